From an optimization exercise on the open Yosys and OpenROAD flow, aimed at small area, a short achievable clock period and few clock cycles per item; shortcuts taken in it are not production practice. RTL that was checked went through simulation tests only; none was proved equivalent to the original. Order is by start time. A run may have started before the one above it ended, and the first run may already hold edits. The series may have gaps, and a smaller design here may also do less where the tests do not look. No functional check of the RTL was part of runs 2 to 4, 6, 8 to 15 and 19.

$ cat design/flow/design.v
package rmvs_pkg;
    localparam int FRAC_BITS = 16;
    localparam int CNT_W     = 32;
    localparam int VAL_W     = 32;
    localparam int SQ_W      = 64;
    localparam int BUSY_W    = 48;
    localparam int UTIL_W    = 17;
    localparam logic MODE_SAMPLE = 1'b0;
    localparam logic MODE_BUSY   = 1'b1;
endpackage
module running_mean_variance_stats (
    input  logic        aclk,
    input  logic        aresetn,
    input  logic        cfg_valid,
    output logic        cfg_ready,
    input  logic [47:0] cfg_data,
    input  logic        s_tvalid,
    output logic        s_tready,
    input  logic [31:0] s_tdata,    
    input  logic        s_tuser,    
    output logic        m_tvalid,
    input  logic        m_tready,
    output logic [119:0] m_tdata
);
    typedef enum logic [3:0] {
        ST_IDLE, ST_MDIV, ST_MUPD, ST_PROD, ST_VDIV, ST_SQRT,
        ST_UDIV, ST_OUT
    } state_t;
    state_t state_reg;
    logic [47:0] total_reg;
    logic [31:0] count_reg, mean_reg, x_reg, d1_reg, sd_reg;
    logic [63:0] m2_reg;
    logic [47:0] busy_reg;
    logic        neg_reg;
    logic [63:0] num_reg, quo_reg, rem_reg, div_reg;
    logic [6:0]  step_reg;
    logic [63:0] rt_x_reg, rt_res_reg;
    logic [16:0] util_reg;
    logic [16:0] util_one;
    assign util_one = 17'd1 << rmvs_pkg::FRAC_BITS;
    logic [64:0] rem_sh;
    logic        ge;
    assign rem_sh = {rem_reg, num_reg[63]};
    assign ge     = rem_sh >= {1'b0, div_reg};
    logic [31:0] cnt_inc;
    assign cnt_inc = (count_reg == 32'hFFFF_FFFF) ? count_reg : count_reg + 32'd1;
    logic [31:0] mean_new, d2;
    assign mean_new = neg_reg ? mean_reg - quo_reg[31:0] : mean_reg + quo_reg[31:0];
    assign d2 = neg_reg ? mean_new - x_reg : x_reg - mean_new;
    logic [63:0] prod, m2_sum;
    logic        m2_ovf;
    assign prod = {32'd0, d1_reg} * {32'd0, x_reg};
    assign {m2_ovf, m2_sum} = {1'b0, m2_reg} + {1'b0, prod};
    logic [63:0] rt_bit, rt_sum;
    assign rt_bit = 64'd1 << {step_reg[4:0], 1'b0};
    assign rt_sum = rt_res_reg + rt_bit;
    logic [48:0] busy_sum;
    assign busy_sum = {1'b0, busy_reg} + {17'd0, s_tdata};
    assign s_tready  = (state_reg == ST_IDLE);
    assign cfg_ready = (state_reg == ST_IDLE);
    assign m_tvalid  = (state_reg == ST_OUT);
    assign m_tdata   = {7'd0, util_reg, sd_reg,
                        (count_reg == 32'd0) ? 32'd0 : mean_reg, count_reg};
    always_ff @(posedge aclk) begin
        if (!aresetn) begin
            state_reg <= ST_IDLE;
            total_reg <= '0;
            count_reg <= '0;
            mean_reg  <= '0;
            m2_reg    <= '0;
            busy_reg  <= '0;
        end else begin
            unique case (state_reg)
                ST_IDLE: begin
                    if (cfg_valid) total_reg <= cfg_data;
                    if (s_tvalid) begin
                        x_reg <= s_tdata;
                        if (s_tuser == rmvs_pkg::MODE_SAMPLE) begin
                            count_reg <= cnt_inc;
                            neg_reg   <= s_tdata < mean_reg;
                            d1_reg    <= (s_tdata < mean_reg) ? mean_reg - s_tdata
                                                              : s_tdata - mean_reg;
                            num_reg   <= {(s_tdata < mean_reg) ? mean_reg - s_tdata
                                                               : s_tdata - mean_reg, 32'd0};
                            div_reg   <= {32'd0, cnt_inc};
                            rem_reg   <= '0;
                            quo_reg   <= '0;
                            step_reg  <= 7'd32;
                            state_reg <= ST_MDIV;
                        end else begin
                            busy_reg  <= busy_sum[48] ? 48'hFFFF_FFFF_FFFF : busy_sum[47:0];
                            state_reg <= ST_VDIV;
                            num_reg   <= m2_reg;
                            div_reg   <= {32'd0, count_reg - 32'd1};
                            rem_reg   <= '0;
                            quo_reg   <= '0;
                            step_reg  <= 7'd64;
                        end
                    end
                end
                ST_MDIV, ST_VDIV, ST_UDIV: begin
                    rem_reg  <= ge ? rem_sh[63:0] - div_reg : rem_sh[63:0];
                    quo_reg  <= {quo_reg[62:0], ge};
                    num_reg  <= {num_reg[62:0], 1'b0};
                    step_reg <= step_reg - 7'd1;
                    if (step_reg == 7'd1) begin
                        if (state_reg == ST_MDIV) state_reg <= ST_MUPD;
                        else if (state_reg == ST_VDIV) begin
                            rt_x_reg   <= {quo_reg[62:0], ge};
                            rt_res_reg <= '0;
                            step_reg   <= 7'd31;
                            state_reg  <= ST_SQRT;
                        end else begin
                            util_reg  <= {1'b0, quo_reg[14:0], ge};
                            state_reg <= ST_OUT;
                        end
                    end
                end
                ST_MUPD: begin
                    mean_reg  <= mean_new;
                    x_reg     <= d2;
                    state_reg <= ST_PROD;
                end
                ST_PROD: begin
                    m2_reg    <= m2_ovf ? 64'hFFFF_FFFF_FFFF_FFFF : m2_sum;
                    num_reg   <= m2_ovf ? 64'hFFFF_FFFF_FFFF_FFFF : m2_sum;
                    div_reg   <= {32'd0, count_reg - 32'd1};
                    rem_reg   <= '0;
                    quo_reg   <= '0;
                    step_reg  <= 7'd64;
                    state_reg <= ST_VDIV;
                end
                ST_SQRT: begin
                    if (rt_x_reg >= rt_sum) begin
                        rt_x_reg   <= rt_x_reg - rt_sum;
                        rt_res_reg <= (rt_res_reg >> 1) + rt_bit;
                    end else begin
                        rt_res_reg <= rt_res_reg >> 1;
                    end
                    step_reg <= step_reg - 7'd1;
                    if (step_reg == 7'd0) begin
                        state_reg <= ST_UDIV;
                        num_reg   <= 64'(busy_reg) << rmvs_pkg::FRAC_BITS;
                        div_reg   <= {16'd0, total_reg};
                        rem_reg   <= '0;
                        quo_reg   <= '0;
                        step_reg  <= 7'd48 + 7'(rmvs_pkg::FRAC_BITS);
                    end
                end
                ST_OUT: begin
                    if (m_tready) state_reg <= ST_IDLE;
                end
                default: state_reg <= ST_IDLE;
            endcase
            if (state_reg == ST_SQRT && step_reg == 7'd0) begin
                sd_reg <= (count_reg < 32'd2) ? 32'd0 :
                          ((rt_x_reg >= rt_sum) ? 32'((rt_res_reg >> 1) + rt_bit)
                                                : 32'(rt_res_reg >> 1));
            end
            if (state_reg == ST_UDIV && step_reg == 7'd1) begin
                if (total_reg == 48'd0) util_reg <= '0;
                else if (busy_reg >= total_reg) util_reg <= util_one;
            end
        end
    end
endmodule
$ cat design/flow/run.sh
#!/bin/bash
# synth_recipe.tcl (not shown) runs the flow's synth.tcl, then flattens the netlist and writes it again
# the make line also repeats each setting of config.mk as NAME=value (left out here)
make -C /OpenROAD-flow-scripts/flow DESIGN_CONFIG=/design/flow/config.mk WORK_HOME=/design/flow/orfs CLKGATE_MAP_FILE= SYNTH_SCRIPT=/design/flow/synth_recipe.tcl finish
$ cat design/flow/config.mk
export PLATFORM = sky130hd
export DESIGN_NAME = running_mean_variance_stats
export DESIGN_NICKNAME = running_mean_variance_stats
export VERILOG_FILES = /design/flow/design.v
export SDC_FILE = /design/flow/constraint.sdc
export NUM_CORES = 4
export LEC_CHECK = 0
export CAP_MARGIN = 20
export CORE_MARGIN = 2
export CORE_UTILIZATION = 40
export SLEW_MARGIN = 20
$ cat design/flow/constraint.sdc
create_clock -name core_clock -period 10.0 [get_ports {aclk}]
set_input_delay 2.0000 -clock core_clock [delete_from_list [all_inputs] [get_ports {aclk}]]
set_output_delay 2.0000 -clock core_clock [all_outputs]
set_load 0.01 [all_outputs]
==> results_dict.tcl, run 1 <==
set metrics [dict create \
    status "complete, no violations" \
    coreArea_sq_mm 0.2191 \
    period_needed_ns 9.235 \
    ys_seq_area_share_pct 21.83 \
    fin_setup_tns_ns 0 \
    portBuffers 201 \
    postCtsSetupRepairBufs 0 \
    fin_cells 13137 \
    wirelength_mm 301.4 \
    clk_latency_ns 0.73 \
    synth-main-ff-cell "edfxtp_1" \
    fillers 21511 \
    rsz0062_at_grt "no" \
    final_util_pct 43.91 \
    die_area_sq_mm 0.2236 \
    dp_hpwl_mm 243.2 \
    start_kind "register" \
    hold_viol 0 \
    clockBufferDepth 3 \
    drv_slew 0 \
    reg2reg_slack_ns 0.76 \
    relSlewSlack_pct 19.12 \
    grt_overflow 0 \
    initial_core_util_pct 40.14 \
    io_pins 209 \
    cp_max_fo 22 \
    grt_pass1_wl_mm 460.2 \
    synthArstFlopShare_pct 0 \
    drv_cap 0 \
    cp-end-kind "register" \
    final_antenna_net_count 0 \
    cts_buffers 92 \
    grt_use_total_pct 26.69 \
    drive_gt1_share_pct 4.221 \
    post-route-period-util_pct 92.35 \
    cts_root_buf "clkbuf_16" \
    top_usage_layer "met2" \
    cp.required_ns 10.48 \
    grt_util_met2_pct 44.12 \
    synth_cells 10273 \
    wl_per_cell_microns 22.95 \
    syn_to_final_growth_pct 9.392 \
    ys_ff_latch 715 \
    crit_type "register to register" \
    drtPass1Iterations 10 \
    placementRows 172 \
    clock_skew_ns 0.04343 \
    place.gp.congestion 0.9963 \
    vias 73689 \
    synth.distinct_cells 93 \
    synth_edf_count 488 \
    dp.cells 12956 \
    path_clk_slew_ns 0.06 \
    holdCritPathClass "register to register" \
    die_width_microns 472.9 \
    worst_slew_pin_slew_ns 1.205 \
    cts_htree_levels 3 \
    use_met1_pct 35.60 \
    nets 11908 \
    drtIter0Drc 6389 \
    drc 0 \
    clock.fmax_mhz 108.3 \
    clock_sinks 715 \
    setup_violations 0 \
    cp.arrival_ns 9.71 \
    antenna_found_initial 8 \
    use_met3_pct 2.859 \
    yosys_warnings 1 \
    vias_per_cell 5.609 \
    grt_max_degree 154 \
    syn-cell-area_sq_mm 0.08793 \
    first_global_vias 75119 \
    post_cts_resized 0 \
    fp.dieH_microns 472.9 \
    avgSynthCellArea_sq_um 8.560 \
    cts_tree "built" \
    ctsHoldBuffers 0 \
]
[path summary, 6_finish.rpt]
kind / start / endpoint / depth (start not counted)
min: total_reg[20] / total_reg[20] / 2
max: d1_reg[25] / num_reg[62] / 27
min reg2reg: total_reg[20] / total_reg[20] / 2
max reg2reg: d1_reg[25] / num_reg[62] / 27
[critical path, cell delays in order, from the launching register on]
cell and delay [ns]:
edfxtp_1 1.03, nand2_1 0.19, fa_1 0.55, fa_1 0.56
inv_1 0.05, fa_1 0.49, inv_1 0.09, fa_1 0.54
inv_1 0.05, fa_1 0.49, fa_1 0.54, fa_1 0.54
inv_1 0.07, fa_1 0.48, inv_1 0.07, ha_1 0.40
o21ai_0 0.15, o21ai_0 0.51, o211ai_1 0.20, a311oi_1 0.40
o311ai_0 0.24, buf_4 0.21, nand4_1 0.08, o211ai_1 0.15
o21ai_0 0.26, xnor2_1 0.18, nand2_1 0.08, a221o_1 0.34
[through the flow]
| step | worst slack (ns) | cell area (sq um) | hold slack (ns) |
|---|---|---|---|
| 3_5_place_dp | 0.8897 | 92870 | 0.4615 |
| 5_1_grt | 0.3922 | 96180 | 0.4880 |
| 6_report | 0.7646 | 96190 | 0.4710 |
| 2_1_floorplan | 0.01643 | 88070 | 0.4489 |
| 4_1_cts | 0.8507 | 96150 | 0.4694 |
| 3_3_place_gp | 0.9980 | 92840 | 0.4574 |
[cells in the final DEF, fill, tap and decap left out, types with 53 or more instances in the layout]
cell type | Yosys | layout
and2_1 | 543 | 543
nor2_1 | 584 | 574
a211oi_1 | 66 | 66
dfxtp_1 | 227 | 227
o21ai_0 | 480 | 480
nor2b_1 | 75 | 74
nand3_1 | 124 | 124
xor2_1 | 253 | 253
xnor2_1 | 266 | 265
a21oi_1 | 695 | 692
nand2_1 | 1464 | 1462
nand2b_1 | 53 | 53
ha_1 | 672 | 671
nand4_1 | 141 | 141
inv_1 | 1399 | 1399
edfxtp_1 | 488 | 488
fa_1 | 969 | 969
and3_1 | 57 | 57
buf_4 | 11 | 158
a21o_1 | 230 | 229
a31oi_1 | 108 | 105
o21bai_1 | 66 | 66
nor3_1 | 85 | 84
clkdlybuf4s50_1 | 0 | 200
clkbuf_16 | 0 | 98
[routing by layer]
metal,routed length [microns],vias up
li1,-,33827
met2,140700,2715
met1,128600,36632
met3,18710,507
met4,13430,8
met5,77,-
[synth_stat cells (all sizes together), types with 230 or more instances]
library cell / count / area [sq um]
a21o: 230 / 1727
fa: 969 / 19400
nand2: 1465 / 5502
a21oi: 697 / 3496
inv: 1401 / 5259
xnor2: 266 / 2330
ha: 672 / 8408
edfxtp: 488 / 14650
xor2: 253 / 2216
clkbuf: 488 / 1832
nor2: 584 / 2192
o21ai: 499 / 2501
and2: 544 / 3403
[cell type report]
cell class	instances	area (sq um)	share of cell area (%)
clock buffer	126	2650	2.755
timing repair buffer	367	3333	3.465
antenna	7	17.52	0.01821
tap	2871	3592	3.734
clock inverter	46	630.6	0.6556
multi-input combinational	7604	61510	63.94
sequential	715	19200	19.96
inverter	1401	5264	5.472
[logic make-up after synthesis]
| kind of cell | count (synthesis) | share of synthesized area [%] |
|---|---|---|
| fa+ha+maj | 1641 | 31.62 |
| flops | 715 | 21.83 |
| mux | 39 | 0.4539 |
| simple gates | 3298 | 17.55 |
| compound gates | 2100 | 14.88 |
| buf+inv | 1960 | 8.480 |
| xor+xnor | 519 | 5.169 |
| other cells | 1 | 0.004265 |
Testbench counts, summed over its fixed seeds: cycles 378,940, items 2,048.
Power of run 1 is not shown: default switching activity piles up to over one toggle a cycle in this logic, so the estimate is an artifact.
==> inputs of run 2 (changes only) <==
==> design/flow/design.v (replaced) <==
package rmvs_pkg;
    localparam int FRAC_BITS = 16;
    localparam int CNT_W     = 32;
    localparam int VAL_W     = 32;
    localparam int SQ_W      = 64;
    localparam int BUSY_W    = 48;
    localparam int UTIL_W    = 17;
    localparam logic MODE_SAMPLE = 1'b0;
    localparam logic MODE_BUSY   = 1'b1;
endpackage
module running_mean_variance_stats (
    input  logic        aclk,
    input  logic        aresetn,
    input  logic        cfg_valid,
    output logic        cfg_ready,
    input  logic [47:0] cfg_data,
    input  logic        s_tvalid,
    output logic        s_tready,
    input  logic [31:0] s_tdata,    
    input  logic        s_tuser,    
    output logic        m_tvalid,
    input  logic        m_tready,
    output logic [119:0] m_tdata
);
    logic [31:0] n_reg, mean_reg;
    logic [63:0] s_reg;
    logic [47:0] busy_reg, total_reg;
    logic [31:0] sd_reg;           
    logic [16:0] util_reg;
    logic        pend_reg;         
    logic        stale_reg;        
    logic        xv_reg, xm_reg;
    logic [31:0] x_reg;
    logic        f_busy, f_neg, f_dbit, f_qbit, f_util;
    logic [5:0]  f_cnt;
    logic [31:0] f_rem, f_nq, f_d1;
    logic [63:0] f_acc;
    logic        r_busy, r_kz;
    logic [4:0]  r_cnt;
    logic [31:0] r_k;
    logic [63:0] r_rem, r_q;
    logic        u_run, u_done, u_isbusy, u_bit, u_tz;
    logic [4:0]  u_cnt;
    logic [47:0] u_rem;
    logic [16:0] u_q;
    logic s_fire, c_fire, m_fire;
    assign s_tready  = !xv_reg;
    assign cfg_ready = !xv_reg && !u_run;
    assign m_tvalid  = pend_reg && !r_busy;
    assign m_tdata   = {7'd0, util_reg, sd_reg, mean_reg, n_reg};
    assign s_fire = s_tvalid && s_tready;
    assign c_fire = cfg_valid && cfg_ready;
    assign m_fire = m_tvalid && m_tready;
    logic n_max;
    assign n_max = &n_reg;
    logic u_free;
    assign u_free = !u_run && !u_done;
    logic need_u;
    assign need_u = xm_reg || stale_reg;
    logic disp;
    assign disp = xv_reg && !f_busy && (!need_u || u_free);
    logic [32:0] xm_diff;
    logic [31:0] d1_new;
    assign xm_diff = {1'b0, x_reg} - {1'b0, mean_reg};
    assign d1_new  = xm_diff[32] ? mean_reg - x_reg : xm_diff[31:0];
    logic [48:0] b_sum;
    logic [47:0] b_new;
    assign b_sum = {1'b0, busy_reg} + {17'd0, x_reg};
    assign b_new = b_sum[48] ? 48'hFFFF_FFFF_FFFF : b_sum[47:0];
    logic [32:0] f_sh;
    logic [33:0] f_diff;
    logic        f_ge;
    assign f_sh   = {f_rem, f_nq[31]};
    assign f_diff = {1'b0, f_sh} - {2'b0, n_reg} - {33'd0, !n_max};
    assign f_ge   = !f_diff[33];
    logic [63:0] f_acc2, f_hor;
    assign f_acc2 = {f_acc[62:0], 1'b0};
    always_comb begin
        case ({f_dbit, f_qbit})
            2'b10:   f_hor = f_acc2 + {32'd0, f_d1};
            2'b01:   f_hor = f_acc2 - {32'd0, f_d1};
            default: f_hor = f_acc2;
        endcase
    end
    logic [64:0] s_sum;
    logic [63:0] s_new;
    logic [31:0] mean_new, n_new, k_new;
    assign s_sum    = {1'b0, s_reg} + {1'b0, f_hor};
    assign s_new    = s_sum[64] ? 64'hFFFF_FFFF_FFFF_FFFF : s_sum[63:0];
    assign mean_new = f_neg ? mean_reg - f_nq : mean_reg + f_nq;
    assign n_new    = n_max ? n_reg : n_reg + 32'd1;
    assign k_new    = n_max ? 32'hFFFF_FFFE : n_reg;
    logic f_fin;
    assign f_fin = f_busy && f_cnt[5];    
    logic commit_s;
    assign commit_s = f_fin && !pend_reg && !(u_done && u_isbusy) &&
                      !(f_util && !u_done);
    logic commit_b;
    assign commit_b = u_done && u_isbusy && !pend_reg;
    logic [65:0] r_r4, r_t;
    logic [66:0] r_diff;
    logic        r_b;
    assign r_r4   = {r_rem, s_reg[63:62]};
    assign r_t    = {r_q, 2'b00} + {34'd0, r_k};
    assign r_diff = {1'b0, r_r4} - {1'b0, r_t};
    assign r_b    = !r_diff[66] && !r_kz;
    logic [63:0] r_q2, r_qk;
    assign r_q2 = {r_q[62:0], 1'b0};
    assign r_qk = r_q2 + {32'd0, r_k};
    logic [48:0] u_sh;
    logic [49:0] u_diff;
    logic        u_ge;
    assign u_sh   = {u_rem, u_bit};
    assign u_diff = {1'b0, u_sh} - {2'b0, total_reg};
    assign u_ge   = !u_diff[49];
    logic [16:0] u_val;
    assign u_val = u_tz ? 17'd0 : (u_q[16] ? 17'h10000 : {1'b0, u_q[15:0]});
    always_ff @(posedge aclk) begin
        if (!aresetn) begin
            n_reg     <= '0;
            mean_reg  <= '0;
            s_reg     <= '0;
            busy_reg  <= '0;
            total_reg <= '0;
            sd_reg    <= '0;
            util_reg  <= '0;
            pend_reg  <= 1'b0;
            stale_reg <= 1'b0;
            xv_reg    <= 1'b0;
            f_busy    <= 1'b0;
            r_busy    <= 1'b0;
            u_run     <= 1'b0;
            u_done    <= 1'b0;
        end else begin
            if (s_fire) begin
                xv_reg <= 1'b1;
                x_reg  <= s_tdata;
                xm_reg <= s_tuser;
            end else if (disp) begin
                xv_reg <= 1'b0;
            end
            if (c_fire) begin
                total_reg <= cfg_data;
                stale_reg <= 1'b1;
            end else if (disp && need_u) begin
                stale_reg <= 1'b0;
            end
            if (disp) begin
                if (need_u) begin
                    u_run    <= 1'b1;
                    u_isbusy <= xm_reg;
                    u_cnt    <= 5'd0;
                    u_tz     <= (total_reg == 48'd0);
                    u_rem    <= {1'b0, (xm_reg ? b_new[47:1] : busy_reg[47:1])};
                    u_bit    <= xm_reg ? b_new[0] : busy_reg[0];
                end
                if (xm_reg) begin
                    busy_reg <= b_new;
                end else begin
                    f_busy <= 1'b1;
                    f_util <= stale_reg;
                    f_cnt  <= 6'd0;
                    f_neg  <= xm_diff[32];
                    f_d1   <= d1_new;
                    f_nq   <= d1_new;
                    f_rem  <= '0;
                    f_acc  <= '0;
                    f_dbit <= 1'b0;
                    f_qbit <= 1'b0;
                end
            end
            if (f_busy && !f_cnt[5]) begin
                f_rem  <= f_ge ? f_diff[31:0] : f_sh[31:0];
                f_nq   <= {f_nq[30:0], f_ge};
                f_dbit <= f_nq[31];
                f_qbit <= f_ge;
                f_acc  <= f_hor;
                f_cnt  <= f_cnt + 6'd1;
            end
            if (u_run) begin
                u_rem <= u_ge ? u_diff[47:0] : u_sh[47:0];
                u_bit <= 1'b0;
                u_q   <= {u_q[15:0], u_ge};
                u_cnt <= u_cnt + 5'd1;
                if (u_cnt == 5'd16) begin
                    u_run  <= 1'b0;
                    u_done <= 1'b1;
                end
            end
            if (r_busy) begin
                r_rem  <= r_b ? r_diff[63:0] : r_r4[63:0];
                r_q    <= r_b ? r_qk : r_q2;
                sd_reg <= {sd_reg[30:0], r_b};
                s_reg  <= {s_reg[61:0], s_reg[63:62]};
                r_cnt  <= r_cnt + 5'd1;
                if (r_cnt == 5'd31) r_busy <= 1'b0;
            end
            if (commit_s) begin
                f_busy   <= 1'b0;
                n_reg    <= n_new;
                mean_reg <= mean_new;
                s_reg    <= s_new;
                pend_reg <= 1'b1;
                r_busy   <= 1'b1;
                r_cnt    <= 5'd0;
                r_k      <= k_new;
                r_kz     <= n_reg == 32'd0;
                r_rem    <= '0;
                r_q      <= '0;
                if (f_util) begin
                    util_reg <= u_val;
                    u_done   <= 1'b0;
                end
            end else if (commit_b) begin
                util_reg <= u_val;
                u_done   <= 1'b0;
                pend_reg <= 1'b1;
            end else if (m_fire) begin
                pend_reg <= 1'b0;
            end
        end
    end
endmodule
==> run 2 against run 1 <==
Still clean on timing, DRC and antenna; critical endpoint is now s_reg[10]; utilization is 0.74 points higher; critical path depth is 6 lower; die area is 32% lower; first-iteration DRC count is 33% lower; maximum frequency is 29% higher; largest cell class unchanged; non-clock buffer count is 112 lower; global-route usage is 2.6 points lower.
==> results_dict.tcl, run 2 <==
set metrics [dict create \
    avgSynthCellArea_sq_um 8.128 \
    drtPass1Iterations 7 \
    yosysMostFrequentCell "nand2_1" \
    vias 54294 \
    relSlewSlack_pct 18.55 \
    yosysTopAreaCell "edfxtp_1" \
    synth-main-ff-cell "edfxtp_1" \
    clock.fmax_mhz 139.2 \
    cp_max_fo 29 \
    drv_slew 0 \
    cp-end-kind "register" \
    grt_max_degree 175 \
    ctsHoldBuffers 0 \
    r2r_start "f_acc[0]" \
    vias_per_cell 5.875 \
    grt_pass1_wl_mm 293.7 \
    final_common_cell "nand2_1" \
    wl_per_cell_microns 20.34 \
    placementRows 141 \
    clockBufferDepth 3 \
    cp.arrival_ns 7.81 \
    reg2reg_slack_ns 2.81 \
    cts_root_buf "clkbuf_16" \
    wirelength_mm 187.9 \
    portBuffers 201 \
    setup_violations 0 \
    synth.distinct_cells 94 \
    clock_sinks 721 \
    synthTopCellsByCount "nand2_1 (835), a21oi_1 (797), nor2_1 (645)" \
    hold_viol 0 \
    synth.area.top_cells "edfxtp_1 (22%), ha_1 (11%), dfxtp_1 (9.5%)" \
    reg2reg_depth 21 \
    clock_skew_ns 0.04135 \
    fillers 14672 \
    synth_top_area_share_pct 22.38 \
    die_area_sq_mm 0.1510 \
    mostFrequentLayoutCells "nand2_1 (833), a21oi_1 (796), nor2_1 (641)" \
    grt_overflow 0 \
    drive_gt1_share_pct 4.350 \
    synthArstFlopShare_pct 0 \
    crit_type "register to register" \
    postCtsSetupRepairBufs 0 \
    drc 0 \
    path_clk_slew_ns 0.06 \
    fp.dieH_microns 388.6 \
    holdCritPathClass "register to register" \
    holdPathStages 0 \
    status "complete, no violations" \
    dp_hpwl_mm 138.4 \
    synth_edf_count 441 \
    io_pins 209 \
    period_needed_ns 7.186 \
    timing.rr.end "s_reg[10]" \
    cp.required_ns 10.63 \
    yosys_warnings 1 \
    die_width_microns 388.6 \
    place.gp.congestion 0.9252 \
    cts_htree_levels 3 \
    rsz0062_at_grt "no" \
    whs_ns 0.4526 \
    antenna_found_initial 4 \
    fin_setup_tns_ns 0 \
    initial_core_util_pct 40.17 \
    hold_end "u_q[16]" \
    ys_seq_area_share_pct 31.85 \
    final_antenna_net_count 0 \
    hold_start "u_q[15]" \
    post-route-period-util_pct 71.86 \
    post_cts_resized 0 \
    syn_to_final_growth_pct 11.13 \
    syn-cell-area_sq_mm 0.05918 \
    grt_use_total_pct 24.06 \
    nets 7832 \
    first_global_vias 52012 \
    drv_cap 0 \
    coreArea_sq_mm 0.1473 \
    cts_tree "built" \
    clk_latency_ns 0.71 \
    ys_ff_latch 721 \
    n_antenna_cell 0 \
    worst_slew_pin_slew_ns 1.222 \
    cts_buffers 91 \
    synth_cells 7281 \
    start_kind "register" \
    drtIter0Drc 4300 \
]
==> run 2: changes by cell type after synthesis, sizes merged, moves of 49 or more <==
cell and change:
clkbuf -153, a21oi +101, inv -973, nand2 -630
nor2 +61, nand3 +64, xor2 -51, fa -956
dfxtp +53, o21ai -142, ha -172, a211oi +54
mux2i +49, and2 -461
==> run 2: area by class of cell <==
| cell class | instances | area (sq um) | share of cell area [%] |
|---|---|---|---|
| inverters | 429 | 1618 | 2.460 |
| multi-input cells | 5735 | 37230 | 56.62 |
| clock buffers | 121 | 2586 | 3.932 |
| well taps | 1930 | 2415 | 3.672 |
| repair buffers | 255 | 2450 | 3.725 |
| flip-flops and latches | 721 | 18850 | 28.67 |
| clock inverters | 50 | 610.6 | 0.9284 |
==> run 2: through the flow <==
| step | instance area [sq um] | utilization [%] | setup WS (ns) | std cells |
|---|---|---|---|---|
| final | 65770 | 44.65 | 2.814 | 9241 |
| after global routing | 65770 | 44.65 | 2.330 | 9241 |
| after CTS | 65760 | 44.64 | 2.936 | 9241 |
| after detailed placement | 62570 | 42.47 | 2.992 | 9070 |
| after global placement | 62570 | 42.47 | 3.097 | 9070 |
| after floorplan | 59200 | - | 0.6571 | 7287 |
==> run 2: kinds of logic after synthesis <==
kind of cell | count (synthesis) | share of synthesized area (%)
mux | 102 | 1.770
other cells | 1 | 0.006337
fa+ha+maj | 513 | 11.01
simple gates | 2416 | 18.86
compound gates | 2254 | 24.50
flops | 721 | 31.85
buf+inv | 831 | 5.444
xor+xnor | 443 | 6.556
==> run 2: layer usage <==
layer	track usage, %	vias to the layer above	share of wire (%)
met1	33.33	25971	46
met2	38.81	1664	45
met5	0	-	0
li1	-	26346	-
met4	8.836	0	3.4
met3	2.332	313	5.3
==> run 2: worst max path at each step <==
| stage | start | endpoint | slack [ns] | cells after the start |
|---|---|---|---|---|
| 3_5_place_dp | r_k[2] | r_rem[57] | 2.99 | 26 |
| 5_1_grt | r_k[2] | r_rem[57] | 2.33 | 26 |
| 3_3_place_gp | f_acc[0] | s_reg[43] | 3.10 | 23 |
| 6_report | f_acc[0] | s_reg[10] | 2.81 | 21 |
| 2_1_floorplan | aresetn | f_acc[0] | 0.66 | 2 |
| 4_1_cts | f_acc[0] | s_reg[10] | 2.94 | 21 |
==> run 2: critical path, stage by stage (launching register included) <==
cell and delay (ns):
edfxtp_1 0.45, ha_1 0.32, nor2b_1 0.15, o31a_1 0.28
a21boi_0 0.33, a21oi_1 0.21, a21bo_2 0.30, a21boi_0 0.53
o21ai_0 0.18, a2111oi_0 0.85, o221ai_1 0.21, a22o_1 0.31
ha_1 0.39, nand4_1 0.18, nor3_1 0.28, nor2b_1 0.31
a41oi_4 0.24, o41ai_4 0.48, o22a_1 0.42, buf_4 0.39
o21ai_0 0.14, a21oi_1 0.15
Power of run 2 is not shown: the default activity estimate is doubtful for this run.
==> inputs of run 3 (changes only) <==
--- a/design/flow/design.v
+++ b/design/flow/design.v
@@ -44,7 +44,10 @@
     logic [47:0] u_rem;
     logic [16:0] u_q;
+    logic        p_v, p_busy;      
+    logic        h_v, h_busy;      
+    logic [16:0] h_val;
     logic s_fire, c_fire, m_fire;
     assign s_tready  = !xv_reg;
-    assign cfg_ready = !xv_reg && !u_run;
+    assign cfg_ready = !xv_reg && !u_run && !p_v;
     assign m_tvalid  = pend_reg && !r_busy;
     assign m_tdata   = {7'd0, util_reg, sd_reg, mean_reg, n_reg};
@@ -54,14 +57,15 @@
     logic n_max;
     assign n_max = &n_reg;
-    logic u_free;
-    assign u_free = !u_run && !u_done;
+    logic u_start;
+    assign u_start = p_v && !u_run && !u_done;
     logic need_u;
     assign need_u = xm_reg || stale_reg;
     logic disp;
-    assign disp = xv_reg && !f_busy && (!need_u || u_free);
+    assign disp = xv_reg && !f_busy && (!need_u || !p_v);
     logic [32:0] xm_diff;
-    logic [31:0] d1_new;
+    logic [31:0] mx_diff, d1_new;
     assign xm_diff = {1'b0, x_reg} - {1'b0, mean_reg};
-    assign d1_new  = xm_diff[32] ? mean_reg - x_reg : xm_diff[31:0];
+    assign mx_diff = mean_reg - x_reg;
+    assign d1_new  = xm_diff[32] ? mx_diff : xm_diff[31:0];
     logic [48:0] b_sum;
     logic [47:0] b_new;
@@ -69,24 +73,34 @@
     assign b_new = b_sum[48] ? 48'hFFFF_FFFF_FFFF : b_sum[47:0];
     logic [32:0] f_sh;
+    logic [34:0] f_dsum;
     logic [33:0] f_diff;
     logic        f_ge;
     assign f_sh   = {f_rem, f_nq[31]};
-    assign f_diff = {1'b0, f_sh} - {2'b0, n_reg} - {33'd0, !n_max};
+    assign f_dsum = {1'b0, f_sh, 1'b1} + {2'b11, ~n_reg, n_max};
+    assign f_diff = f_dsum[34:1];
     assign f_ge   = !f_diff[33];
     logic [63:0] f_acc2, f_hor;
     assign f_acc2 = {f_acc[62:0], 1'b0};
-    always_comb begin
-        case ({f_dbit, f_qbit})
-            2'b10:   f_hor = f_acc2 + {32'd0, f_d1};
-            2'b01:   f_hor = f_acc2 - {32'd0, f_d1};
-            default: f_hor = f_acc2;
-        endcase
-    end
-    logic [64:0] s_sum;
+    logic        f_sub;
+    logic [63:0] f_add;
+    assign f_sub = f_qbit && !f_dbit;
+    assign f_add = (f_dbit ^ f_qbit) ? ({32'd0, f_d1} ^ {64{f_sub}}) : 64'd0;
+    logic [64:0] f_hsum;
+    assign f_hsum = {f_acc2, 1'b1} + {f_add, f_sub};
+    assign f_hor  = f_hsum[64:1];
+    logic [65:0] s_ca, s_cb, s_cc, s_cs, s_cy;
+    logic [66:0] s_sum;
     logic [63:0] s_new;
+    assign s_ca  = {2'b00, s_reg};
+    assign s_cb  = {1'b0, f_acc2[63:0], 1'b0} >> 1;
+    assign s_cc  = {{2{f_add[63]}}, f_add};
+    assign s_cs  = s_ca ^ s_cb ^ s_cc;
+    assign s_cy  = (s_ca & s_cb) | (s_ca & s_cc) | (s_cb & s_cc);
+    assign s_sum = {s_cs, f_sub} + {s_cy[64:0], 1'b0, f_sub};
+    assign s_new = s_sum[65] ? 64'hFFFF_FFFF_FFFF_FFFF : s_sum[64:1];
+    logic [32:0] m_sum;
     logic [31:0] mean_new, n_new, k_new;
-    assign s_sum    = {1'b0, s_reg} + {1'b0, f_hor};
-    assign s_new    = s_sum[64] ? 64'hFFFF_FFFF_FFFF_FFFF : s_sum[63:0];
-    assign mean_new = f_neg ? mean_reg - f_nq : mean_reg + f_nq;
+    assign m_sum    = {mean_reg, 1'b1} + {f_nq ^ {32{f_neg}}, f_neg};
+    assign mean_new = m_sum[32:1];
     assign n_new    = n_max ? n_reg : n_reg + 32'd1;
     assign k_new    = n_max ? 32'hFFFF_FFFE : n_reg;
@@ -94,14 +108,25 @@
     assign f_fin = f_busy && f_cnt[5];    
     logic commit_s;
-    assign commit_s = f_fin && !pend_reg && !(u_done && u_isbusy) &&
-                      !(f_util && !u_done);
+    assign commit_s = f_fin && !pend_reg && !(h_v && h_busy) &&
+                      !((u_run || u_done) && u_isbusy) && !(p_v && p_busy) &&
+                      !(f_util && !h_v);
     logic commit_b;
-    assign commit_b = u_done && u_isbusy && !pend_reg;
-    logic [65:0] r_r4, r_t;
-    logic [66:0] r_diff;
+    assign commit_b = h_v && h_busy && !pend_reg;
+    logic h_pop;
+    assign h_pop = commit_b || (commit_s && f_util);
+    logic h_load;
+    assign h_load = u_done && (!h_v || h_pop);
+    logic [65:0] r_r4;
+    logic [66:0] r_diff, r_ca, r_cb, r_cc, r_cs, r_cy;
     logic        r_b;
     assign r_r4   = {r_rem, s_reg[63:62]};
-    assign r_t    = {r_q, 2'b00} + {34'd0, r_k};
-    assign r_diff = {1'b0, r_r4} - {1'b0, r_t};
+    assign r_ca   = {1'b0, r_r4};
+    assign r_cb   = ~{1'b0, r_q, 2'b00};
+    assign r_cc   = ~{35'd0, r_k};
+    assign r_cs   = r_ca ^ r_cb ^ r_cc;
+    assign r_cy   = (r_ca & r_cb) | (r_ca & r_cc) | (r_cb & r_cc);
+    logic [67:0] r_dsum;
+    assign r_dsum = {r_cs, 1'b1} + {r_cy[65:0], 1'b1, 1'b1};
+    assign r_diff = r_dsum[67:1];
     assign r_b    = !r_diff[66] && !r_kz;
     logic [63:0] r_q2, r_qk;
@@ -132,4 +157,6 @@
             u_run     <= 1'b0;
             u_done    <= 1'b0;
+            h_v       <= 1'b0;
+            p_v       <= 1'b0;
         end else begin
             if (s_fire) begin
@@ -148,10 +175,6 @@
             if (disp) begin
                 if (need_u) begin
-                    u_run    <= 1'b1;
-                    u_isbusy <= xm_reg;
-                    u_cnt    <= 5'd0;
-                    u_tz     <= (total_reg == 48'd0);
-                    u_rem    <= {1'b0, (xm_reg ? b_new[47:1] : busy_reg[47:1])};
-                    u_bit    <= xm_reg ? b_new[0] : busy_reg[0];
+                    p_v    <= 1'b1;
+                    p_busy <= xm_reg;
                 end
                 if (xm_reg) begin
@@ -178,4 +201,13 @@
                 f_cnt  <= f_cnt + 6'd1;
             end
+            if (u_start) begin
+                p_v      <= 1'b0;
+                u_run    <= 1'b1;
+                u_isbusy <= p_busy;
+                u_cnt    <= 5'd0;
+                u_tz     <= (total_reg == 48'd0);
+                u_rem    <= {1'b0, busy_reg[47:1]};
+                u_bit    <= busy_reg[0];
+            end
             if (u_run) begin
                 u_rem <= u_ge ? u_diff[47:0] : u_sh[47:0];
@@ -195,4 +227,12 @@
                 r_cnt  <= r_cnt + 5'd1;
                 if (r_cnt == 5'd31) r_busy <= 1'b0;
+            end
+            if (h_load) begin
+                h_v    <= 1'b1;
+                h_busy <= u_isbusy;
+                h_val  <= u_val;
+                u_done <= 1'b0;
+            end else if (h_pop) begin
+                h_v    <= 1'b0;
             end
             if (commit_s) begin
@@ -208,11 +248,7 @@
                 r_rem    <= '0;
                 r_q      <= '0;
-                if (f_util) begin
-                    util_reg <= u_val;
-                    u_done   <= 1'b0;
-                end
+                if (f_util) util_reg <= h_val;
             end else if (commit_b) begin
-                util_reg <= u_val;
-                u_done   <= 1'b0;
+                util_reg <= h_val;
                 pend_reg <= 1'b1;
             end else if (m_fire) begin
--- a/design/flow/config.mk
+++ b/design/flow/config.mk
@@ -9,3 +9,4 @@
 export CORE_MARGIN = 2
 export CORE_UTILIZATION = 40
+export SETUP_SLACK_MARGIN = 5
 export SLEW_MARGIN = 20
==> run 3 against run 2 <==
Highest routed layer unchanged; via count shrank 13%; still clean; first-iteration DRC count decreased by 26%; sequential share of layout area is 1.8 points higher; largest cell class unchanged; count of clock-buffer cells in the layout is 18 higher; area after synthesis fell by 4.6%; critical path type unchanged; cell area decreased by 2.7%.
==> results_dict.tcl, run 3 <==
set metrics [dict create \
    drv_slew 0 \
    rsz0062_at_grt "yes" \
    first_global_vias 46101 \
    setup_violations 0 \
    yosysTopAreaCell "edfxtp_1" \
    dp.cells 8348 \
    wl_per_cell_microns 19.05 \
    relSlewSlack_pct 26.00 \
    clk_latency_ns 0.73 \
    finalWorstSetupSlack_ns 5.155 \
    final_antenna_net_count 0 \
    drtIter0Drc 3167 \
    synth-main-ff-cell "edfxtp_1" \
    syn-cell-area_sq_mm 0.05646 \
    synthArstFlopShare_pct 0 \
    path_cells "inv_1 -> ha_4 -> buf_12 -> buf_4 -> xor2_1 -> nor2b_1 -> inv_1 -> fa_1 -> inv_1 -> ha_1 -> o21ai_0 -> o21ai_1 -> and3_1 -> o21ai_2 -> o41a_1 -> a21oi_2 -> o21ai_4 -> o21ai_2 -> a41oi_1 -> xor2_2 -> a21oi_1" \
    crit_family "compound AO/OA/AOI/OAI gates" \
    crit_type "register to register" \
    fp.dieH_microns 379.7 \
    portBuffers 201 \
    cts_htree_levels 3 \
    cp_max_fo 13 \
    drive_gt1_share_pct 5.472 \
    period_needed_ns 4.845 \
    synth_edf_count 460 \
    ys_ff_latch 742 \
    cp.required_ns 10.58 \
    final_common_cell "a21oi_1" \
    synth.distinct_cells 90 \
    cp.arrival_ns 5.42 \
    place.gp.congestion 0.9109 \
    fin_cells 8546 \
    status "complete, no violations" \
    cts_tree "built" \
    grt_pass1_wl_mm 256.3 \
    grt_use_total_pct 21.78 \
    seq_area_sq_mm 0.01948 \
    nets 7250 \
    holdCritPathClass "register to register" \
    yosysMostFrequentCell "a21oi_1" \
    multi_input_area_sq_mm 0.03425 \
    die_width_microns 379.7 \
    yosys_warnings 1 \
    clock_sinks 742 \
    path_clk_slew_ns 0.06 \
    coreArea_sq_mm 0.1399 \
    placementRows 137 \
    worst_slew_pin_slew_ns 1.110 \
    synth_cells 6534 \
    drtPass1Iterations 5 \
    synth.area.top_cells "edfxtp_1 (24%), ha_1 (10%), dfxtp_1 (10%)" \
    vias_per_cell 5.554 \
    cts_root_buf "clkbuf_16" \
    drv_cap 0 \
    fillers 13834 \
    wirelength_mm 162.8 \
    initial_core_util_pct 40.37 \
    grt_overflow 0 \
    avgSynthCellArea_sq_um 8.641 \
    synth_top_area_share_pct 24.46 \
    hold_viol 0 \
    dp_hpwl_mm 119.0 \
    ys_seq_area_share_pct 34.46 \
    mostFrequentLayoutCells "a21oi_1 (735), nand2_1 (679), inv_1 (557)" \
    cp-end-kind "register" \
    crit_buf_inv 5 \
    post-route-period-util_pct 48.45 \
    cp_slowest_cell "fa_1" \
    n_antenna_cell 0 \
    vias 47464 \
    clock.fmax_mhz 206.4 \
    ctsHoldBuffers 0 \
    crit_top_cell "inv_1" \
    clock_skew_ns 0.03548 \
    fin_setup_tns_ns 0 \
    io_pins 209 \
    place_ws_ns 3.997 \
    die_area_sq_mm 0.1442 \
    max_stage_delay_ns 0.47 \
    start_kind "register" \
    clockBufferDepth 3 \
    syn_to_final_growth_pct 13.31 \
    grt_max_degree 156 \
    synthTopCellsByCount "a21oi_1 (744), nand2_1 (680), inv_1 (557)" \
    cts_buffers 92 \
    antenna_found_initial 3 \
    drc 0 \
]
==> run 3: repair_timing <==
| item | CTS | global route |
|---|---|---|
| pin swaps | 8 | 16 |
| setup buffers | 12 | 8 |
| endpoints found under the setup margin | 223 | 202 |
| resized for setup | 41 | 74 |
| cloned | 2 | 3 |
==> run 3: layout make-up <==
| type | count | area share [%] |
|---|---|---|
| Timing Repair Buffer | 265 | 4.244 |
| Sequential cell | 742 | 30.45 |
| Inverter | 560 | 3.301 |
| Multi-Input combinational cell | 4930 | 53.53 |
| Clock buffer | 139 | 4.187 |
| Clock inverter | 34 | 0.6239 |
| Tap cell | 1876 | 3.669 |
==> run 3: final timing paths <==
check                   end  slack, ns    from  cells past startpoint
setup / recovery  s_reg[63]       5.15  f_dbit                     21
hold / removal       u_q[6]       0.44  u_q[5]                      0
setup reg to reg  s_reg[63]       5.15  f_dbit                     21
hold reg to reg      u_q[6]       0.44  u_q[5]                      0
==> run 3: cells by family after synthesis <==
kind of cell               after synthesis  share of synthesized area, %
buffers and inverters                  869                         5.914
and+or+nand+nor                       1924                         15.78
DFF                                    742                         34.46
adders and majority gates              573                         14.03
xor gates and xnor gates               452                         7.011
AOI/OAI and AO/OA                     1812                         19.91
muxes                                  161                         2.892
other                                    1                      0.006642
==> run 3: routing by layer <==
metal | vias up | share of wire (%) | global-route usage (%)
met5 | - | 0 | 0
met4 | 0 | 2.9 | 6.283
met3 | 213 | 4.6 | 2.806
met2 | 1095 | 47 | 36.43
met1 | 22874 | 45 | 29.37
li1 | 23282 | - | -
==> run 3: through the flow <==
stage          cell area [sq um]  hold slack, ns  util [%]
6_report                   63980          0.4429     45.74
5_1_grt                    63980          0.4577     45.74
4_1_cts                    63450          0.4433     45.36
3_5_place_dp               60050          0.4281     42.93
3_3_place_gp               60040          0.4233     42.92
2_1_floorplan              56560          0.4174         -
Power of run 3 is not shown: the default activity estimate is doubtful for this run.
==> inputs of run 4 (changes only) <==
--- a/design/flow/config.mk
+++ b/design/flow/config.mk
@@ -9,4 +9,3 @@
 export CORE_MARGIN = 2
 export CORE_UTILIZATION = 40
-export SETUP_SLACK_MARGIN = 5
 export SLEW_MARGIN = 20
==> run 4 against run 3 <==
Cell area down 1.0%; worst hold slack worse by 0.0037 ns; maximum frequency down 25%; sequential cell count unchanged; worst setup slack worse by 1.7 ns; first-iteration DRC count down 1.3%; via count down 0.55%; die area unchanged; synthesized cell count unchanged; clock skew up 0.0075 ns; wire length down 1.1%; area after synthesis unchanged; critical path type unchanged.
==> results_dict.tcl, run 4 <==
set metrics [dict create \
    status "complete, no violations" \
    hold_viol 0 \
    use_met3_pct 2.365 \
    cp.required_ns 10.51 \
    cp.arrival_ns 7.01 \
    relSlewSlack_pct 22.67 \
    synthAdderAreaFrac_pct 14.03 \
    synth_top_area_share_pct 24.46 \
    cp_max_fo 55 \
    multi_input_area_sq_mm 0.03379 \
    drc 0 \
    cts_htree_levels 3 \
    wl_per_cell_microns 18.89 \
    period_needed_ns 6.498 \
    synthTopCellsByCount "a21oi_1 (744), nand2_1 (680), inv_1 (557)" \
    placementRows 137 \
    post_cts_resized 0 \
    synth.area.mux_share_pct 2.892 \
    synth-compound-area-share_pct 19.91 \
    final_antenna_net_count 0 \
    synth.distinct_cells 90 \
    cts_tree "built" \
    syn-cell-area_sq_mm 0.05646 \
    initial_core_util_pct 40.37 \
    synthArstFlopShare_pct 0 \
    yosys_warnings 1 \
    max_stage_delay_ns 0.86 \
    grt_overflow 0 \
    portBuffers 201 \
    clock_skew_ns 0.04295 \
    holdCritPathClass "register to register" \
    crit_top_cell "inv_1" \
    grt_max_degree 123 \
    drtPass1Iterations 6 \
    seq_area_sq_mm 0.01947 \
    rsz0062_at_grt "no" \
    drv_slew 0 \
    antenna_found_initial 3 \
    drive_gt1_share_pct 4.258 \
    clock_sinks 742 \
    io_pins 209 \
    fp.dieH_microns 379.7 \
    ys_seq_area_share_pct 34.46 \
    nets 7226 \
    post-route-period-util_pct 64.98 \
    crit_type "register to register" \
    clk_latency_ns 0.72 \
    synth_comb_area_leader "compound AO/OA/AOI/OAI gates" \
    syn_to_final_growth_pct 12.17 \
    first_global_vias 45976 \
    cts_root_buf "clkbuf_16" \
    grt_use_total_pct 21.58 \
    die_area_sq_mm 0.1442 \
    grt_pass1_wl_mm 254.0 \
    setup_violations 0 \
    synth.area.top_cells "edfxtp_1 (24%), ha_1 (10%), dfxtp_1 (10%)" \
    postCtsSetupRepairBufs 0 \
    final_common_cell "a21oi_1" \
    use_met1_pct 28.28 \
    ys_ff_latch 742 \
    place.gp.congestion 0.9336 \
    yosysTopAreaCell "edfxtp_1" \
    die_width_microns 379.7 \
    start_kind "register" \
    fin_setup_tns_ns 0 \
    dp_hpwl_mm 120.2 \
    avgSynthCellArea_sq_um 8.641 \
    clockBufferDepth 3 \
    cts_buffers 91 \
    coreArea_sq_mm 0.1399 \
    clock.fmax_mhz 153.9 \
    ctsHoldBuffers 0 \
    fillers 13800 \
    wirelength_mm 161.0 \
    vias 47201 \
    crit_buf_inv 4 \
    synth_edf_count 460 \
    drv_cap 0 \
    worst_slew_pin_slew_ns 1.145 \
    path_clk_slew_ns 0.07 \
    path_cells "inv_1 -> ha_4 -> xor2_1 -> nor2b_1 -> inv_1 -> fa_1 -> inv_1 -> ha_1 -> nand4_1 -> nor4_1 -> nand3_1 -> o211ai_1 -> a41o_1 -> a221oi_1 -> xnor2_1 -> nor2_4 -> buf_4 -> a221oi_1" \
    yosys.area_share.simple_pct 15.78 \
    crit_family "simple AND/OR/NAND/NOR gates" \
    grt_util_met2_pct 36.79 \
    mostFrequentLayoutCells "a21oi_1 (744), nand2_1 (679), inv_1 (557)" \
    synthXorXnorAreaFrac_pct 7.011 \
    synth-main-ff-cell "edfxtp_1" \
    yosysMostFrequentCell "a21oi_1" \
    cp-end-kind "register" \
    drtIter0Drc 3126 \
    top_usage_layer "met2" \
    cp_slowest_cell "nor4_1" \
    vias_per_cell 5.538 \
    synth_cells 6534 \
]
-- run 4: changes by cell type in the layout (fill, tap and decap cells not counted), sizes merged --
cell      change
buf          -19
bufinv        +4
clkbuf       -24
clkinv        +8
clkinvlp      +3
diode         +1
inv           +5
or2           -1
-- run 4: area by class of cell --
cell class / count / area share (%)
Sequential cell: 742 / 30.74
Tap cell: 1876 / 3.706
Clock buffer: 118 / 4.082
Multi-Input combinational cell: 4929 / 53.35
Inverter: 560 / 3.331
Clock inverter: 54 / 1.069
Antenna cell: 1 / 0.003951
Timing Repair Buffer: 243 / 3.718
-- run 4: cell families after synthesis --
family | Yosys count
flip-flops | 742
other | 1
AND/OR/NAND/NOR | 1924
adder cells (fa/ha/maj) | 573
XOR/XNOR | 452
AO/OA/AOI/OAI | 1812
multiplexers | 161
buffers and inverters | 869
-- run 4: path summary, 6_finish.rpt --
path | start | end | slack [ns] | cells after the start
min | u_q[2] | u_q[3] | 0.44 | 0
max reg2reg | f_dbit | s_reg[36] | 3.50 | 18
min reg2reg | u_q[2] | u_q[3] | 0.44 | 0
max | f_dbit | s_reg[36] | 3.50 | 18
-- run 4: stage by stage --
| stage | cell area [sq um] | std cells | utilization (%) | setup slack, ns | hold WS (ns) |
|---|---|---|---|---|---|
| final | 63330 | 8523 | 45.28 | 3.502 | 0.4392 |
| after global routing | 63330 | 8523 | 45.28 | 3.005 | 0.4568 |
| after CTS | 63300 | 8521 | 45.26 | 3.682 | 0.4424 |
| after detailed placement | 60040 | 8349 | 42.92 | 3.701 | 0.4294 |
| after global placement | 60040 | 8349 | 42.92 | 3.856 | 0.4255 |
| after floorplan | 56490 | 6540 | - | 0.3527 | 0.4174 |
-- run 4: metal layers --
metal | vias up | wire length [microns]
met5 | - | 0
met4 | 0 | 5447
met3 | 262 | 6113
met2 | 1053 | 76970
met1 | 22614 | 72460
li1 | 23272 | -
-- run 4: worst register-to-register path, stage by stage (launching register included) --
cell,delay (ns)
edfxtp_1,0.35
inv_1,0.10
ha_4,0.74
xor2_1,0.30
nor2b_1,0.21
inv_1,0.08
fa_1,0.48
inv_1,0.04
ha_1,0.43
nand4_1,0.15
nor4_1,0.86
nand3_1,0.16
o211ai_1,0.45
a41o_1,0.37
a221oi_1,0.13
xnor2_1,0.23
nor2_4,0.52
buf_4,0.51
a221oi_1,0.17
Power of run 4 is not shown: the default activity estimate is doubtful for this run.
==> inputs of run 5 (changes only) <==
--- a/design/flow/design.v
+++ b/design/flow/design.v
@@ -55,6 +55,5 @@
     assign c_fire = cfg_valid && cfg_ready;
     assign m_fire = m_tvalid && m_tready;
-    logic n_max;
-    assign n_max = &n_reg;
+    logic n_max;                   
     logic u_start;
     assign u_start = p_v && !u_run && !u_done;
@@ -144,4 +143,5 @@
         if (!aresetn) begin
             n_reg     <= '0;
+            n_max     <= 1'b0;
             mean_reg  <= '0;
             s_reg     <= '0;
@@ -239,4 +239,5 @@
                 f_busy   <= 1'b0;
                 n_reg    <= n_new;
+                n_max    <= n_max || (n_reg == 32'hFFFF_FFFE);
                 mean_reg <= mean_new;
                 s_reg    <= s_new;
==> design/flow/flow/run.sh (new file) <==
#!/bin/bash
set -euo pipefail
bash standard.sh SETUP_SLACK_MARGIN=6.5 finish > standard.log 2>&1
==> design/flow/standard.sh (new file) <==
#!/bin/bash
# synth_recipe.tcl (not shown) runs the flow's synth.tcl, then flattens the netlist and writes it again
# the make line also repeats each setting of config.mk as NAME=value (left out here)
make -C /OpenROAD-flow-scripts/flow DESIGN_CONFIG=/design/flow/config.mk WORK_HOME=/design/flow/orfs CLKGATE_MAP_FILE= SYNTH_SCRIPT=/design/flow/synth_recipe.tcl "${@:-finish}"
removed: design/flow/run.sh
==> run 5 against run 4 <==
Final cell count is 3.7% higher; cell area grew 16%; worst setup slack better by 1.8 ns; critical path type unchanged; wire length is 9.8% higher; worst hold slack better by 0.0026 ns; critical endpoint is now s_reg[38]; count of clock-buffer cells in the layout unchanged.
==> results_dict.tcl, run 5 <==
set metrics [dict create \
    drc 0 \
    worst_slew_pin_slew_ns 1.065 \
    path_clk_slew_ns 0.06 \
    start_kind "register" \
    yosysTopAreaCell "edfxtp_1" \
    placementRows 137 \
    yosys_warnings 1 \
    cp_max_fo 10 \
    fp.dieH_microns 378.2 \
    clock.fmax_mhz 211.9 \
    wirelength_mm 176.8 \
    clock_sinks 743 \
    drtIter0Drc 3340 \
    ctsHoldBuffers 0 \
    cts_htree_levels 3 \
    synth.area.top_cells "edfxtp_1 (25%), ha_1 (11%), dfxtp_1 (10%)" \
    die_area_sq_mm 0.1430 \
    antenna_found_initial 4 \
    grt_pass1_wl_mm 270.9 \
    clk_latency_ns 0.72 \
    cts_buffers 91 \
    reg2reg_depth 24 \
    cp.required_ns 10.61 \
    syn_to_final_growth_pct 30.98 \
    cp-end-kind "register" \
    drv_slew 0 \
    post-route-period-util_pct 47.20 \
    yosysMostFrequentCell "a21oi_1" \
    holdPathStages 0 \
    synth-main-ff-cell "edfxtp_1" \
    grt_use_total_pct 23.82 \
    final_antenna_net_count 0 \
    portBuffers 201 \
    rsz0062_at_grt "yes" \
    dp_hpwl_mm 114.2 \
    wl_per_cell_microns 20.00 \
    synth_cells 6393 \
    ys_ff_latch 743 \
    io_pins 209 \
    setup_violations 0 \
    cts_root_buf "clkbuf_16" \
    status "complete, no violations" \
    mostFrequentLayoutCells "nand2_1 (566), a21oi_1 (554), inv_1 (552)" \
    cts_tree "built" \
    fin_setup_tns_ns 0 \
    vias 49048 \
    clock_skew_ns 0.03886 \
    synthTopCellsByCount "a21oi_1 (702), nand2_1 (674), inv_1 (567)" \
    period_needed_ns 4.720 \
    first_global_vias 47695 \
    final_common_cell "nand2_1" \
    place.gp.congestion 0.9122 \
    synthArstFlopShare_pct 0 \
    crit_type "register to register" \
    holdCritPathClass "register to register" \
    synth.distinct_cells 100 \
    relSlewSlack_pct 29.02 \
    grt_overflow 0 \
    drv_cap 0 \
    vias_per_cell 5.548 \
    nets 7546 \
    synth_top_area_share_pct 24.67 \
    final_util_pct 52.70 \
    initial_core_util_pct 40.23 \
    ys_seq_area_share_pct 34.78 \
    synth_edf_count 460 \
    clockBufferDepth 3 \
    hold_viol 0 \
    drtPass1Iterations 5 \
    syn-cell-area_sq_mm 0.05600 \
    cp.arrival_ns 5.33 \
    drive_gt1_share_pct 23.28 \
    grt_max_degree 114 \
    avgSynthCellArea_sq_um 8.759 \
    die_width_microns 378.2 \
    coreArea_sq_mm 0.1392 \
]
run 5: changes by cell type in the layout (fill, tap and decap cells not counted), sizes merged, moves of 15 or more:
cell and change:
a21o +25, dlygate4sd2 +79, clkdlybuf4s50 -116, a211oi -15, or2 +21, a21oi -42
buf +427, clkdlybuf4s15 +30, or4 -22, xnor2 +22, o21a -15, o31ai -20
nor2 -33
run 5: repair_timing:
item,in CTS,in global routing
resized for setup,1047,387
setup buffers,261,129
cloned,44,3
pin swaps,327,211
setup endpoints to repair,907,563
run 5: logic make-up after synthesis:
group,share of synthesized area (%)
adders and majority gates,14.17
DFF,34.78
xor gates and xnor gates,7.492
muxes,3.025
and+or+nand+nor,15.07
AOI/OAI and AO/OA,19.52
buffers and inverters,5.934
other,0.006697
run 5: worst max-delay path: stages (launching register included):
cell	delay, ns
edfxtp_1	0.37
inv_2	0.08
ha_4	0.22
buf_12	0.17
buf_4	0.11
xor2_1	0.16
nor2b_4	0.18
inv_1	0.05
fa_1	0.47
inv_1	0.06
ha_4	0.29
nand4_1	0.19
nor4_2	0.36
o21ai_1	0.12
nor2b_4	0.16
o41ai_4	0.19
buf_4	0.18
a31oi_4	0.10
mux2i_4	0.23
nor2_4	0.16
nor2_4	0.07
buf_6	0.14
buf_6	0.11
buf_12	0.14
a221oi_2	0.27
run 5: area by class of cell:
type / count / area (sq um)
fill: 12569 / 65840
clock buffer: 118 / 2501
tap: 1876 / 2347
sequential: 743 / 19640
inverter: 568 / 2163
timing repair buffer: 669 / 7154
antenna: 1 / 2.502
multi-input combinational: 4813 / 39030
clock inverter: 52 / 513.0
run 5: final timing paths:
| path | startpoint | end | slack, ns |
|---|---|---|---|
| max reg2reg | f_dbit | s_reg[38] | 5.28 |
| min | u_q[12] | u_q[13] | 0.44 |
| max | f_dbit | s_reg[38] | 5.28 |
| min reg2reg | u_q[12] | u_q[13] | 0.44 |
run 5: through the flow:
stage / area [sq um] / setup slack [ns] / hold WS (ns) / std cells
6_report: 73350 / 5.280 / 0.4418 / 8840
5_1_grt: 73340 / 5.076 / 0.4520 / 8839
4_1_cts: 70370 / 5.410 / 0.4409 / 8706
3_5_place_dp: 60780 / 3.410 / 0.4272 / 8231
3_3_place_gp: 60780 / 3.473 / 0.4235 / 8231
2_1_floorplan: 57520 / 5.150 / 0.4174 / 6399
run 5: metal layers:
metal	track usage, %	routed length (microns)	up-vias
met5	0	13	-
met4	6.856	5584	2
met3	3.679	9115	268
met2	40.13	84650	1200
met1	31.49	77420	23904
li1	-	-	23674
Testbench counts for the RTL of run 5, summed over its fixed seeds: cycles 50,536, items 2,048.
Power of run 5 is not shown: the default activity estimate is doubtful for this run.
==> inputs of run 6 (changes only) <==
--- a/design/flow/design.v
+++ b/design/flow/design.v
@@ -30,13 +30,21 @@
     logic        pend_reg;         
     logic        stale_reg;        
+    logic        n_max;            
+    logic [31:0] dv_reg;           
+    logic        dv_max;           
+    logic [33:0] dv3_reg;          
+    logic [31:0] k_reg;            
+    logic [33:0] k3_reg;           
+    logic [35:0] k9_reg;           
     logic        xv_reg, xm_reg;
     logic [31:0] x_reg;
-    logic        f_busy, f_neg, f_dbit, f_qbit, f_util;
-    logic [5:0]  f_cnt;
+    logic        f_busy, f_neg, f_util, f_first;
+    logic [4:0]  f_cnt;
+    logic [1:0]  f_dd, f_qd;       
     logic [31:0] f_rem, f_nq, f_d1;
+    logic [33:0] f_d1x3;
     logic [63:0] f_acc;
     logic        r_busy, r_kz;
-    logic [4:0]  r_cnt;
-    logic [31:0] r_k;
+    logic [3:0]  r_cnt;
     logic [63:0] r_rem, r_q;
     logic        u_run, u_done, u_isbusy, u_bit, u_tz;
@@ -55,5 +63,4 @@
     assign c_fire = cfg_valid && cfg_ready;
     assign m_fire = m_tvalid && m_tready;
-    logic n_max;                   
     logic u_start;
     assign u_start = p_v && !u_run && !u_done;
@@ -71,20 +78,43 @@
     assign b_sum = {1'b0, busy_reg} + {17'd0, x_reg};
     assign b_new = b_sum[48] ? 48'hFFFF_FFFF_FFFF : b_sum[47:0];
-    logic [32:0] f_sh;
-    logic [34:0] f_dsum;
-    logic [33:0] f_diff;
-    logic        f_ge;
-    assign f_sh   = {f_rem, f_nq[31]};
-    assign f_dsum = {1'b0, f_sh, 1'b1} + {2'b11, ~n_reg, n_max};
-    assign f_diff = f_dsum[34:1];
-    assign f_ge   = !f_diff[33];
-    logic [63:0] f_acc2, f_hor;
-    assign f_acc2 = {f_acc[62:0], 1'b0};
+    logic [33:0] f_sh;
+    logic [34:0] f_e1, f_e2, f_e3;
+    logic        f_g1, f_g2, f_g3;
+    logic [1:0]  f_qn;
+    logic [31:0] f_remn;
+    assign f_sh = {f_rem, f_nq[31:30]};
+    assign f_e1 = {1'b0, f_sh} - {3'b0, dv_reg};
+    assign f_e2 = {1'b0, f_sh} - {2'b0, dv_reg, 1'b0};
+    assign f_e3 = {1'b0, f_sh} - {1'b0, dv3_reg};
+    assign f_g1 = !f_e1[34];
+    assign f_g2 = !f_e2[34];
+    assign f_g3 = !f_e3[34];
+    always_comb begin
+        if (f_g3)      begin f_qn = 2'd3; f_remn = f_e3[31:0]; end
+        else if (f_g2) begin f_qn = 2'd2; f_remn = f_e2[31:0]; end
+        else if (f_g1) begin f_qn = 2'd1; f_remn = f_e1[31:0]; end
+        else           begin f_qn = 2'd0; f_remn = f_sh[31:0]; end
+    end
+    logic [2:0]  f_dig;
     logic        f_sub;
-    logic [63:0] f_add;
-    assign f_sub = f_qbit && !f_dbit;
-    assign f_add = (f_dbit ^ f_qbit) ? ({32'd0, f_d1} ^ {64{f_sub}}) : 64'd0;
+    logic [1:0]  f_mag;
+    logic [33:0] f_op;
+    logic [63:0] f_add, f_a;
+    assign f_dig = {1'b0, f_dd} - {1'b0, f_qd};
+    assign f_sub = f_dig[2];
+    assign f_mag = f_sub ? 2'(-f_dig) : f_dig[1:0];
+    always_comb begin
+        case (f_mag)
+            2'd1:    f_op = {2'b0, f_d1};
+            2'd2:    f_op = {1'b0, f_d1, 1'b0};
+            2'd3:    f_op = f_d1x3;
+            default: f_op = 34'd0;
+        endcase
+    end
+    assign f_add = {30'd0, f_op} ^ {64{f_sub}};
+    assign f_a   = f_first ? {31'd0, f_d1, 1'b0} : {f_acc[61:0], 2'b00};
     logic [64:0] f_hsum;
-    assign f_hsum = {f_acc2, 1'b1} + {f_add, f_sub};
+    logic [63:0] f_hor;
+    assign f_hsum = {f_a, 1'b1} + {f_add, f_sub};
     assign f_hor  = f_hsum[64:1];
     logic [65:0] s_ca, s_cb, s_cc, s_cs, s_cy;
@@ -92,5 +122,5 @@
     logic [63:0] s_new;
     assign s_ca  = {2'b00, s_reg};
-    assign s_cb  = {1'b0, f_acc2[63:0], 1'b0} >> 1;
+    assign s_cb  = {2'b00, f_acc[61:0], 2'b00};
     assign s_cc  = {{2{f_add[63]}}, f_add};
     assign s_cs  = s_ca ^ s_cb ^ s_cc;
@@ -99,11 +129,9 @@
     assign s_new = s_sum[65] ? 64'hFFFF_FFFF_FFFF_FFFF : s_sum[64:1];
     logic [32:0] m_sum;
-    logic [31:0] mean_new, n_new, k_new;
+    logic [31:0] mean_new;
     assign m_sum    = {mean_reg, 1'b1} + {f_nq ^ {32{f_neg}}, f_neg};
     assign mean_new = m_sum[32:1];
-    assign n_new    = n_max ? n_reg : n_reg + 32'd1;
-    assign k_new    = n_max ? 32'hFFFF_FFFE : n_reg;
     logic f_fin;
-    assign f_fin = f_busy && f_cnt[5];    
+    assign f_fin = f_busy && f_cnt[4];    
     logic commit_s;
     assign commit_s = f_fin && !pend_reg && !(h_v && h_busy) &&
@@ -116,20 +144,59 @@
     logic h_load;
     assign h_load = u_done && (!h_v || h_pop);
-    logic [65:0] r_r4;
-    logic [66:0] r_diff, r_ca, r_cb, r_cc, r_cs, r_cy;
-    logic        r_b;
-    assign r_r4   = {r_rem, s_reg[63:62]};
-    assign r_ca   = {1'b0, r_r4};
-    assign r_cb   = ~{1'b0, r_q, 2'b00};
-    assign r_cc   = ~{35'd0, r_k};
-    assign r_cs   = r_ca ^ r_cb ^ r_cc;
-    assign r_cy   = (r_ca & r_cb) | (r_ca & r_cc) | (r_cb & r_cc);
-    logic [67:0] r_dsum;
-    assign r_dsum = {r_cs, 1'b1} + {r_cy[65:0], 1'b1, 1'b1};
-    assign r_diff = r_dsum[67:1];
-    assign r_b    = !r_diff[66] && !r_kz;
-    logic [63:0] r_q2, r_qk;
-    assign r_q2 = {r_q[62:0], 1'b0};
-    assign r_qk = r_q2 + {32'd0, r_k};
+    logic [69:0] r_v, r_q8, r_q16, r_c1, r_c2, r_c3;
+    assign r_v   = {2'b00, r_rem, s_reg[63:60]};
+    assign r_q8  = {3'b000, r_q, 3'b000};
+    assign r_q16 = {2'b00, r_q, 4'b0000};
+    logic [69:0] r_a1, r_b1, r_s1, r_y1;
+    assign r_a1 = ~r_q8;
+    assign r_b1 = ~{38'd0, k_reg};
+    assign r_s1 = r_v ^ r_a1 ^ r_b1;
+    assign r_y1 = (r_v & r_a1) | (r_v & r_b1) | (r_a1 & r_b1);
+    logic [70:0] r_t1;
+    assign r_t1 = {r_s1, 1'b1} + {r_y1[68:0], 1'b1, 1'b1};
+    assign r_c1 = r_t1[70:1];
+    logic [69:0] r_a2, r_b2, r_s2, r_y2;
+    assign r_a2 = ~r_q16;
+    assign r_b2 = ~{36'd0, k_reg, 2'b00};
+    assign r_s2 = r_v ^ r_a2 ^ r_b2;
+    assign r_y2 = (r_v & r_a2) | (r_v & r_b2) | (r_a2 & r_b2);
+    logic [70:0] r_t2;
+    assign r_t2 = {r_s2, 1'b1} + {r_y2[68:0], 1'b1, 1'b1};
+    assign r_c2 = r_t2[70:1];
+    logic [69:0] r_b3, r_s3, r_y3, r_y3s, r_s4, r_y4;
+    assign r_s3  = r_v ^ r_a2 ^ r_a1;
+    assign r_y3  = (r_v & r_a2) | (r_v & r_a1) | (r_a2 & r_a1);
+    assign r_y3s = {r_y3[68:0], 1'b1};
+    assign r_b3  = ~{34'd0, k9_reg};
+    assign r_s4  = r_s3 ^ r_y3s ^ r_b3;
+    assign r_y4  = (r_s3 & r_y3s) | (r_s3 & r_b3) | (r_y3s & r_b3);
+    logic [70:0] r_t3;
+    assign r_t3 = {r_s4, 1'b1} + {r_y4[68:0], 1'b1, 1'b1};
+    assign r_c3 = r_t3[70:1];
+    logic [1:0]  r_d;
+    logic [63:0] r_remn;
+    always_comb begin
+        if (r_kz)            begin r_d = 2'd0; r_remn = r_v[63:0]; end
+        else if (!r_c3[69])  begin r_d = 2'd3; r_remn = r_c3[63:0]; end
+        else if (!r_c2[69])  begin r_d = 2'd2; r_remn = r_c2[63:0]; end
+        else if (!r_c1[69])  begin r_d = 2'd1; r_remn = r_c1[63:0]; end
+        else                 begin r_d = 2'd0; r_remn = r_v[63:0]; end
+    end
+    logic [36:0] r_l1, r_l2, r_l3;
+    logic [27:0] r_h0, r_h1;
+    assign r_l1 = {1'b0, r_q[33:0], 2'b00} + {5'd0, k_reg};
+    assign r_l2 = {1'b0, r_q[33:0], 2'b00} + {4'd0, k_reg, 1'b0};
+    assign r_l3 = {1'b0, r_q[33:0], 2'b00} + {3'd0, k3_reg};
+    assign r_h0 = r_q[61:34];
+    assign r_h1 = r_q[61:34] + 28'd1;
+    logic [63:0] r_qn;
+    always_comb begin
+        case (r_d)
+            2'd1:    r_qn = {r_l1[36] ? r_h1 : r_h0, r_l1[35:0]};
+            2'd2:    r_qn = {r_l2[36] ? r_h1 : r_h0, r_l2[35:0]};
+            2'd3:    r_qn = {r_l3[36] ? r_h1 : r_h0, r_l3[35:0]};
+            default: r_qn = {r_q[61:0], 2'b00};
+        endcase
+    end
     logic [48:0] u_sh;
     logic [49:0] u_diff;
@@ -144,4 +211,10 @@
             n_reg     <= '0;
             n_max     <= 1'b0;
+            dv_reg    <= 32'd1;
+            dv_max    <= 1'b0;
+            dv3_reg   <= 34'd3;
+            k_reg     <= '0;
+            k3_reg    <= '0;
+            k9_reg    <= '0;
             mean_reg  <= '0;
             s_reg     <= '0;
@@ -181,23 +254,29 @@
                     busy_reg <= b_new;
                 end else begin
-                    f_busy <= 1'b1;
-                    f_util <= stale_reg;
-                    f_cnt  <= 6'd0;
-                    f_neg  <= xm_diff[32];
-                    f_d1   <= d1_new;
-                    f_nq   <= d1_new;
-                    f_rem  <= '0;
-                    f_acc  <= '0;
-                    f_dbit <= 1'b0;
-                    f_qbit <= 1'b0;
+                    f_busy  <= 1'b1;
+                    f_util  <= stale_reg;
+                    f_first <= 1'b1;
+                    f_cnt   <= 5'd0;
+                    f_neg   <= xm_diff[32];
+                    f_d1    <= d1_new;
+                    f_nq    <= d1_new;
+                    f_rem   <= '0;
+                    f_dd    <= 2'd1;       
+                    f_qd    <= 2'd0;
                 end
             end
-            if (f_busy && !f_cnt[5]) begin
-                f_rem  <= f_ge ? f_diff[31:0] : f_sh[31:0];
-                f_nq   <= {f_nq[30:0], f_ge};
-                f_dbit <= f_nq[31];
-                f_qbit <= f_ge;
-                f_acc  <= f_hor;
-                f_cnt  <= f_cnt + 6'd1;
+            if (f_busy && !f_cnt[4]) begin
+                f_rem   <= f_remn;
+                f_nq    <= {f_nq[29:0], f_qn};
+                f_dd    <= f_nq[31:30];
+                f_qd    <= f_qn;
+                f_first <= 1'b0;
+                if (f_first) begin
+                    f_d1x3 <= f_hor[33:0];
+                    f_acc  <= '0;
+                end else begin
+                    f_acc  <= f_hor;
+                end
+                f_cnt   <= f_cnt + 5'd1;
             end
             if (u_start) begin
@@ -221,10 +300,10 @@
             end
             if (r_busy) begin
-                r_rem  <= r_b ? r_diff[63:0] : r_r4[63:0];
-                r_q    <= r_b ? r_qk : r_q2;
-                sd_reg <= {sd_reg[30:0], r_b};
-                s_reg  <= {s_reg[61:0], s_reg[63:62]};
-                r_cnt  <= r_cnt + 5'd1;
-                if (r_cnt == 5'd31) r_busy <= 1'b0;
+                r_rem  <= r_remn;
+                r_q    <= r_qn;
+                sd_reg <= {sd_reg[29:0], r_d};
+                s_reg  <= {s_reg[59:0], s_reg[63:60]};
+                r_cnt  <= r_cnt + 4'd1;
+                if (r_cnt == 4'd15) r_busy <= 1'b0;
             end
             if (h_load) begin
@@ -238,12 +317,19 @@
             if (commit_s) begin
                 f_busy   <= 1'b0;
-                n_reg    <= n_new;
-                n_max    <= n_max || (n_reg == 32'hFFFF_FFFE);
+                n_reg    <= dv_reg;
+                n_max    <= dv_max;
+                dv_reg   <= dv_max ? dv_reg : dv_reg + 32'd1;
+                dv_max   <= dv_max || (dv_reg == 32'hFFFF_FFFE);
+                dv3_reg  <= dv_max ? dv3_reg : dv3_reg + 34'd3;
+                if (!n_max) begin
+                    k_reg  <= n_reg;
+                    k3_reg <= (n_reg == 32'd0) ? 34'd0 : k3_reg + 34'd3;
+                    k9_reg <= (n_reg == 32'd0) ? 36'd0 : k9_reg + 36'd9;
+                end
                 mean_reg <= mean_new;
                 s_reg    <= s_new;
                 pend_reg <= 1'b1;
                 r_busy   <= 1'b1;
-                r_cnt    <= 5'd0;
-                r_k      <= k_new;
+                r_cnt    <= 4'd0;
                 r_kz     <= n_reg == 32'd0;
                 r_rem    <= '0;
==> design/flow/run.sh (new file) <==
#!/bin/bash
# synth_recipe.tcl (not shown) runs the flow's synth.tcl, then flattens the netlist and writes it again
# the make line also repeats each setting of config.mk as NAME=value (left out here)
make -C /OpenROAD-flow-scripts/flow DESIGN_CONFIG=/design/flow/config.mk WORK_HOME=/design/flow/orfs CLKGATE_MAP_FILE= SYNTH_SCRIPT=/design/flow/synth_recipe.tcl finish
--- a/design/flow/config.mk
+++ b/design/flow/config.mk
@@ -9,3 +9,4 @@
 export CORE_MARGIN = 2
 export CORE_UTILIZATION = 40
+export SETUP_SLACK_MARGIN = 5
 export SLEW_MARGIN = 20
removed: design/flow/flow/run.sh
removed: design/flow/standard.sh
==> run 6 against run 5 <==
Non-clock buffer count rose by 8; first-iteration DRC count rose by 94%; worst setup slack got worse by 1.2 ns; maximum frequency fell by 20%; global-route usage rose by 2.3 points; critical path type unchanged; largest cell class unchanged.
==> results_dict.tcl, run 6 <==
set metrics [dict create \
    status "complete, no violations" \
    grt_pass1_wl_mm 446.0 \
    drv_cap 0 \
    syn-cell-area_sq_mm 0.08422 \
    hold_start "u_q[13]" \
    synth-main-ff-cell "edfxtp_1" \
    holdCritPathClass "register to register" \
    clock_skew_ns 0.06276 \
    avgSynthCellArea_sq_um 8.243 \
    cp.required_ns 10.62 \
    r2r_start "f_qd[0]" \
    antenna_found_initial 2 \
    crit_type "register to register" \
    cts_root_buf "clkbuf_16" \
    io_pins 209 \
    ys_seq_area_share_pct 27.22 \
    syn_to_final_growth_pct 20.69 \
    grt_overflow 0 \
    yosysMostFrequentCell "inv_1" \
    crit_path_end "s_reg[3]" \
    grt_use_total_pct 26.10 \
    cp-end-kind "register" \
    die_width_microns 462.9 \
    hold_viol 0 \
    reg2reg_slack_ns 4.11 \
    nets 11762 \
    dp_hpwl_mm 207.5 \
    wl_per_cell_microns 21.62 \
    cts_tree "built" \
    cp.arrival_ns 6.52 \
    path_clk_slew_ns 0.06 \
    grt_max_degree 134 \
    mostFrequentLayoutCells "inv_1 (1002), a21oi_1 (931), nand2_1 (904)" \
    wirelength_mm 292.0 \
    post-route-period-util_pct 58.92 \
    drc 0 \
    cts_buffers 112 \
    synth.distinct_cells 92 \
    crit_start "f_qd[0]" \
    final_antenna_net_count 0 \
    start_kind "register" \
    synth.area.top_cells "edfxtp_1 (16%), ha_1 (13%), dfxtp_1 (11%)" \
    place.gp.congestion 0.9723 \
    synth_comb_area_leader "compound AO/OA/AOI/OAI gates" \
    period_needed_ns 5.892 \
    yosys_warnings 1 \
    synth.area.mux_share_pct 2.071 \
    initial_core_util_pct 40.23 \
    placementRows 168 \
    synthAdderAreaFrac_pct 18.03 \
    clock.fmax_mhz 169.7 \
    clockBufferDepth 3 \
    synthXorXnorAreaFrac_pct 7.883 \
    setup_violations 0 \
    worst_slew_pin_slew_ns 1.239 \
    rsz0062_at_grt "yes" \
    yosys.area_share.simple_pct 15.81 \
    die_area_sq_mm 0.2142 \
    drive_gt1_share_pct 12.91 \
    ys_ff_latch 914 \
    portBuffers 201 \
    clock_sinks 914 \
    yosysTopAreaCell "edfxtp_1" \
    reg2reg_depth 27 \
    coreArea_sq_mm 0.2094 \
    final_common_cell "inv_1" \
    fin_setup_tns_ns 0 \
    synth-compound-area-share_pct 22.38 \
    relSlewSlack_pct 16.63 \
    drtIter0Drc 6484 \
    synthArstFlopShare_pct 0 \
    clk_latency_ns 0.79 \
    timing.rr.end "s_reg[3]" \
    fp.dieH_microns 462.9 \
    cp_max_fo 6 \
    synth_top_area_share_pct 16.47 \
    drtPass1Iterations 6 \
    cts_htree_levels 3 \
    synthTopCellsByCount "inv_1 (1043), a21oi_1 (1020), nand2_1 (918)" \
    synth_edf_count 462 \
    drv_slew 0 \
    vias 77791 \
    synth_cells 10217 \
    vias_per_cell 5.760 \
    first_global_vias 75152 \
]
==> run 6: changes by cell type after synthesis, moves of 131 or more <==
cell | before | now
fa_1 | 100 | 231
inv_1 | 567 | 1043
clkbuf_1 | 219 | 372
o21ai_0 | 283 | 477
a21oi_1 | 702 | 1020
xnor2_1 | 270 | 480
ha_1 | 474 | 844
dfxtp_1 | 283 | 452
nand2_1 | 674 | 918
nor2_1 | 491 | 881
a21o_1 | 238 | 418
==> run 6: worst min-delay path by stage <==
| stage | to | slack, ns | cells past startpoint |
|---|---|---|---|
| floorplan | u_q[10] | 0.42 | 0 |
| global placement | u_q[14] | 0.42 | 0 |
| detailed placement | u_q[14] | 0.43 | 0 |
| CTS | u_q[14] | 0.44 | 0 |
| global route | u_q[3] | 0.47 | 0 |
| finish | u_q[14] | 0.44 | 0 |
==> run 6: layer usage <==
layer | wire length, microns | global-route usage [%]
met1 | 123700 | 33.64
met2 | 135200 | 43.10
met3 | 18310 | 3.914
met4 | 14890 | 11.68
met5 | 0 | 0
==> run 6: timing repair <==
item                                    in CTS  in global routing
setup buffers                              268                101
hold buffers                                 0                  0
endpoints found under the setup margin     317                293
cloned                                      38                  0
resized for setup                          689                254
pin swaps                                  265                171
hold endpoints to repair                     0                  0
==> run 6: kinds of logic after synthesis <==
kind of cell | count (synthesis)
AO/OA/AOI/OAI | 2950
AND/OR/NAND/NOR | 2878
buffers and inverters | 1469
adder cells (fa/ha/maj) | 1075
flip-flops | 914
XOR/XNOR | 758
multiplexers | 172
other | 1
==> run 6: metrics by stage <==
| step | util [%] | instance area [sq um] | setup WS (ns) | cells | hold WS (ns) |
|---|---|---|---|---|---|
| floorplan | - | 84710 | 4.349 | 10223 | 0.4174 |
| global placement | 42.63 | 89250 | 2.270 | 12885 | 0.4231 |
| detailed placement | 42.63 | 89260 | 2.169 | 12885 | 0.4270 |
| CTS | 47.55 | 99560 | 3.970 | 13403 | 0.4417 |
| global route | 48.55 | 101600 | 3.902 | 13505 | 0.4654 |
| finish | 48.55 | 101600 | 4.108 | 13505 | 0.4412 |
==> run 6: critical path, stage by stage, from the launching register on <==
cell      delay (ns)
edfxtp_1        0.38
ha_2            0.19
fa_4            0.81
buf_12          0.14
buf_16          0.16
nor2b_4         0.05
a211oi_2        0.21
nor2_1          0.08
a21oi_2         0.16
inv_1           0.07
fa_1            0.49
inv_2           0.05
ha_4            0.27
nand4_1         0.17
nor2_2          0.21
o21bai_4        0.08
nand4_1         0.18
o21ai_4         0.09
o31ai_4         0.26
a21oi_4         0.12
nor4_4          0.22
o221ai_4        0.18
or3_4           0.45
o221ai_4        0.23
buf_8           0.19
buf_12          0.11
buf_16          0.12
a221oi_2        0.06
==> run 6: area by class of cell <==
type,instances,area [sq um]
sequential,914,22950
antenna,1,2.502
timing repair buffer,677,7279
fill,19847,107700
timing repair inverter,3,62.56
clock inverter,71,673.1
clock buffer,141,3224
multi-input combinational,7848,59930
tap,2805,3510
inverter,1045,4009
Power of run 6 is not shown: the default activity estimate is doubtful for this run.
==> inputs of run 7 (changes only) <==
==> design/flow/design.v: back to that of run 5 <==
==> run 7 against run 6 <==
Clock skew down 0.031 ns; area after synthesis fell by 34%; count of clock-buffer cells in the layout down 17; maximum frequency grew 21%; sequential cell count decreased by 171; global-route usage decreased by 5.0 points; utilization shrank 2.5 points.
==> results_dict.tcl, run 7 <==
set metrics [dict create \
    status "complete, no violations" \
    period_needed_ns 4.870 \
    avgSynthCellArea_sq_um 8.759 \
    final_antenna_net_count 0 \
    initial_core_util_pct 40.23 \
    synth.area.top_cells "edfxtp_1 (25%), ha_1 (11%), dfxtp_1 (10%)" \
    first_global_vias 44183 \
    ys_ff_latch 743 \
    cts_htree_levels 3 \
    antenna_found_initial 7 \
    die_area_sq_mm 0.1430 \
    rsz0062_at_grt "yes" \
    synth.distinct_cells 100 \
    place.gp.congestion 0.9140 \
    clockBufferDepth 3 \
    syn-cell-area_sq_mm 0.05600 \
    cp.required_ns 10.61 \
    yosys_warnings 1 \
    synthArstFlopShare_pct 0 \
    clock_skew_ns 0.03162 \
    cp_max_fo 16 \
    placementRows 137 \
    synthTopCellsByCount "a21oi_1 (702), nand2_1 (674), inv_1 (567)" \
    portBuffers 201 \
    vias_per_cell 5.470 \
    fillers 13572 \
    fp.dieH_microns 378.2 \
    final_common_cell "a21oi_1" \
    crit_top_cell "inv_1" \
    synth_cells 6393 \
    cts_tree "built" \
    holdCritPathClass "register to register" \
    worst_slew_pin_slew_ns 1.163 \
    dp_hpwl_mm 112.2 \
    synth-main-ff-cell "edfxtp_1" \
    relSlewSlack_pct 22.46 \
    io_pins 209 \
    drv_slew 0 \
    cp_slowest_cell "fa_1" \
    clock.fmax_mhz 205.3 \
    yosysTopAreaCell "edfxtp_1" \
    yosysMostFrequentCell "a21oi_1" \
    path_clk_slew_ns 0.06 \
    nets 7143 \
    vias 46157 \
    synth_edf_count 460 \
    syn_to_final_growth_pct 14.47 \
    ctsHoldBuffers 0 \
    ys_seq_area_share_pct 34.78 \
    setup_violations 0 \
    grt_use_total_pct 21.13 \
    cp-end-kind "register" \
    grt_pass1_wl_mm 243.4 \
    drv_cap 0 \
    clock_sinks 743 \
    cts_root_buf "clkbuf_16" \
    start_kind "register" \
    post-route-period-util_pct 48.70 \
    hold_viol 0 \
    cts_buffers 92 \
    wl_per_cell_microns 18.63 \
    grt_overflow 0 \
    die_width_microns 378.2 \
    wirelength_mm 157.2 \
    path_cells "inv_2 -> ha_4 -> buf_12 -> xor2_1 -> nor2b_1 -> inv_1 -> fa_1 -> inv_1 -> ha_2 -> nand4_1 -> nor4_2 -> o21ai_2 -> nor2b_4 -> o41ai_4 -> a31oi_2 -> mux2i_2 -> nor2_2 -> nor2_4 -> buf_6 -> clkbuf_16 -> a221oi_4" \
    n_antenna_cell 0 \
    synth_top_area_share_pct 24.67 \
    drtIter0Drc 3308 \
    coreArea_sq_mm 0.1392 \
    crit_type "register to register" \
    drtPass1Iterations 6 \
    drc 0 \
    drive_gt1_share_pct 7.010 \
    cp.arrival_ns 5.49 \
    clk_latency_ns 0.73 \
    fin_setup_tns_ns 0 \
    max_stage_delay_ns 0.48 \
    grt_max_degree 134 \
    mostFrequentLayoutCells "a21oi_1 (695), nand2_1 (673), inv_1 (563)" \
]
[run 7: cell count changes in the layout (fill, tap and decap cells not counted), sizes merged, moves of 180 or more]
cell / delta
a21o: -180
a21oi: -317
buf: -403
ha: -370
inv: -482
nand2: -243
nor2: -390
o21ai: -190
xnor2: -210
[run 7: repair_timing]
action,in CTS,in global routing
gates cloned,0,9
setup buffers,10,17
gates resized for setup,30,146
endpoints found under the setup margin,164,156
pin swaps,5,27
[run 7: path summary, 6_finish.rpt]
kind | from | end | slack [ns] | depth (start not counted)
max | f_dbit | s_reg[30] | 5.13 | 21
min | u_isbusy | h_busy | 0.44 | 0
max reg2reg | f_dbit | s_reg[30] | 5.13 | 21
min reg2reg | u_isbusy | h_busy | 0.44 | 0
[run 7: kinds of logic (layout without fill, tap and decap cells)]
family / Yosys count / count (layout) / synth area share (%)
AOI/OAI and AO/OA: 1739 / 1740 / 19.52
xor gates and xnor gates: 479 / 479 / 7.492
adders and majority gates: 574 / 574 / 14.17
buffers and inverters: 855 / 1016 / 5.934
DFF: 743 / 743 / 34.78
muxes: 165 / 166 / 3.025
other: 1 / 7 / 0.006697
and+or+nand+nor: 1837 / 1837 / 15.07
[run 7: metal layers]
metal	GRT usage, %	wire length (microns)	part of all wire (%)	vias up
met5	0	57	0.036	-
met3	3.579	8006	5.1	222
met2	34.48	72470	46	1056
met4	5.608	4024	2.6	8
met1	28.83	72670	46	22113
li1	-	-	-	22758
[run 7: worst max-delay path, delay by kind of cell (launching register included)]
family / cells / cell delay [ns]
AND/OR/NAND/NOR: 6 / 1.17
adder cells (fa/ha/maj): 3 / 1.07
AO/OA/AOI/OAI: 4 / 1.01
buffers and inverters: 6 / 0.73
flip-flops: 1 / 0.38
multiplexers: 1 / 0.22
XOR/XNOR: 1 / 0.14
[run 7: stage by stage]
stage                     hold WS [ns]  setup WS (ns)  util, %  cell area (sq um)  cells
after detailed placement        0.4259          3.366    42.83              59610   8229
after global placement          0.4202          3.442    42.83              59610   8229
after floorplan                 0.4174          4.974        -              56090   6399
after global routing            0.4550          4.905    46.05              64100   8438
final                           0.4419          5.130    46.05              64100   8438
after CTS                       0.4402          4.970    45.31              63060   8412
[run 7: final cells by class]
| type | count | area (sq um) | area share (%) |
|---|---|---|---|
| Timing Repair Buffer | 275 | 2801 | 4.370 |
| Clock inverter | 49 | 586.8 | 0.9155 |
| Multi-Input combinational cell | 4803 | 34120 | 53.23 |
| Inverter | 568 | 2140 | 3.338 |
| Sequential cell | 743 | 19490 | 30.40 |
| Clock buffer | 124 | 2618 | 4.084 |
| Tap cell | 1876 | 2347 | 3.662 |
Testbench counts for the RTL of run 7, summed over its fixed seeds: cycles 50,536, items 2,048.
Power of run 7 is not shown: the default activity estimate is doubtful for this run.
==> inputs of run 8 (changes only) <==
--- a/design/flow/design.v
+++ b/design/flow/design.v
@@ -56,4 +56,5 @@
     assign m_fire = m_tvalid && m_tready;
     logic n_max;                   
+    logic n_ge1, n_ge3;            
     logic u_start;
     assign u_start = p_v && !u_run && !u_done;
@@ -106,10 +107,12 @@
     logic f_fin;
     assign f_fin = f_busy && f_cnt[5];    
+    logic slot;
+    assign slot = !pend_reg || m_fire;
     logic commit_s;
-    assign commit_s = f_fin && !pend_reg && !(h_v && h_busy) &&
+    assign commit_s = f_fin && slot && !(h_v && h_busy) &&
                       !((u_run || u_done) && u_isbusy) && !(p_v && p_busy) &&
                       !(f_util && !h_v);
     logic commit_b;
-    assign commit_b = h_v && h_busy && !pend_reg;
+    assign commit_b = h_v && h_busy && slot;
     logic h_pop;
     assign h_pop = commit_b || (commit_s && f_util);
@@ -144,4 +147,6 @@
             n_reg     <= '0;
             n_max     <= 1'b0;
+            n_ge1     <= 1'b0;
+            n_ge3     <= 1'b0;
             mean_reg  <= '0;
             s_reg     <= '0;
@@ -183,12 +188,26 @@
                     f_busy <= 1'b1;
                     f_util <= stale_reg;
-                    f_cnt  <= 6'd0;
                     f_neg  <= xm_diff[32];
                     f_d1   <= d1_new;
-                    f_nq   <= d1_new;
-                    f_rem  <= '0;
-                    f_acc  <= '0;
-                    f_dbit <= 1'b0;
                     f_qbit <= 1'b0;
+                    if (n_ge3) begin
+                        f_cnt  <= 6'd2;
+                        f_nq   <= {d1_new[29:0], 2'b00};
+                        f_rem  <= {30'd0, d1_new[31:30]};
+                        f_acc  <= d1_new[31] ? {32'd0, d1_new} : 64'd0;
+                        f_dbit <= d1_new[30];
+                    end else if (n_ge1) begin
+                        f_cnt  <= 6'd1;
+                        f_nq   <= {d1_new[30:0], 1'b0};
+                        f_rem  <= {31'd0, d1_new[31]};
+                        f_acc  <= '0;
+                        f_dbit <= d1_new[31];
+                    end else begin
+                        f_cnt  <= 6'd0;
+                        f_nq   <= d1_new;
+                        f_rem  <= '0;
+                        f_acc  <= '0;
+                        f_dbit <= 1'b0;
+                    end
                 end
             end
@@ -240,13 +259,26 @@
                 n_reg    <= n_new;
                 n_max    <= n_max || (n_reg == 32'hFFFF_FFFE);
+                n_ge1    <= 1'b1;
+                n_ge3    <= n_ge3 || (n_reg == 32'd2);
                 mean_reg <= mean_new;
-                s_reg    <= s_new;
                 pend_reg <= 1'b1;
                 r_busy   <= 1'b1;
-                r_cnt    <= 5'd0;
                 r_k      <= k_new;
                 r_kz     <= n_reg == 32'd0;
-                r_rem    <= '0;
                 r_q      <= '0;
+                sd_reg   <= '0;
+                if (|n_reg[31:4]) begin
+                    r_cnt <= 5'd2;
+                    r_rem <= {60'd0, s_new[63:60]};
+                    s_reg <= {s_new[59:0], s_new[63:60]};
+                end else if (|n_reg[31:2]) begin
+                    r_cnt <= 5'd1;
+                    r_rem <= {62'd0, s_new[63:62]};
+                    s_reg <= {s_new[61:0], s_new[63:62]};
+                end else begin
+                    r_cnt <= 5'd0;
+                    r_rem <= '0;
+                    s_reg <= s_new;
+                end
                 if (f_util) util_reg <= h_val;
             end else if (commit_b) begin
==> run 8 against run 7 <==
Non-clock buffer count grew 33; sequential cell count grew 2; area after synthesis up 5.3%; first-iteration DRC count grew 0.85%; critical path depth is 3 higher; final cell count rose by 5.7%; global-route usage increased by 1.4 points; highest routed layer is now met4.
==> results_dict.tcl, run 8 <==
set metrics [dict create \
    cp_slowest_cell "or4_4" \
    antenna_found_initial 4 \
    final_antenna_net_count 0 \
    grt_overflow 0 \
    r2r_start "f_dbit" \
    fin_setup_tns_ns 0 \
    cp_max_fo 7 \
    wl_met2_mm 83.15 \
    synthXorXnorAreaFrac_pct 7.352 \
    syn_to_final_growth_pct 14.71 \
    synth.area.mux_share_pct 4.703 \
    cp.arrival_ns 5.57 \
    n_antenna_cell 0 \
    wirelength_mm 176.9 \
    coreArea_sq_mm 0.1459 \
    hold_end "u_q[1]" \
    avgSynthCellArea_sq_um 8.630 \
    synthAdderAreaFrac_pct 13.46 \
    rsz0062_at_grt "yes" \
    timing.rr.end "s_reg[21]" \
    synthTopCellsByCount "nor2_1 (639), a21oi_1 (620), inv_1 (584)" \
    whs_ns 0.4397 \
    ys_ff_latch 745 \
    cp-end-kind "register" \
    drtIter0Drc 3336 \
    dp_hpwl_mm 129.2 \
    drtPass1Iterations 6 \
    nets 7581 \
    max_stage_delay_ns 0.60 \
    hold_start "u_q[0]" \
    die_width_microns 387.9 \
    synth-main-ff-cell "edfxtp_1" \
    status "complete, no violations" \
    crit_buf_inv 9 \
    clk_latency_ns 0.74 \
    place.gp.congestion 0.9381 \
    clock_sinks 745 \
    yosysMostFrequentCell "nor2_1" \
    cts_htree_levels 3 \
    top_layer "met4" \
    grt_pass1_wl_mm 275.3 \
    clock.fmax_mhz 199.8 \
    hold_viol 0 \
    synth-compound-area-share_pct 20.29 \
    holdPathStages 0 \
    yosys_warnings 1 \
    drive_gt1_share_pct 7.557 \
    wl_met1_mm 79.32 \
    die_area_sq_mm 0.1505 \
    path_clk_slew_ns 0.06 \
    setup_violations 0 \
    period_needed_ns 5.005 \
    clockBufferDepth 3 \
    drv_cap 0 \
    dp.cells 8673 \
    yosys.area_share.simple_pct 15.17 \
    yosysTopAreaCell "edfxtp_1" \
    synth.area.top_cells "edfxtp_1 (23%), ha_1 (10%), dfxtp_1 (9.7%)" \
    path_cells "inv_2 -> ha_4 -> buf_6 -> buf_12 -> xor2_1 -> nor2b_4 -> inv_2 -> fa_1 -> inv_2 -> ha_4 -> nand4_1 -> or4_4 -> a311oi_4 -> a21oi_4 -> o41ai_4 -> buf_4 -> xor2_4 -> buf_12 -> clkbuf_16 -> buf_12 -> nor2_4 -> nand2_1 -> o211ai_1 -> o221ai_1" \
    worst_slew_pin_slew_ns 1.100 \
    cts_root_buf "clkbuf_16" \
    vias 50195 \
    reg2reg_depth 24 \
    fillers 14104 \
    relSlewSlack_pct 26.37 \
    cts_tree "built" \
    wl_met3_mm 8.350 \
    first_global_vias 49250 \
    ctsHoldBuffers 0 \
    drc 0 \
    wl_per_cell_microns 19.84 \
    vias_per_cell 5.629 \
    cp.required_ns 10.56 \
    initial_core_util_pct 40.40 \
    crit_type "register to register" \
    clock_skew_ns 0.04327 \
    start_kind "register" \
    final_common_cell "nor2_1" \
    reg2reg_slack_ns 4.99 \
    synth_top_area_share_pct 23.43 \
    post-route-period-util_pct 50.05 \
    synth.distinct_cells 96 \
    mostFrequentLayoutCells "nor2_1 (621), a21oi_1 (610), inv_1 (577)" \
    fin_cells 8917 \
    grt_max_degree 136 \
    synth_cells 6831 \
    place_ws_ns 3.665 \
    io_pins 209 \
    synthArstFlopShare_pct 0 \
    holdCritPathClass "register to register" \
    ys_seq_area_share_pct 33.11 \
    placementRows 140 \
    finalWorstSetupSlack_ns 4.995 \
    fp.dieH_microns 387.9 \
    syn-cell-area_sq_mm 0.05895 \
    cts_buffers 92 \
    portBuffers 201 \
    crit_family "buffers and inverters" \
    synth_edf_count 460 \
    grt_use_total_pct 22.57 \
    synth_comb_area_leader "compound AO/OA/AOI/OAI gates" \
    drv_slew 0 \
]
==> run 8: changes by cell type after synthesis, sizes merged, moves of 23 or more <==
| cell | previous run | this run |
|---|---|---|
| o21bai | 84 | 61 |
| a31oi | 57 | 80 |
| nor2 | 491 | 640 |
| nor3 | 78 | 118 |
| a21oi | 703 | 620 |
| o21a | 42 | 65 |
| mux2i | 144 | 259 |
| o22ai | 7 | 58 |
| a211oi | 47 | 76 |
| o21ai | 296 | 375 |
| nand4 | 86 | 113 |
| clkbuf | 221 | 265 |
| a221oi | 70 | 40 |
| nand2 | 675 | 577 |
==> run 8: area by class of cell <==
| cell class | instances | area [sq um] | share of cell area [%] |
|---|---|---|---|
| Multi-Input combinational cell | 5189 | 37080 | 54.84 |
| Sequential cell | 745 | 19530 | 28.88 |
| Timing Repair Buffer | 308 | 3209 | 4.746 |
| Clock buffer | 120 | 2570 | 3.800 |
| Tap cell | 1917 | 2399 | 3.547 |
| Inverter | 585 | 2208 | 3.266 |
| Clock inverter | 53 | 628.1 | 0.9288 |
==> run 8: stage by stage <==
step	utilization [%]	cell area, sq um
after floorplan	-	59290
after global placement	42.95	62680
after detailed placement	42.95	62680
after CTS	45.59	66520
after global routing	46.35	67630
final	46.35	67630
==> run 8: timing repair <==
action                                  CTS  global route
endpoints found under the setup margin  169           161
gates cloned                              3             8
pin swaps                                17            36
setup buffers                            26            32
resized for setup                        68           142
endpoints found under the hold margin     0             0
==> run 8: worst max-delay path by stage <==
stage	slack [ns]	cells after the start	from	endpoint
2_1_floorplan	4.87	7	m_tready	r_cnt[0]
3_3_place_gp	3.77	20	f_dbit	s_reg[0]
3_5_place_dp	3.67	20	f_dbit	s_reg[0]
6_report	4.99	24	f_dbit	s_reg[21]
4_1_cts	4.97	22	f_dbit	s_reg[3]
5_1_grt	4.82	23	f_dbit	s_reg[40]
==> run 8: kinds of logic after synthesis <==
family,count (synthesis)
buffers and inverters,906
flip-flops,745
adder cells (fa/ha/maj),574
multiplexers,275
XOR/XNOR,494
AO/OA/AOI/OAI,1889
other,1
AND/OR/NAND/NOR,1947
==> run 8: worst register-to-register path, stage by stage (launching register included) <==
cell	delay [ns]
edfxtp_1	0.38
inv_2	0.08
ha_4	0.18
buf_6	0.14
buf_12	0.14
xor2_1	0.20
nor2b_4	0.21
inv_2	0.05
fa_1	0.48
inv_2	0.05
ha_4	0.30
nand4_1	0.12
or4_4	0.60
a311oi_4	0.37
a21oi_4	0.13
o41ai_4	0.25
buf_4	0.20
xor2_4	0.10
buf_12	0.19
clkbuf_16	0.16
buf_12	0.13
nor2_4	0.09
nand2_1	0.07
o211ai_1	0.12
o221ai_1	0.13
==> run 8: layer usage <==
| metal | global-route usage [%] | vias to the layer above |
|---|---|---|
| li1 | - | 24593 |
| met1 | 30.02 | 24087 |
| met2 | 37.65 | 1233 |
| met3 | 3.039 | 282 |
| met4 | 7.472 | 0 |
| met5 | 0 | - |
Power of run 8 is not shown: the default activity estimate is doubtful for this run.
==> inputs of run 9 (changes only) <==
--- a/design/flow/design.v
+++ b/design/flow/design.v
@@ -56,5 +56,5 @@
     assign m_fire = m_tvalid && m_tready;
     logic n_max;                   
-    logic n_ge1, n_ge3;            
+    logic n_ge3;                   
     logic u_start;
     assign u_start = p_v && !u_run && !u_done;
@@ -147,5 +147,4 @@
             n_reg     <= '0;
             n_max     <= 1'b0;
-            n_ge1     <= 1'b0;
             n_ge3     <= 1'b0;
             mean_reg  <= '0;
@@ -194,17 +193,9 @@
                         f_cnt  <= 6'd2;
                         f_nq   <= {d1_new[29:0], 2'b00};
-                        f_rem  <= {30'd0, d1_new[31:30]};
                         f_acc  <= d1_new[31] ? {32'd0, d1_new} : 64'd0;
                         f_dbit <= d1_new[30];
-                    end else if (n_ge1) begin
-                        f_cnt  <= 6'd1;
-                        f_nq   <= {d1_new[30:0], 1'b0};
-                        f_rem  <= {31'd0, d1_new[31]};
-                        f_acc  <= '0;
-                        f_dbit <= d1_new[31];
                     end else begin
                         f_cnt  <= 6'd0;
                         f_nq   <= d1_new;
-                        f_rem  <= '0;
                         f_acc  <= '0;
                         f_dbit <= 1'b0;
@@ -213,5 +204,4 @@
             end
             if (f_busy && !f_cnt[5]) begin
-                f_rem  <= f_ge ? f_diff[31:0] : f_sh[31:0];
                 f_nq   <= {f_nq[30:0], f_ge};
                 f_dbit <= f_nq[31];
@@ -226,10 +216,6 @@
                 u_cnt    <= 5'd0;
                 u_tz     <= (total_reg == 48'd0);
-                u_rem    <= {1'b0, busy_reg[47:1]};
-                u_bit    <= busy_reg[0];
             end
             if (u_run) begin
-                u_rem <= u_ge ? u_diff[47:0] : u_sh[47:0];
-                u_bit <= 1'b0;
                 u_q   <= {u_q[15:0], u_ge};
                 u_cnt <= u_cnt + 5'd1;
@@ -240,6 +226,4 @@
             end
             if (r_busy) begin
-                r_rem  <= r_b ? r_diff[63:0] : r_r4[63:0];
-                r_q    <= r_b ? r_qk : r_q2;
                 sd_reg <= {sd_reg[30:0], r_b};
                 s_reg  <= {s_reg[61:0], s_reg[63:62]};
@@ -259,5 +243,4 @@
                 n_reg    <= n_new;
                 n_max    <= n_max || (n_reg == 32'hFFFF_FFFE);
-                n_ge1    <= 1'b1;
                 n_ge3    <= n_ge3 || (n_reg == 32'd2);
                 mean_reg <= mean_new;
@@ -266,17 +249,10 @@
                 r_k      <= k_new;
                 r_kz     <= n_reg == 32'd0;
-                r_q      <= '0;
                 sd_reg   <= '0;
-                if (|n_reg[31:4]) begin
-                    r_cnt <= 5'd2;
-                    r_rem <= {60'd0, s_new[63:60]};
-                    s_reg <= {s_new[59:0], s_new[63:60]};
-                end else if (|n_reg[31:2]) begin
+                if (|n_reg[31:2]) begin
                     r_cnt <= 5'd1;
-                    r_rem <= {62'd0, s_new[63:62]};
                     s_reg <= {s_new[61:0], s_new[63:62]};
                 end else begin
                     r_cnt <= 5'd0;
-                    r_rem <= '0;
                     s_reg <= s_new;
                 end
@@ -290,3 +266,26 @@
         end
     end
+    always_ff @(posedge aclk) begin
+        if (disp && !xm_reg) begin
+            if (n_ge3) f_rem <= {30'd0, d1_new[31:30]};
+            else       f_rem <= '0;
+        end else begin
+            f_rem <= f_ge ? f_diff[31:0] : f_sh[31:0];
+        end
+        if (u_start) begin
+            u_rem <= {1'b0, busy_reg[47:1]};
+            u_bit <= busy_reg[0];
+        end else begin
+            u_rem <= u_ge ? u_diff[47:0] : u_sh[47:0];
+            u_bit <= 1'b0;
+        end
+        if (commit_s) begin
+            r_q <= '0;
+            if (|n_reg[31:2]) r_rem <= {62'd0, s_new[63:62]};
+            else              r_rem <= '0;
+        end else begin
+            r_rem <= r_b ? r_diff[63:0] : r_r4[63:0];
+            r_q   <= r_b ? r_qk : r_q2;
+        end
+    end
 endmodule
==> run 9 against run 8 <==
Area after synthesis down 6.9%; clock skew increased by 0.0048 ns; utilization is 0.097 points higher; count of clock-buffer cells in the layout fell by 1; register-to-register slack got worse by 0.20 ns; worst setup slack got worse by 0.20 ns; global-route usage decreased by 0.40 points; cell area fell by 6.7%; worst hold slack better by 0.0055 ns; via count fell by 6.3%; critical path type unchanged; critical endpoint is now s_reg[36].
==> results_dict.tcl, run 9 <==
set metrics [dict create \
    synthArstFlopShare_pct 0 \
    yosysMostFrequentCell "a21oi_1" \
    antenna_found_initial 3 \
    setup_violations 0 \
    place.gp.congestion 0.9218 \
    syn-cell-area_sq_mm 0.05487 \
    first_global_vias 45959 \
    vias 47029 \
    drv_cap 0 \
    die_width_microns 374.4 \
    fin_setup_tns_ns 0 \
    path_cells "inv_2 -> ha_4 -> buf_12 -> xor2_1 -> nor2b_1 -> inv_1 -> fa_1 -> inv_1 -> ha_4 -> nand4_1 -> or3_4 -> or3_4 -> nor3_4 -> a21oi_2 -> a21oi_4 -> nor4_4 -> o41a_1 -> buf_4 -> buf_6 -> xnor2_4 -> buf_12 -> or2_4 -> o22ai_2 -> a211oi_2" \
    n_antenna_cell 0 \
    avgSynthCellArea_sq_um 8.368 \
    clk_latency_ns 0.74 \
    fillers 13342 \
    synth-main-ff-cell "dfxtp_1" \
    cp.arrival_ns 5.79 \
    final_antenna_net_count 0 \
    cp_max_fo 7 \
    max_stage_delay_ns 0.49 \
    final_common_cell "a21oi_1" \
    cts_root_buf "clkbuf_16" \
    cts_tree "built" \
    fp.dieH_microns 374.4 \
    grt_pass1_wl_mm 253.7 \
    cp_slowest_cell "fa_1" \
    relSlewSlack_pct 29.46 \
    synthTopCellsByCount "a21oi_1 (723), inv_1 (598), nor2_1 (569)" \
    wirelength_mm 160.3 \
    final_util_pct 46.44 \
    vias_per_cell 5.522 \
    hold_viol 0 \
    portBuffers 201 \
    coreArea_sq_mm 0.1358 \
    grt_max_degree 146 \
    multi_input_area_sq_mm 0.03519 \
    yosysTopAreaCell "dfxtp_1" \
    crit_start "f_dbit" \
    drv_slew 0 \
    nets 7317 \
    path_clk_slew_ns 0.06 \
    clock.fmax_mhz 192.0 \
    initial_core_util_pct 40.40 \
    holdCritPathClass "register to register" \
    syn_to_final_growth_pct 14.95 \
    clock_sinks 744 \
    drtIter0Drc 3226 \
    yosys_warnings 1 \
    drive_gt1_share_pct 7.454 \
    cp-end-kind "register" \
    crit_type "register to register" \
    mostFrequentLayoutCells "a21oi_1 (715), inv_1 (593), nor2_1 (561)" \
    cts_htree_levels 3 \
    post-route-period-util_pct 52.08 \
    drtPass1Iterations 5 \
    synth_top_area_share_pct 17.99 \
    crit_family "simple AND/OR/NAND/NOR gates" \
    rsz0062_at_grt "yes" \
    placementRows 135 \
    dp_hpwl_mm 115.7 \
    worst_slew_pin_slew_ns 1.055 \
    clockBufferDepth 3 \
    start_kind "register" \
    die_area_sq_mm 0.1401 \
    status "complete, no violations" \
    synth.distinct_cells 93 \
    ys_seq_area_share_pct 31.72 \
    synth.area.top_cells "dfxtp_1 (18%), edfxtp_1 (14%), ha_1 (11%)" \
    seq_area_sq_mm 0.01741 \
    synth_edf_count 251 \
    grt_overflow 0 \
    io_pins 209 \
    cp.required_ns 10.58 \
    synth_cells 6557 \
    wl_per_cell_microns 18.83 \
    clock_skew_ns 0.04803 \
    crit_buf_inv 7 \
    hold_start "u_q[12]" \
    grt_use_total_pct 22.17 \
    drc 0 \
    period_needed_ns 5.208 \
    r2r_start "f_dbit" \
    cts_buffers 91 \
    ys_ff_latch 744 \
]
==> run 9: cell count changes after synthesis, sizes merged, moves of 52 or more <==
cell and change:
mux2i -94, dfxtp +208, o21ai -52, nor2 -71
nor3 -58, edfxtp -209, a21oi +104
==> run 9: cell type report <==
cell class	instances	share of cell area, %
Inverter	601	3.597
Clock inverter	52	0.9145
Timing Repair Buffer	281	4.547
Sequential cell	744	27.60
Multi-Input combinational cell	4938	55.79
Clock buffer	119	4.019
Tap cell	1781	3.533
==> run 9: worst reg2reg max path: stages (launching register included) <==
cell and delay (ns):
edfxtp_1 0.39, inv_2 0.08, ha_4 0.23, buf_12 0.17
xor2_1 0.13, nor2b_1 0.19, inv_1 0.07, fa_1 0.49
inv_1 0.06, ha_4 0.31, nand4_1 0.11, or3_4 0.37
or3_4 0.39, nor3_4 0.13, a21oi_2 0.10, a21oi_4 0.22
nor4_4 0.06, o41a_1 0.44, buf_4 0.16, buf_6 0.12
xnor2_4 0.15, buf_12 0.18, or2_4 0.31, o22ai_2 0.17
a211oi_2 0.07
==> run 9: routing by layer <==
layer / vias to the layer above / part of all wire, % / GRT usage [%]
met3: 228 / 4.2 / 2.708
met5: - / 0 / 0
li1: 23296 / - / -
met4: 0 / 3.1 / 7.250
met2: 1013 / 47 / 37.35
met1: 22492 / 46 / 29.37
==> run 9: logic make-up (layout without fill, tap and decap cells) <==
family,count (synthesis),after routing,synth area share [%]
muxes,171,172,3.133
buffers and inverters,897,1053,6.346
DFF,744,744,31.72
and+or+nand+nor,1799,1812,15.15
AOI/OAI and AO/OA,1883,1883,21.39
other,1,7,0.006835
xor gates and xnor gates,488,490,7.790
adders and majority gates,574,574,14.46
==> run 9: metrics by stage <==
stage,worst slack (ns),cells,hold WS (ns),cell area [sq um]
2_1_floorplan,4.543,6563,0.4174,55290
3_3_place_gp,3.154,8287,0.4253,58580
3_5_place_dp,3.018,8287,0.4282,58580
4_1_cts,4.885,8506,0.4426,62610
5_1_grt,4.602,8516,0.4518,63070
6_report,4.792,8516,0.4452,63070
==> run 9: repair_timing <==
item / 4_1_cts / 5_1_grt
gates resized for setup: 101 / 69
pin swaps: 38 / 30
setup buffers: 30 / 8
setup endpoints to repair: 288 / 259
gates cloned: 18 / 2
hold buffers: 0 / 0
==> run 9: worst paths after layout <==
kind / endpoint / slack [ns] / cells past startpoint
max: s_reg[36] / 4.79 / 24
min reg2reg: u_q[13] / 0.45 / 0
max reg2reg: s_reg[36] / 4.79 / 24
min: u_q[13] / 0.45 / 0
Power of run 9 is not shown: the default activity estimate is doubtful for this run.
==> inputs of run 10 (changes only) <==
--- a/design/flow/design.v
+++ b/design/flow/design.v
@@ -108,5 +108,5 @@
     assign f_fin = f_busy && f_cnt[5];    
     logic slot;
-    assign slot = !pend_reg || m_fire;
+    assign slot = !pend_reg;
     logic commit_s;
     assign commit_s = f_fin && slot && !(h_v && h_busy) &&
@@ -250,5 +250,8 @@
                 r_kz     <= n_reg == 32'd0;
                 sd_reg   <= '0;
-                if (|n_reg[31:2]) begin
+                if (|n_reg[31:4]) begin
+                    r_cnt <= 5'd2;
+                    s_reg <= {s_new[59:0], s_new[63:60]};
+                end else if (|n_reg[31:2]) begin
                     r_cnt <= 5'd1;
                     s_reg <= {s_new[61:0], s_new[63:62]};
@@ -282,6 +285,7 @@
         if (commit_s) begin
             r_q <= '0;
-            if (|n_reg[31:2]) r_rem <= {62'd0, s_new[63:62]};
-            else              r_rem <= '0;
+            if (|n_reg[31:4])      r_rem <= {60'd0, s_new[63:60]};
+            else if (|n_reg[31:2]) r_rem <= {62'd0, s_new[63:62]};
+            else                   r_rem <= '0;
         end else begin
             r_rem <= r_b ? r_diff[63:0] : r_r4[63:0];
==> run 10 against run 9 <==
Cell area is 4.4% higher; sequential cell count stayed put; worst setup slack better by 0.057 ns; via count is 4.4% higher; synthesized cell count is 3.6% higher; worst hold slack worse by 0.00068 ns; utilization is 1.4 points higher; critical path type unchanged; global-route usage is 1.2 points higher; final cell count is 3.4% higher; first-iteration DRC count is 3.2% lower; clock skew is 0.0022 ns lower; largest cell class unchanged.
==> results_dict.tcl, run 10 <==
set metrics [dict create \
    grt_overflow 0 \
    hold_end "u_q[13]" \
    r2r_start "f_dbit" \
    setup_violations 0 \
    synth_edf_count 251 \
    hold_viol 0 \
    clock_skew_ns 0.04578 \
    antenna_found_initial 2 \
    hold_start "u_q[12]" \
    cts_root_buf "clkbuf_16" \
    period_needed_ns 5.151 \
    cts_htree_levels 3 \
    final_antenna_net_count 0 \
    dp_hpwl_mm 123.6 \
    holdPathStages 0 \
    syn_to_final_growth_pct 18.17 \
    synthAdderAreaFrac_pct 14.23 \
    vias 49120 \
    crit_type "register to register" \
    vias_per_cell 5.579 \
    nets 7588 \
    synth_top_area_share_pct 17.70 \
    start_kind "register" \
    reg2reg_depth 24 \
    relSlewSlack_pct 26.19 \
    worst_slew_pin_slew_ns 1.107 \
    post-route-period-util_pct 51.51 \
    reg2reg_slack_ns 4.85 \
    cts_buffers 91 \
    grt_max_degree 105 \
    syn-cell-area_sq_mm 0.05575 \
    cp.required_ns 10.60 \
    use_met1_pct 30.57 \
    clk_latency_ns 0.72 \
    cts_tree "built" \
    timing.rr.end "s_reg[44]" \
    crit_family "compound AO/OA/AOI/OAI gates" \
    ys_ff_latch 744 \
    mostFrequentLayoutCells "nand2_1 (760), a21oi_1 (642), inv_1 (558)" \
    clock_sinks 744 \
    drc 0 \
    drive_gt1_share_pct 10.20 \
    use_met3_pct 4.066 \
    yosys.area_share.simple_pct 17.05 \
    portBuffers 201 \
    ctsHoldBuffers 0 \
    synth.area.top_cells "dfxtp_1 (18%), edfxtp_1 (14%), ha_1 (11%)" \
    grt_use_total_pct 23.36 \
    yosys_warnings 1 \
    max_stage_delay_ns 0.47 \
    yosysTopAreaCell "dfxtp_1" \
    die_width_microns 377.3 \
    drv_slew 0 \
    synth.distinct_cells 93 \
    clock.fmax_mhz 194.1 \
    die_area_sq_mm 0.1424 \
    holdCritPathClass "register to register" \
    synthXorXnorAreaFrac_pct 7.224 \
    cp_max_fo 8 \
    first_global_vias 48468 \
    clockBufferDepth 3 \
    yosysMostFrequentCell "nand2_1" \
    fillers 13282 \
    synth.area.mux_share_pct 2.666 \
    fp.dieH_microns 377.3 \
    synthTopCellsByCount "nand2_1 (781), a21oi_1 (676), inv_1 (565)" \
    place.gp.congestion 0.9327 \
    cp_slowest_cell "fa_1" \
    drtIter0Drc 3123 \
    cp-end-kind "register" \
    drtPass1Iterations 5 \
    ys_seq_area_share_pct 31.22 \
    coreArea_sq_mm 0.1378 \
    drv_cap 0 \
    grt_pass1_wl_mm 267.9 \
    path_cells "inv_2 -> ha_4 -> buf_6 -> buf_12 -> xor2_1 -> nor2b_2 -> inv_1 -> fa_1 -> inv_1 -> ha_4 -> a21oi_2 -> o21ai_1 -> a221o_1 -> a221oi_2 -> o21ai_2 -> o21ai_4 -> a21oi_2 -> a221o_2 -> xor2_4 -> buf_6 -> nor2_4 -> buf_4 -> a31oi_1 -> a22o_1" \
    grt_util_met2_pct 38.80 \
    final_common_cell "nand2_1" \
    synthArstFlopShare_pct 0 \
    wirelength_mm 170.3 \
    path_clk_slew_ns 0.06 \
    synth_cells 6794 \
    synth-compound-area-share_pct 21.42 \
    cp.arrival_ns 5.75 \
    initial_core_util_pct 40.45 \
    wl_per_cell_microns 19.35 \
    status "complete, no violations" \
    io_pins 209 \
    rsz0062_at_grt "yes" \
    avgSynthCellArea_sq_um 8.206 \
    fin_setup_tns_ns 0 \
    synth_comb_area_leader "compound AO/OA/AOI/OAI gates" \
    top_usage_layer "met2" \
    placementRows 136 \
    crit_buf_inv 7 \
    synth-main-ff-cell "dfxtp_1" \
]
==> run 10: kinds of logic after synthesis <==
group           count (synthesis)
mux                           148
flops                         744
compound gates               1913
other cells                     1
simple gates                 2054
xor+xnor                      459
buf+inv                       901
fa+ha+maj                     574
==> run 10: worst max-delay path by stage <==
stage	start	to	depth (start not counted)
final	f_dbit	s_reg[44]	24
after global routing	f_dbit	s_reg[44]	24
after CTS	f_dbit	s_reg[45]	24
after detailed placement	f_dbit	s_reg[50]	20
after global placement	f_dbit	s_reg[50]	20
after floorplan	f_dbit	s_reg[44]	25
==> run 10: metal layers <==
| metal | vias up | wire length (microns) |
|---|---|---|
| met5 | - | 27 |
| met4 | 4 | 5592 |
| met3 | 264 | 9511 |
| met2 | 1180 | 79140 |
| met1 | 23473 | 76080 |
| li1 | 24199 | - |
==> run 10: repair_timing <==
item	CTS	global route
resized for setup	186	208
pin swaps	37	87
setup endpoints to repair	307	295
setup buffers	69	44
cloned	8	5
==> run 10: layout make-up <==
class	count	area (sq um)	area share (%)
multi-input cells	5161	37100	56.32
flip-flops and latches	744	17410	26.43
repair buffers	363	3695	5.609
clock buffers	134	2685	4.076
well taps	1794	2245	3.407
inverters	567	2137	3.244
clock inverters	38	594.3	0.9022
diodes	3	7.507	0.01140
==> run 10: metrics by stage <==
stage / utilization (%) / std cells / hold WS (ns) / setup slack [ns] / cell area, sq um
6_report: 47.80 / 8804 / 0.4445 / 4.849 / 65880
5_1_grt: 47.79 / 8801 / 0.4530 / 4.706 / 65870
4_1_cts: 46.75 / 8752 / 0.4419 / 4.970 / 64440
3_5_place_dp: 43.18 / 8503 / 0.4319 / 2.817 / 59520
3_3_place_gp: 43.17 / 8502 / 0.4245 / 2.965 / 59500
2_1_floorplan: - / 6800 / 0.4174 / 4.747 / 56240
Power of run 10 is not shown: the default activity estimate is doubtful for this run.
==> inputs of run 11 (changes only) <==
--- a/design/flow/design.v
+++ b/design/flow/design.v
@@ -30,6 +30,8 @@
     logic        pend_reg;         
     logic        stale_reg;        
-    logic        xv_reg, xm_reg;
-    logic [31:0] x_reg;
+    logic        xm_in;
+    logic [31:0] x_in;
+    assign x_in  = s_tdata;
+    assign xm_in = s_tuser;
     logic        f_busy, f_neg, f_dbit, f_qbit, f_util;
     logic [5:0]  f_cnt;
@@ -48,6 +50,6 @@
     logic [16:0] h_val;
     logic s_fire, c_fire, m_fire;
-    assign s_tready  = !xv_reg;
-    assign cfg_ready = !xv_reg && !u_run && !p_v;
+    assign s_tready  = !f_busy && !(p_v && need_u);
+    assign cfg_ready = !u_run && !p_v;
     assign m_tvalid  = pend_reg && !r_busy;
     assign m_tdata   = {7'd0, util_reg, sd_reg, mean_reg, n_reg};
@@ -60,15 +62,15 @@
     assign u_start = p_v && !u_run && !u_done;
     logic need_u;
-    assign need_u = xm_reg || stale_reg;
+    assign need_u = xm_in || stale_reg || c_fire;
     logic disp;
-    assign disp = xv_reg && !f_busy && (!need_u || !p_v);
+    assign disp = s_fire;
     logic [32:0] xm_diff;
     logic [31:0] mx_diff, d1_new;
-    assign xm_diff = {1'b0, x_reg} - {1'b0, mean_reg};
-    assign mx_diff = mean_reg - x_reg;
+    assign xm_diff = {1'b0, x_in} - {1'b0, mean_reg};
+    assign mx_diff = mean_reg - x_in;
     assign d1_new  = xm_diff[32] ? mx_diff : xm_diff[31:0];
     logic [48:0] b_sum;
     logic [47:0] b_new;
-    assign b_sum = {1'b0, busy_reg} + {17'd0, x_reg};
+    assign b_sum = {1'b0, busy_reg} + {17'd0, x_in};
     assign b_new = b_sum[48] ? 48'hFFFF_FFFF_FFFF : b_sum[47:0];
     logic [32:0] f_sh;
@@ -156,5 +158,4 @@
             pend_reg  <= 1'b0;
             stale_reg <= 1'b0;
-            xv_reg    <= 1'b0;
             f_busy    <= 1'b0;
             r_busy    <= 1'b0;
@@ -164,27 +165,17 @@
             p_v       <= 1'b0;
         end else begin
-            if (s_fire) begin
-                xv_reg <= 1'b1;
-                x_reg  <= s_tdata;
-                xm_reg <= s_tuser;
-            end else if (disp) begin
-                xv_reg <= 1'b0;
-            end
-            if (c_fire) begin
-                total_reg <= cfg_data;
-                stale_reg <= 1'b1;
-            end else if (disp && need_u) begin
-                stale_reg <= 1'b0;
-            end
+            if (c_fire) total_reg <= cfg_data;
+            if (disp && need_u) stale_reg <= 1'b0;
+            else if (c_fire)    stale_reg <= 1'b1;
             if (disp) begin
                 if (need_u) begin
                     p_v    <= 1'b1;
-                    p_busy <= xm_reg;
-                end
-                if (xm_reg) begin
+                    p_busy <= xm_in;
+                end
+                if (xm_in) begin
                     busy_reg <= b_new;
                 end else begin
                     f_busy <= 1'b1;
-                    f_util <= stale_reg;
+                    f_util <= stale_reg || c_fire;
                     f_neg  <= xm_diff[32];
                     f_d1   <= d1_new;
@@ -270,5 +261,5 @@
     end
     always_ff @(posedge aclk) begin
-        if (disp && !xm_reg) begin
+        if (disp && !xm_in) begin
             if (n_ge3) f_rem <= {30'd0, d1_new[31:30]};
             else       f_rem <= '0;
==> run 11 against run 10 <==
Still clean; sequential cell count down 34; synthesized cell count down 1.2%; via count down 1.1%; area after synthesis down 1.7%; final cell count down 0.89%; maximum frequency up 0.80%; utilization down 0.64 points; clock skew down 0.018 ns; first-iteration DRC count up 12%; die area down 1.7%; worst hold slack worse by 0.0071 ns; critical endpoint is now s_tready; highest routed layer unchanged.
==> results_dict.tcl, run 11 <==
set metrics [dict create \
    cts_buffers 87 \
    start_kind "primary input" \
    synth.area.mux_share_pct 2.405 \
    cp_slowest_cell "or3_4" \
    timing.rr.end "r_rem[0]" \
    synth-main-ff-cell "dfxtp_1" \
    clock_skew_ns 0.02803 \
    first_global_vias 47305 \
    antenna_found_initial 17 \
    grt_overflow 0 \
    final_antenna_net_count 0 \
    coreArea_sq_mm 0.1356 \
    holdPathStages 0 \
    clockBufferDepth 3 \
    grt_use_total_pct 23.09 \
    relSlewSlack_pct 25.00 \
    drc 0 \
    yosys.area_share.simple_pct 16.87 \
    yosysTopAreaCell "dfxtp_1" \
    setup_violations 0 \
    yosys_warnings 1 \
    grt_pass1_wl_mm 262.4 \
    wl_per_cell_microns 19.27 \
    syn_to_final_growth_pct 16.75 \
    mostFrequentLayoutCells "nand2_1 (749), a21oi_1 (717), inv_1 (560)" \
    yosysMostFrequentCell "nand2_1" \
    vias_per_cell 5.565 \
    period_needed_ns 5.110 \
    holdCritPathClass "register to register" \
    dp_hpwl_mm 120.2 \
    synth.distinct_cells 113 \
    synthArstFlopShare_pct 0 \
    cp.required_ns 8.00 \
    fin_setup_tns_ns 0 \
    drive_gt1_share_pct 9.611 \
    place.gp.congestion 0.9142 \
    synthTopCellsByCount "nand2_1 (756), a21oi_1 (738), inv_1 (567)" \
    drv_cap 0 \
    whs_ns 0.4374 \
    synth_cells 6714 \
    cp-end-kind "output port" \
    path_cells "buf_12 -> and2_4 -> or3_4 -> a21oi_4 -> buf_6" \
    worst_slew_pin_slew_ns 1.121 \
    post-route-period-util_pct 51.10 \
    drtIter0Drc 3512 \
    max_stage_delay_ns 0.40 \
    reg2reg_depth 21 \
    rsz0062_at_grt "yes" \
    reg2reg_slack_ns 4.98 \
    clk_latency_ns 0.68 \
    drv_slew 0 \
    avgSynthCellArea_sq_um 8.159 \
    hold_viol 0 \
    synth_edf_count 218 \
    ctsHoldBuffers 0 \
    crit_type "primary input to output port" \
    drtPass1Iterations 6 \
    io_pins 209 \
    fillers 13290 \
    synth_top_area_share_pct 17.98 \
    wirelength_mm 168.1 \
    cts_tree "built" \
    syn-cell-area_sq_mm 0.05478 \
    clock.fmax_mhz 195.7 \
    clock_sinks 710 \
    synth_comb_area_leader "compound AO/OA/AOI/OAI gates" \
    synthXorXnorAreaFrac_pct 7.882 \
    cts_root_buf "clkbuf_16" \
    die_width_microns 374.1 \
    synth-compound-area-share_pct 22.01 \
    grt_max_degree 146 \
    initial_core_util_pct 40.39 \
    die_area_sq_mm 0.1399 \
    ys_seq_area_share_pct 29.93 \
    cts_htree_levels 3 \
    cp_max_fo 2 \
    final_common_cell "nand2_1" \
    crit_path_end "s_tready" \
    cp.arrival_ns 3.11 \
    nets 7530 \
    portBuffers 201 \
    status "complete, no violations" \
    crit_start "cfg_valid" \
    fp.dieH_microns 374.1 \
    vias 48563 \
    r2r_start "f_dbit" \
    synthAdderAreaFrac_pct 14.48 \
    ys_ff_latch 710 \
    placementRows 135 \
    path_clk_slew_ns 0.06 \
    synth.area.top_cells "dfxtp_1 (18%), edfxtp_1 (12%), ha_1 (11%)" \
]
run 11: cell types whose count changed after synthesis, sizes merged, moves of 25 or more:
cell    delta
a21o      -61
a21oi     +67
a31oi     -28
buf       +31
clkbuf    -63
edfxtp    -33
mux2i     -27
nand2     -25
nor2      +38
o21ai     +29
xor2      +52
run 11: logic make-up after synthesis:
logic type | count (synthesis)
other | 1
xor gates and xnor gates | 493
DFF | 710
and+or+nand+nor | 2019
adders and majority gates | 574
muxes | 130
AOI/OAI and AO/OA | 1917
buffers and inverters | 870
run 11: routing by layer:
| layer | share of wire (%) | wire length (microns) | up-vias | global-route usage [%] |
|---|---|---|---|---|
| li1 | - | - | 23902 | - |
| met1 | 46 | 76960 | 23192 | 31.02 |
| met2 | 46 | 77520 | 1183 | 38.38 |
| met3 | 5.3 | 8883 | 264 | 3.544 |
| met4 | 2.8 | 4630 | 22 | 6.363 |
| met5 | 0.084 | 142 | - | 0 |
run 11: worst max-delay path: cells and delay by family:
family | cells | cell delay (ns)
simple gates | 2 | 0.56
compound gates | 1 | 0.29
buf+inv | 2 | 0.25
run 11: final cells by class:
class | count | area, sq um | share of cell area, %
flip-flops and latches | 710 | 16400 | 25.64
multi-input cells | 5150 | 36600 | 57.22
clock buffers | 116 | 2461 | 3.848
well taps | 1781 | 2228 | 3.484
repair buffers | 353 | 3480 | 5.441
diodes | 5 | 12.51 | 0.01956
clock inverters | 43 | 624.3 | 0.9763
inverters | 568 | 2152 | 3.365
run 11: how the worst min path moves through the flow:
| stage | endpoint | start | slack [ns] |
|---|---|---|---|
| after floorplan | u_q[10] | u_q[9] | 0.42 |
| after global placement | h_busy | u_isbusy | 0.42 |
| after detailed placement | u_q[5] | u_q[4] | 0.43 |
| after CTS | u_q[2] | u_q[1] | 0.44 |
| after global routing | h_busy | u_isbusy | 0.44 |
| final | u_q[2] | u_q[1] | 0.44 |
run 11: stage by stage:
step	cell area, sq um	cells	worst slack, ns	util (%)
3_3_place_gp	58100	8436	2.890	42.84
5_1_grt	63950	8724	4.858	47.15
3_5_place_dp	58110	8436	2.789	42.84
6_report	63950	8726	4.890	47.15
4_1_cts	62210	8647	4.901	45.87
2_1_floorplan	54890	6720	5.000	-
run 11: repair_timing:
| action | 4_1_cts | 5_1_grt |
|---|---|---|
| gates resized for setup | 155 | 236 |
| setup buffers | 42 | 69 |
| endpoints found under the setup margin | 328 | 261 |
| gates cloned | 10 | 5 |
| pin swaps | 33 | 81 |
Power of run 11 is not shown: the default activity estimate is doubtful for this run.
==> inputs of run 12 (changes only) <==
--- a/design/flow/design.v
+++ b/design/flow/design.v
@@ -30,9 +30,8 @@
     logic        pend_reg;         
     logic        stale_reg;        
-    logic        xm_in;
-    logic [31:0] x_in;
-    assign x_in  = s_tdata;
-    assign xm_in = s_tuser;
-    logic        f_busy, f_neg, f_dbit, f_qbit, f_util;
+    logic        xv_reg, xm_reg;
+    logic [31:0] x_reg;
+    logic        f_busy, f_neg, f_util;
+    logic        f_hen, f_hsub;    
     logic [5:0]  f_cnt;
     logic [31:0] f_rem, f_nq, f_d1;
@@ -50,6 +49,6 @@
     logic [16:0] h_val;
     logic s_fire, c_fire, m_fire;
-    assign s_tready  = !f_busy && !(p_v && need_u);
-    assign cfg_ready = !u_run && !p_v;
+    assign s_tready  = !xv_reg;
+    assign cfg_ready = !xv_reg && !u_run && !p_v;
     assign m_tvalid  = pend_reg && !r_busy;
     assign m_tdata   = {7'd0, util_reg, sd_reg, mean_reg, n_reg};
@@ -62,15 +61,15 @@
     assign u_start = p_v && !u_run && !u_done;
     logic need_u;
-    assign need_u = xm_in || stale_reg || c_fire;
+    assign need_u = xm_reg || stale_reg;
     logic disp;
-    assign disp = s_fire;
+    assign disp = xv_reg && !f_busy && (!need_u || !p_v);
     logic [32:0] xm_diff;
     logic [31:0] mx_diff, d1_new;
-    assign xm_diff = {1'b0, x_in} - {1'b0, mean_reg};
-    assign mx_diff = mean_reg - x_in;
+    assign xm_diff = {1'b0, x_reg} - {1'b0, mean_reg};
+    assign mx_diff = mean_reg - x_reg;
     assign d1_new  = xm_diff[32] ? mx_diff : xm_diff[31:0];
     logic [48:0] b_sum;
     logic [47:0] b_new;
-    assign b_sum = {1'b0, busy_reg} + {17'd0, x_in};
+    assign b_sum = {1'b0, busy_reg} + {17'd0, x_reg};
     assign b_new = b_sum[48] ? 48'hFFFF_FFFF_FFFF : b_sum[47:0];
     logic [32:0] f_sh;
@@ -86,6 +85,6 @@
     logic        f_sub;
     logic [63:0] f_add;
-    assign f_sub = f_qbit && !f_dbit;
-    assign f_add = (f_dbit ^ f_qbit) ? ({32'd0, f_d1} ^ {64{f_sub}}) : 64'd0;
+    assign f_sub = f_hsub;
+    assign f_add = f_hen ? ({32'd0, f_d1} ^ {64{f_sub}}) : 64'd0;
     logic [64:0] f_hsum;
     assign f_hsum = {f_acc2, 1'b1} + {f_add, f_sub};
@@ -158,4 +157,5 @@
             pend_reg  <= 1'b0;
             stale_reg <= 1'b0;
+            xv_reg    <= 1'b0;
             f_busy    <= 1'b0;
             r_busy    <= 1'b0;
@@ -165,30 +165,40 @@
             p_v       <= 1'b0;
         end else begin
-            if (c_fire) total_reg <= cfg_data;
-            if (disp && need_u) stale_reg <= 1'b0;
-            else if (c_fire)    stale_reg <= 1'b1;
+            if (s_fire) begin
+                xv_reg <= 1'b1;
+                x_reg  <= s_tdata;
+                xm_reg <= s_tuser;
+            end else if (disp) begin
+                xv_reg <= 1'b0;
+            end
+            if (c_fire) begin
+                total_reg <= cfg_data;
+                stale_reg <= 1'b1;
+            end else if (disp && need_u) begin
+                stale_reg <= 1'b0;
+            end
             if (disp) begin
                 if (need_u) begin
                     p_v    <= 1'b1;
-                    p_busy <= xm_in;
-                end
-                if (xm_in) begin
+                    p_busy <= xm_reg;
+                end
+                if (xm_reg) begin
                     busy_reg <= b_new;
                 end else begin
                     f_busy <= 1'b1;
-                    f_util <= stale_reg || c_fire;
+                    f_util <= stale_reg;
                     f_neg  <= xm_diff[32];
                     f_d1   <= d1_new;
-                    f_qbit <= 1'b0;
+                    f_hsub <= 1'b0;
                     if (n_ge3) begin
                         f_cnt  <= 6'd2;
                         f_nq   <= {d1_new[29:0], 2'b00};
                         f_acc  <= d1_new[31] ? {32'd0, d1_new} : 64'd0;
-                        f_dbit <= d1_new[30];
+                        f_hen  <= d1_new[30];
                     end else begin
                         f_cnt  <= 6'd0;
                         f_nq   <= d1_new;
                         f_acc  <= '0;
-                        f_dbit <= 1'b0;
+                        f_hen  <= 1'b0;
                     end
                 end
@@ -196,6 +206,6 @@
             if (f_busy && !f_cnt[5]) begin
                 f_nq   <= {f_nq[30:0], f_ge};
-                f_dbit <= f_nq[31];
-                f_qbit <= f_ge;
+                f_hen  <= f_nq[31] ^ f_ge;
+                f_hsub <= f_ge && !f_nq[31];
                 f_acc  <= f_hor;
                 f_cnt  <= f_cnt + 6'd1;
@@ -244,7 +254,4 @@
                     r_cnt <= 5'd2;
                     s_reg <= {s_new[59:0], s_new[63:60]};
-                end else if (|n_reg[31:2]) begin
-                    r_cnt <= 5'd1;
-                    s_reg <= {s_new[61:0], s_new[63:62]};
                 end else begin
                     r_cnt <= 5'd0;
@@ -261,5 +268,5 @@
     end
     always_ff @(posedge aclk) begin
-        if (disp && !xm_in) begin
+        if (disp && !xm_reg) begin
             if (n_ge3) f_rem <= {30'd0, d1_new[31:30]};
             else       f_rem <= '0;
@@ -276,7 +283,6 @@
         if (commit_s) begin
             r_q <= '0;
-            if (|n_reg[31:4])      r_rem <= {60'd0, s_new[63:60]};
-            else if (|n_reg[31:2]) r_rem <= {62'd0, s_new[63:62]};
-            else                   r_rem <= '0;
+            if (|n_reg[31:4]) r_rem <= {60'd0, s_new[63:60]};
+            else              r_rem <= '0;
         end else begin
             r_rem <= r_b ? r_diff[63:0] : r_r4[63:0];
==> run 12 against run 11 <==
Sequential share of layout area increased by 1.6 points; sequential cell count is 34 higher; utilization decreased by 1.3 points; register-to-register slack gained 0.16 ns; still clean; non-clock buffer count decreased by 72; global-route usage fell by 0.40 points.
==> results_dict.tcl, run 12 <==
set metrics [dict create \
    clockBufferDepth 3 \
    timing.rr.end "s_reg[39]" \
    drtPass1Iterations 6 \
    clock_skew_ns 0.05369 \
    initial_core_util_pct 40.35 \
    wirelength_mm 167.1 \
    synth.distinct_cells 104 \
    status "complete, no violations" \
    drive_gt1_share_pct 6.254 \
    cts_buffers 89 \
    nets 7604 \
    synthTopCellsByCount "nand2_1 (770), a21oi_1 (720), inv_1 (719)" \
    first_global_vias 47150 \
    cp_max_fo 18 \
    vias 49107 \
    setup_violations 0 \
    cts_htree_levels 3 \
    post-route-period-util_pct 48.59 \
    cp.required_ns 10.60 \
    fin_setup_tns_ns 0 \
    grt_use_total_pct 22.69 \
    grt_pass1_wl_mm 261.8 \
    dp_hpwl_mm 122.9 \
    placementRows 137 \
    n_antenna_cell 0 \
    hold_end "r_rem[44]" \
    wl_per_cell_microns 18.78 \
    place.gp.congestion 0.9382 \
    drc 0 \
    holdCritPathClass "register to register" \
    start_kind "register" \
    final_antenna_net_count 0 \
    path_clk_slew_ns 0.06 \
    final_common_cell "nand2_1" \
    rsz0062_at_grt "yes" \
    dpl_cell_area_sq_mm 0.05989 \
    grt_overflow 0 \
    relSlewSlack_pct 27.66 \
    crit_type "register to register" \
    r2r_start "f_hsub" \
    clock.fmax_mhz 205.8 \
    syn_to_final_growth_pct 13.57 \
    finalWorstSetupSlack_ns 5.141 \
    holdPathStages 2 \
    synth_edf_count 251 \
    ys_seq_area_share_pct 30.88 \
    synth_top_area_share_pct 17.51 \
    synth.area.top_cells "dfxtp_1 (18%), edfxtp_1 (13%), ha_1 (11%)" \
    fillers 13854 \
    reg2reg_slack_ns 5.14 \
    vias_per_cell 5.521 \
    place_ws_ns 3.768 \
    antenna_found_initial 4 \
    yosysMostFrequentCell "nand2_1" \
    fp.dieH_microns 379.4 \
    cp.arrival_ns 5.46 \
    drv_cap 0 \
    io_pins 209 \
    hold_start "r_rem[42]" \
    clock_sinks 744 \
    clk_latency_ns 0.73 \
    ys_ff_latch 744 \
    die_area_sq_mm 0.1440 \
    mostFrequentLayoutCells "nand2_1 (763), inv_1 (717), a21oi_1 (715)" \
    synth_cells 6883 \
    die_width_microns 379.4 \
    finalInstanceArea_sq_mm 0.06402 \
    drtIter0Drc 3615 \
    reg2reg_depth 18 \
    syn-cell-area_sq_mm 0.05637 \
    worst_slew_pin_slew_ns 1.071 \
    grt_max_degree 95 \
    yosys_warnings 1 \
    avgSynthCellArea_sq_um 8.190 \
    cp-end-kind "register" \
    period_needed_ns 4.859 \
    cts_tree "built" \
    coreArea_sq_mm 0.1397 \
    drv_slew 0 \
    synthArstFlopShare_pct 0 \
    cts_root_buf "clkbuf_16" \
    portBuffers 201 \
    synth-main-ff-cell "dfxtp_1" \
    yosysTopAreaCell "dfxtp_1" \
    hold_viol 0 \
]
run 12: per-layer routing:
| metal | GRT usage, % | wire (microns) | vias to the layer above |
|---|---|---|---|
| li1 | - | - | 24178 |
| met1 | 30.67 | 76370 | 23467 |
| met2 | 37.66 | 77180 | 1221 |
| met3 | 2.979 | 8606 | 239 |
| met4 | 6.679 | 4887 | 2 |
| met5 | 0 | 9 | - |
run 12: kinds of logic (layout without fill, tap and decap cells):
group,Yosys count,in the layout,synth area share (%)
compound gates,1952,1952,22.21
xor+xnor,475,476,7.393
fa+ha+maj,574,574,14.07
buf+inv,1045,1169,7.171
flops,744,744,30.88
mux,125,125,2.257
other cells,1,7,0.006652
simple gates,1967,1972,16.01
run 12: metrics by stage:
stage               hold slack [ns]  std cells  util [%]
floorplan                    0.4174       6889         -
global placement             0.4262       8687     42.85
detailed placement           0.4297       8688     42.87
CTS                          0.4347       8870     45.38
global route                 0.4504       8895     45.83
finish                       0.4295       8895     45.83
run 12: timing repair:
action / 4_1_cts / 5_1_grt
endpoints found under the setup margin: 170 / 145
pin swaps: 10 / 17
hold buffers: 0 / 0
gates resized for setup: 35 / 69
setup buffers: 11 / 22
gates cloned: 5 / 3
run 12: cell type report:
cell class              count  area, sq um  share of cell area (%)
flip-flops and latches    744        17410                   27.19
clock inverters            52        631.9                  0.9869
clock buffers             114         2507                   3.916
multi-input cells        5106        35620                   55.64
inverters                 722         2720                   4.249
repair buffers            281         2786                   4.352
well taps                1876         2347                   3.666
run 12: worst max path at each step:
stage	start	to	slack [ns]
3_5_place_dp	f_hen	s_reg[21]	3.77
2_1_floorplan	f_hsub	f_acc[59]	5.36
5_1_grt	r_k[19]	r_rem[62]	4.93
3_3_place_gp	f_hen	s_reg[18]	3.44
4_1_cts	r_k[2]	r_rem[62]	5.00
6_report	f_hsub	s_reg[39]	5.14
run 12: worst max-delay path, cell delays in order (launching register included):
cell	delay, ns
edfxtp_1	0.44
buf_4	0.18
buf_12	0.15
xor2_1	0.16
and2_1	0.18
fa_1	0.44
ha_1	0.36
a211o_1	0.30
a21oi_1	0.29
a21oi_4	0.13
o211a_1	0.24
o2111a_2	0.31
o21ai_0	0.18
and2_4	0.22
o21ai_4	0.11
xor2_4	0.21
buf_4	0.21
or2_2	0.29
o31a_1	0.29
Power of run 12 is not shown: the default activity estimate is doubtful for this run.
==> inputs of run 13 (changes only) <==
--- a/design/flow/design.v
+++ b/design/flow/design.v
@@ -30,6 +30,8 @@
     logic        pend_reg;         
     logic        stale_reg;        
-    logic        xv_reg, xm_reg;
-    logic [31:0] x_reg;
+    logic        xm_in;
+    logic [31:0] x_in;
+    assign x_in  = s_tdata;
+    assign xm_in = s_tuser;
     logic        f_busy, f_neg, f_util;
     logic        f_hen, f_hsub;    
@@ -49,6 +51,6 @@
     logic [16:0] h_val;
     logic s_fire, c_fire, m_fire;
-    assign s_tready  = !xv_reg;
-    assign cfg_ready = !xv_reg && !u_run && !p_v;
+    assign s_tready  = !f_busy && !(p_v && need_u);
+    assign cfg_ready = !u_run && !p_v;
     assign m_tvalid  = pend_reg && !r_busy;
     assign m_tdata   = {7'd0, util_reg, sd_reg, mean_reg, n_reg};
@@ -61,15 +63,15 @@
     assign u_start = p_v && !u_run && !u_done;
     logic need_u;
-    assign need_u = xm_reg || stale_reg;
+    assign need_u = xm_in || stale_reg || c_fire;
     logic disp;
-    assign disp = xv_reg && !f_busy && (!need_u || !p_v);
+    assign disp = s_fire;
     logic [32:0] xm_diff;
     logic [31:0] mx_diff, d1_new;
-    assign xm_diff = {1'b0, x_reg} - {1'b0, mean_reg};
-    assign mx_diff = mean_reg - x_reg;
+    assign xm_diff = {1'b0, x_in} - {1'b0, mean_reg};
+    assign mx_diff = mean_reg - x_in;
     assign d1_new  = xm_diff[32] ? mx_diff : xm_diff[31:0];
     logic [48:0] b_sum;
     logic [47:0] b_new;
-    assign b_sum = {1'b0, busy_reg} + {17'd0, x_reg};
+    assign b_sum = {1'b0, busy_reg} + {17'd0, x_in};
     assign b_new = b_sum[48] ? 48'hFFFF_FFFF_FFFF : b_sum[47:0];
     logic [32:0] f_sh;
@@ -157,5 +159,4 @@
             pend_reg  <= 1'b0;
             stale_reg <= 1'b0;
-            xv_reg    <= 1'b0;
             f_busy    <= 1'b0;
             r_busy    <= 1'b0;
@@ -165,27 +166,17 @@
             p_v       <= 1'b0;
         end else begin
-            if (s_fire) begin
-                xv_reg <= 1'b1;
-                x_reg  <= s_tdata;
-                xm_reg <= s_tuser;
-            end else if (disp) begin
-                xv_reg <= 1'b0;
-            end
-            if (c_fire) begin
-                total_reg <= cfg_data;
-                stale_reg <= 1'b1;
-            end else if (disp && need_u) begin
-                stale_reg <= 1'b0;
-            end
+            if (c_fire) total_reg <= cfg_data;
+            if (disp && need_u) stale_reg <= 1'b0;
+            else if (c_fire)    stale_reg <= 1'b1;
             if (disp) begin
                 if (need_u) begin
                     p_v    <= 1'b1;
-                    p_busy <= xm_reg;
-                end
-                if (xm_reg) begin
+                    p_busy <= xm_in;
+                end
+                if (xm_in) begin
                     busy_reg <= b_new;
                 end else begin
                     f_busy <= 1'b1;
-                    f_util <= stale_reg;
+                    f_util <= stale_reg || c_fire;
                     f_neg  <= xm_diff[32];
                     f_d1   <= d1_new;
@@ -268,5 +259,5 @@
     end
     always_ff @(posedge aclk) begin
-        if (disp && !xm_reg) begin
+        if (disp && !xm_in) begin
             if (n_ge3) f_rem <= {30'd0, d1_new[31:30]};
             else       f_rem <= '0;
==> run 13 against run 12 <==
Critical path type is now primary input to register; wire length rose by 1.6%; register-to-register slack better by 0.07 ns; critical endpoint is now f_nq[26]; clock skew grew 0.0015 ns; highest routed layer is now met4; die area decreased by 2.0%; via count up 0.22%; sequential cell count fell by 34; sequential share of layout area down 1.5 points.
==> results_dict.tcl, run 13 <==
set metrics [dict create \
    grt_use_total_pct 23.24 \
    fin_setup_tns_ns 0 \
    io_pins 209 \
    ys_seq_area_share_pct 29.69 \
    grt_pass1_wl_mm 264.3 \
    fillers 13388 \
    die_width_microns 375.6 \
    hold_viol 0 \
    grt_max_degree 86 \
    rsz0062_at_grt "yes" \
    first_global_vias 47585 \
    vias 49217 \
    synth_edf_count 218 \
    crit_buf_inv 5 \
    period_needed_ns 4.965 \
    status "complete, no violations" \
    ys_ff_latch 710 \
    synth_top_area_share_pct 17.83 \
    dp_hpwl_mm 124.4 \
    antenna_found_initial 1 \
    drtIter0Drc 3676 \
    cp-end-kind "register" \
    worst_slew_pin_slew_ns 1.025 \
    nets 7649 \
    initial_core_util_pct 40.22 \
    wirelength_mm 169.7 \
    place.gp.congestion 0.9355 \
    seq_area_sq_mm 0.01640 \
    cts_tree "built" \
    crit_family "compound AO/OA/AOI/OAI gates" \
    relSlewSlack_pct 31.67 \
    mostFrequentLayoutCells "nand2_1 (803), inv_1 (714), a21oi_1 (678)" \
    post-route-period-util_pct 49.65 \
    placementRows 136 \
    yosys_warnings 1 \
    coreArea_sq_mm 0.1373 \
    max_stage_delay_ns 0.38 \
    synth.distinct_cells 95 \
    portBuffers 201 \
    cts_root_buf "clkbuf_16" \
    cp_max_fo 7 \
    cp_slowest_cell "fa_2" \
    drv_cap 0 \
    fp.dieH_microns 375.6 \
    drv_slew 0 \
    cts_buffers 87 \
    vias_per_cell 5.556 \
    clock.fmax_mhz 201.4 \
    start_kind "primary input" \
    multi_input_area_sq_mm 0.03627 \
    synthArstFlopShare_pct 0 \
    path_clk_slew_ns 0.06 \
    synth.area.top_cells "dfxtp_1 (18%), edfxtp_1 (12%), ha_1 (11%)" \
    holdCritPathClass "register to register" \
    avgSynthCellArea_sq_um 8.004 \
    yosysMostFrequentCell "nand2_1" \
    synthTopCellsByCount "nand2_1 (811), inv_1 (716), a21oi_1 (704)" \
    final_common_cell "nand2_1" \
    synth-main-ff-cell "dfxtp_1" \
    die_area_sq_mm 0.1411 \
    setup_violations 0 \
    clock_sinks 710 \
    grt_overflow 0 \
    drtPass1Iterations 5 \
    yosysTopAreaCell "dfxtp_1" \
    synth_cells 6900 \
    syn-cell-area_sq_mm 0.05523 \
    drive_gt1_share_pct 7.347 \
    clock_skew_ns 0.05521 \
    path_cells "buf_4 -> inv_12 -> ha_4 -> inv_2 -> fa_2 -> a21oi_4 -> o2111ai_4 -> a31oi_4 -> o2111ai_4 -> a41oi_4 -> buf_12 -> mux2i_4 -> a31oi_4 -> o31ai_4 -> xnor2_2 -> inv_2 -> a221o_1" \
    clk_latency_ns 0.72 \
    crit_type "primary input to register" \
    final_antenna_net_count 0 \
    drc 0 \
    clockBufferDepth 3 \
    ctsHoldBuffers 0 \
    whs_ns 0.4401 \
    cp.required_ns 10.46 \
    cp.arrival_ns 5.42 \
    n_antenna_cell 0 \
    wl_per_cell_microns 19.15 \
    syn_to_final_growth_pct 15.55 \
    cts_htree_levels 3 \
]
-- run 13: worst paths after layout --
kind / to / startpoint / slack, ns / cells after the start
setup / recovery: f_nq[26] / s_tdata[0] / 5.03 / 17
setup reg to reg: s_reg[1] / f_hsub / 5.21 / 21
hold / removal: u_q[2] / u_q[1] / 0.44 / 0
hold reg to reg: u_q[2] / u_q[1] / 0.44 / 0
-- run 13: cell families (layout without fill, tap and decap cells) --
kind of cell	count (synthesis)	count (layout)	synth area share, %
other	1	7	0.006790
buffers and inverters	1035	1187	7.132
xor gates and xnor gates	462	462	7.327
adders and majority gates	574	574	14.36
DFF	710	710	29.69
muxes	138	138	2.526
AOI/OAI and AO/OA	1950	1950	22.02
and+or+nand+nor	2030	2036	16.94
-- run 13: cell type report --
class	count	area share [%]
clock buffer	120	3.874
inverter	721	4.272
timing repair buffer	302	4.757
sequential	710	25.70
tap	1794	3.518
multi-input combinational	5167	56.83
clock inverter	44	1.039
-- run 13: worst reg2reg max path: cells and delay by family, from the launching register on --
| kind | cells | cell delay, ns |
|---|---|---|
| compound gates | 8 | 1.62 |
| buf+inv | 6 | 0.92 |
| fa+ha+maj | 2 | 0.76 |
| simple gates | 4 | 0.74 |
| flops | 1 | 0.43 |
| xor+xnor | 1 | 0.16 |
-- run 13: repair_timing --
action,4_1_cts,5_1_grt
pin swaps,24,38
gates cloned,10,2
endpoints found under the setup margin,413,330
setup buffers,16,34
gates resized for setup,139,134
-- run 13: stage by stage --
stage	instances	utilization [%]	instance area, sq um	setup WS, ns
floorplan	6906	-	55340	4.799
global placement	8631	42.80	58770	2.603
detailed placement	8631	42.80	58770	2.417
CTS	8821	45.76	62840	4.949
global route	8858	46.47	63810	4.940
finish	8858	46.47	63810	5.035
-- run 13: metal layers --
layer  GRT usage, %  part of all wire (%)  vias to the layer above
met5              0                     0                        -
met4          8.244                   3.8                        0
met3          3.481                   5.2                      266
met2          38.42                    46                     1211
met1          30.76                    45                    23472
li1               -                     -                    24268
Power of run 13 is not shown: the default activity estimate is doubtful for this run.
==> inputs of run 14 (changes only) <==
--- a/design/flow/config.mk
+++ b/design/flow/config.mk
@@ -8,5 +8,6 @@
 export CAP_MARGIN = 20
 export CORE_MARGIN = 2
-export CORE_UTILIZATION = 40
+export CORE_UTILIZATION = 60
+export PLACE_DENSITY = 0.7
 export SETUP_SLACK_MARGIN = 5
 export SLEW_MARGIN = 20
==> run 14 against run 13 <==
Die area down 33%; critical path depth down 1; via count up 1.5%; non-clock buffer count up 10; cell area down 1.6%; area after synthesis unchanged; sequential cell count unchanged; worst hold slack better by 0.0018 ns; clock skew down 0.027 ns; sequential share of layout area up 0.42 points.
==> results_dict.tcl, run 14 <==
set metrics [dict create \
    yosysTopAreaCell "dfxtp_1" \
    initial_core_util_pct 60.43 \
    yosys_warnings 1 \
    hold_viol 0 \
    cp.arrival_ns 5.38 \
    drv_cap 0 \
    holdCritPathClass "register to register" \
    synth-main-ff-cell "dfxtp_1" \
    vias_per_cell 6.053 \
    post-route-period-util_pct 49.81 \
    io_pins 209 \
    ys_ff_latch 710 \
    period_needed_ns 4.981 \
    relSlewSlack_pct 29.19 \
    portBuffers 201 \
    clock_skew_ns 0.02869 \
    synth.distinct_cells 95 \
    ctsHoldBuffers 0 \
    placementRows 111 \
    path_cells "clkdlybuf4s50_1 -> ha_1 -> a21oi_1 -> o21ai_2 -> a211oi_2 -> o31ai_4 -> a41oi_4 -> buf_12 -> buf_12 -> mux2i_4 -> a31oi_4 -> o31ai_2 -> xnor2_1 -> buf_4 -> inv_2 -> a221o_1" \
    syn-cell-area_sq_mm 0.05523 \
    clockBufferDepth 3 \
    cp.required_ns 10.40 \
    dp.cells 8020 \
    drc 0 \
    die_area_sq_mm 0.09449 \
    fin_cells 8253 \
    dp_hpwl_mm 119.1 \
    grt_overflow 0 \
    vias 49952 \
    cts_buffers 84 \
    synth.area.top_cells "dfxtp_1 (18%), edfxtp_1 (12%), ha_1 (11%)" \
    synth_cells 6900 \
    status "complete, no violations" \
    place.gp.congestion 0.9552 \
    worst_slew_pin_slew_ns 1.053 \
    final_common_cell "nand2_1" \
    die_width_microns 307.4 \
    clk_latency_ns 0.67 \
    drtIter0Drc 4139 \
    fp.dieH_microns 307.4 \
    start_kind "primary input" \
    wirelength_mm 163.5 \
    fillers 7750 \
    grt_pass1_wl_mm 254.6 \
    fin_setup_tns_ns 0 \
    cts_root_buf "clkbuf_16" \
    final_antenna_net_count 0 \
    cp_max_fo 5 \
    finalWorstSetupSlack_ns 5.019 \
    synth_top_area_share_pct 17.83 \
    syn_to_final_growth_pct 13.66 \
    cp_slowest_cell "clkdlybuf4s50_1" \
    wl_per_cell_microns 19.81 \
    antenna_found_initial 5 \
    nets 7655 \
    synthTopCellsByCount "nand2_1 (811), inv_1 (716), a21oi_1 (704)" \
    avgSynthCellArea_sq_um 8.004 \
    cts_tree "built" \
    grt_max_degree 113 \
    clock.fmax_mhz 200.8 \
    place_ws_ns 2.477 \
    coreArea_sq_mm 0.09139 \
    seq_area_sq_mm 0.01640 \
    drive_gt1_share_pct 7.232 \
    drtPass1Iterations 6 \
    synth_edf_count 218 \
    ys_seq_area_share_pct 29.69 \
    clock_sinks 710 \
    mostFrequentLayoutCells "nand2_1 (802), inv_1 (714), a21oi_1 (680)" \
    multi_input_area_sq_mm 0.03614 \
    cp-end-kind "register" \
    cts_htree_levels 3 \
    crit_top_cell "buf_12" \
    setup_violations 0 \
    grt_use_total_pct 33.39 \
    path_clk_slew_ns 0.06 \
    crit_type "primary input to register" \
    drv_slew 0 \
    first_global_vias 47563 \
    yosysMostFrequentCell "nand2_1" \
    max_stage_delay_ns 0.48 \
    synthArstFlopShare_pct 0 \
    rsz0062_at_grt "yes" \
]
## run 14: final timing paths
check / from / to / slack, ns / cells after the start
max: s_tdata[16] / f_nq[26] / 5.02 / 16
min: u_q[1] / u_q[2] / 0.44 / 0
max reg2reg: f_hsub / r_rem[0] / 5.10 / 20
min reg2reg: u_q[1] / u_q[2] / 0.44 / 0
## run 14: critical path: cells and delay by family
family | cells | cell delay, ns
buffers and inverters | 5 | 0.94
XOR/XNOR | 1 | 0.14
AO/OA/AOI/OAI | 8 | 1.73
adder cells (fa/ha/maj) | 1 | 0.28
multiplexers | 1 | 0.29
## run 14: final cells by class
cell class	instances	area share (%)
clock buffer	119	3.903
multi-input combinational	5166	57.57
tap	1186	2.364
clock inverter	38	0.7016
antenna	1	0.003986
sequential	710	26.13
timing repair buffer	312	4.987
inverter	721	4.343
## run 14: cells by family (layout without fill, tap and decap cells)
logic type,count (synthesis),count (layout),synth area share [%]
adders and majority gates,574,574,14.36
DFF,710,710,29.69
and+or+nand+nor,2030,2034,16.94
AOI/OAI and AO/OA,1950,1951,22.02
xor gates and xnor gates,462,462,7.327
muxes,138,138,2.526
other,1,8,0.006790
buffers and inverters,1035,1190,7.132
## run 14: repair_timing
action | CTS | global route
gates resized for setup | 140 | 128
gates cloned | 8 | 3
setup endpoints to repair | 421 | 274
endpoints found under the hold margin | 0 | 0
setup buffers | 32 | 32
pin swaps | 26 | 40
## run 14: routing by layer
metal,up-vias,GRT usage (%),part of all wire (%)
li1,24300,-,-
met1,23717,43.93,43
met2,1596,55.37,46
met3,335,5.395,6.5
met4,4,12.18,4.0
met5,-,0,0.015
## run 14: through the flow
step / hold slack [ns] / cell area [sq um] / utilization [%]
3_3_place_gp: 0.4221 / 57990 / 63.45
2_1_floorplan: 0.4174 / 55340 / -
6_report: 0.4419 / 62770 / 68.69
5_1_grt: 0.4424 / 62770 / 68.69
3_5_place_dp: 0.4240 / 57990 / 63.46
4_1_cts: 0.4379 / 61920 / 67.76
Power of run 14 is not shown: the default activity estimate is doubtful for this run.
==> inputs of run 15 (changes only) <==
--- a/design/flow/design.v
+++ b/design/flow/design.v
@@ -30,8 +30,6 @@
     logic        pend_reg;         
     logic        stale_reg;        
-    logic        xm_in;
-    logic [31:0] x_in;
-    assign x_in  = s_tdata;
-    assign xm_in = s_tuser;
+    logic        xv_reg, xm_reg;
+    logic [31:0] x_reg;
     logic        f_busy, f_neg, f_util;
     logic        f_hen, f_hsub;    
@@ -51,6 +49,6 @@
     logic [16:0] h_val;
     logic s_fire, c_fire, m_fire;
-    assign s_tready  = !f_busy && !(p_v && need_u);
-    assign cfg_ready = !u_run && !p_v;
+    assign s_tready  = !xv_reg;
+    assign cfg_ready = !xv_reg && !u_run && !p_v;
     assign m_tvalid  = pend_reg && !r_busy;
     assign m_tdata   = {7'd0, util_reg, sd_reg, mean_reg, n_reg};
@@ -63,15 +61,21 @@
     assign u_start = p_v && !u_run && !u_done;
     logic need_u;
-    assign need_u = xm_in || stale_reg || c_fire;
+    assign need_u = xm_reg || stale_reg;
     logic disp;
-    assign disp = s_fire;
+    assign disp = xv_reg && !f_busy && (!need_u || !p_v);
+    logic [49:0] xb_sum;
     logic [32:0] xm_diff;
     logic [31:0] mx_diff, d1_new;
-    assign xm_diff = {1'b0, x_in} - {1'b0, mean_reg};
-    assign mx_diff = mean_reg - x_in;
+    assign xb_sum  = {1'b0, xm_reg ? {1'b0, busy_reg} : {17'h1FFFF, ~mean_reg}, !xm_reg} +
+                     {18'd0, x_reg, !xm_reg};
+    assign xm_diff = xb_sum[33:1];
+    logic [32:0] mq_sum;
+    assign mq_sum  = {mean_reg, 1'b1} +
+                     (f_busy ? {f_nq ^ {32{f_neg}}, f_neg} : {~x_reg, 1'b1});
+    assign mx_diff = mq_sum[32:1];
     assign d1_new  = xm_diff[32] ? mx_diff : xm_diff[31:0];
     logic [48:0] b_sum;
+    assign b_sum = xb_sum[49:1];
     logic [47:0] b_new;
-    assign b_sum = {1'b0, busy_reg} + {17'd0, x_in};
     assign b_new = b_sum[48] ? 48'hFFFF_FFFF_FFFF : b_sum[47:0];
     logic [32:0] f_sh;
@@ -102,8 +106,6 @@
     assign s_sum = {s_cs, f_sub} + {s_cy[64:0], 1'b0, f_sub};
     assign s_new = s_sum[65] ? 64'hFFFF_FFFF_FFFF_FFFF : s_sum[64:1];
-    logic [32:0] m_sum;
     logic [31:0] mean_new, n_new, k_new;
-    assign m_sum    = {mean_reg, 1'b1} + {f_nq ^ {32{f_neg}}, f_neg};
-    assign mean_new = m_sum[32:1];
+    assign mean_new = mq_sum[32:1];
     assign n_new    = n_max ? n_reg : n_reg + 32'd1;
     assign k_new    = n_max ? 32'hFFFF_FFFE : n_reg;
@@ -159,4 +161,5 @@
             pend_reg  <= 1'b0;
             stale_reg <= 1'b0;
+            xv_reg    <= 1'b0;
             f_busy    <= 1'b0;
             r_busy    <= 1'b0;
@@ -166,17 +169,27 @@
             p_v       <= 1'b0;
         end else begin
-            if (c_fire) total_reg <= cfg_data;
-            if (disp && need_u) stale_reg <= 1'b0;
-            else if (c_fire)    stale_reg <= 1'b1;
+            if (s_fire) begin
+                xv_reg <= 1'b1;
+                x_reg  <= s_tdata;
+                xm_reg <= s_tuser;
+            end else if (disp) begin
+                xv_reg <= 1'b0;
+            end
+            if (c_fire) begin
+                total_reg <= cfg_data;
+                stale_reg <= 1'b1;
+            end else if (disp && need_u) begin
+                stale_reg <= 1'b0;
+            end
             if (disp) begin
                 if (need_u) begin
                     p_v    <= 1'b1;
-                    p_busy <= xm_in;
-                end
-                if (xm_in) begin
+                    p_busy <= xm_reg;
+                end
+                if (xm_reg) begin
                     busy_reg <= b_new;
                 end else begin
                     f_busy <= 1'b1;
-                    f_util <= stale_reg || c_fire;
+                    f_util <= stale_reg;
                     f_neg  <= xm_diff[32];
                     f_d1   <= d1_new;
@@ -259,5 +272,5 @@
     end
     always_ff @(posedge aclk) begin
-        if (disp && !xm_in) begin
+        if (disp && !xm_reg) begin
             if (n_ge3) f_rem <= {30'd0, d1_new[31:30]};
             else       f_rem <= '0;
--- a/design/flow/config.mk
+++ b/design/flow/config.mk
@@ -8,6 +8,5 @@
 export CAP_MARGIN = 20
 export CORE_MARGIN = 2
-export CORE_UTILIZATION = 60
-export PLACE_DENSITY = 0.7
+export CORE_UTILIZATION = 40
 export SETUP_SLACK_MARGIN = 5
 export SLEW_MARGIN = 20
==> run 15 against run 14 <==
Still clean on timing, DRC and antenna; register-to-register slack lost 0.11 ns; maximum frequency shrank 0.53%; count of clock-buffer cells in the layout up 8; worst setup slack got worse by 0.027 ns; sequential cell count grew 34; die area up 46%; via count shrank 6.3%; clock skew about the same; highest routed layer is now met4.
==> results_dict.tcl, run 15 <==
set metrics [dict create \
    synth.area.top_cells "dfxtp_1 (18%), edfxtp_1 (14%), ha_1 (9.5%)" \
    drc 0 \
    grt_util_met2_pct 35.61 \
    syn-cell-area_sq_mm 0.05407 \
    cts_buffers 90 \
    worst_slew_pin_slew_ns 1.014 \
    yosysMostFrequentCell "nand2_1" \
    drv_cap 0 \
    synth_cells 6548 \
    hold_start "u_q[4]" \
    post-route-period-util_pct 50.07 \
    yosysTopAreaCell "dfxtp_1" \
    cp.required_ns 10.59 \
    path_clk_slew_ns 0.06 \
    start_kind "register" \
    max_stage_delay_ns 0.52 \
    grt_max_degree 181 \
    clockBufferDepth 3 \
    placementRows 134 \
    synth_top_area_share_pct 18.25 \
    drv_slew 0 \
    antenna_found_initial 1 \
    vias_per_cell 5.528 \
    cts_htree_levels 3 \
    synthTopCellsByCount "nand2_1 (779), a21oi_1 (691), inv_1 (639)" \
    n_antenna_cell 0 \
    crit_type "register to register" \
    drtIter0Drc 3560 \
    nets 7215 \
    synth_edf_count 251 \
    wirelength_mm 162.0 \
    use_met1_pct 32.71 \
    synthAdderAreaFrac_pct 13.18 \
    clock_skew_ns 0.02861 \
    cp-end-kind "register" \
    hold_viol 0 \
    place.gp.congestion 0.9678 \
    clk_latency_ns 0.71 \
    synthArstFlopShare_pct 0 \
    die_area_sq_mm 0.1381 \
    ctsHoldBuffers 0 \
    fin_setup_tns_ns 0 \
    wl_per_cell_microns 19.14 \
    drtPass1Iterations 6 \
    synthXorXnorAreaFrac_pct 7.191 \
    cp_slowest_cell "fa_2" \
    cp.arrival_ns 5.60 \
    avgSynthCellArea_sq_um 8.258 \
    drive_gt1_share_pct 6.303 \
    crit_family "compound AO/OA/AOI/OAI gates" \
    status "complete, no violations" \
    crit_buf_inv 4 \
    cts_root_buf "clkbuf_16" \
    grt_use_total_pct 22.96 \
    use_met3_pct 3.077 \
    portBuffers 201 \
    path_cells "buf_4 -> clkbuf_16 -> xor2_1 -> and2_4 -> fa_2 -> ha_2 -> o21a_1 -> o221ai_2 -> o21a_1 -> a21oi_2 -> a211o_1 -> and4_4 -> o31ai_4 -> o211ai_1 -> buf_4 -> a41oi_2 -> xnor2_2 -> buf_6 -> mux2i_1 -> a221oi_1" \
    io_pins 209 \
    ys_ff_latch 744 \
    period_needed_ns 5.007 \
    r2r_start "f_hsub" \
    synth-main-ff-cell "dfxtp_1" \
    synth.area.mux_share_pct 3.610 \
    cts_tree "built" \
    synth-compound-area-share_pct 20.80 \
    final_common_cell "nand2_1" \
    grt_overflow 0 \
    fp.dieH_microns 371.7 \
    synth_comb_area_leader "compound AO/OA/AOI/OAI gates" \
    vias 46785 \
    die_width_microns 371.7 \
    clock_sinks 744 \
    ys_seq_area_share_pct 32.19 \
    synth.distinct_cells 108 \
    grt_pass1_wl_mm 254.3 \
    top_usage_layer "met2" \
    rsz0062_at_grt "yes" \
    yosys.area_share.simple_pct 16.06 \
    coreArea_sq_mm 0.1338 \
    yosys_warnings 1 \
    holdCritPathClass "register to register" \
    syn_to_final_growth_pct 13.61 \
    mostFrequentLayoutCells "nand2_1 (776), a21oi_1 (682), inv_1 (635)" \
    initial_core_util_pct 40.42 \
    relSlewSlack_pct 32.42 \
    final_antenna_net_count 0 \
    crit_start "f_hsub" \
    clock.fmax_mhz 199.7 \
    dp_hpwl_mm 119.0 \
    cp_max_fo 18 \
    first_global_vias 44651 \
    setup_violations 0 \
]
-- run 15: changes by cell type after synthesis, sizes merged, moves of 25 or more --
cell    change
mux2i      +42
or2        -27
nand2      -32
inv        -66
o21ai      -48
edfxtp     +33
nor2       +25
ha         -63
-- run 15: cell families (layout without fill, tap and decap cells) --
kind of cell / after synthesis / count (layout)
and+or+nand+nor: 1922 / 1924
AOI/OAI and AO/OA: 1778 / 1778
buffers and inverters: 975 / 1113
DFF: 744 / 744
adders and majority gates: 510 / 510
xor gates and xnor gates: 441 / 442
muxes: 177 / 177
other: 1 / 7
-- run 15: cell type report --
| cell class | instances | area [sq um] |
|---|---|---|
| clock buffers | 127 | 2502 |
| clock inverters | 41 | 506.7 |
| fillers | 13178 | 72360 |
| inverters | 661 | 2521 |
| multi-input cells | 4838 | 33460 |
| flip-flops and latches | 744 | 17420 |
| well taps | 1768 | 2212 |
| repair buffers | 283 | 2811 |
| repair inverters | 1 | 8.758 |
-- run 15: repair_timing --
item                                    4_1_cts  5_1_grt
endpoints found under the setup margin      201      129
endpoints found under the hold margin         0        0
gates cloned                                  3        3
resized for setup                            42       67
setup buffers                                18       21
pin swaps                                     6       18
-- run 15: final timing paths --
check,end,slack (ns),cells past startpoint
max reg2reg,s_reg[2],4.99,20
min reg2reg,u_q[5],0.44,0
max,s_reg[2],4.99,20
min,u_q[5],0.44,0
-- run 15: worst register-to-register path, stage by stage, from the launching register on --
cell	delay [ns]
edfxtp_1	0.42
buf_4	0.18
clkbuf_16	0.19
xor2_1	0.16
and2_4	0.17
fa_2	0.52
ha_2	0.29
o21a_1	0.21
o221ai_2	0.26
o21a_1	0.25
a21oi_2	0.11
a211o_1	0.36
and4_4	0.22
o31ai_4	0.33
o211ai_1	0.15
buf_4	0.17
a41oi_2	0.23
xnor2_2	0.15
buf_6	0.16
mux2i_1	0.07
a221oi_1	0.28
-- run 15: per-stage QoR --
step	area [sq um]	worst slack, ns	cells	util (%)	hold slack [ns]
finish	61440	4.993	8463	45.92	0.4366
global route	61440	4.866	8463	45.92	0.4567
CTS	60870	5.003	8439	45.50	0.4374
detailed placement	57460	3.888	8250	42.95	0.4270
global placement	57440	3.960	8249	42.93	0.4231
floorplan	54110	5.142	6554	-	0.4174
-- run 15: layer usage --
metal | vias up | part of all wire, %
met2 | 1337 | 44
li1 | 23002 | -
met1 | 22211 | 47
met3 | 235 | 6.0
met4 | 0 | 3.1
met5 | - | 0
Power of run 15 is not shown: the default activity estimate is doubtful for this run.
==> inputs of run 16 (changes only) <==
--- a/design/flow/design.v
+++ b/design/flow/design.v
@@ -93,7 +93,4 @@
     assign f_sub = f_hsub;
     assign f_add = f_hen ? ({32'd0, f_d1} ^ {64{f_sub}}) : 64'd0;
-    logic [64:0] f_hsum;
-    assign f_hsum = {f_acc2, 1'b1} + {f_add, f_sub};
-    assign f_hor  = f_hsum[64:1];
     logic [65:0] s_ca, s_cb, s_cc, s_cs, s_cy;
     logic [66:0] s_sum;
@@ -104,5 +101,9 @@
     assign s_cs  = s_ca ^ s_cb ^ s_cc;
     assign s_cy  = (s_ca & s_cb) | (s_ca & s_cc) | (s_cb & s_cc);
-    assign s_sum = {s_cs, f_sub} + {s_cy[64:0], 1'b0, f_sub};
+    logic [66:0] h_a, h_b;
+    assign h_a   = f_cnt[5] ? {s_cs, f_sub} : {2'b00, f_acc2, 1'b1};
+    assign h_b   = f_cnt[5] ? {s_cy[64:0], 1'b0, f_sub} : {{2{f_add[63]}}, f_add, f_sub};
+    assign s_sum = h_a + h_b;
+    assign f_hor = s_sum[64:1];
     assign s_new = s_sum[65] ? 64'hFFFF_FFFF_FFFF_FFFF : s_sum[64:1];
     logic [31:0] mean_new, n_new, k_new;
==> run 16 against run 15 <==
Utilization increased by 0.13 points; die area decreased by 5.5%; first-iteration DRC count decreased by 15%; synthesized cell count decreased by 7.2%; count of clock-buffer cells in the layout decreased by 9; clock skew increased by 0.024 ns; largest cell class unchanged; highest routed layer unchanged.
==> results_dict.tcl, run 16 <==
set metrics [dict create \
    initial_core_util_pct 40.17 \
    die_area_sq_mm 0.1306 \
    clockBufferDepth 3 \
    relSlewSlack_pct 28.32 \
    ys_seq_area_share_pct 34.07 \
    drtPass1Iterations 6 \
    place.gp.congestion 0.9157 \
    crit_type "register to register" \
    drive_gt1_share_pct 6.833 \
    yosys_warnings 1 \
    cts_tree "built" \
    grt_pass1_wl_mm 231.5 \
    cp.arrival_ns 5.47 \
    fin_setup_tns_ns 0 \
    synth_top_area_share_pct 19.32 \
    fillers 12371 \
    clock_skew_ns 0.05307 \
    cts_root_buf "clkbuf_16" \
    clock_sinks 744 \
    wirelength_mm 147.7 \
    start_kind "register" \
    antenna_found_initial 0 \
    setup_violations 0 \
    vias 43421 \
    synth_cells 6076 \
    io_pins 209 \
    yosysTopAreaCell "dfxtp_1" \
    path_cells "buf_12 -> xor2_1 -> and2_1 -> fa_1 -> mux2_2 -> ha_2 -> and4_4 -> and3_1 -> nand3b_1 -> nand3_2 -> a21bo_4 -> a21oi_4 -> o31a_1 -> buf_4 -> o41ai_2 -> xor2_1 -> buf_4 -> nor2b_1 -> a2111oi_0" \
    post-route-period-util_pct 48.95 \
    synth.area.top_cells "dfxtp_1 (19%), edfxtp_1 (15%), ha_1 (8.5%)" \
    placementRows 131 \
    reg2reg_depth 19 \
    drv_cap 0 \
    grt_use_total_pct 21.79 \
    ctsHoldBuffers 0 \
    fp.dieH_microns 361.4 \
    clk_latency_ns 0.74 \
    clock.fmax_mhz 204.3 \
    holdCritPathClass "register to register" \
    nets 6680 \
    crit_buf_inv 3 \
    synth_edf_count 251 \
    grt_overflow 0 \
    cts_buffers 87 \
    vias_per_cell 5.509 \
    dp_hpwl_mm 105.4 \
    max_stage_delay_ns 0.43 \
    die_width_microns 361.4 \
    wl_per_cell_microns 18.74 \
    grt_max_degree 105 \
    holdPathStages 0 \
    crit_family "compound AO/OA/AOI/OAI gates" \
    portBuffers 201 \
    avgSynthCellArea_sq_um 8.409 \
    hold_viol 0 \
    syn_to_final_growth_pct 14.64 \
    drtIter0Drc 3035 \
    period_needed_ns 4.895 \
    reg2reg_slack_ns 5.10 \
    coreArea_sq_mm 0.1272 \
    drc 0 \
    yosysMostFrequentCell "nand2_1" \
    n_antenna_cell 0 \
    drv_slew 0 \
    worst_slew_pin_slew_ns 1.073 \
    synthArstFlopShare_pct 0 \
    rsz0062_at_grt "yes" \
    crit_cells 19 \
    cts_htree_levels 3 \
    cp-end-kind "register" \
    status "complete, no violations" \
    mostFrequentLayoutCells "nand2_1 (699), a21oi_1 (566), inv_1 (505)" \
    cp_slowest_cell "edfxtp_1" \
    path_clk_slew_ns 0.06 \
    cp_max_fo 18 \
    synthTopCellsByCount "nand2_1 (708), a21oi_1 (577), inv_1 (506)" \
    first_global_vias 42129 \
    cp.required_ns 10.57 \
    final_common_cell "nand2_1" \
    synth.distinct_cells 92 \
    synth-main-ff-cell "dfxtp_1" \
    syn-cell-area_sq_mm 0.05109 \
    final_antenna_net_count 0 \
    ys_ff_latch 744 \
]
==> run 16: cell count changes after synthesis, sizes merged, moves of 31 or more <==
cell	delta
inv	-147
nor2	-31
o21ai	-31
nand3	+67
a21oi	-116
xor2	-34
ha	-62
nand2	-71
or2	+31
a21o	-43
==> run 16: final timing paths <==
kind | startpoint | end
max | f_hsub | s_reg[62]
min | u_q[13] | u_q[14]
max reg2reg | f_hsub | s_reg[62]
min reg2reg | u_q[13] | u_q[14]
==> run 16: cell type report <==
| type | instances | area, sq um | share of cell area [%] |
|---|---|---|---|
| Clock buffer | 118 | 2435 | 4.157 |
| Inverter | 509 | 1922 | 3.281 |
| Tap cell | 1662 | 2079 | 3.550 |
| Clock inverter | 45 | 800.8 | 1.367 |
| Sequential cell | 744 | 17410 | 29.73 |
| Timing Repair Buffer | 281 | 2815 | 4.806 |
| Multi-Input combinational cell | 4523 | 31110 | 53.11 |
==> run 16: cell families after synthesis <==
| kind of cell | Yosys count | share of synthesized area, % |
|---|---|---|
| flip-flops | 744 | 34.07 |
| adder cells (fa/ha/maj) | 448 | 12.43 |
| XOR/XNOR | 385 | 6.614 |
| AO/OA/AOI/OAI | 1612 | 20.03 |
| buffers and inverters | 818 | 6.156 |
| other | 1 | 0.007339 |
| multiplexers | 208 | 4.139 |
| AND/OR/NAND/NOR | 1860 | 16.56 |
==> run 16: what timing repair did <==
action,CTS,global route
resized for setup,48,72
setup buffers,14,17
gates cloned,2,6
pin swaps,9,22
endpoints found under the setup margin,352,244
==> run 16: routing by layer <==
| layer | wire [microns] | track usage, % | share of wire [%] | vias to the layer above |
|---|---|---|---|---|
| li1 | - | - | - | 21528 |
| met1 | 68680 | 29.50 | 47 | 20689 |
| met2 | 67800 | 36.08 | 46 | 988 |
| met3 | 6822 | 2.870 | 4.6 | 216 |
| met4 | 4379 | 6.577 | 3.0 | 0 |
| met5 | 0 | 0 | 0 | - |
==> run 16: stage by stage <==
step	utilization [%]	hold WS, ns	worst slack [ns]	cells	cell area (sq um)
finish	46.05	0.4392	5.105	7882	58570
global placement	42.75	0.4223	3.989	7678	54380
global route	46.05	0.4453	4.948	7882	58570
floorplan	-	0.4174	5.001	6082	51140
CTS	45.60	0.4408	5.002	7858	58000
detailed placement	42.77	0.4255	3.839	7679	54400
Testbench counts for the RTL of run 16, summed over its fixed seeds: cycles 48,282, items 2,048.
Power of run 16 is not shown: the default activity estimate is doubtful for this run.
==> inputs of run 17 (changes only) <==
--- a/design/flow/config.mk
+++ b/design/flow/config.mk
@@ -9,4 +9,6 @@
 export CORE_MARGIN = 2
 export CORE_UTILIZATION = 40
+export CTS_BUF_LIST = sky130_fd_sc_hd__clkbuf_8
+export CTS_CLUSTER_SIZE = 24
 export SETUP_SLACK_MARGIN = 5
 export SLEW_MARGIN = 20
==> run 17 against run 16 <==
Still clean on timing, DRC and antenna; wire length is 1.1% higher; first-iteration DRC count is 3.1% lower; sequential share of layout area is 0.17 points higher.
==> results_dict.tcl, run 17 <==
set metrics [dict create \
    status "complete, no violations" \
    initial_core_util_pct 40.17 \
    final_common_cell "nand2_1" \
    synth.area.top_cells "dfxtp_1 (19%), edfxtp_1 (15%), ha_1 (8.5%)" \
    holdCritPathClass "register to register" \
    crit_buf_inv 3 \
    place.gp.congestion 0.9157 \
    grt_pass1_wl_mm 232.9 \
    placementRows 131 \
    clock.fmax_mhz 205.0 \
    avgSynthCellArea_sq_um 8.409 \
    cts_root_buf "clkbuf_8" \
    path_clk_slew_ns 0.06 \
    fin_cells 7985 \
    synth_top_area_share_pct 19.32 \
    cp.arrival_ns 5.60 \
    timing.rr.end "s_reg[62]" \
    cp-end-kind "register" \
    final_antenna_net_count 0 \
    syn_to_final_growth_pct 14.00 \
    vias_per_cell 5.481 \
    die_width_microns 361.4 \
    wirelength_mm 149.3 \
    drc 0 \
    post-route-period-util_pct 48.78 \
    hold_end "u_q[1]" \
    cts_htree_levels 4 \
    clockBufferDepth 3 \
    multi_input_area_sq_mm 0.03111 \
    clock_skew_ns 0.03914 \
    drv_slew 0 \
    grt_use_total_pct 22.00 \
    rsz0062_at_grt "yes" \
    reg2reg_slack_ns 5.12 \
    crit_family "compound AO/OA/AOI/OAI gates" \
    grt_max_degree 105 \
    ys_seq_area_share_pct 34.07 \
    synthTopCellsByCount "nand2_1 (708), a21oi_1 (577), inv_1 (506)" \
    place_ws_ns 3.839 \
    drtIter0Drc 2942 \
    hold_viol 0 \
    nets 6738 \
    synth_cells 6076 \
    wl_per_cell_microns 18.70 \
    clock_sinks 744 \
    mostFrequentLayoutCells "nand2_1 (698), a21oi_1 (566), inv_1 (546)" \
    fillers 12446 \
    top_layer "met4" \
    max_stage_delay_ns 0.43 \
    synth.distinct_cells 92 \
    final_util_pct 45.79 \
    drive_gt1_share_pct 7.815 \
    clk_latency_ns 0.86 \
    crit_cells 19 \
    grt_overflow 0 \
    first_global_vias 42574 \
    wl_met1_mm 69.07 \
    portBuffers 201 \
    coreArea_sq_mm 0.1272 \
    synthArstFlopShare_pct 0 \
    ys_ff_latch 744 \
    worst_slew_pin_slew_ns 1.077 \
    holdPathStages 0 \
    cts_buffers 139 \
    hold_start "u_q[0]" \
    r2r_start "f_hsub" \
    cp_max_fo 18 \
    period_needed_ns 4.878 \
    synth_edf_count 251 \
    syn-cell-area_sq_mm 0.05109 \
    reg2reg_depth 19 \
    dp.cells 7679 \
    wl_met2_mm 68.75 \
    yosysTopAreaCell "dfxtp_1" \
    synth-main-ff-cell "dfxtp_1" \
    cts_tree "built" \
    drtPass1Iterations 6 \
    cp.required_ns 10.72 \
    antenna_found_initial 2 \
    path_cells "buf_12 -> xor2_1 -> and2_1 -> fa_1 -> mux2_2 -> ha_2 -> and4_4 -> and3_1 -> nand3b_1 -> nand3_2 -> a21bo_4 -> a21oi_4 -> o31a_1 -> buf_4 -> o41ai_2 -> xor2_1 -> buf_4 -> nor2b_1 -> a2111oi_0" \
    cp_slowest_cell "edfxtp_1" \
    io_pins 209 \
    vias 43765 \
    yosysMostFrequentCell "nand2_1" \
    fp.dieH_microns 361.4 \
    drv_cap 0 \
    yosys_warnings 1 \
    relSlewSlack_pct 28.22 \
    setup_violations 0 \
    die_area_sq_mm 0.1306 \
    dp_hpwl_mm 105.4 \
    crit_type "register to register" \
    fin_setup_tns_ns 0 \
    start_kind "register" \
    wl_met3_mm 7.312 \
    seq_area_sq_mm 0.01741 \
    finalWorstSetupSlack_ns 5.122 \
]
[run 17: cell counts after synthesis]
No cell type changed its count.
[run 17: metal layers]
layer | vias up | global-route usage, %
li1 | 21667 | -
met1 | 20782 | 29.48
met2 | 1093 | 36.41
met3 | 223 | 3.018
met4 | 0 | 7.288
met5 | - | 0
[run 17: kinds of logic after synthesis]
family | synth area share, %
AO/OA/AOI/OAI | 20.03
XOR/XNOR | 6.614
adder cells (fa/ha/maj) | 12.43
buffers and inverters | 6.156
flip-flops | 34.07
multiplexers | 4.139
other | 0.007339
AND/OR/NAND/NOR | 16.56
[run 17: metrics by stage]
step,hold WS (ns),cell area [sq um]
finish,0.4363,58250
CTS,0.4353,57600
global route,0.4361,58250
detailed placement,0.4255,54400
global placement,0.4223,54380
floorplan,0.4174,51140
[run 17: area by class of cell]
type	instances	share of cell area, %
diodes	2	0.008593
clock buffers	152	3.592
clock inverters	106	1.218
inverters	509	3.300
multi-input cells	4522	53.42
flip-flops and latches	744	29.89
well taps	1662	3.570
repair buffers	288	5.003
[run 17: worst max-delay path by stage]
stage / from / to / slack (ns)
after global placement: f_hsub / r_rem[1] / 3.99
after detailed placement: f_hsub / r_rem[1] / 3.84
final: f_hsub / s_reg[62] / 5.12
after global routing: r_k[2] / r_q[34] / 4.94
after floorplan: f_hsub / s_reg[62] / 5.00
after CTS: f_hsub / s_reg[62] / 5.01
[run 17: timing repair]
item / CTS / global route
pin swaps: 9 / 21
gates resized for setup: 50 / 75
setup endpoints to repair: 349 / 176
cloned: 2 / 7
hold buffers: 0 / 0
setup buffers: 16 / 19
Power of run 17 is not shown: the default activity estimate is doubtful for this run.
==> inputs of run 18 (changes only) <==
==> design/flow/flow/run.sh (new file) <==
#!/bin/bash
set -euo pipefail
bash standard.sh SETUP_SLACK_MARGIN=5.5 finish > standard.log 2>&1
==> design/flow/standard.sh (new file) <==
#!/bin/bash
# synth_recipe.tcl (not shown) runs the flow's synth.tcl, then flattens the netlist and writes it again
# the make line also repeats each setting of config.mk as NAME=value (left out here)
make -C /OpenROAD-flow-scripts/flow DESIGN_CONFIG=/design/flow/config.mk WORK_HOME=/design/flow/orfs CLKGATE_MAP_FILE= SYNTH_SCRIPT=/design/flow/synth_recipe.tcl "${@:-finish}"
--- a/design/flow/config.mk
+++ b/design/flow/config.mk
@@ -9,6 +9,3 @@
 export CORE_MARGIN = 2
 export CORE_UTILIZATION = 40
-export CTS_BUF_LIST = sky130_fd_sc_hd__clkbuf_8
-export CTS_CLUSTER_SIZE = 24
-export SETUP_SLACK_MARGIN = 5
 export SLEW_MARGIN = 20
removed: design/flow/run.sh
==> run 18 against run 17 <==
Clock skew fell by 0.013 ns; worst hold slack improved by 0.0039 ns; utilization up 2.5 points; highest routed layer unchanged; area after synthesis unchanged; worst setup slack gained 0.14 ns; count of clock-buffer cells in the layout fell by 31.
==> results_dict.tcl, run 18 <==
set metrics [dict create \
    drtPass1Iterations 7 \
    synth_cells 6076 \
    synth_top_area_share_pct 19.32 \
    relSlewSlack_pct 17.25 \
    first_global_vias 43028 \
    dp.cells 7678 \
    synth.area.top_cells "dfxtp_1 (19%), edfxtp_1 (15%), ha_1 (8.5%)" \
    clock_sinks 744 \
    clock_skew_ns 0.02569 \
    nets 6810 \
    status "complete, no violations" \
    worst_slew_pin_slew_ns 1.241 \
    syn_to_final_growth_pct 20.30 \
    coreArea_sq_mm 0.1272 \
    placementRows 131 \
    cp-end-kind "register" \
    synth.distinct_cells 92 \
    crit_start "f_hsub" \
    cp.required_ns 10.60 \
    path_clk_slew_ns 0.06 \
    final_common_cell "nand2_1" \
    wirelength_mm 157.4 \
    drive_gt1_share_pct 12.23 \
    die_area_sq_mm 0.1306 \
    period_needed_ns 4.738 \
    io_pins 209 \
    start_kind "register" \
    clockBufferDepth 3 \
    wl_per_cell_microns 19.64 \
    cts_htree_levels 3 \
    crit_family "compound AO/OA/AOI/OAI gates" \
    holdCritPathClass "register to register" \
    place.gp.congestion 0.9207 \
    fin_cells 8014 \
    mostFrequentLayoutCells "nand2_1 (696), a21oi_1 (542), inv_1 (502)" \
    cts_buffers 89 \
    cts_root_buf "clkbuf_16" \
    portBuffers 201 \
    fp.dieH_microns 361.4 \
    yosysTopAreaCell "dfxtp_1" \
    vias 44438 \
    grt_use_total_pct 22.71 \
    setup_violations 0 \
    grt_util_met2_pct 38.12 \
    yosysMostFrequentCell "nand2_1" \
    fillers 12152 \
    hold_viol 0 \
    use_met1_pct 30.03 \
    hold_start "u_q[0]" \
    grt_pass1_wl_mm 240.1 \
    whs_ns 0.4402 \
    grt_max_degree 102 \
    grt_overflow 0 \
    die_width_microns 361.4 \
    cp_max_fo 10 \
    vias_per_cell 5.545 \
    final_antenna_net_count 0 \
    use_met3_pct 3.547 \
    max_stage_delay_ns 0.50 \
    drv_cap 0 \
    drc 0 \
    avgSynthCellArea_sq_um 8.409 \
    ys_seq_area_share_pct 34.07 \
    fin_setup_tns_ns 0 \
    dp_hpwl_mm 106.0 \
    post-route-period-util_pct 47.38 \
    dpl_cell_area_sq_mm 0.05445 \
    path_cells "buf_6 -> buf_16 -> xor2_1 -> nand2_1 -> fa_1 -> a21oi_2 -> ha_4 -> and4_4 -> nor2b_4 -> a2111oi_4 -> o21bai_1 -> or3_4 -> o21ai_4 -> nand2_2 -> a41oi_4 -> xnor2_4 -> nor2_4 -> buf_12 -> clkbuf_16 -> a221oi_2" \
    synth-main-ff-cell "dfxtp_1" \
    synthTopCellsByCount "nand2_1 (708), a21oi_1 (577), inv_1 (506)" \
    drtIter0Drc 3241 \
    ys_ff_latch 744 \
    cts_tree "built" \
    r2r_start "f_hsub" \
    crit_type "register to register" \
    crit_buf_inv 4 \
    synthArstFlopShare_pct 0 \
    clk_latency_ns 0.71 \
    finalInstanceArea_sq_mm 0.06146 \
    drv_slew 0 \
    synth_edf_count 251 \
    yosys_warnings 1 \
    cp.arrival_ns 5.34 \
    cp_slowest_cell "edfxtp_1" \
    initial_core_util_pct 40.17 \
    rsz0062_at_grt "yes" \
    syn-cell-area_sq_mm 0.05109 \
    antenna_found_initial 2 \
    top_usage_layer "met2" \
    clock.fmax_mhz 211.1 \
]
## run 18: cell counts after synthesis
Identical to the previous run, type by type.
## run 18: timing repair
item | 4_1_cts | 5_1_grt
hold buffers | 0 | 0
pin swaps | 87 | 101
gates resized for setup | 215 | 262
endpoints found under the setup margin | 518 | 398
setup buffers | 80 | 62
gates cloned | 10 | 16
## run 18: kinds of logic (layout without fill, tap and decap cells)
group | Yosys count | in the layout | synth area share (%)
other cells | 1 | 8 | 0.007339
xor+xnor | 385 | 385 | 6.614
fa+ha+maj | 448 | 448 | 12.43
compound gates | 1612 | 1614 | 20.03
simple gates | 1860 | 1867 | 16.56
buf+inv | 818 | 1078 | 6.156
mux | 208 | 208 | 4.139
flops | 744 | 744 | 34.07
## run 18: worst register-to-register path: stages (launching register included)
cell       delay, ns
edfxtp_1        0.50
buf_6           0.19
buf_16          0.14
xor2_1          0.17
nand2_1         0.09
fa_1            0.47
a21oi_2         0.20
ha_4            0.26
and4_4          0.17
nor2b_4         0.13
a2111oi_4       0.23
o21bai_1        0.17
or3_4           0.42
o21ai_4         0.18
nand2_2         0.11
a41oi_4         0.29
xnor2_4         0.19
nor2_4          0.06
buf_12          0.21
clkbuf_16       0.21
a221oi_2        0.25
## run 18: metrics by stage
| stage | util [%] | setup slack [ns] |
|---|---|---|
| 4_1_cts | 46.67 | 5.281 |
| 3_5_place_dp | 42.81 | 4.123 |
| 3_3_place_gp | 42.81 | 4.214 |
| 2_1_floorplan | - | 5.505 |
| 5_1_grt | 48.32 | 5.062 |
| 6_report | 48.32 | 5.262 |
## run 18: final timing paths
path                     to  slack (ns)  cells past startpoint
hold reg to reg      u_q[1]        0.44                      0
hold / removal       u_q[1]        0.44                      0
setup / recovery  s_reg[23]        5.26                     20
setup reg to reg  s_reg[23]        5.26                     20
## run 18: final cells by class
class | count | area, sq um | area share, %
multi-input cells | 4529 | 32780 | 53.32
clock inverters | 45 | 630.6 | 1.026
diodes | 1 | 2.502 | 0.004071
repair inverters | 1 | 7.507 | 0.01221
inverters | 509 | 1927 | 3.135
flip-flops and latches | 744 | 17420 | 28.35
repair buffers | 402 | 4139 | 6.734
well taps | 1662 | 2079 | 3.383
clock buffers | 121 | 2479 | 4.033
## run 18: layer usage
layer  vias to the layer above  share of wire (%)
met5                         -                  0
met4                         0                3.0
met3                       285                5.3
met2                      1105                 47
met1                     21284                 45
li1                      21764                  -
Power of run 18 is not shown: the default activity estimate is doubtful for this run.
==> inputs of run 19 (changes only) <==
--- a/design/flow/design.v
+++ b/design/flow/design.v
@@ -59,5 +59,12 @@
     logic n_ge3;                   
     logic u_start;
-    assign u_start = p_v && !u_run && !u_done;
+    logic h_load;
+    logic u_free, u_start_p, u_start_d;
+    assign u_free    = !u_run && (!u_done || h_load);
+    assign u_start_p = p_v && u_free;
+    assign u_start_d = disp && need_u && !p_v && u_free;
+    assign u_start   = u_start_p || u_start_d;
+    logic [47:0] u_src;
+    assign u_src = (u_start_d && xm_reg) ? b_new : busy_reg;
     logic need_u;
     assign need_u = xm_reg || stale_reg;
@@ -123,5 +130,4 @@
     logic h_pop;
     assign h_pop = commit_b || (commit_s && f_util);
-    logic h_load;
     assign h_load = u_done && (!h_v || h_pop);
     logic [65:0] r_r4;
@@ -184,5 +190,5 @@
             end
             if (disp) begin
-                if (need_u) begin
+                if (need_u && !u_start_d) begin
                     p_v    <= 1'b1;
                     p_busy <= xm_reg;
@@ -219,5 +225,5 @@
                 p_v      <= 1'b0;
                 u_run    <= 1'b1;
-                u_isbusy <= p_busy;
+                u_isbusy <= u_start_p ? p_busy : xm_reg;
                 u_cnt    <= 5'd0;
                 u_tz     <= (total_reg == 48'd0);
@@ -280,6 +286,6 @@
         end
         if (u_start) begin
-            u_rem <= {1'b0, busy_reg[47:1]};
-            u_bit <= busy_reg[0];
+            u_rem <= {1'b0, u_src[47:1]};
+            u_bit <= u_src[0];
         end else begin
             u_rem <= u_ge ? u_diff[47:0] : u_sh[47:0];
==> design/flow/run.sh (new file) <==
#!/bin/bash
# synth_recipe.tcl (not shown) runs the flow's synth.tcl, then flattens the netlist and writes it again
# the make line also repeats each setting of config.mk as NAME=value (left out here)
make -C /OpenROAD-flow-scripts/flow DESIGN_CONFIG=/design/flow/config.mk WORK_HOME=/design/flow/orfs CLKGATE_MAP_FILE= SYNTH_SCRIPT=/design/flow/synth_recipe.tcl finish
--- a/design/flow/config.mk
+++ b/design/flow/config.mk
@@ -9,3 +9,4 @@
 export CORE_MARGIN = 2
 export CORE_UTILIZATION = 40
+export SETUP_SLACK_MARGIN = 5
 export SLEW_MARGIN = 20
removed: design/flow/flow/run.sh
removed: design/flow/standard.sh
==> run 19 against run 18 <==
Now fails the layout checks on max-capacitance violations, max-slew violations; cell area decreased by 1.8%; area after synthesis up 2.7%; via count grew 4.2%; critical path depth shrank 2; critical endpoint is now f_acc[3].
==> results_dict.tcl, run 19 <==
set metrics [dict create \
    relSlewSlack_pct -25.32 \
    syn_to_final_growth_pct 15.05 \
    synth_cells 6297 \
    drv_slew 8 \
    start_kind "register" \
    drc 0 \
    portBuffers 201 \
    yosysMostFrequentCell "nor2_1" \
    setup_violations 0 \
    fin_setup_tns_ns 0 \
    cts_root_buf "clkbuf_16" \
    path_clk_slew_ns 0.06 \
    cp.arrival_ns 5.27 \
    drive_gt1_share_pct 7.369 \
    synth-main-ff-cell "dfxtp_1" \
    clock_sinks 744 \
    vias_per_cell 5.659 \
    fp.dieH_microns 366.2 \
    synthTopCellsByCount "nor2_1 (631), nand2_1 (598), a21oi_1 (592)" \
    synthArstFlopShare_pct 0 \
    synth_edf_count 251 \
    syn-cell-area_sq_mm 0.05248 \
    drtIter0Drc 3703 \
    die_width_microns 366.2 \
    clk_latency_ns 0.72 \
    crit_family "compound AO/OA/AOI/OAI gates" \
    use_met3_pct 3.621 \
    ctsHoldBuffers 0 \
    vias 46283 \
    hold_viol 0 \
    drv_cap 1 \
    cp-end-kind "register" \
    clock.fmax_mhz 205.0 \
    top_usage_layer "met2" \
    reg2reg_depth 18 \
    cts_buffers 90 \
    holdPathStages 0 \
    die_area_sq_mm 0.1341 \
    ys_ff_latch 744 \
    crit_type "register to register" \
    path_cells "buf_6 -> inv_8 -> buf_16 -> mux2_2 -> ha_1 -> nor2b_1 -> o31a_1 -> o21ai_4 -> o21ai_2 -> a31oi_4 -> o22ai_2 -> a311o_2 -> xnor2_4 -> buf_12 -> mux2_2 -> nand2_1 -> buf_12 -> o22ai_1" \
    synth_top_area_share_pct 18.81 \
    first_global_vias 45312 \
    reg2reg_slack_ns 5.12 \
    coreArea_sq_mm 0.1298 \
    rsz0062_at_grt "yes" \
    avgSynthCellArea_sq_um 8.334 \
    yosysTopAreaCell "dfxtp_1" \
    period_needed_ns 4.879 \
    yosys_warnings 1 \
    drtPass1Iterations 6 \
    timing.rr.end "f_acc[3]" \
    cp_max_fo 32 \
    clock_skew_ns 0.05005 \
    initial_core_util_pct 40.43 \
    hold_end "u_q[8]" \
    cts_tree "built" \
    worst_slew_pin_slew_ns 1.867 \
    antenna_found_initial 3 \
    r2r_start "xm_reg" \
    grt_overflow 0 \
    cp_slowest_cell "a311o_2" \
    post-route-period-util_pct 48.79 \
    final_common_cell "nor2_1" \
    grt_pass1_wl_mm 253.6 \
    mostFrequentLayoutCells "nor2_1 (621), nand2_1 (593), a21oi_1 (582)" \
    use_met1_pct 30.44 \
    nets 6894 \
    so_faults "max-capacitance violations, max-slew violations" \
    cts_htree_levels 3 \
    synth.area.top_cells "dfxtp_1 (19%), edfxtp_1 (14%), ha_1 (8.3%)" \
    grt_util_met2_pct 39.19 \
    dp_hpwl_mm 115.9 \
    wirelength_mm 162.8 \
    crit_buf_inv 5 \
    max_stage_delay_ns 0.45 \
    clockBufferDepth 3 \
    holdCritPathClass "register to register" \
    cp.required_ns 10.39 \
    place.gp.congestion 0.9082 \
    ys_seq_area_share_pct 33.17 \
    synth.distinct_cells 90 \
    grt_max_degree 95 \
    wl_per_cell_microns 19.91 \
    final_antenna_net_count 0 \
    grt_use_total_pct 23.48 \
    status "complete, but fails checks" \
    hold_start "u_q[7]" \
    placementRows 132 \
    io_pins 209 \
]
==> run 19: area by class of cell <==
type | instances | area, sq um
diodes | 4 | 10.01
clock buffers | 118 | 2531
clock inverters | 46 | 676.9
fillers | 12744 | 69440
inverters | 494 | 1882
multi-input cells | 4730 | 32650
flip-flops and latches | 744 | 17410
well taps | 1742 | 2180
repair buffers | 300 | 3039
==> run 19: per-layer routing <==
metal | wire length, microns | share of wire (%) | up-vias
met5 | 0 | 0 | -
met4 | 6281 | 3.9 | 0
met3 | 9238 | 5.7 | 312
met2 | 76120 | 47 | 1306
met1 | 71190 | 44 | 22253
li1 | - | - | 22412
==> run 19: cells by family after synthesis <==
group | Yosys count | synth area share, %
multiplexers | 292 | 5.672
flip-flops | 744 | 33.17
other | 1 | 0.007145
XOR/XNOR | 382 | 6.411
adder cells (fa/ha/maj) | 448 | 12.10
buffers and inverters | 835 | 6.120
AND/OR/NAND/NOR | 1905 | 16.51
AO/OA/AOI/OAI | 1690 | 20.01
==> run 19: how the worst max path moves through the flow <==
| stage | slack [ns] | cells after the start | endpoint | start |
|---|---|---|---|---|
| after floorplan | 5.02 | 20 | f_nq[18] | xm_reg |
| after detailed placement | 3.34 | 18 | f_acc[31] | xm_reg |
| after global routing | 4.95 | 14 | r_q[31] | r_k[7] |
| after CTS | 4.94 | 19 | s_reg[59] | f_hsub |
| final | 5.12 | 18 | f_acc[3] | xm_reg |
| after global placement | 3.46 | 18 | f_acc[3] | xm_reg |
==> run 19: stage by stage <==
step	std cells	util, %	hold WS (ns)	worst slack [ns]	cell area [sq um]
after floorplan	6303	-	0.4174	5.015	52520
after global placement	7953	43.02	0.4231	3.464	55850
after detailed placement	7953	43.03	0.4316	3.336	55860
after CTS	8144	46.02	0.4379	4.943	59730
after global routing	8174	46.50	0.4556	4.948	60370
final	8178	46.51	0.4380	5.121	60380
==> run 19: repair_timing <==
| item | in CTS | in global routing |
|---|---|---|
| pin swaps | 14 | 12 |
| gates cloned | 6 | 4 |
| setup buffers | 21 | 26 |
| endpoints found under the setup margin | 360 | 242 |
| resized for setup | 74 | 76 |
Power of run 19 is not shown: the default activity estimate is doubtful for this run.
==> inputs of run 20 (changes only) <==
--- a/design/flow/design.v
+++ b/design/flow/design.v
@@ -59,12 +59,5 @@
     logic n_ge3;                   
     logic u_start;
-    logic h_load;
-    logic u_free, u_start_p, u_start_d;
-    assign u_free    = !u_run && (!u_done || h_load);
-    assign u_start_p = p_v && u_free;
-    assign u_start_d = disp && need_u && !p_v && u_free;
-    assign u_start   = u_start_p || u_start_d;
-    logic [47:0] u_src;
-    assign u_src = (u_start_d && xm_reg) ? b_new : busy_reg;
+    assign u_start = p_v && !u_run && !u_done;
     logic need_u;
     assign need_u = xm_reg || stale_reg;
@@ -130,4 +123,5 @@
     logic h_pop;
     assign h_pop = commit_b || (commit_s && f_util);
+    logic h_load;
     assign h_load = u_done && (!h_v || h_pop);
     logic [65:0] r_r4;
@@ -190,5 +184,5 @@
             end
             if (disp) begin
-                if (need_u && !u_start_d) begin
+                if (need_u) begin
                     p_v    <= 1'b1;
                     p_busy <= xm_reg;
@@ -225,5 +219,5 @@
                 p_v      <= 1'b0;
                 u_run    <= 1'b1;
-                u_isbusy <= u_start_p ? p_busy : xm_reg;
+                u_isbusy <= p_busy;
                 u_cnt    <= 5'd0;
                 u_tz     <= (total_reg == 48'd0);
@@ -286,6 +280,6 @@
         end
         if (u_start) begin
-            u_rem <= {1'b0, u_src[47:1]};
-            u_bit <= u_src[0];
+            u_rem <= {1'b0, busy_reg[47:1]};
+            u_bit <= busy_reg[0];
         end else begin
             u_rem <= u_ge ? u_diff[47:0] : u_sh[47:0];
--- a/design/flow/config.mk
+++ b/design/flow/config.mk
@@ -9,4 +9,7 @@
 export CORE_MARGIN = 2
 export CORE_UTILIZATION = 40
+export CTS_BUF_LIST = sky130_fd_sc_hd__clkbuf_16
+export CTS_CLUSTER_DIAMETER = 100
+export CTS_CLUSTER_SIZE = 28
 export SETUP_SLACK_MARGIN = 5
 export SLEW_MARGIN = 20
==> run 20 against run 19 <==
Wire length shrank 9.7%; first-iteration DRC count decreased by 13%; the run now finishes clean; critical path depth grew 1; global-route usage is 2.0 points lower; maximum frequency fell by 0.46%; largest cell class unchanged; cell area down 5.6%; worst hold slack better by 0.014 ns; register-to-register slack worse by 0.02 ns; count of clock-buffer cells in the layout decreased by 74; die area down 2.6%.
==> results_dict.tcl, run 20 <==
set metrics [dict create \
    synth-compound-area-share_pct 20.03 \
    synth_comb_area_leader "compound AO/OA/AOI/OAI gates" \
    crit_type "register to register" \
    synth_edf_count 251 \
    dp_hpwl_mm 105.4 \
    crit_buf_inv 2 \
    clk_latency_ns 0.69 \
    fin_setup_tns_ns 0 \
    yosysMostFrequentCell "nand2_1" \
    drive_gt1_share_pct 6.069 \
    relSlewSlack_pct 30.19 \
    cts_htree_levels 2 \
    finalInstanceArea_sq_mm 0.05702 \
    syn_to_final_growth_pct 11.61 \
    placementRows 131 \
    wl_met2_mm 68.09 \
    drc 0 \
    grt_use_total_pct 21.52 \
    synthXorXnorAreaFrac_pct 6.614 \
    coreArea_sq_mm 0.1272 \
    synthArstFlopShare_pct 0 \
    synthAdderAreaFrac_pct 12.43 \
    final_common_cell "nand2_1" \
    hold_viol 0 \
    antenna_found_initial 0 \
    status "complete, no violations" \
    crit_family "compound AO/OA/AOI/OAI gates" \
    die_width_microns 361.4 \
    path_cells "buf_12 -> xor2_1 -> and2_1 -> fa_1 -> mux2_2 -> ha_4 -> a21oi_2 -> o22ai_1 -> o31ai_4 -> o211ai_1 -> buf_4 -> o21ai_2 -> nand3_1 -> a21o_4 -> a211oi_2 -> o21ai_1 -> xnor2_2 -> a21o_1 -> a221oi_1" \
    clock_skew_ns 0.07158 \
    avgSynthCellArea_sq_um 8.409 \
    first_global_vias 41672 \
    mostFrequentLayoutCells "nand2_1 (699), a21oi_1 (566), inv_1 (512)" \
    wirelength_mm 147.0 \
    n_antenna_cell 0 \
    cp_slowest_cell "edfxtp_1" \
    yosys_warnings 1 \
    synth-main-ff-cell "dfxtp_1" \
    grt_pass1_wl_mm 229.5 \
    cts_root_buf "clkbuf_16" \
    vias_per_cell 5.512 \
    yosysTopAreaCell "dfxtp_1" \
    final_antenna_net_count 0 \
    drv_cap 0 \
    clockBufferDepth 3 \
    top_layer "met4" \
    synthTopCellsByCount "nand2_1 (708), a21oi_1 (577), inv_1 (506)" \
    yosys.area_share.simple_pct 16.56 \
    wl_met3_mm 6.622 \
    grt_overflow 0 \
    clock_sinks 744 \
    drtIter0Drc 3214 \
    synth_cells 6076 \
    post-route-period-util_pct 49.01 \
    synth.area.mux_share_pct 4.139 \
    initial_core_util_pct 40.17 \
    clock.fmax_mhz 204.0 \
    dpl_cell_area_sq_mm 0.05440 \
    ys_seq_area_share_pct 34.07 \
    holdCritPathClass "register to register" \
    rsz0062_at_grt "yes" \
    period_needed_ns 4.901 \
    io_pins 209 \
    wl_met1_mm 68.29 \
    setup_violations 0 \
    die_area_sq_mm 0.1306 \
    cp_max_fo 18 \
    cp-end-kind "register" \
    fp.dieH_microns 361.4 \
    ctsHoldBuffers 0 \
    portBuffers 201 \
    reg2reg_slack_ns 5.10 \
    ys_ff_latch 744 \
    path_clk_slew_ns 0.11 \
    vias 43040 \
    cts_buffers 42 \
    grt_max_degree 105 \
    worst_slew_pin_slew_ns 1.043 \
    synth.distinct_cells 92 \
    nets 6646 \
    drv_slew 0 \
    wl_per_cell_microns 18.82 \
    place.gp.congestion 0.9157 \
    drtPass1Iterations 6 \
    max_stage_delay_ns 0.45 \
    syn-cell-area_sq_mm 0.05109 \
    synth.area.top_cells "dfxtp_1 (19%), edfxtp_1 (15%), ha_1 (8.5%)" \
    synth_top_area_share_pct 19.32 \
    cts_tree "built" \
    cp.required_ns 10.54 \
    cp.arrival_ns 5.44 \
    start_kind "register" \
]
run 20: cell types whose count changed after synthesis, sizes merged, moves of 45 or more:
cell / change
nand2: +109
nand3: +68
o21ai: -86
nor2: -167
a211oi: -45
mux2i: -70
run 20: metrics by stage:
step                cells  util (%)  setup slack [ns]  hold WS, ns
floorplan            6082         -             5.001       0.4174
global placement     7678     42.75             3.989       0.4223
detailed placement   7679     42.77             3.839       0.4255
CTS                  7777     44.27             4.924       0.4525
global route         7808     44.83             4.881       0.4591
finish               7808     44.83             5.099       0.4524
run 20: final timing paths:
check	startpoint	end	cells after the start
setup / recovery	f_hsub	s_reg[3]	19
hold / removal	r_q[15]	r_q[16]	2
setup reg to reg	f_hsub	s_reg[3]	19
hold reg to reg	r_q[15]	r_q[16]	2
run 20: cell families (layout without fill, tap and decap cells):
kind of cell,count (synthesis),count (layout)
AND/OR/NAND/NOR,1860,1863
AO/OA/AOI/OAI,1612,1612
flip-flops,744,744
other,1,7
buffers and inverters,818,879
XOR/XNOR,385,385
adder cells (fa/ha/maj),448,448
multiplexers,208,208
run 20: tightest hold or removal path: stages (launching register included):
cell     delay (ns)
dfxtp_1        0.34
nand2_1        0.06
a21oi_1        0.05
run 20: layout make-up:
class                      instances  area (sq um)
fill                           12506         70170
timing repair buffer             292          2948
multi-input combinational       4523         31160
clock inverter                    34         404.1
clock buffer                      44          1101
sequential                       744         17410
tap                             1662          2079
inverter                         509          1923
run 20: per-layer routing:
layer,vias to the layer above,GRT usage (%)
li1,21407,-
met2,1030,36.07
met3,168,1.951
met5,-,0
met1,20435,29.48
met4,0,6.127
run 20: timing repair:
action,CTS,global route
gates resized for setup,50,82
setup endpoints to repair,357,256
setup buffers,18,21
hold endpoints to repair,0,0
pin swaps,8,24
cloned,2,8
Testbench counts for the RTL of run 20, summed over its fixed seeds: cycles 48,282, items 2,048.
Power of run 20 is not shown: the default activity estimate is doubtful for this run.
==> inputs of run 21 (changes only) <==
--- a/design/flow/config.mk
+++ b/design/flow/config.mk
@@ -11,5 +11,5 @@
 export CTS_BUF_LIST = sky130_fd_sc_hd__clkbuf_16
 export CTS_CLUSTER_DIAMETER = 100
-export CTS_CLUSTER_SIZE = 28
+export CTS_CLUSTER_SIZE = 20
 export SETUP_SLACK_MARGIN = 5
 export SLEW_MARGIN = 20
==> run 21 against run 20 <==
Global-route usage about the same; final cell count is essentially flat; count of clock-buffer cells in the layout up 4; critical endpoint is now s_reg[62]; still clean; wire length about the same.
==> results_dict.tcl, run 21 <==
set metrics [dict create \
    status "complete, no violations" \
    cp_slowest_cell "edfxtp_1" \
    synth-main-ff-cell "dfxtp_1" \
    place.gp.congestion 0.9157 \
    syn-cell-area_sq_mm 0.05109 \
    antenna_found_initial 0 \
    die_width_microns 361.4 \
    ys_seq_area_share_pct 34.07 \
    drtPass1Iterations 5 \
    dp_hpwl_mm 105.4 \
    n_antenna_cell 0 \
    nets 6646 \
    synthAdderAreaFrac_pct 12.43 \
    grt_use_total_pct 21.55 \
    crit_type "register to register" \
    max_stage_delay_ns 0.44 \
    grt_util_met2_pct 35.97 \
    synth_comb_area_leader "compound AO/OA/AOI/OAI gates" \
    yosysMostFrequentCell "nand2_1" \
    clk_latency_ns 0.69 \
    synth.area.mux_share_pct 4.139 \
    drv_slew 0 \
    synth-compound-area-share_pct 20.03 \
    reg2reg_slack_ns 5.12 \
    wl_per_cell_microns 18.83 \
    cp.required_ns 10.55 \
    hold_end "f_rem[8]" \
    holdPathStages 2 \
    path_cells "buf_12 -> xor2_1 -> and2_1 -> fa_1 -> mux2_2 -> ha_2 -> a21o_1 -> a21oi_1 -> o21ai_0 -> nand3_1 -> nand3_2 -> a21bo_4 -> a21oi_4 -> o31a_1 -> buf_4 -> o41ai_2 -> xor2_1 -> buf_4 -> nor2b_1 -> a2111oi_0" \
    portBuffers 201 \
    place_ws_ns 3.839 \
    synthTopCellsByCount "nand2_1 (708), a21oi_1 (577), inv_1 (506)" \
    avgSynthCellArea_sq_um 8.409 \
    crit_family "compound AO/OA/AOI/OAI gates" \
    whs_ns 0.4454 \
    placementRows 131 \
    yosysTopAreaCell "dfxtp_1" \
    coreArea_sq_mm 0.1272 \
    grt_pass1_wl_mm 230.1 \
    first_global_vias 41721 \
    fp.dieH_microns 361.4 \
    wirelength_mm 147.1 \
    hold_viol 0 \
    initial_core_util_pct 40.17 \
    cp_max_fo 18 \
    synth_cells 6076 \
    final_antenna_net_count 0 \
    use_met3_pct 1.956 \
    cts_buffers 47 \
    drv_cap 0 \
    synthArstFlopShare_pct 0 \
    synth_edf_count 251 \
    clock_sinks 744 \
    cp.arrival_ns 5.43 \
    cts_htree_levels 2 \
    setup_violations 0 \
    drive_gt1_share_pct 5.674 \
    synth.area.top_cells "dfxtp_1 (19%), edfxtp_1 (15%), ha_1 (8.5%)" \
    synth_top_area_share_pct 19.32 \
    top_usage_layer "met2" \
    yosys.area_share.simple_pct 16.56 \
    clock_skew_ns 0.04274 \
    vias 43178 \
    reg2reg_depth 20 \
    use_met1_pct 29.57 \
    period_needed_ns 4.882 \
    drc 0 \
    die_area_sq_mm 0.1306 \
    path_clk_slew_ns 0.10 \
    grt_overflow 0 \
    drtIter0Drc 3128 \
    post-route-period-util_pct 48.82 \
    crit_buf_inv 3 \
    start_kind "register" \
    fin_setup_tns_ns 0 \
    synthXorXnorAreaFrac_pct 6.614 \
    clock.fmax_mhz 204.8 \
    vias_per_cell 5.526 \
    ys_ff_latch 744 \
    rsz0062_at_grt "yes" \
    cp-end-kind "register" \
    final_util_pct 44.76 \
    relSlewSlack_pct 28.73 \
    worst_slew_pin_slew_ns 1.067 \
    grt_max_degree 105 \
    clockBufferDepth 3 \
    hold_start "f_rem[7]" \
    holdCritPathClass "register to register" \
    timing.rr.end "s_reg[62]" \
    r2r_start "f_hsub" \
    mostFrequentLayoutCells "nand2_1 (699), a21oi_1 (568), inv_1 (530)" \
    synth.distinct_cells 92 \
    final_common_cell "nand2_1" \
    io_pins 209 \
    syn_to_final_growth_pct 11.43 \
    yosys_warnings 1 \
    finalWorstSetupSlack_ns 5.118 \
    cts_root_buf "clkbuf_16" \
    cts_tree "built" \
]
run 21: cell counts after synthesis:
No cell type changed its count.
run 21: logic make-up after synthesis:
logic type      after synthesis
compound gates             1612
other cells                   1
buf+inv                     818
xor+xnor                    385
mux                         208
flops                       744
fa+ha+maj                   448
simple gates               1860
run 21: worst max path at each step:
stage / from / end / slack (ns) / cells after the start
after floorplan: f_hsub / s_reg[62] / 5.00 / 21
after global placement: f_hsub / r_rem[1] / 3.99 / 19
after detailed placement: f_hsub / r_rem[1] / 3.84 / 19
after CTS: f_hsub / s_reg[45] / 4.92 / 18
after global routing: f_hsub / s_reg[49] / 4.90 / 19
final: f_hsub / s_reg[62] / 5.12 / 20
run 21: final cells by class:
type                    instances  area, sq um
clock buffers                  48         1201
clock inverters                40        291.5
fillers                     12485        70260
inverters                     509         1923
multi-input cells            4523        31100
flip-flops and latches        744        17410
well taps                    1662         2079
repair buffers                287         2929
run 21: metrics by stage:
step,instance area [sq um],std cells
5_1_grt,56940,7813
3_3_place_gp,54380,7678
3_5_place_dp,54400,7679
6_report,56940,7813
2_1_floorplan,51140,6082
4_1_cts,56240,7781
run 21: metal layers:
metal	wire length, microns	vias to the layer above
met2	67770	1031
met1	68490	20554
met3	6435	184
met5	0	-
met4	4380	0
li1	-	21409
run 21: timing repair:
action,in CTS,in global routing
pin swaps,10,14
hold buffers,0,0
cloned,2,8
resized for setup,46,70
endpoints found under the setup margin,357,246
setup buffers,12,22
run 21: worst register-to-register path: stages (launching register included):
cell,delay [ns]
edfxtp_1,0.44
buf_12,0.19
xor2_1,0.20
and2_1,0.18
fa_1,0.42
mux2_2,0.28
ha_2,0.37
a21o_1,0.14
a21oi_1,0.09
o21ai_0,0.32
nand3_1,0.21
nand3_2,0.17
a21bo_4,0.20
a21oi_4,0.09
o31a_1,0.31
buf_4,0.16
o41ai_2,0.31
xor2_1,0.19
buf_4,0.16
nor2b_1,0.04
a2111oi_0,0.33
Power of run 21 is not shown: the default activity estimate is doubtful for this run.
==> inputs of run 22 (changes only) <==
--- a/design/flow/config.mk
+++ b/design/flow/config.mk
@@ -6,10 +6,10 @@
 export NUM_CORES = 4
 export LEC_CHECK = 0
-export CAP_MARGIN = 20
+export CAP_MARGIN = 10
 export CORE_MARGIN = 2
 export CORE_UTILIZATION = 40
 export CTS_BUF_LIST = sky130_fd_sc_hd__clkbuf_16
 export CTS_CLUSTER_DIAMETER = 100
-export CTS_CLUSTER_SIZE = 20
+export CTS_CLUSTER_SIZE = 24
 export SETUP_SLACK_MARGIN = 5
-export SLEW_MARGIN = 20
+export SLEW_MARGIN = 10
==> run 22 against run 21 <==
Utilization grew 0.051 points; cell area is 0.11% higher; register-to-register slack worse by 0.07 ns; critical path type unchanged; still clean on timing, DRC and antenna; global-route usage increased by 0.093 points.
==> results_dict.tcl, run 22 <==
set metrics [dict create \
    cp_max_fo 9 \
    first_global_vias 41596 \
    crit_path_end "s_reg[62]" \
    place.gp.congestion 0.9157 \
    vias 43119 \
    nets 6661 \
    clock_skew_ns 0.04684 \
    fp.dieH_microns 361.4 \
    max_stage_delay_ns 0.42 \
    cp-end-kind "register" \
    drv_cap 0 \
    mostFrequentLayoutCells "nand2_1 (699), a21oi_1 (566), inv_1 (519)" \
    placementRows 131 \
    crit_start "f_hsub" \
    status "complete, no violations" \
    die_width_microns 361.4 \
    period_needed_ns 4.949 \
    grt_overflow 0 \
    coreArea_sq_mm 0.1272 \
    reg2reg_slack_ns 5.05 \
    synthTopCellsByCount "nand2_1 (708), a21oi_1 (577), inv_1 (506)" \
    synthArstFlopShare_pct 0 \
    relSlewSlack_pct 28.04 \
    dp_hpwl_mm 105.5 \
    rsz0062_at_grt "yes" \
    path_cells "buf_4 -> clkbuf_16 -> xor2_1 -> and2_1 -> fa_1 -> mux2_2 -> ha_1 -> and4_1 -> and3_1 -> nand3b_1 -> nand3_2 -> a21bo_2 -> a21oi_4 -> o31a_1 -> o41ai_2 -> xor2_1 -> buf_4 -> nor2b_1 -> a2111oi_0" \
    antenna_found_initial 1 \
    post-route-period-util_pct 49.49 \
    die_area_sq_mm 0.1306 \
    clk_latency_ns 0.68 \
    cts_tree "built" \
    drc 0 \
    ys_ff_latch 744 \
    yosysMostFrequentCell "nand2_1" \
    grt_pass1_wl_mm 230.7 \
    drtIter0Drc 3084 \
    initial_core_util_pct 40.17 \
    drive_gt1_share_pct 6.152 \
    hold_viol 0 \
    crit_type "register to register" \
    synth_edf_count 251 \
    cts_buffers 42 \
    cp.required_ns 10.55 \
    timing.rr.end "s_reg[62]" \
    wl_per_cell_microns 18.85 \
    worst_slew_pin_slew_ns 1.077 \
    synth.distinct_cells 92 \
    clock_sinks 744 \
    r2r_start "f_hsub" \
    final_antenna_net_count 0 \
    cp.arrival_ns 5.50 \
    drtPass1Iterations 5 \
    cts_root_buf "clkbuf_16" \
    final_common_cell "nand2_1" \
    syn_to_final_growth_pct 11.56 \
    vias_per_cell 5.511 \
    start_kind "register" \
    wirelength_mm 147.5 \
    ctsHoldBuffers 0 \
    synth_cells 6076 \
    drv_slew 0 \
    grt_use_total_pct 21.65 \
    synth-main-ff-cell "dfxtp_1" \
    portBuffers 201 \
    grt_max_degree 105 \
    yosysTopAreaCell "dfxtp_1" \
    io_pins 209 \
    yosys_warnings 1 \
    cts_htree_levels 2 \
    holdCritPathClass "register to register" \
    synth.area.top_cells "dfxtp_1 (19%), edfxtp_1 (15%), ha_1 (8.5%)" \
    path_clk_slew_ns 0.10 \
    reg2reg_depth 19 \
    cp_slowest_cell "edfxtp_1" \
    setup_violations 0 \
    ys_seq_area_share_pct 34.07 \
    clock.fmax_mhz 202.0 \
    synth_top_area_share_pct 19.32 \
    avgSynthCellArea_sq_um 8.409 \
    clockBufferDepth 3 \
    syn-cell-area_sq_mm 0.05109 \
    fin_setup_tns_ns 0 \
]
run 22: cell count changes in the layout (fill, tap and decap cells not counted), sizes merged, moves of 2 or more:
cell,previous run,this run
inv,539,532
clkinv,9,11
buf,80,99
clkbuf,54,51
run 22: final cells by class:
class	instances	area [sq um]
fill	12551	70190
multi-input combinational	4523	31120
sequential	744	17410
timing repair buffer	307	3072
tap	1662	2079
inverter	509	1926
clock buffer	44	1101
clock inverter	34	284.0
antenna	1	2.502
run 22: kinds of logic after synthesis:
family | synth area share, %
simple gates | 16.56
compound gates | 20.03
buf+inv | 6.156
flops | 34.07
fa+ha+maj | 12.43
xor+xnor | 6.614
mux | 4.139
other cells | 0.007339
run 22: worst min-delay path by stage:
stage          startpoint        end  slack, ns  depth (start not counted)
5_1_grt           u_q[15]    u_q[16]       0.45                          0
3_5_place_dp      u_q[15]    u_q[16]       0.43                          0
4_1_cts         r_rem[40]  r_rem[42]       0.45                          2
6_report          u_q[15]    u_q[16]       0.44                          0
2_1_floorplan      u_q[9]    u_q[10]       0.42                          0
3_3_place_gp       u_q[5]     u_q[6]       0.42                          0
run 22: worst max-delay path: cells and delay by family, from the launching register on:
family / cells / cell delay [ns]
buf+inv: 3 / 0.52
mux: 1 / 0.29
fa+ha+maj: 2 / 0.78
flops: 1 / 0.42
compound gates: 5 / 1.35
xor+xnor: 2 / 0.37
simple gates: 6 / 1.11
run 22: per-layer routing:
metal	global-route usage, %	vias up	part of all wire (%)
li1	-	21435	-
met1	29.66	20564	47
met2	36.40	939	46
met3	2.114	179	4.5
met4	5.629	2	2.6
met5	0	-	0.0047
run 22: metrics by stage:
step | cells | hold WS (ns) | utilization [%] | setup slack (ns) | instance area [sq um]
after global routing | 7823 | 0.4506 | 44.81 | 4.924 | 57000
after detailed placement | 7678 | 0.4255 | 42.75 | 3.839 | 54380
final | 7824 | 0.4434 | 44.81 | 5.051 | 57000
after floorplan | 6082 | 0.4174 | - | 5.001 | 51140
after CTS | 7777 | 0.4456 | 44.16 | 5.003 | 56170
after global placement | 7678 | 0.4223 | 42.75 | 3.989 | 54380
run 22: timing repair:
action,CTS,global route
setup buffers,17,38
resized for setup,49,86
setup endpoints to repair,358,171
cloned,4,8
pin swaps,10,26
Power of run 22 is not shown: the default activity estimate is doubtful for this run.
==> inputs of run 23 (changes only) <==
--- a/design/flow/config.mk
+++ b/design/flow/config.mk
@@ -6,5 +6,5 @@
 export NUM_CORES = 4
 export LEC_CHECK = 0
-export CAP_MARGIN = 10
+export CAP_MARGIN = 20
 export CORE_MARGIN = 2
 export CORE_UTILIZATION = 40
@@ -12,4 +12,5 @@
 export CTS_CLUSTER_DIAMETER = 100
 export CTS_CLUSTER_SIZE = 24
+export PLACE_DENSITY = 0.75
 export SETUP_SLACK_MARGIN = 5
-export SLEW_MARGIN = 10
+export SLEW_MARGIN = 20
==> run 23 against run 22 <==
Via count is 2.0% higher; non-clock buffer count is 11 lower; die area stayed put; clock skew is 0.0072 ns lower; final cell count is 0.14% lower; first-iteration DRC count is 11% higher; maximum frequency is 0.56% higher.
==> results_dict.tcl, run 23 <==
set metrics [dict create \
    dpl_cell_area_sq_mm 0.05438 \
    n_antenna_cell 0 \
    fin_setup_tns_ns 0 \
    yosysMostFrequentCell "nand2_1" \
    cp.arrival_ns 5.49 \
    hold_end "r_rem[46]" \
    finalWorstSetupSlack_ns 5.078 \
    drive_gt1_share_pct 6.227 \
    hold_viol 0 \
    syn_to_final_growth_pct 11.77 \
    portBuffers 201 \
    place.gp.congestion 0.9562 \
    dp_hpwl_mm 102.0 \
    final_antenna_net_count 0 \
    cp-end-kind "register" \
    crit_buf_inv 4 \
    rsz0062_at_grt "yes" \
    crit_type "register to register" \
    clk_latency_ns 0.68 \
    fillers 12226 \
    cp_max_fo 20 \
    post-route-period-util_pct 49.22 \
    clockBufferDepth 3 \
    seq_area_sq_mm 0.01741 \
    cp.required_ns 10.57 \
    drtIter0Drc 3415 \
    vias 43992 \
    drtPass1Iterations 6 \
    crit_top_cell "buf_12" \
    wirelength_mm 143.9 \
    start_kind "register" \
    die_width_microns 361.4 \
    yosysTopAreaCell "dfxtp_1" \
    ys_ff_latch 744 \
    setup_violations 0 \
    synth-main-ff-cell "dfxtp_1" \
    cp_slowest_cell "edfxtp_1" \
    synth_edf_count 251 \
    whs_ns 0.4412 \
    grt_pass1_wl_mm 225.0 \
    path_clk_slew_ns 0.11 \
    relSlewSlack_pct 13.90 \
    die_area_sq_mm 0.1306 \
    drc 0 \
    finalInstanceArea_sq_mm 0.05711 \
    cts_htree_levels 2 \
    drv_cap 0 \
    io_pins 209 \
    path_cells "buf_12 -> xor2_1 -> and2_1 -> fa_1 -> mux2_2 -> ha_4 -> and4_2 -> nor2b_1 -> a2111oi_4 -> o21bai_1 -> or3_1 -> o21ai_2 -> nand2_2 -> a41oi_4 -> xnor2_4 -> buf_6 -> nor2_4 -> buf_12 -> buf_12 -> a221oi_2" \
    avgSynthCellArea_sq_um 8.409 \
    synthArstFlopShare_pct 0 \
    reg2reg_slack_ns 5.08 \
    place_ws_ns 3.739 \
    worst_slew_pin_slew_ns 1.292 \
    cts_root_buf "clkbuf_16" \
    fp.dieH_microns 361.4 \
    wl_per_cell_microns 18.41 \
    antenna_found_initial 1 \
    holdCritPathClass "register to register" \
    period_needed_ns 4.922 \
    first_global_vias 42345 \
    mostFrequentLayoutCells "nand2_1 (698), a21oi_1 (567), inv_1 (519)" \
    status "complete, no violations" \
    vias_per_cell 5.631 \
    clock_skew_ns 0.03962 \
    yosys_warnings 1 \
    cts_buffers 43 \
    r2r_start "f_hsub" \
    nets 6651 \
    cts_tree "built" \
    holdPathStages 2 \
    multi_input_area_sq_mm 0.03126 \
    grt_max_degree 121 \
    synth_top_area_share_pct 19.32 \
    hold_start "r_rem[44]" \
    coreArea_sq_mm 0.1272 \
    synth_cells 6076 \
    max_stage_delay_ns 0.44 \
    clock.fmax_mhz 203.2 \
    synth.distinct_cells 92 \
    ctsHoldBuffers 0 \
    crit_family "compound AO/OA/AOI/OAI gates" \
    reg2reg_depth 20 \
    clock_sinks 744 \
    timing.rr.end "s_reg[21]" \
    drv_slew 0 \
    final_common_cell "nand2_1" \
    grt_use_total_pct 20.90 \
    synthTopCellsByCount "nand2_1 (708), a21oi_1 (577), inv_1 (506)" \
    grt_overflow 0 \
    syn-cell-area_sq_mm 0.05109 \
    placementRows 131 \
    synth.area.top_cells "dfxtp_1 (19%), edfxtp_1 (15%), ha_1 (8.5%)" \
    ys_seq_area_share_pct 34.07 \
    initial_core_util_pct 40.17 \
]
run 23: cells by family after synthesis:
family / synth area share [%]
simple gates: 16.56
flops: 34.07
mux: 4.139
other cells: 0.007339
xor+xnor: 6.614
compound gates: 20.03
buf+inv: 6.156
fa+ha+maj: 12.43
run 23: what timing repair did:
item / in CTS / in global routing
endpoints found under the setup margin: 338 / 254
setup buffers: 7 / 38
gates cloned: 5 / 6
gates resized for setup: 53 / 93
pin swaps: 9 / 21
run 23: worst register-to-register path, delay by kind of cell (launching register included):
| family | cells | cell delay [ns] |
|---|---|---|
| buf+inv | 4 | 0.71 |
| compound gates | 5 | 1.25 |
| flops | 1 | 0.44 |
| fa+ha+maj | 2 | 0.68 |
| xor+xnor | 2 | 0.35 |
| simple gates | 6 | 1.12 |
| mux | 1 | 0.30 |
run 23: final cells by class:
class | instances | area share [%]
clock inverter | 36 | 0.5740
timing repair buffer | 296 | 5.304
multi-input combinational | 4523 | 54.74
sequential | 744 | 30.49
inverter | 509 | 3.367
tap | 1662 | 3.641
clock buffer | 43 | 1.884
run 23: routing by layer:
layer	track usage (%)	vias up	share of wire, %
met2	36.30	1393	48
li1	-	21409	-
met5	0	-	0
met3	2.282	255	5.7
met1	26.87	20935	43
met4	7.190	0	3.4
run 23: stage by stage:
stage                     util, %  cells
after global placement      42.74   7675
after detailed placement    42.76   7676
after floorplan                 -   6082
after CTS                   44.14   7767
after global routing        44.90   7813
final                       44.90   7813
run 23: how the worst max path moves through the flow:
stage / end / cells past startpoint / startpoint / slack (ns)
2_1_floorplan: s_reg[62] / 21 / f_hsub / 5.00
3_3_place_gp: r_rem[1] / 18 / f_cnt[5] / 3.90
3_5_place_dp: r_rem[1] / 18 / f_cnt[5] / 3.74
4_1_cts: r_q[29] / 15 / r_k[2] / 4.92
5_1_grt: s_reg[21] / 21 / f_hsub / 4.86
6_report: s_reg[21] / 20 / f_hsub / 5.08
Power of run 23 is not shown: the default activity estimate is doubtful for this run.
==> inputs of run 24 (changes only) <==
--- a/design/flow/config.mk
+++ b/design/flow/config.mk
@@ -12,5 +12,4 @@
 export CTS_CLUSTER_DIAMETER = 100
 export CTS_CLUSTER_SIZE = 24
-export PLACE_DENSITY = 0.75
 export SETUP_SLACK_MARGIN = 5
 export SLEW_MARGIN = 20
==> run 24 against run 23 <==
Utilization down 0.27 points; maximum frequency up 2.4%; sequential share of layout area grew 0.18 points; cell area shrank 0.60%; critical endpoint is now s_reg[3]; wire length rose by 1.5%; synthesized cell count unchanged; worst setup slack improved by 0.12 ns; still clean; die area did not move; worst hold slack better by 0.0081 ns; critical path depth down 1; clock skew up 0.0062 ns; register-to-register slack better by 0.12 ns.
==> results_dict.tcl, run 24 <==
set metrics [dict create \
    avgSynthCellArea_sq_um 8.409 \
    synth.distinct_cells 92 \
    drv_cap 0 \
    wirelength_mm 146.1 \
    antenna_found_initial 0 \
    clock_sinks 744 \
    synth_cells 6076 \
    hold_end "u_q[1]" \
    crit_family "compound AO/OA/AOI/OAI gates" \
    drive_gt1_share_pct 5.542 \
    reg2reg_depth 19 \
    fp.dieH_microns 361.4 \
    synth_top_area_share_pct 19.32 \
    ys_seq_area_share_pct 34.07 \
    start_kind "register" \
    place.gp.congestion 0.9157 \
    post-route-period-util_pct 48.05 \
    hold_start "u_q[0]" \
    wl_per_cell_microns 18.73 \
    cts_tree "built" \
    fin_setup_tns_ns 0 \
    die_width_microns 361.4 \
    yosysMostFrequentCell "nand2_1" \
    synthTopCellsByCount "nand2_1 (708), a21oi_1 (577), inv_1 (506)" \
    dp_hpwl_mm 105.4 \
    cp-end-kind "register" \
    setup_violations 0 \
    crit_type "register to register" \
    initial_core_util_pct 40.17 \
    cp.arrival_ns 5.38 \
    cts_root_buf "clkbuf_16" \
    final_common_cell "nand2_1" \
    syn-cell-area_sq_mm 0.05109 \
    grt_pass1_wl_mm 230.1 \
    nets 6634 \
    clock.fmax_mhz 208.1 \
    drtPass1Iterations 5 \
    grt_overflow 0 \
    drv_slew 0 \
    yosysTopAreaCell "dfxtp_1" \
    grt_max_degree 105 \
    cts_htree_levels 2 \
    grt_use_total_pct 21.58 \
    reg2reg_slack_ns 5.20 \
    vias 42979 \
    worst_slew_pin_slew_ns 1.049 \
    drc 0 \
    period_needed_ns 4.805 \
    mostFrequentLayoutCells "nand2_1 (698), a21oi_1 (568), inv_1 (519)" \
    first_global_vias 41684 \
    syn_to_final_growth_pct 11.10 \
    final_util_pct 44.63 \
    fillers 12547 \
    relSlewSlack_pct 30.06 \
    synth.area.top_cells "dfxtp_1 (19%), edfxtp_1 (15%), ha_1 (8.5%)" \
    cts_buffers 43 \
    path_clk_slew_ns 0.10 \
    hold_viol 0 \
    cp_max_fo 18 \
    coreArea_sq_mm 0.1272 \
    holdCritPathClass "register to register" \
    drtIter0Drc 3172 \
    synthArstFlopShare_pct 0 \
    final_antenna_net_count 0 \
    n_antenna_cell 0 \
    ys_ff_latch 744 \
    r2r_start "f_hsub" \
    cp.required_ns 10.58 \
    vias_per_cell 5.512 \
    holdPathStages 0 \
    clockBufferDepth 3 \
    max_stage_delay_ns 0.44 \
    portBuffers 201 \
    die_area_sq_mm 0.1306 \
    synth-main-ff-cell "dfxtp_1" \
    rsz0062_at_grt "yes" \
    clock_skew_ns 0.04585 \
    yosys_warnings 1 \
    synth_edf_count 251 \
    crit_buf_inv 2 \
    status "complete, no violations" \
    clk_latency_ns 0.70 \
    placementRows 131 \
    io_pins 209 \
    cp_slowest_cell "edfxtp_1" \
    timing.rr.end "s_reg[3]" \
    path_cells "buf_12 -> xor2_1 -> and2_1 -> fa_1 -> mux2_2 -> ha_4 -> a21oi_2 -> o22ai_1 -> o31ai_4 -> o211ai_1 -> buf_4 -> o21ai_2 -> nand3_1 -> a21o_4 -> a211oi_4 -> o21ai_1 -> xnor2_2 -> a21o_1 -> a221oi_1" \
]
## run 24: cell count changes in the layout (fill, tap and decap cells not counted), moves of 4 or more
| cell | change |
|---|---|
| buf_4 | -12 |
| a221oi_1 | +31 |
| inv_8 | +4 |
| a221oi_2 | -29 |
## run 24: per-layer routing
metal	up-vias	part of all wire (%)	global-route usage [%]	routed length (microns)
li1	21361	-	-	-
met1	20486	47	29.52	68370
met2	958	46	36.07	67290
met3	174	4.3	2.109	6338
met4	0	2.8	6.209	4058
met5	-	0	0	0
## run 24: stage by stage
| stage | hold slack (ns) | std cells | setup WS [ns] | instance area, sq um |
|---|---|---|---|---|
| after floorplan | 0.4174 | 6082 | 5.001 | 51140 |
| after global placement | 0.4223 | 7678 | 3.989 | 54380 |
| after detailed placement | 0.4255 | 7679 | 3.839 | 54400 |
| after CTS | 0.4439 | 7777 | 5.000 | 56270 |
| after global routing | 0.4479 | 7797 | 4.937 | 56760 |
| final | 0.4493 | 7797 | 5.195 | 56760 |
## run 24: worst max path at each step
stage	from	to	slack, ns	cells past startpoint
CTS	f_hsub	s_reg[49]	5.00	18
finish	f_hsub	s_reg[3]	5.20	19
global placement	f_hsub	r_rem[1]	3.99	19
floorplan	f_hsub	s_reg[62]	5.00	21
global route	r_k[2]	r_q[44]	4.94	16
detailed placement	f_hsub	r_rem[1]	3.84	19
## run 24: kinds of logic after synthesis
logic type,Yosys count,synth area share (%)
AND/OR/NAND/NOR,1860,16.56
multiplexers,208,4.139
XOR/XNOR,385,6.614
adder cells (fa/ha/maj),448,12.43
buffers and inverters,818,6.156
other,1,0.007339
flip-flops,744,34.07
AO/OA/AOI/OAI,1612,20.03
## run 24: area by class of cell
cell class,count,area [sq um],area share [%]
sequential,744,17410,30.67
tap,1662,2079,3.663
clock buffer,45,1126,1.984
clock inverter,35,339.1,0.5973
inverter,509,1923,3.388
timing repair buffer,279,2804,4.940
multi-input combinational,4523,31080,54.75
## run 24: worst reg2reg max path, stage by stage (launching register included)
cell and delay (ns):
edfxtp_1 0.44, buf_12 0.19, xor2_1 0.20, and2_1 0.18, fa_1 0.42, mux2_2 0.30
ha_4 0.27, a21oi_2 0.17, o22ai_1 0.16, o31ai_4 0.40, o211ai_1 0.16, buf_4 0.17
o21ai_2 0.21, nand3_1 0.15, a21o_4 0.26, a211oi_4 0.24, o21ai_1 0.14, xnor2_2 0.22
a21o_1 0.21, a221oi_1 0.24
## run 24: repair_timing
item | 4_1_cts | 5_1_grt
gates resized for setup | 51 | 64
setup buffers | 15 | 14
endpoints found under the setup margin | 354 | 258
cloned | 3 | 4
endpoints found under the hold margin | 0 | 0
hold buffers | 0 | 0
pin swaps | 9 | 17
Power of run 24 is not shown: the default activity estimate is doubtful for this run.
==> inputs of run 25 (changes only) <==
--- a/design/flow/config.mk
+++ b/design/flow/config.mk
@@ -10,5 +10,5 @@
 export CORE_UTILIZATION = 40
 export CTS_BUF_LIST = sky130_fd_sc_hd__clkbuf_16
-export CTS_CLUSTER_DIAMETER = 100
+export CTS_CLUSTER_DIAMETER = 60
 export CTS_CLUSTER_SIZE = 24
 export SETUP_SLACK_MARGIN = 5
==> run 25 against run 24 <==
Critical path type unchanged; die area unchanged; critical path depth up 1; register-to-register slack worse by 0.05 ns; utilization up 1.4 points; synthesized cell count unchanged; critical endpoint is now s_reg[62]; wire length up 1.0%; area after synthesis unchanged; global-route usage up 0.25 points; count of clock-buffer cells in the layout up 43.
==> results_dict.tcl, run 25 <==
set metrics [dict create \
    portBuffers 201 \
    nets 6682 \
    cts_root_buf "clkbuf_16" \
    status "complete, no violations" \
    dp_hpwl_mm 105.4 \
    start_kind "register" \
    clock_sinks 744 \
    finalInstanceArea_sq_mm 0.05850 \
    clock.fmax_mhz 206.0 \
    worst_slew_pin_slew_ns 1.090 \
    post-route-period-util_pct 48.55 \
    path_clk_slew_ns 0.08 \
    synth_cells 6076 \
    drtPass1Iterations 6 \
    die_width_microns 361.4 \
    final_common_cell "nand2_1" \
    crit_type "register to register" \
    cts_buffers 87 \
    antenna_found_initial 0 \
    cts_tree "built" \
    clockBufferDepth 3 \
    synth.area.top_cells "dfxtp_1 (19%), edfxtp_1 (15%), ha_1 (8.5%)" \
    dpl_cell_area_sq_mm 0.05440 \
    grt_max_degree 105 \
    cp.arrival_ns 5.45 \
    hold_viol 0 \
    synth_top_area_share_pct 19.32 \
    initial_core_util_pct 40.17 \
    ctsHoldBuffers 0 \
    max_stage_delay_ns 0.43 \
    vias 43330 \
    drc 0 \
    cp.required_ns 10.59 \
    yosys_warnings 1 \
    final_antenna_net_count 0 \
    cp-end-kind "register" \
    syn_to_final_growth_pct 14.49 \
    yosysMostFrequentCell "nand2_1" \
    n_antenna_cell 0 \
    synthTopCellsByCount "nand2_1 (708), a21oi_1 (577), inv_1 (506)" \
    drtIter0Drc 3054 \
    cp_max_fo 18 \
    fillers 12345 \
    die_area_sq_mm 0.1306 \
    fp.dieH_microns 361.4 \
    holdCritPathClass "register to register" \
    cts_htree_levels 3 \
    rsz0062_at_grt "yes" \
    relSlewSlack_pct 27.18 \
    drv_slew 0 \
    crit_buf_inv 3 \
    clk_latency_ns 0.73 \
    ys_ff_latch 744 \
    setup_violations 0 \
    avgSynthCellArea_sq_um 8.409 \
    seq_area_sq_mm 0.01741 \
    wirelength_mm 147.5 \
    syn-cell-area_sq_mm 0.05109 \
    grt_use_total_pct 21.83 \
    synth_edf_count 251 \
    coreArea_sq_mm 0.1272 \
    grt_overflow 0 \
    fin_setup_tns_ns 0 \
    first_global_vias 42160 \
    period_needed_ns 4.855 \
    drv_cap 0 \
    yosysTopAreaCell "dfxtp_1" \
    clock_skew_ns 0.05582 \
    synthArstFlopShare_pct 0 \
    synth-main-ff-cell "dfxtp_1" \
    multi_input_area_sq_mm 0.03112 \
    place.gp.congestion 0.9157 \
    drive_gt1_share_pct 7.119 \
    vias_per_cell 5.495 \
    crit_family "compound AO/OA/AOI/OAI gates" \
    wl_per_cell_microns 18.71 \
    io_pins 209 \
    synth.distinct_cells 92 \
    mostFrequentLayoutCells "nand2_1 (698), a21oi_1 (567), inv_1 (510)" \
    cp_slowest_cell "edfxtp_1" \
    ys_seq_area_share_pct 34.07 \
    grt_pass1_wl_mm 231.8 \
    path_cells "buf_12 -> xor2_1 -> and2_1 -> fa_1 -> mux2_2 -> ha_2 -> a21o_1 -> a21oi_1 -> o21ai_0 -> nand3_1 -> nand3_2 -> a21bo_4 -> a21oi_4 -> o31a_1 -> buf_4 -> o41ai_2 -> xor2_1 -> buf_4 -> nor2b_1 -> a2111oi_0" \
    placementRows 131 \
]
-- run 25: stage by stage --
step,cells,setup WS [ns],hold WS (ns),utilization [%]
after global routing,7885,4.963,0.4375,45.99
after detailed placement,7679,3.839,0.4255,42.77
after floorplan,6082,5.001,0.4174,-
final,7885,5.145,0.4402,45.99
after CTS,7858,5.003,0.4415,45.53
after global placement,7678,3.989,0.4223,42.75
-- run 25: worst paths after layout --
check,from,to,slack (ns),cells past startpoint
max,f_hsub,s_reg[62],5.15,20
min,u_q[15],u_q[16],0.44,0
min reg2reg,u_q[15],u_q[16],0.44,0
max reg2reg,f_hsub,s_reg[62],5.15,20
-- run 25: kinds of logic (layout without fill, tap and decap cells) --
kind of cell	count (synthesis)	in the layout	share of synthesized area (%)
and+or+nand+nor	1860	1863	16.56
xor gates and xnor gates	385	385	6.614
AOI/OAI and AO/OA	1612	1612	20.03
muxes	208	208	4.139
adders and majority gates	448	448	12.43
DFF	744	744	34.07
buffers and inverters	818	956	6.156
other	1	7	0.007339
-- run 25: what timing repair did --
item                       in CTS  in global routing
setup endpoints to repair     355                254
gates resized for setup        52                 72
setup buffers                  13                 20
pin swaps                      11                 22
cloned                          2                  5
-- run 25: per-layer routing --
layer / wire length (microns) / vias to the layer above / share of wire (%) / global-route usage [%]
met4: 4244 / 0 / 2.9 / 6.471
met1: 68880 / 20611 / 47 / 29.58
li1: - / 21536 / - / -
met5: 0 / - / 0 / 0
met2: 67900 / 975 / 46 / 36.17
met3: 6507 / 208 / 4.4 / 2.880
-- run 25: final cells by class --
cell class	count	share of cell area, %
Clock inverter	76	1.574
Tap cell	1662	3.555
Multi-Input combinational cell	4523	53.20
Timing Repair Buffer	283	4.851
Clock buffer	88	3.765
Inverter	509	3.285
Sequential cell	744	29.77
Power of run 25 is not shown: the default activity estimate is doubtful for this run.

## what the ideal ports hide
The flow's constraints put no driver on any port. The routed layouts listed below were extracted and timed again, unchanged, in two steps.
Step 1, drivers: a clkbuf_16 drives aclk and a buf_2 each remaining input, both assumed.
Step 2 also shifts input and output timing later by t, the mid clock arrival at the registers, as if the neighbouring blocks saw the same clock.
Three values: ideal, step 1, step 2; two values: the first two.
run	t (ns)	setup slack, ns	worst slew at a driven data input, ns
run 1	0.794	0.765 / 0.765 / 0.765	0.16
run 2	0.777	2.814 / 2.814 / 2.814	0.06
run 3	0.792	5.155 / 5.155 / 5.155	0.11
run 4	0.774	3.502 / 3.502 / 3.502	0.09
run 5	0.782	5.280 / 5.280 / 5.280	0.05
run 6	0.849	4.108 / 4.108 / 4.108	0.18
run 7	0.790	5.130 / 5.130 / 5.042	0.09
run 8	0.798	4.995 / 4.995 / 4.218	0.08
run 9	0.790	4.792 / 4.792 / 4.379	0.05
run 10	0.784	4.849 / 4.849 / 4.849	0.08
run 11	0.738	4.890 / 4.842 / 4.264	0.15
run 12	0.784	5.141 / 5.141 / 4.927	0.12
run 13	0.773	5.035 / 5.044 / 4.312	0.10
run 14	0.730	5.019 / 5.070 / 4.340	0.12
run 15	0.773	4.993 / 4.993 / 4.993	0.05
run 16	0.788	5.105 / 5.105 / 4.866	0.05
run 17	0.917	5.122 / 5.122 / 4.883	0.05
run 18	0.777	5.262 / 5.262 / 4.987	0.09
run 19	0.774	5.121 / 5.121 / 5.100	0.14
run 20	0.728	5.099 / 5.099 / 4.876	0.05
run 21	0.740	5.118 / 5.118 / 4.887	0.05
run 22	0.733	5.051 / 5.051 / 4.877	0.05
run 23	0.732	5.078 / 5.078 / 5.007	0.05
run 24	0.740	5.195 / 5.195 / 4.907	0.05
run 25	0.774	5.145 / 5.145 / 4.867	0.05
For run 8, which loses most, drivers alone change the setup slack by 0.000 ns; drivers and shift together by -0.777 ns.
